This design comes from an exercise in tuning for small area on the open sky130 flow, not from production work. At most, simulation tests tie the RTL to the original design; equivalence was not proved. Order is by start time. A run may have started before the one above it ended, and the first run may already hold edits. Some runs may be left out. An edit can pass the tests and still lose a function that they never use. The RTL of runs 5 to 7 and 14 was laid out without a check of its function. Power figures rest on the tool's default switching activity, not on a simulated workload.

==> flow/constraint.sdc <==
create_clock -name core_clock -period 5.0 [get_ports {pclk}]
set_input_delay 1.0000 -clock core_clock [delete_from_list [all_inputs] [get_ports {pclk}]]
set_output_delay 1.0000 -clock core_clock [all_outputs]
set_load 0.01 [all_outputs]
==> flow/run.sh <==
#!/bin/bash
# synth_recipe.tcl (not shown) runs the flow's synth.tcl, then flattens the netlist and writes it again
# the make line also repeats each setting of config.mk as NAME=value (left out here)
make -C /OpenROAD-flow-scripts/flow DESIGN_CONFIG=/design/flow/config.mk WORK_HOME=/design/flow/orfs CLKGATE_MAP_FILE= SYNTH_SCRIPT=/design/flow/synth_recipe.tcl finish
==> flow/design.v <==
module apb_mem_slave #(
  parameter int ADDR_WIDTH  = 8,
  parameter int DATA_WIDTH  = 32,
  parameter int STRB_WIDTH  = DATA_WIDTH / 8,
  parameter int MEM_DEPTH   = 64,
  parameter int WAIT_STATES = 2
) (
  input  logic                  pclk,
  input  logic                  preset,
  input  logic [ADDR_WIDTH-1:0] paddr,
  input  logic                  psel,
  input  logic                  penable,
  input  logic                  pwrite,
  input  logic [DATA_WIDTH-1:0] pwdata,
  input  logic [STRB_WIDTH-1:0] pstrb,
  output logic [DATA_WIDTH-1:0] prdata,
  output logic                  pready,
  output logic                  pslverr
);
  localparam int IDX_W = (MEM_DEPTH > 1) ? $clog2(MEM_DEPTH) : 1;
  typedef enum logic {
    IDLE,
    ACCESS
  } state_t;
  state_t                state;
  logic [3:0]            cnt;
  logic [MEM_DEPTH-1:0][DATA_WIDTH-1:0] mem;
  logic                  in_rng;
  logic [IDX_W-1:0]      idx;
  logic [DATA_WIDTH-1:0] rd_word;
  logic                  setup;
  logic                  go_ready;
  logic                  wr_fire;
  assign in_rng  = 32'(paddr) < 32'(MEM_DEPTH);
  assign idx     = paddr[IDX_W-1:0];
  assign rd_word = in_rng ? mem[idx] : '0;
  assign setup   = psel && !penable;
  assign wr_fire = (state == ACCESS) && pready && psel && pwrite && in_rng;
  for (genvar w = 0; w < MEM_DEPTH; w++) begin : g_word
    for (genvar b = 0; b < STRB_WIDTH; b++) begin : g_byte
      logic [7:0] q;
      always_ff @(posedge pclk) begin
        if (preset) begin
          q <= '0;
        end else if (wr_fire && (idx == IDX_W'(w)) && pstrb[b]) begin
          q <= pwdata[8*b +: 8];
        end
      end
      assign mem[w][8*b +: 8] = q;
    end
  end
  always_comb begin
    go_ready = 1'b0;
    unique case (state)
      IDLE:    go_ready = setup && (WAIT_STATES == 0);
      ACCESS:  go_ready = !pready && psel && (cnt == 4'd1);
      default: go_ready = 1'b0;
    endcase
  end
  always_ff @(posedge pclk) begin
    if (preset) begin
      state   <= IDLE;
      cnt     <= '0;
      pready  <= 1'b0;
      pslverr <= 1'b0;
      prdata  <= '0;
    end else begin
      unique case (state)
        IDLE: begin
          if (setup) begin
            state <= ACCESS;
            cnt   <= 4'(WAIT_STATES);
          end
        end
        ACCESS: begin
          if (pready) begin
            state   <= IDLE;
            pready  <= 1'b0;
            pslverr <= 1'b0;
          end else if (!psel) begin
            state <= IDLE;
          end else if (cnt != 4'd0) begin
            cnt <= cnt - 4'd1;
          end
        end
        default: state <= IDLE;
      endcase
      if (go_ready) begin
        pready  <= 1'b1;
        pslverr <= !in_rng;
        if (!pwrite) begin
          prdata <= rd_word;
        end
      end
    end
  end
endmodule
==> flow/config.mk <==
export PLATFORM = sky130hd
export DESIGN_NAME = apb_mem_slave
export DESIGN_NICKNAME = apb_mem_slave
export VERILOG_FILES = /design/flow/design.v
export SDC_FILE = /design/flow/constraint.sdc
export NUM_CORES = 4
export LEC_CHECK = 0
export CAP_MARGIN = 40
export CORE_MARGIN = 2
export CORE_UTILIZATION = 30
export SLEW_MARGIN = 20
==> impl_results.md, run 1 <==
* Status: timing/DRC/antenna clean
* CP Class: primary input to register
* Final Skew at between 100 and 150 ps
* Routed WL per cell at between 20 and 25 microns
* Nets at around 10k
* FF-to-FF setup slack at around 1900 ps
* First-pass GRT wire length at about 470 mm
* Worst r2r dst: g_word[4].g_byte[0].q[4]
* DR pass1 iterations at 6
* Synthesized area per cell at ~8.5 sq um
* Final period utilization at 67.7%
* Final Setup Violations at 0
* Netlist cell types at 55
* Final Worst Setup Slack at approximately 1600 ps
* Critical Path End Type: register
* Hold Crit Start: pwdata[0]
* Top post-synthesis cells by area: dfxtp_1 45%, nand2_1 10%, a21oi_1 9.9%, mux4_2 7.8%, mux2i_1 7.3%
* Mapped cell area at between 0.09 and 0.1 sq mm
* Most frequent cells in the layout: 2565 x nand2_1, 2087 x dfxtp_1, 1825 x a21oi_1
* Largest net degree at the start of global routing at between 200 and 250
* Die ar. at slightly above 0.3 sq mm
* Starting Density at roughly 30%
* Unrepaired setup endpoints after global routing: false
* Synth area leader: dfxtp_1
* IO buf count at 82
* Total wire length at between 300 and 400 mm
* TNS Setup at 0 ps
* Resized cells post-CTS at 0
* TritonCTS clock tree: done
* Critical path arrival at roughly 4100 ps
* Placer congestion estimate at between 0.8 and 0.9
* Synth top area share at 45.4%
* H-tree lvl count at 4
* Setup Fix Bufs, Post-CTS at 0
* Post-synthesis register bit count at 2087
* Height of the die at between 500 and 600 microns
* Place WS at around 790 ps
* Worst slew margin at between 20% and 30%
* Hold depth at 3
* Routed vias at 78.6k
* DRC errors left at 0
* LEAKAGE at about 35 nW
* Ys flop type: dfxtp_1
* Total gr overflow at 0
* Hold Fails Final Rpt at 0
* Number of fill cells at roughly 31k
* CTS Buf Count at about 220
* Least-Margin Pin Slew at approximately 1200 ps
* Commonest non-fill, non-tap cell in the layout: nand2_1
* Overall Global Routing Usage at 19.2%
* Vias in the first global route at 72.9k
* Tot Pwr at around 35 mW
* EDFF count, synth at 0
* Max FO, Critical Path at 15
* 1st-iter DRT viols at 8979
* I/O pin count at 83
* CTS Buffer Depth at 4
* Sequential area share after synthesis at 45.4%
* Placed cell count at 14.3k
* WP data required at 5670 ps
* Mapped Nets at between 10k and 15k
* Clk sinks at around 2.1k
* Fin area at 0.104 sq mm
* Share of flip-flops with an asynchronous set or reset at 0%
* Initial antenna violation count at 31
* Max Fclk at 0.295 GHz
* Chip width at around 560 microns
* Power Dens Cells at roughly 330 mW/mm^2
* Root buffer cell: clkbuf_16
* Final instance count without filler cells at 14.7k
* Cells after Synth at between 10k and 15k
* Antenna-violating nets left at 0
* Peak supply drop at between 0.2 and 0.3 mV
* Clk slew on worst S/H paths at roughly 60 ps
* Vias per cell at around 5.4
* Rows at approximately 200
* Core area at between 0.3 and 0.4 sq mm
* Startpoint types: primary input
* Placed instance area at 0.0972 sq mm
* Synth warn at 1
* Post-CTS Hold Fix Bufs at 0
* Tmin final at around 3400 ps
* Reg2reg start: state
* Max Transition Viols Final at 0
* R2R cell count at 7
* Hold Path Sink: g_word[58].g_byte[0].q[0]
* Worst skew pair latency at 920 ps
* Synth-to-Final Area Change at 13.2%
* Post-DP HPWL at 198 mm
* Share of cells above drive strength 1 at a little over a tenth
* Total of max-cap violations at 0
* Hold Crit Class: primary input to register
[how the worst max path moves through the flow]
stage	start	endpoint	slack [ps]
after detailed placement	paddr[0]	prdata[9]	790
after CTS	paddr[2]	g_word[4].g_byte[3].q[6]	1730
after floorplan	paddr[1]	prdata[21]	1860
final	paddr[2]	g_word[4].g_byte[0].q[4]	1610
after global routing	paddr[2]	g_word[4].g_byte[3].q[5]	1520
after global placement	paddr[0]	prdata[10]	880
[per-layer routing]
metal / wire (microns) / up-vias / part of all wire, % / track usage [%]
met4: 11600 / 10 / 3.7 / 7.32
met2: 140000 / 2959 / 45 / 29.8
met1: 133000 / 38200 / 43 / 26.4
li1: - / 37000 / - / -
met3: 26200 / 465 / 8.4 / 3.64
met5: 64 / - / 0.021 / 0
[per-stage QoR]
stage	hold slack (ps)	util [%]
floorplan	429	-
global placement	435	31.6
detailed placement	440	31.8
CTS	427	34.1
global route	419	34.1
finish	428	34.1
[cells in the mapped netlist (all sizes together), types with 10 or more instances]
master / count
mux4: 320
or4: 35
dfxtp: 2087
clkbuf: 791
a22o: 32
nor4: 35
nor2b: 10
a21oi: 1825
nor2: 336
buf: 284
and3: 73
nand3: 1099
a22oi: 256
o21ai: 320
a31oi: 33
nand2: 2566
a221oi: 32
mux2i: 672
[state kept, by name, indices dropped and copies added, names as in the netlist]
name	count
cnt	4
g_word.g_byte.q	2048
prdata	32
pready	1
pslverr	1
state	1
[logic make-up after synthesis]
kind of cell               Yosys count  synth area share [%]
muxes                              992                  15.1
xor gates and xnor gates             3                0.0285
AOI/OAI and AO/OA                 2503                  14.6
adders and majority gates            2                0.0272
buffers and inverters             1080                  4.83
and+or+nand+nor                   4188                  20.0
DFF                               2087                  45.4
[area by class of cell]
| cell class | count | area [sq um] | area share (%) |
|---|---|---|---|
| antenna | 16 | 40.0 | 0.0384 |
| clock buffer | 331 | 6430 | 6.17 |
| clock inverter | 53 | 559 | 0.536 |
| inverter | 5 | 18.8 | 0.0180 |
| multi-input combinational | 7688 | 46100 | 44.2 |
| sequential | 2087 | 41800 | 40.1 |
| tap | 4100 | 5130 | 4.92 |
| timing repair buffer | 411 | 4260 | 4.08 |
[critical path, cell delays in order]
cell	delay (ps)
clkdlybuf4s50_1	940
nand2b_1	110
buf_4	250
nor4_2	600
buf_4	280
nand3_1	490
mux2i_1	320
nor2_1	50
[power breakdown]
| part | switching, mW | internal, mW |
|---|---|---|
| Clock | 6.92 | 9.33 |
| Combinational | 1.49 | 0.473 |
| Sequential | 0.00398 | 16.6 |
==> run 2, diff against run 1 <==
==> flow/design.v (replaced) <==
module apb_mem_slave #(
  parameter int ADDR_WIDTH  = 8,
  parameter int DATA_WIDTH  = 32,
  parameter int STRB_WIDTH  = DATA_WIDTH / 8,
  parameter int MEM_DEPTH   = 64,
  parameter int WAIT_STATES = 2
) (
  input  logic                  pclk,
  input  logic                  preset,
  input  logic [ADDR_WIDTH-1:0] paddr,
  input  logic                  psel,
  input  logic                  penable,
  input  logic                  pwrite,
  input  logic [DATA_WIDTH-1:0] pwdata,
  input  logic [STRB_WIDTH-1:0] pstrb,
  output logic [DATA_WIDTH-1:0] prdata,
  output logic                  pready,
  output logic                  pslverr
);
  localparam int NPORT = MEM_DEPTH / 4;
  logic       acc1, acc2;           
  logic [5:0] rot;                  
  logic [1:0] clr_cnt;              
  logic       clearing;
  logic       in_rng;
  logic       wr_commit;
  logic       pend;                 
  logic       wr_act;
  logic [5:0] wa;                   
  logic [DATA_WIDTH-1:0] wd;        
  logic [STRB_WIDTH-1:0] ws;        
  assign in_rng    = (paddr[7:6] == 2'b00);
  assign pslverr   = !in_rng;
  assign wr_commit = pready && psel && pwrite && in_rng;
  assign wr_act    = wr_commit || pend;
  assign clearing  = preset || (clr_cnt != 2'd0);
  logic [5:0] wpos;
  logic       whit;
  assign wpos = wa + rot + 6'd1;
  assign whit = wr_act && (wpos[1:0] == 2'd0);
  always_ff @(posedge pclk) begin
    if (preset) begin
      acc1    <= 1'b0;
      acc2    <= 1'b0;
      pready  <= 1'b0;
      rot     <= '0;
      clr_cnt <= 2'd3;
      pend    <= 1'b0;
    end else begin
      acc1    <= psel && !penable;
      acc2    <= acc1 && psel;
      pready  <= acc2 && psel;
      rot     <= rot + 6'd1;
      if (clr_cnt != 2'd0) clr_cnt <= clr_cnt - 2'd1;
      pend    <= wr_act && !whit;
    end
  end
  always_ff @(posedge pclk) begin
    if (acc2) begin
      wa <= paddr[5:0];
      wd <= pwdata;
      ws <= pstrb;
    end
  end
  logic [DATA_WIDTH-1:0] ring [MEM_DEPTH];
  logic [DATA_WIDTH-1:0] wdat;
  assign wdat = clearing ? '0 : wd;
  for (genvar p = 0; p < MEM_DEPTH; p++) begin : g_pos
    if (p % 4 == 0) begin : g_port
      logic hit;
      assign hit = whit && (wpos[5:2] == 4'(p / 4));
      for (genvar b = 0; b < STRB_WIDTH; b++) begin : g_byte
        logic [7:0] q;
        always_ff @(posedge pclk) begin
          if (clearing || (hit && ws[b])) q <= wdat[8*b +: 8];
          else                            q <= ring[(p + MEM_DEPTH - 1) % MEM_DEPTH][8*b +: 8];
        end
        assign ring[p][8*b +: 8] = q;
      end
    end else begin : g_shift
      logic [DATA_WIDTH-1:0] q;
      always_ff @(posedge pclk) q <= ring[p - 1];
      assign ring[p] = q;
    end
  end
  logic [5:0] rpos;
  logic [NPORT-1:0] rsel;
  logic [DATA_WIDTH-1:0] tap;
  logic [DATA_WIDTH-1:0] cap;
  assign rpos = paddr[5:0] + rot;
  always_comb begin
    tap = '0;
    for (int i = 0; i < NPORT; i++) begin
      rsel[i] = in_rng && (rpos[1:0] == 2'd0) && (rpos[5:2] == 4'(i));
      tap     = tap | ({DATA_WIDTH{rsel[i]}} & ring[4 * i]);
    end
  end
  always_ff @(posedge pclk) begin
    cap <= tap | (penable ? cap : '0);
  end
  assign prdata = tap | cap;
endmodule
==> run 2 against run 1 <==
  * Flip-flop and latch count rose by 47
  * Power fell by 6.0%
  * Non-clock buffer count up 62
  * Design area is 32% lower
  * Worst setup slack got worse by 1500 ps
  * Area after synthesis is 37% lower
  * Clock-buffer cell count down 75
  * Sequential power is 3% higher
  * Clock power is about 10% lower
  * Critical path depth up 9
  * Critical endpoint is now prdata[27]
  * Largest cell class is now flip-flops and latches
  * Largest power group unchanged
  * Highest routed layer is now met4
==> impl_results.md, run 2 <==
* Final Skew at about 55 ps
* Synth-to-Final Area Change at 23.0%
* DRC errors left at 0
* H-tree lvl count at 4
* Largest family of logic cells by synthesized area: simple AND/OR/NAND/NOR gates
* FF-to-FF setup slack at around 1800 ps
* IO buf count at 82
* Worst hold slack at 293 ps
* Top post-synthesis cells by count: 2092 x dfxtp_1, 674 x nand3_1, 547 x o21ai_0
* Share of flip-flops with an asynchronous set or reset at 0%
* Worst skew pair latency at 830 ps
* Hold Fails Final Rpt at 0
* Initial antenna violation count at 5
* Fin area at a little over 0.07 sq mm
* CTS Buf Count at approximately 180
* Place WS at -1100 ps
* Worst r2r dst: g_pos[24].g_port.g_byte[2].q[1]
* Hold Crit Start: g_pos[53].g_shift.q[18]
* Mapped Nets at approximately 4.9k
* Total gr overflow at 0
* Post-DP HPWL at approximately 100 mm
* CP Class: primary input to output port
* Number of fill cells at between 15k and 20k
* Worst slew margin at a little under half
* Hold Path Sink: g_pos[54].g_shift.q[18]
* Total of max-cap violations at 0
* DR pass1 iterations at 6
* Clk sinks at approximately 2.1k
* LEAKAGE at about 26 nW
* Final Worst Setup Slack at between 80 and 90 ps
* Tot Pwr at approximately 33 mW
* Overall Global Routing Usage at ~15%
* Post-CTS Hold Fix Bufs at 0
* Hold depth at 0
* I/O pin count at between 80 and 90
* Critical Path End Type: output port
* Largest net degree at the start of global routing at 51
* Startpoint types: primary input
* Synth top area share at 72.4%
* Placer congestion estimate at approximately 0.84
* R2R cell count at 13
* Complex-gate fraction of the synthesized area at 9.03%
* 1st-iter DRT viols at 2687
* Synthesized area per cell at 11.9 sq um
* Antenna-violating nets left at 0
* Nets at 5248
* Vias per cell at roughly 4.6
* Post-synthesis register bit count at approximately 2.1k
* Commonest non-fill, non-tap cell in the layout: dfxtp_1
* Synth area leader: dfxtp_1
* Vias in the first global route at approximately 35k
* Biggest regs: g_pos.g_shift.q (1536), g_pos.g_port.g_byte.q (512)
* Final instance count without filler cells at 7861
* EDFF count, synth at 42
* Unrepaired setup endpoints after global routing: true
* Chip width at around 440 microns
* Routed vias at 36.0k
* Placed instance area at 0.0638 sq mm
* TritonCTS clock tree: done
* Mapped cell area at roughly 0.058 sq mm
* Starting Density at 30.1%
* Post-synthesis simple-gate area fraction at between 10% and 20%
* Cells after Synth at between 4k and 5k
* Reg2reg start: rot[0]
* Peak supply drop at 0.275 mV
* Root buffer cell: clkbuf_16
* Power Dens Cells at approximately 460 mW/mm^2
* Critical path arrival at roughly 4000 ps
* Status: timing/DRC/antenna clean
* Max Fclk at approximately 0.20 GHz
* Top-count cell post-synth: dfxtp_1
* WP data required at ~4000 ps
* Clk slew on worst S/H paths at ~70 ps
* Netlist cell types at 63
* Share of cells above drive strength 1 at ~16%
* Mux contribution to synthesized area at under 10%
* Final Setup Violations at 0
* Register with the most flip-flops: g_pos.g_shift.q
* CTS Buffer Depth at 3
* Top post-synthesis cells by area: dfxtp_1 72%, nand3_1 5.8%, o21ai_0 4.7%, nand2_1 3.2%, edfxtp_1 2.2%
* Final period utilization at a little over nine tenths
* Tmin final at between 4000 and 5000 ps
* Height of the die at 443 microns
* Xor-xnor portion of the synthesized cell area at less than 1%
* Placed cell count at 7482
* Max FO, Critical Path at 9
* Core area at between 0.15 and 0.2 sq mm
* Rows at 161
* Adder-cell share of the synthesized area at 0.294%
* Ys flop type: dfxtp_1
* Sequential area share after synthesis at 74.6%
* Least-Margin Pin Slew at between 800 and 900 ps
* First-pass GRT wire length at between 200 and 250 mm
* Die ar. at between 0.15 and 0.2 sq mm
* Hold Crit Class: register to register
* Synth warn at 2
* Total wire length at between 100 and 150 mm
* Max FFs per register at around 1.5k
* Routed WL per cell at between 15 and 20 microns
* Most frequent cells in the layout: 2088 x dfxtp_1, 673 x nand3_1, 544 x o21ai_0
* Max Transition Viols Final at 0
-- run 2: cell count changes in the layout (fill, tap and decap cells not counted), moves of 42 or more --
| cell | change |
|---|---|
| a21oi_1 | -1669 |
| nor2_1 | -279 |
| mux4_2 | -320 |
| o21ai_1 | +46 |
| and3_1 | -68 |
| a22oi_1 | -256 |
| nand2_1 | -2082 |
| o21ai_0 | +224 |
| mux2i_1 | -625 |
| buf_4 | +44 |
| nand3_1 | -406 |
| edfxtp_1 | +42 |
-- run 2: logic make-up after synthesis --
kind of cell    Yosys count
flops                  2134
simple gates           1345
compound gates          944
buf+inv                 331
mux                      65
xor+xnor                 19
fa+ha+maj                13
-- run 2: final cells by class --
class                      instances  area, sq um  share of cell area (%)
inverter                          10         37.5                  0.0527
tap                             2526         3160                    4.44
clock buffer                     256         5300                    7.44
multi-input combinational       2386        13800                    19.4
timing repair buffer             473         4640                    6.52
antenna                            3         7.51                  0.0105
sequential                      2134        43100                    60.6
clock inverter                    73         1040                    1.46
-- run 2: worst max-delay path by stage --
stage / from / to / cells after the start
6_report: paddr[1] / prdata[27] / 17
3_3_place_gp: paddr[0] / prdata[5] / 14
5_1_grt: paddr[1] / prdata[9] / 16
2_1_floorplan: paddr[0] / prdata[12] / 12
3_5_place_dp: paddr[0] / prdata[5] / 14
4_1_cts: paddr[0] / prdata[5] / 17
-- run 2: report_power, final --
part | internal [mW] | leakage [nW] | total, mW | switching [mW]
clock network | 8.30 | 3.10 | 14.6 | 6.33
logic | 0.410 | 5.47 | 1.06 | 0.653
registers | 17.1 | 17.2 | 17.1 | 0.0181
total | 25.8 | 25.8 | 32.8 | 7.00
-- run 2: what timing repair did --
item | 4_1_cts | 5_1_grt
cloned | 3 | 0
setup endpoints to repair | 32 | 32
hold endpoints to repair | 0 | 0
pin swaps | 50 | 23
setup buffers | 29 | 13
gates resized for setup | 210 | 28
-- run 2: worst max-delay path, cell delays in order --
cell and delay (ps):
clkbuf_2 110, buf_4 150, ha_4 250, a211o_4 360
buf_4 160, a21oi_2 140, buf_4 130, xnor2_1 90
a31oi_4 230, buf_4 150, buf_6 160, buf_6 140
o22ai_1 70, buf_4 160, a211oi_4 220, nand4b_1 200
buf_2 200
-- run 2: through the flow --
step	TNS, ps	util [%]
final	0	37.1
after global placement	-27340	33.2
after CTS	-6.94	36.9
after global routing	-51.8	37.1
after floorplan	0	-
after detailed placement	-27830	33.2
-- run 2: per-layer routing --
metal	share of wire [%]	wire length (microns)	GRT usage (%)	vias up
met5	0	0	0	-
met4	3.0	4410	5.40	0
met3	5.3	7860	2.36	255
met2	46	68300	24.0	963
met1	46	68200	20.0	17500
li1	-	-	-	17300
==> run 3, diff against run 2 <==
--- a/flow/config.mk
+++ b/flow/config.mk
@@ -9,3 +9,4 @@
 export CORE_MARGIN = 2
 export CORE_UTILIZATION = 30
+export GPL_TIMING_DRIVEN = 0
 export SLEW_MARGIN = 20
==> run 3 against run 2 <==
  * Clock skew down 17 ps
  * The layout now fails its checks (negative setup slack)
  * Die area unchanged
  * Global-route usage grew 3.5 points
  * Fmax decreased by 4.5%
  * Non-clock buffer count increased by 76
  * Largest cell class unchanged
  * Design area up 2.0%
  * Largest power group unchanged
  * Critical path depth decreased by 3
==> impl_results.md, run 3 <==
* Status: complete, but fails checks
* Violated Checks: negative setup slack
* Placed instance area at between 0.06 and 0.07 sq mm
* TritonCTS clock tree: done
* Starting Density at a little under a third
* Hold Fails Final Rpt at 0
* Top post-synthesis cells by area: dfxtp_1 72%, nand3_1 5.8%, o21ai_0 4.7%, nand2_1 3.2%, edfxtp_1 2.2%
* 1st-iter DRT viols at between 3k and 4k
* Synth warn at 2
* Tot Pwr at about 34 mW
* CP bufs+invs at 6
* Ys flop type: dfxtp_1
* Max Transition Viols Final at 0
* Worst slew margin at between 30% and 40%
* Synth-to-Final Area Change at 25.5%
* Reg2reg start: rot[0]
* Vias in the first global route at 36.2k
* Routed vias at about 38k
* Total of max-cap violations at 0
* Mapped Nets at approximately 5k
* Largest net degree at the start of global routing at between 40 and 50
* DR pass1 iterations at 5
* IO buf count at 81
* Nets at approximately 5.3k
* Final Setup Violations at 12
* Core area at between 0.15 and 0.2 sq mm
* Final period utilization at 103%
* Clk network pwr share at about 46%
* Hold depth at 0
* Synth area leader: dfxtp_1
* Top post-synthesis cells by count: 2092 x dfxtp_1, 674 x nand3_1, 547 x o21ai_0
* Mapped cell area at about 0.058 sq mm
* H-tree lvl count at 4
* EDFF count, synth at 42
* Final Skew at around 38 ps
* Critical Path Source: paddr[2]
* Fin area at just over 0.07 sq mm
* Chip width at about 440 microns
* TNS Setup at -706 ps
* Register with the most flip-flops: g_pos.g_shift.q
* Antenna-violating nets left at 0
* Peak supply drop at around 0.40 mV
* Cells after Synth at approximately 4.9k
* Synth top area share at 72.4%
* Placer congestion estimate at 0.992
* Least-Margin Pin Slew at between 900 and 1000 ps
* DRC errors left at 0
* Internal power at roughly 26 mW
* Worst-path cell chain: dlygate4sd2_1, ha_4, or2_4, a21o_1, buf_12, nand2_8, buf_8, buf_12, buf_8, a31oi_4, o22ai_4, a211oi_2, nand4b_1, buf_2
* Synthesized area per cell at 11.9 sq um
* Adder-cell share of the synthesized area at 0.294%
* Final Worst Setup Slack at -154 ps
* Share of flip-flops with an asynchronous set or reset at 0%
* Height of the die at 443 microns
* Max Fclk at approximately 0.19 GHz
* Post-synthesis simple-gate area fraction at about an eighth
* R2R cell count at 12
* Complex-gate fraction of the synthesized area at around 9.0%
* Critical path arrival at 4150 ps
* WP data required at roughly 4000 ps
* Overall Global Routing Usage at 18.4%
* CTS Buf Count at between 150 and 200
* Root buffer cell: clkbuf_16
* Crit-path max cell delay at 430 ps
* Initial antenna violation count at 17
* Hold Crit Class: register to register
* Share of cells above drive strength 1 at 18.0%
* Max FFs per register at approximately 1.5k
* Power Dens Cells at between 400 and 500 mW/mm^2
* Largest family of logic cells by synthesized area: simple AND/OR/NAND/NOR gates
* Switching Fraction at ~22%
* Top Family by Delay on Critical Path: buffers and inverters
* Mux contribution to synthesized area at 1.13%
* Clk sinks at between 2k and 2.5k
* Reg power frac at roughly half
* Max FO, Critical Path at 10
* CP Class: primary input to output port
* Xor-xnor portion of the synthesized cell area at less than 1%
* Place WS at -2610 ps
* Critical Path End Type: output port
* Unrepaired setup endpoints after global routing: true
* Netlist cell types at 63
* Hold Crit Start: g_pos[58].g_shift.q[0]
* Worst skew pair latency at about 830 ps
* I/O pin count at 83
* First-pass GRT wire length at about 260 mm
* Critical path depth at 14
* Post-synthesis register bit count at ~2.1k
* Sequential area share after synthesis at roughly 75%
* Routed WL per cell at approximately 23 microns
* Rows at roughly 160
* CP max stage cell: nand4b_1
* CTS Buffer Depth at 3
* Top-count cell post-synth: dfxtp_1
* Total wire length at ~190 mm
* Tmin final at a little over 5000 ps
* Commonest non-fill, non-tap cell in the layout: dfxtp_1
* Most frequent cells in the layout: 2086 x dfxtp_1, 651 x nand3_1, 515 x o21ai_0
* LEAKAGE at 26.1 nW
* Vias per cell at 4.74
* Number of fill cells at ~18k
* Total gr overflow at 0
* Die ar. at 0.196 sq mm
* Post-DP HPWL at 141 mm
* Gate power share at between 3 and 4%
* Worst hold slack at around 300 ps
* P_sw at ~7.5 mW
* Biggest regs: g_pos.g_shift.q (1536), g_pos.g_port.g_byte.q (512)
* Startpoint types: primary input
* Clk slew on worst S/H paths at ~60 ps
[run 3: logic make-up (layout without fill, tap and decap cells)]
group / count (synthesis) / after routing
mux: 65 / 65
buf+inv: 331 / 919
fa+ha+maj: 13 / 13
other cells: 0 / 9
flops: 2134 / 2134
compound gates: 944 / 944
simple gates: 1345 / 1345
xor+xnor: 19 / 19
[run 3: metal layers]
layer / routed length, microns / global-route usage [%] / vias to the layer above
met1: 78100 / 23.5 / 18400
met3: 12500 / 2.97 / 418
met4: 11200 / 9.69 / 0
li1: - / - / 17500
met2: 85100 / 29.9 / 1531
met5: 0 / 0 / -
[run 3: path summary, 6_finish.rpt]
| path | end | slack (ps) |
|---|---|---|
| worst max register to register | g_pos[12].g_port.g_byte[1].q[1] | 1100 |
| worst max-delay path | prdata[21] | -150 |
| worst min-delay path | g_pos[59].g_shift.q[0] | 300 |
| worst min register to register | g_pos[59].g_shift.q[0] | 300 |
[run 3: repair_timing]
item	4_1_cts	5_1_grt
hold buffers	0	0
setup buffers	63	27
endpoints found under the hold margin	0	0
pin swaps	81	84
endpoints found under the setup margin	33	32
cloned	5	2
resized for setup	565	174
[run 3: layout make-up]
| class | count | area (sq um) | area share [%] |
|---|---|---|---|
| Tap cell | 2526 | 3160 | 4.35 |
| Buffer | 316 | 2200 | 3.03 |
| Multi-Input combinational cell | 2386 | 14800 | 20.4 |
| Inverter | 10 | 37.5 | 0.0517 |
| Clock inverter | 94 | 1220 | 1.68 |
| Antenna cell | 9 | 22.5 | 0.0310 |
| Timing Repair Buffer | 233 | 2410 | 3.33 |
| Clock buffer | 266 | 5600 | 7.71 |
| Sequential cell | 2134 | 43200 | 59.4 |
[run 3: power groups by stage]
stage | sequential, mW | combinational [mW] | clock, mW
finish | 17.1 | 1.32 | 15.5
global route | 17.1 | 1.33 | 16.4
CTS | 17.1 | 1.22 | 15.7
detailed placement | 17.4 | 1.00 | 0
global placement | 17.5 | 0.929 | 0
floorplan | 17.4 | 0.417 | 0
[run 3: stage by stage]
step | cells | utilization [%]
floorplan | 4851 | -
global placement | 7458 | 32.2
detailed placement | 7509 | 32.5
CTS | 7932 | 37.3
global route | 7965 | 37.8
finish | 7974 | 37.8
==> run 4, diff against run 3 <==
--- a/flow/config.mk
+++ b/flow/config.mk
@@ -6,7 +6,8 @@
 export NUM_CORES = 4
 export LEC_CHECK = 0
-export CAP_MARGIN = 40
+export CAP_MARGIN = 0
 export CORE_MARGIN = 2
-export CORE_UTILIZATION = 30
+export CORE_UTILIZATION = 60
+export CTS_BUF_LIST = sky130_fd_sc_hd__clkbuf_8
 export GPL_TIMING_DRIVEN = 0
-export SLEW_MARGIN = 20
+export SLEW_MARGIN = 0
==> run 4 against run 3 <==
  * The layout fails its checks (max-capacitance violations, max-slew violations, negative setup slack)
  * Flip-flop and latch count unchanged
  * Die area decreased by 50%
  * Sequential share of layout area rose by 2.8 points
  * Worst setup slack improved by 77 ps
  * Clock skew increased by 26 ps
  * First-iteration DRC count increased by 16%
  * Worst hold slack worse by 4.0 ps
  * Register-to-register slack worse by 500 ps
  * Cell count down 14%
  * Design area is 4.4% lower
  * Via count increased by 1.6%
  * Power decreased by 5.1%
  * Critical endpoint is now prdata[4]
  * Largest cell class unchanged
  * Highest routed layer is now met5
==> impl_results.md, run 4 <==
* Status: complete, but fails checks
* Violated Checks: max-capacitance violations, max-slew violations, negative setup slack
* Synth area leader: dfxtp_1
* Post-CTS Hold Fix Bufs at 0
* LEAKAGE at roughly 26 nW
* Clk sinks at between 2k and 2.5k
* Worst-path cell chain: ha_4, or2_2, a21o_1, buf_6, nand2_2, clkbuf_16, clkbuf_8, a31oi_4, o22ai_4, a211oi_2, nand4b_1, buf_2
* Reg2reg start: clr_cnt[0]
* Die ar. at around 0.099 sq mm
* Final Worst Setup Slack at -76.8 ps
* Number of fill cells at 6774
* Hold Path Sink: g_pos[30].g_shift.q[24]
* Top post-synthesis cells by area: dfxtp_1 72%, nand3_1 5.8%, o21ai_0 4.7%, nand2_1 3.2%, edfxtp_1 2.2%
* EDFF count, synth at between 40 and 50
* Height of the die at 314 microns
* Synthesized area per cell at around 12 sq um
* Final period utilization at 102%
* DRC errors left at 0
* R2R cell count at 8
* Antenna-violating nets left at 0
* TritonCTS clock tree: done
* Max Transition Viols Final at 19
* Worst skew pair latency at slightly below 1000 ps
* Post-DP HPWL at 133 mm
* Overall Global Routing Usage at 35.7%
* Tmin final at a little over 5000 ps
* Critical Path End Type: output port
* Rows at 113
* Register with the most flip-flops: g_pos.g_shift.q
* Vias in the first global route at approximately 36k
* Reg area at 0.0432 sq mm
* Clk network pwr share at 43.3%
* Synth-to-Final Area Change at 20.0%
* Unrepaired setup endpoints after global routing: true
* Hold Crit Start: g_pos[29].g_shift.q[24]
* Synth top area share at between 70% and 80%
* Share of cells above drive strength 1 at about 18%
* 1st-iter DRT viols at between 4k and 5k
* Sequential area share after synthesis at approximately 75%
* Least-Margin Pin Slew at between 1500 and 2000 ps
* Area occupied by multi-input gates at approximately 0.015 sq mm
* Largest net degree at the start of global routing at 38
* Hold Fails Final Rpt at 0
* Tot Pwr at between 30 and 40 mW
* Startpoint types: register
* Cells after Synth at 4851
* Reg power frac at a little over half
* P_sw at slightly above 7 mW
* Mapped Nets at between 4k and 5k
* Total wire length at around 180 mm
* Hold depth at 0
* Power Dens Cells at around 460 mW/mm^2
* Switching Fraction at 22.5%
* Critical path arrival at a little over 4000 ps
* Hold Crit Class: register to register
* Routed vias at 38.4k
* Netlist cell types at 63
* Synth warn at 2
* Commonest non-fill, non-tap cell in the layout: dfxtp_1
* Max FO, Critical Path at 10
* Nets at 5383
* Max FFs per register at about 1.5k
* Chip width at roughly 310 microns
* Total of max-cap violations at 2
* Mapped cell area at slightly below 0.06 sq mm
* DR pass1 iterations at 6
* TNS Setup at -469 ps
* CP max stage cell: dfxtp_4
* Peak supply drop at about 0.31 mV
* Worst r2r dst: g_pos[36].g_port.g_byte[2].q[7]
* I/O pin count at just over 80
* Total gr overflow at 0
* Worst slew margin at -1.22%
* Ys flop type: dfxtp_1
* Vias per cell at between 5 and 6
* Place WS at -2770 ps
* Clk slew on worst S/H paths at ~60 ps
* IO buf count at slightly above 80
* Gate power share at under 10%
* Crit-path max cell delay at between 300 and 400 ps
* Root buffer cell: clkbuf_8
* Internal power at approximately 25 mW
* Post-synthesis register bit count at 2134
* CP Class: register to output port
* Routed WL per cell at approximately 26 microns
* Final Setup Violations at 12
* Top-count cell post-synth: dfxtp_1
* CTS Buffer Depth at 4
* Worst hold slack at between 200 and 300 ps
* Layout Utilization at ~73%
* Starting Density at about three fifths
* H-tree lvl count at 5
* Core area at 0.0953 sq mm
* Most frequent cells in the layout: 2088 x dfxtp_1, 664 x nand3_1, 527 x o21ai_0
* Share of flip-flops with an asynchronous set or reset at 0%
* Max Fclk at between 0.15 and 0.2 GHz
* FF-to-FF setup slack at about 600 ps
* Final Skew at roughly 64 ps
* CTS Buf Count at between 300 and 400
* WP data required at approximately 4000 ps
* Biggest regs: g_pos.g_shift.q (1536), g_pos.g_port.g_byte.q (512)
* CP bufs+invs at 4
* Initial antenna violation count at 13
* Top Family by Delay on Critical Path: buffers and inverters
* Top post-synthesis cells by count: 2092 x dfxtp_1, 674 x nand3_1, 547 x o21ai_0
* First-pass GRT wire length at approximately 250 mm
* Placer congestion estimate at between 0.9 and 1
==> run 4: final cells by class <==
class / count / share of cell area [%]
inverters: 10 / 0.0541
clock inverters: 156 / 1.13
clock buffers: 410 / 8.13
well taps: 1265 / 2.28
flip-flops and latches: 2134 / 62.2
plain buffers: 315 / 3.17
repair buffers: 147 / 1.88
multi-input cells: 2387 / 21.1
diodes: 20 / 0.0721
==> run 4: kinds of logic (layout without fill, tap and decap cells) <==
group / Yosys count / count (layout) / synth area share (%)
xor gates and xnor gates: 19 / 19 / 0.353
adders and majority gates: 13 / 13 / 0.294
other: 0 / 20 / 0
AOI/OAI and AO/OA: 944 / 944 / 9.03
buffers and inverters: 331 / 1038 / 2.65
and+or+nand+nor: 1345 / 1346 / 12.0
muxes: 65 / 65 / 1.13
DFF: 2134 / 2134 / 74.6
==> run 4: stage by stage <==
step	cells	area, sq um
3_5_place_dp	6199	60300
6_report	6844	69400
4_1_cts	6808	68900
5_1_grt	6838	69400
3_3_place_gp	6197	60200
2_1_floorplan	4851	57800
==> run 4: what timing repair did <==
| item | in CTS | in global routing |
|---|---|---|
| gates resized for setup | 559 | 112 |
| setup endpoints to repair | 56 | 32 |
| pin swaps | 62 | 49 |
| cloned | 3 | 2 |
| setup buffers | 45 | 14 |
==> run 4: worst max path at each step <==
stage | startpoint | endpoint | cells after the start
after floorplan | paddr[0] | prdata[12] | 12
after global placement | paddr[0] | prdata[23] | 13
after detailed placement | paddr[0] | prdata[23] | 13
after CTS | rot[0] | prdata[10] | 12
after global routing | rot[0] | prdata[7] | 14
final | rot[2] | prdata[4] | 12
==> run 4: power groups by stage <==
stage	clock [mW]	combinational [mW]	sequential, mW
2_1_floorplan	0	0.417	17.4
3_3_place_gp	0	0.904	17.4
3_5_place_dp	0	0.914	17.4
4_1_cts	14.0	1.11	17.1
5_1_grt	14.8	1.18	17.1
6_report	13.9	1.17	17.1
==> run 4: layer usage <==
layer	vias to the layer above	share of wire, %	track usage, %
met5	-	0.0073	0
met1	18700	43	49.9
met3	383	9.4	8.91
met4	2	4.4	15.8
li1	17700	-	-
met2	1733	43	52.6
==> run 5, diff against run 4 <==
--- a/flow/design.v
+++ b/flow/design.v
@@ -27,5 +27,6 @@
   logic       pend;                 
   logic       wr_act;
-  logic [5:0] wa;                   
+  logic [3:0] wi;                   
+  logic [1:0] wlo;                  
   logic [DATA_WIDTH-1:0] wd;        
   logic [STRB_WIDTH-1:0] ws;        
@@ -35,8 +36,8 @@
   assign wr_act    = wr_commit || pend;
   assign clearing  = preset || (clr_cnt != 2'd0);
-  logic [5:0] wpos;
+  logic [1:0] wph;
   logic       whit;
-  assign wpos = wa + rot + 6'd1;
-  assign whit = wr_act && (wpos[1:0] == 2'd0);
+  assign wph  = wlo + rot[1:0] + 2'd1;
+  assign whit = wr_act && (wph == 2'd0);
   always_ff @(posedge pclk) begin
     if (preset) begin
@@ -58,5 +59,6 @@
   always_ff @(posedge pclk) begin
     if (acc2) begin
-      wa <= paddr[5:0];
+      wi  <= 4'((paddr[5:0] + rot + 6'd5) >> 2);
+      wlo <= paddr[1:0];
       wd <= pwdata;
       ws <= pstrb;
@@ -64,16 +66,20 @@
   end
   logic [DATA_WIDTH-1:0] ring [MEM_DEPTH];
-  logic [DATA_WIDTH-1:0] wdat;
-  assign wdat = clearing ? '0 : wd;
   for (genvar p = 0; p < MEM_DEPTH; p++) begin : g_pos
     if (p % 4 == 0) begin : g_port
       logic hit;
-      assign hit = whit && (wpos[5:2] == 4'(p / 4));
+      assign hit = whit && (wi == 4'(p / 4));
       for (genvar b = 0; b < STRB_WIDTH; b++) begin : g_byte
-        logic [7:0] q;
-        always_ff @(posedge pclk) begin
-          if (clearing || (hit && ws[b])) q <= wdat[8*b +: 8];
-          else                            q <= ring[(p + MEM_DEPTH - 1) % MEM_DEPTH][8*b +: 8];
+        logic [7:0] q, d;
+        logic       wen, shf;
+        assign wen = !clearing && hit && ws[b];
+        assign shf = !clearing && !(hit && ws[b]);
+        for (genvar k = 0; k < 8; k++) begin : g_bit
+          apb_mem_slave_ao22 u_sel (
+            .a1(ring[(p + MEM_DEPTH - 1) % MEM_DEPTH][8*b + k]), .a2(shf),
+            .b1(wd[8*b + k]), .b2(wen), .y(d[k])
+          );
         end
+        always_ff @(posedge pclk) q <= d;
         assign ring[p][8*b +: 8] = q;
       end
@@ -84,19 +90,82 @@
     end
   end
-  logic [5:0] rpos;
-  logic [NPORT-1:0] rsel;
-  logic [DATA_WIDTH-1:0] tap;
-  logic [DATA_WIDTH-1:0] cap;
+  logic [5:0]       rpos;
+  logic [NPORT-1:0] rdec, rsel_now, rsel_nxt, rsel_r, rsel_n;
+  logic             any_n, pen_n;
+  logic [DATA_WIDTH-1:0] capn;
   assign rpos = paddr[5:0] + rot;
   always_comb begin
-    tap = '0;
     for (int i = 0; i < NPORT; i++) begin
-      rsel[i] = in_rng && (rpos[1:0] == 2'd0) && (rpos[5:2] == 4'(i));
-      tap     = tap | ({DATA_WIDTH{rsel[i]}} & ring[4 * i]);
+      rdec[i]     = in_rng && (rpos[5:2] == 4'(i));
+      rsel_now[i] = rdec[i] && (rpos[1:0] == 2'd0);
+      rsel_nxt[(i + 1) % NPORT] = rdec[i] && (rpos[1:0] == 2'd3);
     end
   end
-  always_ff @(posedge pclk) begin
-    cap <= tap | (penable ? cap : '0);
+  always_ff @(posedge pclk) rsel_r <= rsel_nxt;
+  assign rsel_n = ~(penable ? rsel_r : rsel_now);
+  assign any_n  = &rsel_n;
+  assign pen_n  = !penable;
+  for (genvar k = 0; k < DATA_WIDTH; k++) begin : g_rd
+    logic [7:0] t;
+    logic [1:0] v;
+    logic       x;
+    for (genvar j = 0; j < 8; j++) begin : g_pair
+      apb_mem_slave_oai22 u_pair (
+        .a1(ring[8*j][k]), .a2(rsel_n[2*j]), .b1(ring[8*j + 4][k]), .b2(rsel_n[2*j + 1]),
+        .y(t[j])
+      );
+    end
+    apb_mem_slave_or4 u_lo (.a(t[3:0]), .y(v[0]));
+    apb_mem_slave_or4 u_hi (.a(t[7:4]), .y(v[1]));
+    apb_mem_slave_or3 u_x (.a({any_n, v}), .y(x));
+    apb_mem_slave_nand2 u_out (.a(x), .b(capn[k]), .y(prdata[k]));
+    apb_mem_slave_o21a u_cap (.a1(capn[k]), .a2(pen_n), .b1(x), .y(cap_d[k]));
   end
-  assign prdata = tap | cap;
+  logic [DATA_WIDTH-1:0] cap_d;
+  always_ff @(posedge pclk) capn <= cap_d;
 endmodule
+module apb_mem_slave_ao22 (
+  input  logic a1,
+  input  logic a2,
+  input  logic b1,
+  input  logic b2,
+  output logic y
+);
+  assign y = (a1 & a2) | (b1 & b2);
+endmodule
+module apb_mem_slave_oai22 (
+  input  logic a1,
+  input  logic a2,
+  input  logic b1,
+  input  logic b2,
+  output logic y
+);
+  assign y = !((a1 | a2) & (b1 | b2));
+endmodule
+module apb_mem_slave_or4 (
+  input  logic [3:0] a,
+  output logic       y
+);
+  assign y = |a;
+endmodule
+module apb_mem_slave_or3 (
+  input  logic [2:0] a,
+  output logic       y
+);
+  assign y = |a;
+endmodule
+module apb_mem_slave_nand2 (
+  input  logic a,
+  input  logic b,
+  output logic y
+);
+  assign y = !(a & b);
+endmodule
+module apb_mem_slave_o21a (
+  input  logic a1,
+  input  logic a2,
+  input  logic b1,
+  output logic y
+);
+  assign y = (a1 | a2) & b1;
+endmodule
==> flow/config.mk (replaced) <==
export PLATFORM = sky130hd
export DESIGN_NAME = apb_mem_slave
export DESIGN_NICKNAME = apb_mem_slave
export VERILOG_FILES = /design/flow/design.v
export SDC_FILE = /design/flow/constraint.sdc
export NUM_CORES = 4
export LEC_CHECK = 0
export CAP_MARGIN = 40
export CORE_MARGIN = 2
export CORE_UTILIZATION = 30
export SLEW_MARGIN = 20
export SYNTH_HIERARCHICAL = 1
export SYNTH_MINIMUM_KEEP_SIZE = 0
==> run 5 against run 4 <==
  * The layout fails its checks (negative setup slack)
  * Via count shrank 22%
  * Clock skew shrank 19 ps
  * Combinational power shrank 21%
  * Register-to-register slack gained 740 ps
  * Non-clock buffer count shrank 92
  * Clock-buffer cell count shrank 126
  * Area after synthesis shrank 9.1%
  * Largest power group unchanged
  * Power grew 3.9%
  * Clock power grew 9%
==> impl_results.md, run 5 <==
* CTS Buf Count at just under 200
* Share of cells above drive strength 1 at 21.0%
* Vias in the first global route at a little over 30k
* Clk network pwr share at between 40% and 50%
* Overall Global Routing Usage at about 15%
* Gate power share at ~2.8%
* Synth area leader: dfxtp_1
* Synth warn at 9
* Met2 GRT Util at between 20% and 30%
* Critical Path End Type: output port
* Top post-synthesis cells by area: dfxtp_1 80%, a22o_1 8.5%, o22ai_1 3.0%, edfxtp_1 2.4%, or4_1 0.93%
* I/O pin count at 83
* Register with the most flip-flops: g_pos.g_shift.q
* Final Worst Setup Slack at -424 ps
* EDFF count, synth at 42
* Clk slew on worst S/H paths at 60 ps
* CTS Buffer Depth at 3
* Initial antenna violation count at 2
* P_sw at 6.94 mW
* Hold Fails Final Rpt at 0
* Placed cell count at approximately 6.0k
* Least-Margin Pin Slew at 906 ps
* Hold Crit Class: register to register
* CP Class: register to output port
* Crit-path max cell delay at 570 ps
* Chip width at 423 microns
* Mapped cell area at roughly 0.053 sq mm
* Synthesized area per cell at around 15 sq um
* H-tree lvl count at 4
* Max Transition Viols Final at 0
* Synth top area share at 80.3%
* Routed vias at just under 30k
* WP data required at around 4000 ps
* Unrepaired setup endpoints after global routing: true
* Die ar. at around 0.18 sq mm
* Height of the die at roughly 420 microns
* First-pass GRT wire length at 201 mm
* Grt met3 use at approximately 3.1%
* Total wire length at about 140 mm
* Ys flop type: dfxtp_1
* Worst-path cell chain: ha_4, fa_2, a21o_1, a21o_1, and3_4, a31o_4, a22oi_2, buf_4, buf_12, buf_6, o22ai_2, or4_4, or3_4, nand2_2, buf_6
* Routed WL per cell at ~22 microns
* TritonCTS clock tree: done
* 1st-iter DRT viols at about 2.4k
* Max FFs per register at 1536
* Commonest non-fill, non-tap cell in the layout: dfxtp_1
* Tmin final at about 5400 ps
* Synth-to-Final Area Change at 28.6%
* Final Skew at between 40 and 50 ps
* Switching Fraction at between 20% and 30%
* Final instance count without filler cells at ~6.5k
* Critical path arrival at ~4400 ps
* DRC errors left at 0
* Worst skew pair latency at between 800 and 900 ps
* LEAKAGE at 27.0 nW
* Netlist cell types at 54
* Post-synthesis register bit count at roughly 2.2k
* Starting Density at about 30%
* Met1 usage at roughly a fifth
* CP max stage cell: or4_4
* Total of max-cap violations at 0
* Fin area at 0.0676 sq mm
* Root buffer cell: clkbuf_16
* Status: complete, but fails checks
* Nets at between 4k and 5k
* Peak supply drop at 0.350 mV
* Cells after Synth at 3423
* Vias per cell at 4.62
* IO buf count at 82
* Mapped Nets at around 3.5k
* Placer congestion estimate at between 0.8 and 0.9
* Internal power at about 26 mW
* Top Family by Delay on Critical Path: simple AND/OR/NAND/NOR gates
* Worst slew margin at between 30% and 40%
* Layout Utilization at ~39%
* Most frequent cells in the layout: 2105 x dfxtp_1, 512 x a22o_1, 207 x clkbuf_16
* Final period utilization at 108%
* Final Setup Violations at 32
* Biggest regs: g_pos.g_shift.q (1536), g_pos.g_port.g_byte.q (512)
* Sequential area share after synthesis at just over 80%
* Max FO, Critical Path at 8
* Total gr overflow at 0
* Power Dens Cells at between 400 and 500 mW/mm^2
* Share of flip-flops with an asynchronous set or reset at 0%
* Reg power frac at between 50% and 60%
* Post-DP HPWL at between 80 and 90 mm
* CP bufs+invs at 4
* Largest net degree at the start of global routing at 34
* Max Fclk at between 0.15 and 0.2 GHz
* GR peak layer: met2
* Violated Checks: negative setup slack
* Post-CTS Hold Fix Bufs at 0
* Top post-synthesis cells by count: 2108 x dfxtp_1, 512 x a22o_1, 256 x o22ai_1
* Startpoint types: register
* Core area at approximately 0.17 sq mm
* Placed instance area at just under 0.06 sq mm
* Top-count cell post-synth: dfxtp_1
* Clk sinks at about 2.2k
* Antenna-violating nets left at 0
* DR pass1 iterations at 8
* Rows at approximately 150
-- run 5: changes by cell type in the layout (fill, tap and decap cells not counted), sizes merged, moves of 106 or more --
| cell | previous run | this run |
|---|---|---|
| inv | 128 | 22 |
| nand3 | 674 | 9 |
| o22ai | 39 | 256 |
| nand2 | 487 | 57 |
| a22o | 0 | 512 |
| clkbuf | 609 | 302 |
| o21ai | 594 | 2 |
-- run 5: cell type report --
class	instances	area, sq um
Inverter	6	22.5
Multi-Input combinational cell	1242	10200
Clock inverter	71	931
Timing Repair Buffer	370	4330
Clock buffer	284	5760
Sequential cell	2150	43500
Antenna cell	2	5.00
Tap cell	2325	2910
Fill cell	15900	106000
-- run 5: repair_timing --
item,CTS,global route
setup buffers,73,13
endpoints found under the setup margin,32,32
pin swaps,144,56
gates resized for setup,381,43
gates cloned,21,3
-- run 5: kinds of logic (layout without fill, tap and decap cells) --
family | Yosys count | in the layout | synth area share [%]
flip-flops | 2150 | 2150 | 82.7
AO/OA/AOI/OAI | 903 | 903 | 13.2
AND/OR/NAND/NOR | 311 | 311 | 3.26
buffers and inverters | 31 | 731 | 0.226
XOR/XNOR | 19 | 19 | 0.381
adder cells (fa/ha/maj) | 8 | 8 | 0.205
multiplexers | 1 | 1 | 0.0190
other | 0 | 2 | 0
-- run 5: Yosys stat by module (local to each module, per instance) --
module	times used	flip-flops and latches	cells inside
apb_mem_slave_or3	32	0	1
apb_mem_slave_oai22	256	0	1
apb_mem_slave_o21a	32	0	1
apb_mem_slave_nand2	32	0	1
apb_mem_slave_ao22	512	0	1
apb_mem_slave	1	2150	2495
apb_mem_slave_or4	64	0	1
-- run 5: path summary, 6_finish.rpt --
path	from	cells after the start	endpoint	slack, ps
worst max-delay path	rot[0]	15	prdata[20]	-420
worst min-delay path	g_pos[18].g_shift.q[31]	0	g_pos[19].g_shift.q[31]	300
worst max register to register	rot[0]	15	capn[28]	1340
worst min register to register	g_pos[18].g_shift.q[31]	0	g_pos[19].g_shift.q[31]	300
-- run 5: per-stage QoR --
| step | hold WS [ps] | total power, mW | worst slack (ps) | setup TNS, ps |
|---|---|---|---|---|
| after floorplan | 310 | 18.0 | -227 | -6540 |
| after global placement | 310 | 18.4 | -1330 | -40020 |
| after CTS | 297 | 33.7 | -457 | -12740 |
| final | 296 | 33.4 | -424 | -11860 |
| after global routing | 311 | 34.4 | -537 | -15960 |
| after detailed placement | 312 | 18.5 | -1340 | -40750 |
-- run 5: power by group through the flow --
stage | sequential, mW | clock [mW] | combinational, mW
6_report | 17.3 | 15.2 | 0.927
2_1_floorplan | 17.7 | 0 | 0.344
3_5_place_dp | 17.7 | 0 | 0.789
5_1_grt | 17.3 | 16.2 | 0.982
4_1_cts | 17.3 | 15.5 | 0.903
3_3_place_gp | 17.7 | 0 | 0.756
-- run 5: layer usage --
metal	wire [microns]	part of all wire [%]
met1	64700	46
met2	61100	44
met3	8420	6.0
met4	5820	4.2
met5	37	0.026
==> run 6, diff against run 5 <==
--- a/flow/design.v
+++ b/flow/design.v
@@ -106,8 +106,9 @@
   assign any_n  = &rsel_n;
   assign pen_n  = !penable;
+  logic [DATA_WIDTH-1:0] cap_d;
   for (genvar k = 0; k < DATA_WIDTH; k++) begin : g_rd
     logic [7:0] t;
-    logic [1:0] v;
-    logic       x;
+    logic [3:0] u;
+    logic       v;
     for (genvar j = 0; j < 8; j++) begin : g_pair
       apb_mem_slave_oai22 u_pair (
@@ -116,11 +117,11 @@
       );
     end
-    apb_mem_slave_or4 u_lo (.a(t[3:0]), .y(v[0]));
-    apb_mem_slave_or4 u_hi (.a(t[7:4]), .y(v[1]));
-    apb_mem_slave_or3 u_x (.a({any_n, v}), .y(x));
-    apb_mem_slave_nand2 u_out (.a(x), .b(capn[k]), .y(prdata[k]));
-    apb_mem_slave_o21a u_cap (.a1(capn[k]), .a2(pen_n), .b1(x), .y(cap_d[k]));
+    for (genvar j = 0; j < 4; j++) begin : g_nor
+      apb_mem_slave_nor2 u_nor (.a(t[2*j]), .b(t[2*j + 1]), .y(u[j]));
+    end
+    apb_mem_slave_nand4 u_or (.a(u), .y(v));
+    apb_mem_slave_o21ai u_out (.a1(v), .a2(any_n), .b1(capn[k]), .y(prdata[k]));
+    apb_mem_slave_o22a u_cap (.a1(v), .a2(any_n), .b1(capn[k]), .b2(pen_n), .y(cap_d[k]));
   end
-  logic [DATA_WIDTH-1:0] cap_d;
   always_ff @(posedge pclk) capn <= cap_d;
 endmodule
@@ -143,24 +144,18 @@
   assign y = !((a1 | a2) & (b1 | b2));
 endmodule
-module apb_mem_slave_or4 (
-  input  logic [3:0] a,
-  output logic       y
-);
-  assign y = |a;
-endmodule
-module apb_mem_slave_or3 (
-  input  logic [2:0] a,
-  output logic       y
-);
-  assign y = |a;
-endmodule
-module apb_mem_slave_nand2 (
+module apb_mem_slave_nor2 (
   input  logic a,
   input  logic b,
   output logic y
 );
-  assign y = !(a & b);
+  assign y = !(a | b);
 endmodule
-module apb_mem_slave_o21a (
+module apb_mem_slave_nand4 (
+  input  logic [3:0] a,
+  output logic       y
+);
+  assign y = !(&a);
+endmodule
+module apb_mem_slave_o21ai (
   input  logic a1,
   input  logic a2,
@@ -168,4 +163,13 @@
   output logic y
 );
-  assign y = (a1 | a2) & b1;
+  assign y = !((a1 | a2) & b1);
 endmodule
+module apb_mem_slave_o22a (
+  input  logic a1,
+  input  logic a2,
+  input  logic b1,
+  input  logic b2,
+  output logic y
+);
+  assign y = (a1 | a2) & (b1 | b2);
+endmodule
--- a/flow/config.mk
+++ b/flow/config.mk
@@ -6,7 +6,10 @@
 export NUM_CORES = 4
 export LEC_CHECK = 0
-export CAP_MARGIN = 40
+export CAP_MARGIN = 20
 export CORE_MARGIN = 2
-export CORE_UTILIZATION = 30
+export CORE_UTILIZATION = 55
+export CTS_CLUSTER_DIAMETER = 60
+export CTS_CLUSTER_SIZE = 30
+export GPL_TIMING_DRIVEN = 0
 export SLEW_MARGIN = 20
 export SYNTH_HIERARCHICAL = 1
==> run 6 against run 5 <==
  * Clock skew down 8.1 ps
  * Combinational power down 2.7%
  * Cell count down 18%
  * Synthesized cell count is 1.9% higher
  * Still fails the layout checks on negative setup slack
==> impl_results.md, run 6 <==
* Critical Path End Type: output port
* Unrepaired setup endpoints after global routing: true
* Top-count cell post-synth: dfxtp_1
* I/O pin count at 83
* CP max stage cell: fa_2
* LEAKAGE at approximately 25 nW
* Total of max-cap violations at 0
* Ys flop type: dfxtp_1
* Height of the die at between 300 and 400 microns
* Gate power share at under 10%
* IO buf count at 82
* Post-DP HPWL at about 83 mm
* Share of flip-flops with an asynchronous set or reset at 0%
* Reg power frac at 59.1%
* Least-Margin Pin Slew at 1230 ps
* Hold depth at 0
* Synth-to-Final Area Change at 20.3%
* Largest net degree at the start of global routing at 32
* Placer congestion estimate at 0.831
* Max Transition Viols Final at 0
* Switching Fraction at 23.2%
* Mapped Nets at 3544
* Share of cells above drive strength 1 at a little under a fifth
* Vias in the first global route at between 20k and 30k
* Status: complete, but fails checks
* Final Worst Setup Slack at -170 ps
* Netlist cell types at 55
* Post-CTS Hold Fix Bufs at 0
* Total gr overflow at 0
* First-pass GRT wire length at around 190 mm
* Reg2reg start: rot[0]
* Max Fclk at 0.193 GHz
* Nets at around 4k
* Clk sinks at approximately 2.2k
* Synth top area share at about 80%
* Hold Path Sink: g_pos[39].g_shift.q[13]
* Overall Global Routing Usage at roughly a quarter
* Vias per cell at 5.54
* Most frequent cells in the layout: 2105 x dfxtp_1, 512 x a22o_1, 157 x o22ai_1
* CP Class: primary input to output port
* Starting Density at 55.5%
* Routed vias at slightly below 30k
* Worst hold slack at around 310 ps
* Worst skew pair latency at between 700 and 800 ps
* Synth warn at 9
* Final Skew at around 37 ps
* Initial antenna violation count at 1
* Sequential area share after synthesis at between 80 and 90%
* Final period utilization at 103%
* Biggest regs: g_pos.g_shift.q (1536), g_pos.g_port.g_byte.q (512)
* Hold Crit Class: register to register
* Worst slew margin at between 10% and 20%
* Layout Utilization at roughly 67%
* Synthesized area per cell at between 15 and 20 sq um
* Synth area leader: dfxtp_1
* Routed WL per cell at between 20 and 30 microns
* DRC errors left at 0
* 1st-iter DRT viols at between 2k and 3k
* Internal power at between 20 and 25 mW
* Tot Pwr at 29.2 mW
* Mapped cell area at between 0.05 and 0.06 sq mm
* Power Dens Cells at approximately 460 mW/mm^2
* Top post-synthesis cells by count: 2108 x dfxtp_1, 512 x a22o_1, 256 x o22ai_1
* Cells after Synth at ~3.5k
* Tmin final at 5170 ps
* CTS Buf Count at approximately 110
* Crit-path max cell delay at roughly 350 ps
* Top Family by Delay on Critical Path: compound AO/OA/AOI/OAI gates
* FF-to-FF setup slack at -50 ps
* Worst-path cell chain: buf_2, ha_4, fa_2, a21o_1, and2_4, nand3b_1, o211ai_1, buf_4, a22oi_2, buf_6, buf_6, o22ai_1, nor2_2, nand4_1, o21ai_2, buf_2
* Clk network pwr share at a little under two fifths
* Register with the most flip-flops: g_pos.g_shift.q
* Root buffer cell: clkbuf_16
* P_sw at 6.80 mW
* Max FO, Critical Path at 7
* Max FFs per register at about 1.5k
* Core area at about 0.095 sq mm
* Antenna-violating nets left at 0
* TritonCTS clock tree: done
* Rows at ~110
* EDFF count, synth at 42
* CTS Buffer Depth at 3
* Hold Crit Start: g_pos[38].g_shift.q[13]
* Startpoint types: primary input
* Final Setup Violations at 25
* Chip width at approximately 310 microns
* DR pass1 iterations at 6
* H-tree lvl count at 3
* Die ar. at between 0.09 and 0.1 sq mm
* Top post-synthesis cells by area: dfxtp_1 80%, a22o_1 8.5%, o22ai_1 3.0%, edfxtp_1 2.4%, nor2_1 1.6%
* CP bufs+invs at 5
* Clk slew on worst S/H paths at approximately 90 ps
* R2R cell count at 29
* Total wire length at about 130 mm
* Worst r2r dst: capn[15]
* Post-synthesis register bit count at about 2.2k
* WP data required at 4000 ps
* Commonest non-fill, non-tap cell in the layout: dfxtp_1
* Critical path arrival at between 4000 and 5000 ps
* Peak supply drop at ~0.35 mV
* Violated Checks: negative setup slack
* Hold Fails Final Rpt at 0
==> run 6: changes by cell type after synthesis <==
| cell | before | now |
|---|---|---|
| o21a_1 | 32 | 0 |
| o21ai_1 | 0 | 32 |
| or4_1 | 65 | 1 |
| nand4_1 | 2 | 34 |
| nand2_1 | 56 | 24 |
| o22a_1 | 0 | 32 |
| nor2_1 | 100 | 228 |
| or3_1 | 33 | 1 |
==> run 6: per-layer routing <==
| metal | track usage, % | vias up | wire length (microns) | share of wire, % |
|---|---|---|---|---|
| met4 | 10.1 | 4 | 5650 | 4.2 |
| li1 | - | 13500 | - | - |
| met2 | 40.6 | 878 | 59400 | 45 |
| met3 | 5.27 | 299 | 8330 | 6.2 |
| met1 | 37.1 | 14700 | 59800 | 45 |
| met5 | 0.532 | - | 92 | 0.069 |
==> run 6: worst max path at each step <==
| stage | cells after the start | end | startpoint | slack, ps |
|---|---|---|---|---|
| after global placement | 13 | prdata[7] | paddr[0] | -2830 |
| after global routing | 16 | prdata[12] | rot[0] | -180 |
| after floorplan | 11 | prdata[0] | paddr[0] | 160 |
| final | 16 | prdata[14] | paddr[0] | -170 |
| after CTS | 16 | prdata[7] | paddr[4] | 0.4 |
| after detailed placement | 13 | prdata[0] | paddr[7] | -1700 |
==> run 6: stage by stage <==
| stage | instances | setup slack [ps] | area, sq um | TNS, ps |
|---|---|---|---|---|
| finish | 5300 | -170 | 63400 | -1280 |
| global placement | 4834 | -2830 | 55100 | -123160 |
| floorplan | 3487 | 158 | 52700 | 0 |
| CTS | 5246 | 0.351 | 62000 | 0 |
| detailed placement | 4884 | -1700 | 55800 | -55820 |
| global route | 5298 | -178 | 63400 | -3900 |
==> run 6: worst register-to-register path: cells and delay by family (launching register included) <==
family                   cells  cell delay, ps
buffers and inverters       18            2410
AO/OA/AOI/OAI                5             960
AND/OR/NAND/NOR              4             720
adder cells (fa/ha/maj)      2             520
flip-flops                   1             380
==> run 6: Yosys stat by module (local to each module, per instance) <==
| module | flip-flops and latches | cells inside | copies in the design | area [sq um] |
|---|---|---|---|---|
| apb_mem_slave_nand4 | 0 | 1 | 32 | 6.26 |
| apb_mem_slave | 2150 | 2495 | 1 | 45400 |
| apb_mem_slave_o21ai | 0 | 1 | 32 | 5.00 |
| apb_mem_slave_oai22 | 0 | 1 | 256 | 6.26 |
| apb_mem_slave_ao22 | 0 | 1 | 512 | 8.76 |
| apb_mem_slave_o22a | 0 | 1 | 32 | 8.76 |
| apb_mem_slave_nor2 | 0 | 1 | 128 | 3.75 |
==> run 6: power by group through the flow <==
stage          logic [mW]  clock network, mW  registers, mW
2_1_floorplan       0.343                  0           17.7
3_3_place_gp        0.688                  0           17.7
3_5_place_dp        0.721                  0           17.7
4_1_cts             0.830               11.2           17.3
5_1_grt             0.945               11.8           17.3
6_report            0.902               11.1           17.3
==> run 6: cell type report <==
class / count / area [sq um]
antenna: 2 / 5.00
clock buffer: 121 / 2890
clock inverter: 92 / 1280
sequential: 2150 / 43500
buffer: 25 / 108
fill: 6714 / 31500
timing repair buffer: 333 / 3390
inverter: 6 / 22.5
multi-input combinational: 1306 / 10600
tap: 1265 / 1580
==> run 6: logic make-up (layout without fill, tap and decap cells) <==
| group | Yosys count | count (layout) | synth area share (%) |
|---|---|---|---|
| adder cells (fa/ha/maj) | 8 | 8 | 0.204 |
| AO/OA/AOI/OAI | 935 | 935 | 13.6 |
| AND/OR/NAND/NOR | 343 | 343 | 3.03 |
| multiplexers | 1 | 1 | 0.0190 |
| buffers and inverters | 31 | 577 | 0.226 |
| flip-flops | 2150 | 2150 | 82.6 |
| XOR/XNOR | 19 | 19 | 0.380 |
| other | 0 | 2 | 0 |
==> run 6: repair_timing <==
item,4_1_cts,5_1_grt
setup buffers,149,60
resized for setup,312,201
endpoints found under the setup margin,32,35
pin swaps,147,140
gates cloned,3,4
==> run 7, diff against run 6 <==
--- a/flow/config.mk
+++ b/flow/config.mk
@@ -11,5 +11,5 @@
 export CTS_CLUSTER_DIAMETER = 60
 export CTS_CLUSTER_SIZE = 30
-export GPL_TIMING_DRIVEN = 0
+export GPL_TIMING_DRIVEN = 1
 export SLEW_MARGIN = 20
 export SYNTH_HIERARCHICAL = 1
==> run 7 against run 6 <==
  * Still fails the layout checks on negative setup slack
  * Worst hold slack worse by 4.9 ps
  * Sequential power about the same
  * Global-route usage up 0.63 points
  * First-iteration DRC count up 8.7%
  * Register-to-register slack better by 40 ps
  * Utilization up 0.41 points
  * Clock power down 4%
  * Area after synthesis unchanged
  * Flip-flop and latch count unchanged
  * Critical path type unchanged
  * Highest routed layer is now met4
==> impl_results.md, run 7 <==
* Status: complete, but fails checks
* Violated Checks: negative setup slack
* Worst slew margin at 23.1%
* Vias per cell at about 5.6
* Most frequent cells in the layout: 2104 x dfxtp_1, 512 x a22o_1, 229 x buf_4
* Crit-path max cell delay at around 380 ps
* Hold Crit Class: register to register
* Hold Fails Final Rpt at 0
* Synth top area share at roughly 80%
* Routed WL per cell at ~26 microns
* Initial antenna violation count at 2
* Core area at about 0.095 sq mm
* Worst skew pair latency at approximately 730 ps
* Synth area leader: dfxtp_1
* First-pass GRT wire length at between 150 and 200 mm
* I/O pin count at 83
* H-tree lvl count at 3
* Top post-synthesis cells by count: 2108 x dfxtp_1, 512 x a22o_1, 256 x o22ai_1
* Total gr overflow at 0
* Startpoint types: primary input
* Clk slew on worst S/H paths at 100 ps
* Sequential area share after synthesis at just over 80%
* Ys flop type: dfxtp_1
* Register with the most flip-flops: g_pos.g_shift.q
* Max Transition Viols Final at 0
* Mapped Nets at about 3.5k
* DR pass1 iterations at 5
* Commonest non-fill, non-tap cell in the layout: dfxtp_1
* Critical path arrival at 4100 ps
* Total of max-cap violations at 0
* Largest net degree at the start of global routing at 33
* Top-count cell post-synth: dfxtp_1
* Max FO, Critical Path at 6
* Final Setup Violations at 31
* Rows at around 110
* Unrepaired setup endpoints after global routing: true
* Number of fill cells at ~6.7k
* Placed instance area at between 0.05 and 0.06 sq mm
* Die ar. at about 0.1 sq mm
* Worst r2r dst: capn[13]
* FF-to-FF setup slack at -10 ps
* Final Skew at between 30 and 40 ps
* CP max stage cell: o32a_1
* Critical Path End Type: output port
* CTS Buf Count at roughly 110
* Overall Global Routing Usage at between 20% and 30%
* 1st-iter DRT viols at between 2k and 3k
* Share of cells above drive strength 1 at about 20%
* TritonCTS clock tree: done
* Placer congestion estimate at 0.872
* Synth warn at 9
* Share of flip-flops with an asynchronous set or reset at 0%
* Crit-path most repeated cell: buf_4
* Post-synthesis register bit count at approximately 2.2k
* Fin area at between 0.06 and 0.07 sq mm
* Biggest regs: g_pos.g_shift.q (1536), g_pos.g_port.g_byte.q (512)
* Power Dens Cells at about 450 mW/mm^2
* Cells after Synth at between 3k and 4k
* Peak supply drop at approximately 0.43 mV
* Clk sinks at approximately 2.2k
* Nets at just over 4k
* LEAKAGE at 25.3 nW
* CP Class: primary input to output port
* Worst hold slack at around 310 ps
* CTS Buffer Depth at 3
* Total wire length at 137 mm
* EDFF count, synth at between 40 and 50
* Synth-to-Final Area Change at 21.1%
* Worst-path cell chain: buf_4, ha_4, fa_2, a21o_1, a21o_1, o32a_1, o211ai_1, buf_4, a22oi_2, buf_12, buf_4, buf_6, buf_6, o22ai_4, nor2_2, nand4_1, o21ai_2, buf_2
* Height of the die at approximately 310 microns
* Chip width at about 310 microns
* Post-CTS Hold Fix Bufs at 0
* Vias in the first global route at 30.0k
* Mapped cell area at between 0.05 and 0.06 sq mm
* Tmin final at a little over 5000 ps
* CP endpoint: prdata[4]
* IO buf count at 82
* Synthesized area per cell at between 15 and 20 sq um
* Antenna-violating nets left at 0
* Root buffer cell: clkbuf_16
* WP data required at around 4000 ps
* Netlist cell types at 55
* Final period utilization at 102%
* Reg2reg start: rot[0]
* Routed vias at a little under 30k
* Max FFs per register at ~1.5k
* Max Fclk at 0.196 GHz
* Final Worst Setup Slack at -95.6 ps
* Layout Utilization at about two thirds
* Critical Path Source: paddr[0]
* Top post-synthesis cells by area: dfxtp_1 80%, a22o_1 8.5%, o22ai_1 3.0%, edfxtp_1 2.4%, nor2_1 1.6%
* DRC errors left at 0
* Starting Density at 55.5%
* R2R cell count at 31
* Post-DP HPWL at approximately 83 mm
* Least-Margin Pin Slew at ~1200 ps
## run 7: cell counts after synthesis
No cell type changed its count.
## run 7: what timing repair did
action,in CTS,in global routing
resized for setup,274,210
setup endpoints to repair,32,37
pin swaps,83,123
gates cloned,9,3
setup buffers,112,44
## run 7: area by class of cell
| type | count | area [sq um] | area share, % |
|---|---|---|---|
| Timing Repair Buffer | 405 | 4020 | 6.30 |
| Tap cell | 1265 | 1580 | 2.48 |
| Sequential cell | 2150 | 43500 | 68.2 |
| Multi-Input combinational cell | 1306 | 10700 | 16.8 |
| Antenna cell | 1 | 2.50 | 0.00393 |
| Inverter | 6 | 26.3 | 0.0412 |
| Clock buffer | 119 | 2830 | 4.44 |
| Clock inverter | 83 | 1130 | 1.78 |
## run 7: metal layers
metal / track usage [%] / up-vias / wire length, microns
met5: 0 / - / 0
met4: 7.57 / 0 / 3780
met3: 4.08 / 223 / 8400
met2: 42.5 / 957 / 62500
met1: 39.2 / 15000 / 62700
li1: - / 13600 / -
## run 7: worst min-delay path by stage
stage | endpoint | startpoint | depth (start not counted)
CTS | g_pos[15].g_shift.q[19] | g_pos[14].g_shift.q[19] | 0
floorplan | g_pos[10].g_shift.q[0] | g_pos[9].g_shift.q[0] | 0
detailed placement | g_pos[50].g_shift.q[2] | g_pos[49].g_shift.q[2] | 0
global route | g_pos[15].g_shift.q[19] | g_pos[14].g_shift.q[19] | 0
finish | g_pos[23].g_shift.q[16] | g_pos[22].g_shift.q[16] | 0
global placement | g_pos[54].g_shift.q[14] | g_pos[53].g_shift.q[14] | 0
## run 7: stage by stage
step / cells / TNS (ps) / power, mW / setup slack [ps]
6_report: 5335 / -1820 / 28.9 / -95.6
5_1_grt: 5334 / -4010 / 29.7 / -173
4_1_cts: 5298 / -1030 / 28.9 / -76.8
3_5_place_dp: 4975 / -29820 / 18.4 / -1080
3_3_place_gp: 4975 / -26570 / 18.4 / -993
2_1_floorplan: 3487 / 0 / 18.0 / 158
## run 7: worst max-delay path: cells and delay by family
family                     cells  cell delay [ps]
AOI/OAI and AO/OA              7             1280
and+or+nand+nor                2              200
buffers and inverters          7             1070
adders and majority gates      2              520
## run 7: kinds of logic (layout without fill, tap and decap cells)
group | Yosys count | after routing | share of synthesized area (%)
XOR/XNOR | 19 | 19 | 0.380
buffers and inverters | 31 | 613 | 0.226
adder cells (fa/ha/maj) | 8 | 8 | 0.204
flip-flops | 2150 | 2150 | 82.6
AO/OA/AOI/OAI | 935 | 935 | 13.6
AND/OR/NAND/NOR | 343 | 343 | 3.03
other | 0 | 1 | 0
multiplexers | 1 | 1 | 0.0190
## run 7: power by group
group | internal [mW] | switching, mW
Sequential | 17.2 | 0.0563
Combinational | 0.369 | 0.485
Clock | 4.71 | 6.01
Total | 22.3 | 6.56
## run 7: Yosys stat by module, one instance, submodules excluded
module,copies in the design,flip-flops and latches
apb_mem_slave_nor2,128,0
apb_mem_slave_oai22,256,0
apb_mem_slave_ao22,512,0
apb_mem_slave_o22a,32,0
apb_mem_slave_nand4,32,0
apb_mem_slave,1,2150
apb_mem_slave_o21ai,32,0
==> run 8, diff against run 7 <==
--- a/flow/design.v
+++ b/flow/design.v
@@ -20,4 +20,6 @@
   localparam int NPORT = MEM_DEPTH / 4;
   logic       acc1, acc2;           
+  logic [1:0] rlo;                  
+  logic [3:0] rb;                   
   logic [5:0] rot;                  
   logic [1:0] clr_cnt;              
@@ -38,5 +40,6 @@
   logic [1:0] wph;
   logic       whit;
-  assign wph  = wlo + rot[1:0] + 2'd1;
+  assign rot  = {rb - 4'(rlo != 2'd0), rlo};
+  assign wph  = wlo + rlo + 2'd1;
   assign whit = wr_act && (wph == 2'd0);
   always_ff @(posedge pclk) begin
@@ -45,5 +48,6 @@
       acc2    <= 1'b0;
       pready  <= 1'b0;
-      rot     <= '0;
+      rlo     <= '0;
+      rb      <= '0;
       clr_cnt <= 2'd3;
       pend    <= 1'b0;
@@ -52,5 +56,6 @@
       acc2    <= acc1 && psel;
       pready  <= acc2 && psel;
-      rot     <= rot + 6'd1;
+      rlo     <= rlo + 2'd1;
+      if (rlo == 2'd0) rb <= rb + 4'd1;
       if (clr_cnt != 2'd0) clr_cnt <= clr_cnt - 2'd1;
       pend    <= wr_act && !whit;
@@ -94,9 +99,13 @@
   logic             any_n, pen_n;
   logic [DATA_WIDTH-1:0] capn;
-  assign rpos = paddr[5:0] + rot;
+  logic       at_tap;
+  logic [3:0] ridx;
+  assign at_tap = in_rng && (paddr[1:0] + rlo == 2'd0);
+  assign ridx   = paddr[5:2] + rb;
+  assign rpos   = paddr[5:0] + rot;
   always_comb begin
     for (int i = 0; i < NPORT; i++) begin
       rdec[i]     = in_rng && (rpos[5:2] == 4'(i));
-      rsel_now[i] = rdec[i] && (rpos[1:0] == 2'd0);
+      rsel_now[i] = at_tap && (ridx == 4'(i));
       rsel_nxt[(i + 1) % NPORT] = rdec[i] && (rpos[1:0] == 2'd3);
     end
==> run 8 against run 7 <==
  * Sequential power is essentially flat
  * Critical endpoint is now prdata[5]
  * Clock power grew 4%
  * Via count shrank 3.2%
  * Non-clock buffer count shrank 100
  * Wire length shrank 6.0%
  * The run now finishes clean
  * Sequential share of layout area grew 2.2 points
  * Die area shrank 0.11%
==> impl_results.md, run 8 <==
* Final instance count without filler cells at approximately 5.3k
* CP Class: primary input to output port
* Unrepaired setup endpoints after global routing: true
* Tot Pwr at ~30 mW
* WP data required at ~4000 ps
* Worst slew margin at 22.4%
* Post-synthesis simple-gate area fraction at around 2.9%
* Complex-gate fraction of the synthesized area at a little over an eighth
* Rows at about 110
* Hold Crit Class: register to register
* LEAKAGE at between 20 and 25 nW
* Largest net degree at the start of global routing at 65
* Number of fill cells at 6875
* Final Skew at roughly 30 ps
* Starting Density at between 50% and 60%
* Initial antenna violation count at 2
* Adder-cell share of the synthesized area at 0.385%
* Tmin final at 4940 ps
* Ys flop type: dfxtp_1
* Critical path arrival at roughly 4000 ps
* Max FFs per register at 1536
* First-pass GRT wire length at roughly 190 mm
* Startpoint types: primary input
* Wire length on met3 at ~6.3 mm
* Clk slew on worst S/H paths at about 100 ps
* Most frequent cells in the layout: 2105 x dfxtp_1, 512 x a22o_1, 252 x o22ai_1
* Placed cell count at approximately 5k
* Share of flip-flops with an asynchronous set or reset at 0%
* Root buffer cell: clkbuf_16
* Top-count cell post-synth: dfxtp_1
* Mapped Nets at 3556
* Nets at 3953
* Vias per cell at 5.49
* CP max stage cell: fa_2
* Total of max-cap violations at 0
* IO buf count at 82
* Top post-synthesis cells by area: dfxtp_1 80%, a22o_1 8.5%, o22ai_1 3.0%, edfxtp_1 2.4%, nor2_1 1.7%
* Sequential area share after synthesis at between 80 and 90%
* Core area at 0.0949 sq mm
* EDFF count, synth at between 40 and 50
* Worst-path cell chain: dlygate4sd2_1, ha_4, fa_2, xor2_4, nor3_2, buf_4, a22oi_2, buf_6, buf_16, buf_12, o22ai_1, nor2_1, nand4_1, o21ai_4, buf_2
* Overall Global Routing Usage at between 20% and 30%
* CTS Buffer Depth at 3
* Clk sinks at between 2k and 2.5k
* Largest family of logic cells by synthesized area: compound AO/OA/AOI/OAI gates
* Total gr overflow at 0
* Xor-xnor portion of the synthesized cell area at 0.362%
* Antenna-violating nets left at 0
* Die ar. at between 0.09 and 0.1 sq mm
* Status: timing/DRC/antenna clean
* Worst skew pair latency at 730 ps
* Placer congestion estimate at approximately 0.90
* CTS Buf Count at 114
* Post-CTS Hold Fix Bufs at 0
* Crit-path max cell delay at between 300 and 400 ps
* Top post-synthesis cells by count: 2108 x dfxtp_1, 512 x a22o_1, 256 x o22ai_1
* Total wire length at 129 mm
* Max Fclk at 0.203 GHz
* Post-synthesis register bit count at 2150
* Netlist cell types at 40
* Synth-to-Final Area Change at 17.5%
* TritonCTS clock tree: done
* Critical Path End Type: output port
* Mapped cell area at 0.0526 sq mm
* Height of the die at between 300 and 400 microns
* Share of cells above drive strength 1 at roughly 14%
* Top Metal Used: met4
* Synthesized area per cell at between 15 and 20 sq um
* DRC errors left at 0
* Final Setup Violations at 0
* Vias in the first global route at 29.1k
* Peak supply drop at 0.299 mV
* Chip width at between 300 and 400 microns
* Synth warn at 9
* Cells after Synth at between 3k and 4k
* Post-DP HPWL at around 80 mm
* Final period utilization at around 99%
* 1st-iter DRT viols at about 2.7k
* Hold Fails Final Rpt at 0
* Power Dens Cells at approximately 490 mW/mm^2
* Max Transition Viols Final at 0
* Biggest regs: g_pos.g_shift.q (1536), g_pos.g_port.g_byte.q (512)
* Routed WL per cell at about 25 microns
* Synth top area share at between 80% and 90%
* Synth area leader: dfxtp_1
* Mux contribution to synthesized area at less than 1%
* H-tree lvl count at 3
* Routed vias at between 20k and 30k
* Commonest non-fill, non-tap cell in the layout: dfxtp_1
* DR pass1 iterations at 5
* Metal2 WL at 58.8 mm
* Register with the most flip-flops: g_pos.g_shift.q
* Least-Margin Pin Slew at about 1200 ps
* I/O pin count at 83
* Max FO, Critical Path at 7
* Met1 WL at roughly 61 mm
## run 8: cell types whose count changed after synthesis, sizes merged, moves of 3 or more
cell / change
inv: +9
ha: +6
nor3: -4
a31oi: -3
nand3: -3
nand3b: +3
nand4: +3
nor4: -3
## run 8: stage by stage
step | hold WS, ps | utilization (%) | setup slack (ps) | TNS (ps) | cell area [sq um]
floorplan | 310 | - | -951 | -32650 | 52700
global placement | 310 | 59.6 | -693 | -16520 | 56500
detailed placement | 312 | 59.6 | -670 | -16540 | 56500
CTS | 323 | 65.1 | 0.791 | 0 | 61700
global route | 323 | 65.1 | -39.0 | -173 | 61800
finish | 318 | 65.1 | 64.4 | 0 | 61800
## run 8: worst max-delay path: cells and delay by family
family	cells	cell delay [ps]
xor+xnor	1	240
buf+inv	6	1080
fa+ha+maj	2	560
compound gates	3	570
simple gates	3	470
## run 8: area by class of cell
type	count	area (sq um)	share of cell area, %
Sequential cell	2150	43500	70.4
Antenna cell	2	5.00	0.00810
Timing Repair Buffer	305	3050	4.94
Tap cell	1265	1580	2.56
Inverter	15	56.3	0.0911
Clock inverter	91	1290	2.08
Clock buffer	124	2950	4.78
Multi-Input combinational cell	1303	9380	15.2
## run 8: path summary, 6_finish.rpt
kind,end,cells past startpoint,slack [ps],startpoint
setup / recovery,prdata[5],15,60,paddr[2]
hold / removal,g_pos[63].g_shift.q[30],0,320,g_pos[62].g_shift.q[30]
setup reg to reg,capn[5],18,1640,rlo[0]
hold reg to reg,g_pos[63].g_shift.q[30],0,320,g_pos[62].g_shift.q[30]
## run 8: timing repair
action                     CTS  global route
setup buffers               62             6
gates cloned                 6             0
pin swaps                   70            34
setup endpoints to repair   32            32
gates resized for setup    162            31
## run 8: power by group
group	switching, mW	total (mW)	internal [mW]
clock network	6.25	11.1	4.83
registers	0.105	17.4	17.3
logic	0.850	1.54	0.690
## run 8: modules after synthesis, one instance, submodules excluded
module,flip-flops and latches,cell area (sq um),times used,cells
apb_mem_slave_ao22,0,8.76,512,1
apb_mem_slave_nand4,0,6.26,32,1
apb_mem_slave_o21ai,0,5.00,32,1
apb_mem_slave_o22a,0,8.76,32,1
apb_mem_slave_nor2,0,3.75,128,1
apb_mem_slave,2150,45400,1,2500
apb_mem_slave_oai22,0,6.26,256,1
## run 8: kinds of logic (layout without fill, tap and decap cells)
group / after synthesis / in the layout
DFF: 2150 / 2150
AOI/OAI and AO/OA: 922 / 922
and+or+nand+nor: 344 / 344
buffers and inverters: 39 / 535
xor gates and xnor gates: 20 / 20
adders and majority gates: 15 / 15
muxes: 2 / 2
other: 0 / 2
## run 8: routing by layer
metal,global-route usage [%],up-vias
met2,41.2,765
met4,7.11,0
li1,-,13400
met3,3.73,177
met1,38.1,14500
met5,0,-
==> run 9, diff against run 8 <==
==> flow/flow/run.sh (new file) <==
#!/bin/bash
# Standard layout, with clock tree synthesis told not to add dummy loads
# and the port buffers taken as buf_2 cells.
set -euo pipefail
export CTS_ARGS="-sink_clustering_enable -repair_clock_nets -dont_use_dummy_load -sink_clustering_size ${CTS_SIZE:-30} -sink_clustering_max_diameter ${CTS_DIAM:-60}"
export BUFFER_PORTS_ARGS="-buffer_cell sky130_fd_sc_hd__buf_2"
bash standard.sh finish > standard.log 2>&1
==> flow/standard.sh (new file) <==
#!/bin/bash
# synth_recipe.tcl (not shown) runs the flow's synth.tcl, then flattens the netlist and writes it again
# the make line also repeats each setting of config.mk as NAME=value (left out here)
make -C /OpenROAD-flow-scripts/flow DESIGN_CONFIG=/design/flow/config.mk WORK_HOME=/design/flow/orfs CLKGATE_MAP_FILE= SYNTH_SCRIPT=/design/flow/synth_recipe.tcl "${@:-finish}"
--- a/flow/config.mk
+++ b/flow/config.mk
@@ -9,6 +9,4 @@
 export CORE_MARGIN = 2
 export CORE_UTILIZATION = 55
-export CTS_CLUSTER_DIAMETER = 60
-export CTS_CLUSTER_SIZE = 30
 export GPL_TIMING_DRIVEN = 1
 export SLEW_MARGIN = 20
removed: flow/run.sh
==> run 9 against run 8 <==
  * Die area unchanged
  * Global-route usage decreased by 0.77 points
  * Area after synthesis unchanged
  * Synthesized cell count unchanged
  * Clock power decreased by 22%
  * First-iteration DRC count increased by 9.4%
  * Register-to-register slack improved by 50 ps
  * Via count decreased by 1.5%
  * Worst setup slack improved by 80 ps
  * Clock skew increased by 31 ps
  * Critical path type unchanged
  * Largest cell class unchanged
  * Largest power group unchanged
==> impl_results.md, run 9 <==
* Status: timing/DRC/antenna clean
* Critical path arrival at 3860 ps
* Post-synthesis register bit count at approximately 2.2k
* 1st-iter DRT viols at 2904
* Rows at roughly 110
* Share of flip-flops with an asynchronous set or reset at 0%
* DR pass1 iterations at 6
* Least-Margin Pin Slew at between 1000 and 1500 ps
* Max Transition Viols Final at 0
* CP Class: primary input to output port
* Max Fclk at 0.206 GHz
* TritonCTS clock tree: done
* Top post-synthesis cells by count: 2108 x dfxtp_1, 512 x a22o_1, 256 x o22ai_1
* H-tree lvl count at 3
* Sequential area share after synthesis at between 80% and 90%
* IO buf count at 82
* Die ar. at between 0.09 and 0.1 sq mm
* Top-count cell post-synth: dfxtp_1
* Initial antenna violation count at 4
* Power Dens Cells at ~470 mW/mm^2
* Antenna-violating nets left at 0
* Placed cell count at just under 5k
* TNS Setup at 0 ps
* Total of max-cap violations at 0
* Grt met3 use at under 10%
* LEAKAGE at roughly 23 nW
* Vias in the first global route at between 20k and 30k
* Routed vias at between 20k and 30k
* Biggest regs: g_pos.g_shift.q (1536), g_pos.g_port.g_byte.q (512)
* Overall Global Routing Usage at around 25%
* Max FO, Critical Path at 16
* Synth-to-Final Area Change at 10.6%
* Met2 GRT Util at between 30% and 40%
* EDFF count, synth at 42
* Routed WL per cell at about 26 microns
* Hold Fails Final Rpt at 0
* WP data required at around 4000 ps
* Worst skew pair latency at just over 700 ps
* Synth warn at 9
* Clk slew on worst S/H paths at around 100 ps
* FF-to-FF setup slack at ~1700 ps
* Share of cells above drive strength 1 at 8.07%
* Peak supply drop at ~0.30 mV
* Final period utilization at around 97%
* Synth top area share at ~80%
* Synth area leader: dfxtp_1
* Startpoint types: primary input
* Core area at 0.0949 sq mm
* First-pass GRT wire length at 185 mm
* I/O pin count at 83
* Nets at around 3.8k
* Commonest non-fill, non-tap cell in the layout: dfxtp_1
* Synthesized area per cell at 15.1 sq um
* Hold Crit Class: register to register
* Ys flop type: dfxtp_1
* Height of the die at roughly 310 microns
* Final instance count without filler cells at 4995
* Placer congestion estimate at 0.891
* Critical Path End Type: output port
* Netlist cell types at 40
* Place WS at 52.0 ps
* GR peak layer: met2
* Register with the most flip-flops: g_pos.g_shift.q
* Post-DP HPWL at about 83 mm
* Root buffer cell: clkbuf_16
* Vias per cell at about 5.7
* Total wire length at roughly 130 mm
* Final Setup Violations at 0
* Chip width at about 310 microns
* DRC errors left at 0
* CTS Buf Count at 106
* Tmin final at between 4000 and 5000 ps
* Final Worst Setup Slack at 144 ps
* Top post-synthesis cells by area: dfxtp_1 80%, a22o_1 8.5%, o22ai_1 3.0%, edfxtp_1 2.4%, nor2_1 1.7%
* Most frequent cells in the layout: 2105 x dfxtp_1, 512 x a22o_1, 256 x o22ai_1
* Max FFs per register at approximately 1.5k
* Cells after Synth at 3492
* Clk sinks at 2150
* CTS Buffer Depth at 3
* Total gr overflow at 0
* Largest net degree at the start of global routing at 49
* Unrepaired setup endpoints after global routing: false
* Mapped cell area at between 0.05 and 0.06 sq mm
* Starting Density at between 50% and 60%
* Worst slew margin at 18.0%
* Mapped Nets at between 3k and 4k
* Met1 usage at between 30% and 40%
* Final Skew at a little over 60 ps
==> run 9: metal layers <==
metal / share of wire (%) / vias up
met2: 45 / 826
met5: 0 / -
li1: - / 13000
met1: 47 / 14400
met4: 2.3 / 0
met3: 5.9 / 175
==> run 9: Yosys stat by module (local to each module, per instance), excerpt <==
module,cells,cell area (sq um),copies in the design,flops+latches
apb_mem_slave,2500,45400,1,2150
apb_mem_slave_o22a,1,8.76,32,0
apb_mem_slave_ao22,1,8.76,512,0
apb_mem_slave_nand4,1,6.26,32,0
apb_mem_slave_o21ai,1,5.00,32,0
apb_mem_slave_nor2,1,3.75,128,0
==> run 9: layout make-up <==
class	count	area [sq um]
Timing Repair Buffer	155	1210
Sequential cell	2150	43500
Multi-Input combinational cell	1303	9160
Antenna cell	1	2.50
Clock buffer	106	2650
Fill cell	7215	36700
Inverter	15	56.3
Tap cell	1265	1580
==> run 9: kinds of logic (layout without fill, tap and decap cells) <==
kind of cell	after synthesis	in the layout	share of synthesized area (%)
muxes	2	2	0.0381
other	0	1	0
DFF	2150	2150	82.6
AOI/OAI and AO/OA	922	922	13.4
and+or+nand+nor	344	344	2.91
adders and majority gates	15	15	0.385
xor gates and xnor gates	20	20	0.362
buffers and inverters	39	276	0.281
==> run 9: final timing paths <==
check / startpoint / depth (start not counted) / endpoint
min: g_pos[1].g_shift.q[19] / 0 / g_pos[2].g_shift.q[19]
max reg2reg: clr_cnt[0] / 6 / g_pos[36].g_port.g_byte[1].q[6]
max: paddr[0] / 13 / prdata[12]
min reg2reg: g_pos[1].g_shift.q[19] / 0 / g_pos[2].g_shift.q[19]
==> run 9: through the flow <==
| step | util, % | instance area, sq um | hold slack, ps | power [mW] |
|---|---|---|---|---|
| floorplan | - | 52700 | 310 | 18.5 |
| global placement | 58.2 | 55300 | 310 | 19.0 |
| detailed placement | 58.2 | 55300 | 312 | 19.0 |
| CTS | 61.0 | 57900 | 290 | 27.5 |
| global route | 61.3 | 58100 | 290 | 28.2 |
| finish | 61.3 | 58100 | 293 | 27.4 |
==> run 9: where the power goes <==
group | switching (mW) | internal [mW]
clock | 4.93 | 3.77
sequential | 0.0954 | 17.3
combinational | 0.799 | 0.480
total | 5.82 | 21.6
==> run 9: repair_timing <==
action,in CTS,in global routing
pin swaps,0,7
hold buffers,0,0
cloned,0,6
setup buffers,0,7
setup endpoints to repair,1,22
resized for setup,1,5
==> run 9: critical path, cell delays in order <==
cell	delay [ps]
buf_2	110
ha_1	210
inv_1	70
fa_1	490
nand3b_1	230
nor2_1	110
a22oi_2	320
buf_4	340
o22ai_1	150
nor2_1	210
nand4_1	250
o21ai_1	190
buf_2	150
==> run 10, diff against run 9 <==
==> flow/flow/run.sh (replaced) <==
#!/bin/bash
set -euo pipefail
export CTS_ARGS="-sink_clustering_enable -repair_clock_nets -dont_use_dummy_load -buf_list sky130_fd_sc_hd__clkbuf_8 -root_buf sky130_fd_sc_hd__clkbuf_16 -sink_clustering_size 20 -sink_clustering_max_diameter 50"
export BUFFER_PORTS_ARGS="-buffer_cell sky130_fd_sc_hd__buf_2"
bash standard.sh finish > standard.log 2>&1
==> run 10 against run 9 <==
  * Clock power decreased by 14%
  * Clock-buffer cell count increased by 36
  * Area after synthesis unchanged
  * Largest power group unchanged
  * Worst setup slack improved by 12 ps
  * Sequential share of layout area increased by 0.88 points
  * First-iteration DRC count decreased by 11%
  * Critical endpoint unchanged
  * Synthesized cell count unchanged
  * Design area decreased by 1.2%
  * Critical path depth unchanged
  * Combinational power about the same
  * Largest cell class unchanged
  * Flip-flop and latch count unchanged
  * Still clean
==> impl_results.md, run 10 <==
* CP bufs+invs at 4
* Starting Density at between 50 and 60%
* Startpoint types: primary input
* Routed vias at between 20k and 30k
* Ys flop type: dfxtp_1
* CTS Buffer Depth at 3
* First-pass GRT wire length at approximately 190 mm
* Antenna-violating nets left at 0
* Top post-synthesis cells by area: dfxtp_1 80%, a22o_1 8.5%, o22ai_1 3.0%, edfxtp_1 2.4%, nor2_1 1.7%
* CP Class: primary input to output port
* Post-CTS Hold Fix Bufs at 0
* Synth top area share at 80.3%
* Overall Global Routing Usage at about a quarter
* Most frequent cells in the layout: 2105 x dfxtp_1, 512 x a22o_1, 256 x o22ai_1
* Critical path depth at 13
* Post-synthesis simple-gate area fraction at 2.91%
* Netlist cell types at 40
* 1st-iter DRT viols at roughly 2.6k
* Reg area at between 0.04 and 0.05 sq mm
* Vias per cell at between 5 and 6
* I/O pin count at 83
* Least-Margin Pin Slew at ~1200 ps
* Final Setup Violations at 0
* Top-count cell post-synth: dfxtp_1
* Synth warn at 9
* Fin area at between 0.05 and 0.06 sq mm
* Placed instance area at ~0.055 sq mm
* H-tree lvl count at 4
* Mux contribution to synthesized area at 0.0381%
* Max Transition Viols Final at 0
* CP max stage cell: fa_1
* Complex-gate fraction of the synthesized area at approximately an eighth
* Max FO, Critical Path at 16
* Top Metal Used: met4
* Initial antenna violation count at 4
* Clk slew on worst S/H paths at approximately 110 ps
* Placer congestion estimate at about 0.9
* Status: timing/DRC/antenna clean
* IO buf count at slightly above 80
* Height of the die at approximately 310 microns
* Synth-to-Final Area Change at 9.26%
* Critical path arrival at 3840 ps
* Share of flip-flops with an asynchronous set or reset at 0%
* Post-DP HPWL at between 80 and 90 mm
* DR pass1 iterations at 5
* Final period utilization at a little over nine tenths
* Adder-cell share of the synthesized area at less than 1%
* Crit-path max cell delay at about 490 ps
* Worst slew margin at about a quarter
* Routed WL per cell at 25.9 microns
* Worst skew pair latency at 750 ps
* WP data required at 4000 ps
* Hold depth at 0
* Unrepaired setup endpoints after global routing: false
* EDFF count, synth at 42
* LEAKAGE at about 23 nW
* Rows at 113
* Final Skew at 71.3 ps
* Core area at ~0.095 sq mm
* Xor-xnor portion of the synthesized cell area at 0.362%
* Max Fclk at approximately 0.21 GHz
* Chip width at between 300 and 400 microns
* Hold Fails Final Rpt at 0
* Worst-path cell chain: buf_2, ha_1, inv_1, fa_1, nand3b_1, nor2_1, a22oi_2, buf_4, o22ai_1, nor2_1, nand4_1, o21ai_1, buf_2
* Nets at approximately 3.8k
* Metal2 WL at 57.8 mm
* Largest family of logic cells by synthesized area: compound AO/OA/AOI/OAI gates
* Area occupied by multi-input gates at about 0.009 sq mm
* Vias in the first global route at between 20k and 30k
* DRC errors left at 0
* Hold Crit Class: register to register
* Max FFs per register at roughly 1.5k
* Peak supply drop at approximately 0.28 mV
* Register with the most flip-flops: g_pos.g_shift.q
* Share of cells above drive strength 1 at under 10%
* Tot Pwr at between 20 and 30 mW
* Biggest regs: g_pos.g_shift.q (1536), g_pos.g_port.g_byte.q (512)
* TNS Setup at 0 ps
* CTS Buf Count at 142
* Critical Path End Type: output port
* Largest net degree at the start of global routing at a little under 50
* Clk sinks at ~2.2k
* Synth area leader: dfxtp_1
* Total wire length at ~130 mm
* Cells after Synth at about 3.5k
* Synthesized area per cell at approximately 15 sq um
* Total gr overflow at 0
* Mapped cell area at approximately 0.053 sq mm
* Power Dens Cells at ~450 mW/mm^2
* Post-synthesis register bit count at 2150
* Number of fill cells at 7285
* Top post-synthesis cells by count: 2108 x dfxtp_1, 512 x a22o_1, 256 x o22ai_1
* Tmin final at a little under 5000 ps
* Die ar. at 0.0981 sq mm
* Sequential area share after synthesis at between 80% and 90%
* Commonest non-fill, non-tap cell in the layout: dfxtp_1
* Wire length on met3 at between 7 and 8 mm
* Mapped Nets at 3556
* Met1 WL at roughly 61 mm
* TritonCTS clock tree: done
* Total of max-cap violations at 0
* R2R cell count at 6
* Root buffer cell: clkbuf_16
* Top Family by Delay on Critical Path: simple AND/OR/NAND/NOR gates
## run 10: cell counts after synthesis
Identical to the previous run, type by type.
## run 10: layer usage
metal,global-route usage [%],up-vias
li1,-,13000
met1,37.4,14400
met2,39.1,861
met3,4.90,238
met4,7.49,0
met5,0,-
## run 10: repair_timing
item                       in CTS  in global routing
gates resized for setup         0                  6
setup buffers                   0                  7
setup endpoints to repair       0                 19
## run 10: per-module statistics from Yosys (local to each module, per instance), a selection
module	cell area (sq um)	times used	cells	flops+latches
apb_mem_slave_nand4	6.26	32	1	0
apb_mem_slave_o21ai	5.00	32	1	0
apb_mem_slave_nor2	3.75	128	1	0
apb_mem_slave_oai22	6.26	256	1	0
apb_mem_slave	45400	1	2500	2150
apb_mem_slave_ao22	8.76	512	1	0
## run 10: logic make-up after synthesis
| group | count (synthesis) |
|---|---|
| flops | 2150 |
| compound gates | 922 |
| simple gates | 344 |
| buf+inv | 39 |
| xor+xnor | 20 |
| fa+ha+maj | 15 |
| mux | 2 |
## run 10: final cells by class
cell class / instances / share of cell area (%)
diodes: 5 / 0.0218
well taps: 1265 / 2.75
repair buffers: 155 / 2.11
clock buffers: 142 / 3.42
flip-flops and latches: 2150 / 75.6
multi-input cells: 1303 / 15.9
inverters: 15 / 0.0980
## run 10: final timing paths
path	end	from	slack, ps
worst max-delay path	prdata[12]	paddr[0]	160
worst min-delay path	g_pos[35].g_shift.q[21]	g_pos[34].g_shift.q[21]	290
worst max register to register	g_pos[36].g_port.g_byte[1].q[6]	clr_cnt[0]	1710
worst min register to register	g_pos[35].g_shift.q[21]	g_pos[34].g_shift.q[21]	290
## run 10: power breakdown
group | leakage, nW | total, mW | switching (mW) | internal (mW)
combinational | 4.38 | 1.28 | 0.800 | 0.480
sequential | 17.4 | 17.4 | 0.0951 | 17.3
clock | 1.03 | 7.44 | 4.86 | 2.59
total | 22.8 | 26.1 | 5.75 | 20.4
## run 10: metrics by stage
stage	util [%]	setup WS [ps]	instances	hold WS, ps
2_1_floorplan	-	-951	3492	310
3_3_place_gp	58.2	119	4875	310
3_5_place_dp	58.2	52.0	4875	312
4_1_cts	60.3	3.44	5017	290
5_1_grt	60.6	29.3	5033	289
6_report	60.6	156	5035	291
==> run 11, diff against run 10 <==
--- a/flow/config.mk
+++ b/flow/config.mk
@@ -8,6 +8,6 @@
 export CAP_MARGIN = 20
 export CORE_MARGIN = 2
-export CORE_UTILIZATION = 55
-export GPL_TIMING_DRIVEN = 1
+export CORE_UTILIZATION = 65
+export GPL_TIMING_DRIVEN = 0
 export SLEW_MARGIN = 20
 export SYNTH_HIERARCHICAL = 1
==> run 11 against run 10 <==
  * Still clean on timing, DRC and antenna
  * Register-to-register slack worse by 200 ps
  * Global-route usage is 4.0 points higher
  * Design area hardly changed
  * Clock power is 2% lower
  * Sequential power hardly changed
  * Clock skew is 5.8 ps higher
  * Area after synthesis stayed put
  * Non-clock buffer count is 35 higher
  * Cell count is 3.4% lower
  * Combinational power hardly changed
  * Utilization is 11 points higher
  * Largest cell class unchanged
  * Largest power group unchanged
  * Highest routed layer is now met5
==> impl_results.md, run 11 <==
* Status: timing/DRC/antenna clean
* Peak supply drop at between 0.3 and 0.4 mV
* CP max stage cell: fa_1
* Mapped cell area at 0.0526 sq mm
* IO buf count at between 80 and 90
* First-pass GRT wire length at 181 mm
* Antenna-violating nets left at 0
* Root buffer cell: clkbuf_16
* Synth-to-Final Area Change at 9.26%
* Mux contribution to synthesized area at less than 1%
* Total wire length at between 100 and 150 mm
* Top-count cell post-synth: dfxtp_1
* Overall Global Routing Usage at between 20 and 30%
* Share of cells above drive strength 1 at about 9.3%
* Max Fclk at approximately 0.20 GHz
* Top post-synthesis cells by count: 2108 x dfxtp_1, 512 x a22o_1, 256 x o22ai_1
* Placer congestion estimate at approximately 0.87
* CTS Buffer Depth at 3
* Hold Crit Class: register to register
* Ys flop type: dfxtp_1
* Nets at ~3.9k
* Max Transition Viols Final at 0
* Power Dens Cells at about 450 mW/mm^2
* Rows at roughly 100
* Register with the most flip-flops: g_pos.g_shift.q
* Starting Density at 65.5%
* Initial antenna violation count at 1
* LEAKAGE at ~23 nW
* Top post-synthesis cells by area: dfxtp_1 80%, a22o_1 8.5%, o22ai_1 3.0%, edfxtp_1 2.4%, nor2_1 1.7%
* Critical Path End Type: output port
* Synthesized area per cell at ~15 sq um
* Core area at about 0.080 sq mm
* Post-synthesis register bit count at 2150
* Total gr overflow at 0
* Final Skew at 77.1 ps
* Worst-path cell chain: buf_2, ha_1, inv_1, fa_1, nand3b_1, buf_4, nor2_2, a22oi_2, buf_6, buf_6, o22ai_1, nor2_1, nand4_1, o21ai_1, buf_2
* Critical path arrival at 3910 ps
* Adder-cell share of the synthesized area at less than 1%
* 1st-iter DRT viols at roughly 2.2k
* DRC errors left at 0
* Cells after Synth at roughly 3.5k
* Worst skew pair latency at 710 ps
* CTS Buf Count at around 140
* Hold Fails Final Rpt at 0
* Largest net degree at the start of global routing at 36
* H-tree lvl count at 4
* Vias per cell at between 5 and 6
* Xor-xnor portion of the synthesized cell area at 0.362%
* Vias in the first global route at 29.1k
* Crit-path max cell delay at 450 ps
* Synth warn at 9
* Most frequent cells in the layout: 2106 x dfxtp_1, 512 x a22o_1, 256 x o22ai_1
* Post-DP HPWL at just over 80 mm
* Tot Pwr at roughly 26 mW
* Clk sinks at approximately 2.2k
* Routed WL per cell at around 25 microns
* Synth top area share at 80.3%
* Synth area leader: dfxtp_1
* Complex-gate fraction of the synthesized area at roughly an eighth
* Commonest non-fill, non-tap cell in the layout: dfxtp_1
* Max FFs per register at 1536
* Tmin final at about 5000 ps
* Total of max-cap violations at 0
* Sequential area share after synthesis at between 80 and 90%
* Routed vias at approximately 28k
* Biggest regs: g_pos.g_shift.q (1536), g_pos.g_port.g_byte.q (512)
* Least-Margin Pin Slew at between 1000 and 1500 ps
* Final Setup Violations at 0
* WP data required at about 4000 ps
* Unrepaired setup endpoints after global routing: false
* Worst slew margin at 16.7%
* EDFF count, synth at between 40 and 50
* Post-synthesis simple-gate area fraction at between 2 and 3%
* TritonCTS clock tree: done
* Die ar. at a little over 0.08 sq mm
* Startpoint types: primary input
* Mapped Nets at about 3.6k
* Final period utilization at 98.2%
* CP Class: primary input to output port
* TNS Setup at 0 ps
* Clk slew on worst S/H paths at about 100 ps
* Netlist cell types at 40
* Share of flip-flops with an asynchronous set or reset at 0%
* I/O pin count at between 80 and 90
* Largest family of logic cells by synthesized area: compound AO/OA/AOI/OAI gates
* Chip width at ~290 microns
* Max FO, Critical Path at 9
* Height of the die at 288 microns
* DR pass1 iterations at 8
* Post-CTS Hold Fix Bufs at 0
[run 11: worst paths after layout]
| kind | from | to | slack [ps] | cells after the start |
|---|---|---|---|---|
| setup / recovery | paddr[0] | prdata[4] | 90 | 15 |
| hold / removal | g_pos[17].g_shift.q[3] | g_pos[18].g_shift.q[3] | 300 | 0 |
| setup reg to reg | wlo[1] | g_pos[28].g_port.g_byte[1].q[6] | 1510 | 6 |
| hold reg to reg | g_pos[17].g_shift.q[3] | g_pos[18].g_shift.q[3] | 300 | 0 |
[run 11: cell families after synthesis]
kind of cell,Yosys count
flops,2150
compound gates,922
simple gates,344
buf+inv,39
xor+xnor,20
fa+ha+maj,15
mux,2
[run 11: metrics by stage]
| stage | area, sq um | hold slack [ps] | util, % | instances | setup WS [ps] |
|---|---|---|---|---|---|
| after floorplan | 52700 | 310 | - | 3492 | -951 |
| after global placement | 54500 | 309 | 67.9 | 4633 | -4420 |
| after detailed placement | 55200 | 312 | 68.8 | 4689 | -523 |
| after CTS | 57300 | 286 | 71.4 | 4848 | -48.0 |
| after global routing | 57400 | 290 | 71.5 | 4859 | 4.35 |
| final | 57500 | 297 | 71.6 | 4863 | 88.1 |
[run 11: area by class of cell]
type | instances | area [sq um]
repair buffers | 166 | 1380
clock buffers | 141 | 1950
fillers | 5370 | 22800
plain buffers | 24 | 91.3
inverters | 15 | 56.3
well taps | 1060 | 1330
multi-input cells | 1303 | 9170
diodes | 4 | 10.0
flip-flops and latches | 2150 | 43500
[run 11: critical path: cells and delay by family]
family	cells	cell delay, ps
buffers and inverters	6	900
adder cells (fa/ha/maj)	2	660
AND/OR/NAND/NOR	4	730
AO/OA/AOI/OAI	3	590
[run 11: per-layer routing]
metal  routed length [microns]  vias up  global-route usage, %
li1                          -    13100                      -
met1                     56700    14200                   41.6
met5                        71        -                      0
met4                      3660        2                   10.2
met3                      7410      246                   6.02
met2                     55900      874                   46.3
[run 11: power breakdown]
| part | switching [mW] | internal (mW) |
|---|---|---|
| logic | 0.773 | 0.481 |
| registers | 0.0937 | 17.3 |
| clock network | 4.75 | 2.57 |
[run 11: modules after synthesis, one instance, submodules excluded]
module | times used | cell area (sq um) | flops+latches | cells
apb_mem_slave_nand4 | 32 | 6.26 | 0 | 1
apb_mem_slave_ao22 | 512 | 8.76 | 0 | 1
apb_mem_slave_nor2 | 128 | 3.75 | 0 | 1
apb_mem_slave_oai22 | 256 | 6.26 | 0 | 1
apb_mem_slave | 1 | 45400 | 2150 | 2500
apb_mem_slave_o21ai | 32 | 5.00 | 0 | 1
apb_mem_slave_o22a | 32 | 8.76 | 0 | 1
[run 11: timing repair]
item / in CTS / in global routing
setup buffers: 18 / 11
gates cloned: 0 / 0
resized for setup: 3 / 5
pin swaps: 13 / 7
setup endpoints to repair: 32 / 32
==> run 12, diff against run 11 <==
==> flow/flow/run.sh (replaced) <==
#!/bin/bash
set -euo pipefail
export CTS_ARGS="-sink_clustering_enable -repair_clock_nets -dont_use_dummy_load -buf_list sky130_fd_sc_hd__clkbuf_8 -root_buf sky130_fd_sc_hd__clkbuf_16 -sink_clustering_size 25 -sink_clustering_max_diameter 40"
export BUFFER_PORTS_ARGS="-buffer_cell sky130_fd_sc_hd__buf_2"
bash standard.sh finish > standard.log 2>&1
--- a/flow/config.mk
+++ b/flow/config.mk
@@ -8,6 +8,6 @@
 export CAP_MARGIN = 20
 export CORE_MARGIN = 2
-export CORE_UTILIZATION = 65
-export GPL_TIMING_DRIVEN = 0
+export CORE_UTILIZATION = 55
+export GPL_TIMING_DRIVEN = 1
 export SLEW_MARGIN = 20
 export SYNTH_HIERARCHICAL = 1
==> run 12 against run 11 <==
  * Sequential power about the same
  * Register-to-register slack better by 180 ps
  * First-iteration DRC count up 12%
  * Power up 2.7%
  * Utilization down 11 points
  * Worst setup slack better by 94 ps
  * Combinational power about the same
  * Global-route usage down 4.0 points
  * Wire length up 5.4%
  * Synthesized cell count unchanged
  * Non-clock buffer count down 32
  * Critical path depth down 3
  * Largest cell class unchanged
==> impl_results.md, run 12 <==
* WP data required at approximately 4000 ps
* Crit-path max cell delay at 530 ps
* Top post-synthesis cells by area: dfxtp_1 80%, a22o_1 8.5%, o22ai_1 3.0%, edfxtp_1 2.4%, nor2_1 1.7%
* Total wire length at about 130 mm
* Routed vias at approximately 28k
* CTS Buffer Depth at 3
* Fin area at around 0.058 sq mm
* Post-synthesis register bit count at about 2.2k
* Hold Crit Class: register to register
* DR pass1 iterations at 6
* Initial antenna violation count at 3
* Mapped Nets at 3556
* Nets at slightly below 4k
* Max FFs per register at 1536
* Least-Margin Pin Slew at between 1000 and 1500 ps
* Worst hold slack at roughly 270 ps
* H-tree lvl count at 4
* Peak supply drop at 0.293 mV
* Ys flop type: dfxtp_1
* Worst-path cell chain: ha_1, inv_1, fa_1, nand3b_1, nor3_1, a22oi_2, buf_12, nand4_1, nor4_4, buf_12, o21ai_1, buf_2
* Worst skew pair latency at around 760 ps
* Vias in the first global route at 28.7k
* Wire length on met3 at ~8.5 mm
* Sequential area share after synthesis at between 80% and 90%
* Hold Fails Final Rpt at 0
* Placed instance area at roughly 0.055 sq mm
* DRC errors left at 0
* Synth-to-Final Area Change at 10.0%
* LEAKAGE at 23.0 nW
* Chip width at 313 microns
* Max Fclk at 0.208 GHz
* Clk sinks at about 2.2k
* CP bufs+invs at 4
* Internal power at 20.8 mW
* Netlist cell types at 40
* Share of cells above drive strength 1 at 9.70%
* Routed WL per cell at approximately 26 microns
* Post-DP HPWL at 82.5 mm
* Height of the die at ~310 microns
* Metal2 WL at approximately 58 mm
* Starting Density at between 50 and 60%
* 1st-iter DRT viols at 2420
* Tmin final at 4820 ps
* Rows at between 100 and 150
* Clk network pwr share at between 20 and 30%
* IO buf count at 82
* Status: timing/DRC/antenna clean
* P_sw at ~6 mW
* Final Skew at 81.0 ps
* Total gr overflow at 0
* Mapped cell area at about 0.053 sq mm
* TNS Setup at 0 ps
* Top-count cell post-synth: dfxtp_1
* Top post-synthesis cells by count: 2108 x dfxtp_1, 512 x a22o_1, 256 x o22ai_1
* Reg power frac at ~65%
* Largest net degree at the start of global routing at roughly 50
* Number of fill cells at ~7.3k
* Top Family by Delay on Critical Path: simple AND/OR/NAND/NOR gates
* Share of flip-flops with an asynchronous set or reset at 0%
* CP max stage cell: fa_1
* Placed cell count at 4875
* Placer congestion estimate at around 0.89
* Die ar. at roughly 0.1 sq mm
* Met1 WL at 60.6 mm
* Final period utilization at between 90% and 100%
* Tot Pwr at 26.7 mW
* Overall Global Routing Usage at 25.7%
* TritonCTS clock tree: done
* Synthesized area per cell at about 15 sq um
* CTS Buf Count at 169
* Place WS at 52.0 ps
* Top Metal Used: met4
* Max FO, Critical Path at 17
* Crit-path most repeated cell: buf_12
* Switching Fraction at around 22%
* Critical Path End Type: output port
* Core area at 0.0949 sq mm
* Commonest non-fill, non-tap cell in the layout: dfxtp_1
* Synth area leader: dfxtp_1
* Final Setup Violations at 0
* Layout Utilization at between 60% and 70%
* Final instance count without filler cells at just over 5k
* Critical path arrival at about 3800 ps
* Most frequent cells in the layout: 2106 x dfxtp_1, 512 x a22o_1, 256 x o22ai_1
* Total of max-cap violations at 0
* EDFF count, synth at 42
* Area occupied by multi-input gates at roughly 0.0092 sq mm
* Cells after Synth at 3492
* Final Worst Setup Slack at about 180 ps
* CP Class: register to output port
* I/O pin count at 83
* Startpoint types: register
* Vias per cell at around 5.6
* Worst slew margin at about a quarter
* Synth warn at 9
* Synth top area share at 80.3%
* Power Dens Cells at approximately 460 mW/mm^2
* Register with the most flip-flops: g_pos.g_shift.q
* First-pass GRT wire length at around 190 mm
* Clk slew on worst S/H paths at 110 ps
* Root buffer cell: clkbuf_16
* Biggest regs: g_pos.g_shift.q (1536), g_pos.g_port.g_byte.q (512)
* Antenna-violating nets left at 0
* Reg area at 0.0435 sq mm
* Gate power share at 4.8%
* Max Transition Viols Final at 0
run 12: logic make-up (layout without fill, tap and decap cells):
group | after synthesis | after routing | synth area share, %
and+or+nand+nor | 344 | 344 | 2.91
muxes | 2 | 2 | 0.0381
buffers and inverters | 39 | 342 | 0.281
xor gates and xnor gates | 20 | 20 | 0.362
adders and majority gates | 15 | 15 | 0.385
other | 0 | 2 | 0
AOI/OAI and AO/OA | 922 | 922 | 13.4
DFF | 2150 | 2150 | 82.6
run 12: power by group through the flow:
stage / Sequential, mW / Clock (mW) / Combinational [mW]
global placement: 17.8 / 0 / 1.21
finish: 17.4 / 7.98 / 1.28
CTS: 17.4 / 8.15 / 1.24
floorplan: 17.8 / 0 / 0.719
detailed placement: 17.8 / 0 / 1.24
global route: 17.4 / 8.81 / 1.37
run 12: final cells by class:
type / count / share of cell area (%)
timing repair buffer: 158 / 2.15
sequential: 2150 / 75.1
clock buffer: 169 / 4.04
multi-input combinational: 1303 / 15.8
inverter: 15 / 0.0973
tap: 1265 / 2.74
antenna: 2 / 0.00865
run 12: per-layer routing:
metal | vias to the layer above | track usage [%]
li1 | 13000 | -
met5 | - | 0
met3 | 210 | 5.13
met4 | 0 | 7.62
met1 | 14300 | 37.2
met2 | 882 | 39.3
run 12: repair_timing:
action                     CTS  global route
gates resized for setup      1             8
cloned                       0             6
setup buffers                0            10
setup endpoints to repair    1            20
pin swaps                    0             7
hold buffers                 0             0
run 12: worst reg2reg max path, stage by stage (launching register included):
cell and delay [ps]:
dfxtp_1 340, inv_1 60, ha_1 250, nor2b_1 720, nand2_1 750, nor2_1 870, a22o_1 250
run 12: worst paths after layout:
path	cells after the start	slack [ps]	end	from
hold reg to reg	0	270	g_pos[34].g_shift.q[30]	g_pos[33].g_shift.q[30]
setup / recovery	12	180	prdata[5]	rlo[0]
setup reg to reg	6	1690	g_pos[36].g_port.g_byte[1].q[6]	clr_cnt[0]
hold / removal	0	270	g_pos[34].g_shift.q[30]	g_pos[33].g_shift.q[30]
run 12: modules after synthesis, one instance, submodules excluded, a selection:
module	cells	times used	cell area (sq um)	flip-flops and latches
apb_mem_slave_o21ai	1	32	5.00	0
apb_mem_slave_ao22	1	512	8.76	0
apb_mem_slave_nor2	1	128	3.75	0
apb_mem_slave_o22a	1	32	8.76	0
apb_mem_slave_nand4	1	32	6.26	0
apb_mem_slave_oai22	1	256	6.26	0
==> run 13, diff against run 12 <==
--- a/flow/design.v
+++ b/flow/design.v
@@ -95,24 +95,18 @@
     end
   end
-  logic [5:0]       rpos;
-  logic [NPORT-1:0] rdec, rsel_now, rsel_nxt, rsel_r, rsel_n;
+  logic             at_tap;
+  logic [3:0]       ridx;
+  logic [NPORT-1:0] rsel_n;
   logic             any_n, pen_n;
   logic [DATA_WIDTH-1:0] capn;
-  logic       at_tap;
-  logic [3:0] ridx;
   assign at_tap = in_rng && (paddr[1:0] + rlo == 2'd0);
   assign ridx   = paddr[5:2] + rb;
-  assign rpos   = paddr[5:0] + rot;
   always_comb begin
     for (int i = 0; i < NPORT; i++) begin
-      rdec[i]     = in_rng && (rpos[5:2] == 4'(i));
-      rsel_now[i] = at_tap && (ridx == 4'(i));
-      rsel_nxt[(i + 1) % NPORT] = rdec[i] && (rpos[1:0] == 2'd3);
+      rsel_n[i] = !(at_tap && (ridx == 4'(i)));
     end
   end
-  always_ff @(posedge pclk) rsel_r <= rsel_nxt;
-  assign rsel_n = ~(penable ? rsel_r : rsel_now);
-  assign any_n  = &rsel_n;
-  assign pen_n  = !penable;
+  assign any_n = !at_tap;
+  assign pen_n = !penable;
   logic [DATA_WIDTH-1:0] cap_d;
   for (genvar k = 0; k < DATA_WIDTH; k++) begin : g_rd
==> flow/flow/run.sh (replaced) <==
#!/bin/bash
set -euo pipefail
export CTS_ARGS="-sink_clustering_enable -repair_clock_nets -dont_use_dummy_load -buf_list sky130_fd_sc_hd__clkbuf_8 -root_buf sky130_fd_sc_hd__clkbuf_16 -sink_clustering_size 20 -sink_clustering_max_diameter 50"
export BUFFER_PORTS_ARGS="-buffer_cell sky130_fd_sc_hd__buf_2"
bash standard.sh finish > standard.log 2>&1
==> run 13 against run 12 <==
  * Power fell by 5.5%
  * Flip-flop and latch count is 16 lower
  * Critical path depth up 2
  * Fmax fell by 2.1%
  * Synthesized cell count fell by 1.2%
  * Global-route usage is 0.11 points higher
  * Sequential share of layout area up 0.36 points
  * Design area shrank 1.2%
  * Largest cell class unchanged
==> impl_results.md, run 13 <==
* Max Transition Viols Final at 0
* Max FO, Critical Path at 10
* DR pass1 iterations at 5
* Mapped Nets at about 3.5k
* Final instance count without filler cells at ~5.0k
* Power Dens Cells at roughly 440 mW/mm^2
* 1st-iter DRT viols at ~2.4k
* Ys flop type: dfxtp_1
* TritonCTS clock tree: done
* Grt met3 use at about 5.1%
* Clk sinks at about 2.1k
* H-tree lvl count at 4
* Mux contribution to synthesized area at less than 1%
* EDFF count, synth at 42
* CTS Buffer Depth at 3
* Startpoint types: primary input
* Hold Fails Final Rpt at 0
* Core area at about 0.095 sq mm
* Die ar. at between 0.09 and 0.1 sq mm
* Chip width at about 310 microns
* Nets at between 3k and 4k
* Final period utilization at 98.5%
* Worst skew pair latency at between 700 and 800 ps
* Routed WL per cell at between 20 and 30 microns
* Clk slew on worst S/H paths at roughly 100 ps
* Post-synthesis register bit count at 2134
* Tmin final at about 4900 ps
* Final Skew at 72.7 ps
* LEAKAGE at 22.7 nW
* GR peak layer: met2
* Synthesized area per cell at around 15 sq um
* Least-Margin Pin Slew at ~1100 ps
* Largest net degree at the start of global routing at 65
* FF-to-FF setup slack at between 1500 and 2000 ps
* Placer congestion estimate at 0.871
* Root buffer cell: clkbuf_16
* Starting Density at a little under three fifths
* Worst-path cell chain: buf_2, ha_1, fa_1, xor2_4, nand2_1, nor3_1, nand2_1, buf_4, buf_4, o22ai_1, nor2_1, nand4_1, o21ai_1, buf_2
* CP endpoint: prdata[19]
* CP max stage cell: fa_1
* TNS Setup at 0 ps
* IO buf count at 82
* Top Family by Delay on Critical Path: simple AND/OR/NAND/NOR gates
* Share of flip-flops with an asynchronous set or reset at 0%
* Commonest non-fill, non-tap cell in the layout: dfxtp_1
* WP data required at 4000 ps
* Total gr overflow at 0
* Critical Path Source: paddr[2]
* Met2 GRT Util at roughly 39%
* Number of fill cells at around 7.3k
* Vias per cell at roughly 5.7
* Post-DP HPWL at about 82 mm
* Layout Utilization at between 60 and 70%
* Max FFs per register at roughly 1.5k
* Synth top area share at about four fifths
* Total wire length at approximately 130 mm
* Critical path depth at 14
* Share of cells above drive strength 1 at a little under a tenth
* Status: timing/DRC/antenna clean
* Initial antenna violation count at 1
* Hold Crit Class: register to register
* Max Fclk at between 0.2 and 0.25 GHz
* CP bufs+invs at 4
* Setup Fix Bufs, Post-CTS at 0
* Peak supply drop at approximately 0.28 mV
* Synth warn at 9
* I/O pin count at 83
* Unrepaired setup endpoints after global routing: true
* Routed vias at ~28k
* Post-CTS Hold Fix Bufs at 0
* Overall Global Routing Usage at around 26%
* DRC errors left at 0
* Critical Path End Type: output port
* Height of the die at ~310 microns
* Critical path arrival at between 3000 and 4000 ps
* R2R cell count at 10
* Register with the most flip-flops: g_pos.g_shift.q
* Sequential area share after synthesis at 82.5%
* Met1 usage at between 30% and 40%
* Worst slew margin at roughly 23%
* Post-synthesis simple-gate area fraction at under 10%
* Biggest regs: g_pos.g_shift.q (1536), g_pos.g_port.g_byte.q (512)
* Hold depth at 0
* Cells after Synth at between 3k and 4k
* Rows at about 110
* Vias in the first global route at 28.5k
* Final Setup Violations at 0
* Xor-xnor portion of the synthesized cell area at less than 1%
* Placed cell count at roughly 5k
* Synth-to-Final Area Change at 9.35%
* Top-count cell post-synth: dfxtp_1
* Worst hold slack at about 260 ps
* Worst r2r dst: capn[23]
* Netlist cell types at 42
* CTS Buf Count at approximately 140
* Synth area leader: dfxtp_1
* Total of max-cap violations at 0
* Complex-gate fraction of the synthesized area at a little over an eighth
* Mapped cell area at about 0.052 sq mm
* Adder-cell share of the synthesized area at less than 1%
* CP Class: primary input to output port
* Antenna-violating nets left at 0
* Largest family of logic cells by synthesized area: compound AO/OA/AOI/OAI gates
* Resized cells post-CTS at 2
* First-pass GRT wire length at approximately 190 mm
* Top post-synthesis cells by count: 2092 x dfxtp_1, 512 x a22o_1, 256 x o22ai_1
* Most frequent cells in the layout: 2091 x dfxtp_1, 512 x a22o_1, 256 x o22ai_1
* Crit-path max cell delay at around 500 ps
* Reg2reg start: rb[1]
* Top post-synthesis cells by area: dfxtp_1 80%, a22o_1 8.6%, o22ai_1 3.1%, edfxtp_1 2.4%, nor2_1 1.0%
==> run 13: changes by cell type after synthesis, moves of 8 or more <==
cell | previous run | this run
a21oi_1 | 67 | 59
a22oi_1 | 16 | 0
a31oi_1 | 0 | 8
dfxtp_1 | 2108 | 2092
nand3_1 | 6 | 14
nor2_1 | 234 | 141
nor3_1 | 5 | 63
nor4_1 | 1 | 9
==> run 13: layout make-up <==
type | count | area (sq um) | share of cell area, %
Sequential cell | 2134 | 43100 | 75.5
Multi-Input combinational cell | 1267 | 9050 | 15.8
Clock buffer | 141 | 1950 | 3.42
Tap cell | 1265 | 1580 | 2.77
Timing Repair Buffer | 181 | 1360 | 2.39
Inverter | 15 | 57.6 | 0.101
Antenna cell | 1 | 2.50 | 0.00438
==> run 13: worst min-delay path by stage <==
stage | from | to | slack, ps
5_1_grt | g_pos[26].g_shift.q[29] | g_pos[27].g_shift.q[29] | 260
3_3_place_gp | g_pos[58].g_shift.q[27] | g_pos[59].g_shift.q[27] | 310
4_1_cts | g_pos[26].g_shift.q[29] | g_pos[27].g_shift.q[29] | 270
2_1_floorplan | g_pos[9].g_shift.q[0] | g_pos[10].g_shift.q[0] | 310
3_5_place_dp | g_pos[10].g_shift.q[7] | g_pos[11].g_shift.q[7] | 310
6_report | g_pos[26].g_shift.q[29] | g_pos[27].g_shift.q[29] | 260
==> run 13: metal layers <==
metal,part of all wire [%],vias up
li1,-,12900
met1,48,14300
met2,44,942
met3,6.4,208
met4,2.4,0
met5,0,-
==> run 13: worst register-to-register path: stages (launching register included) <==
cell and delay, ps:
dfxtp_1 490, ha_1 300, a21o_1 170, a21oi_2 310, xnor2_1 330, nand2_2 200
buf_4 300, o22ai_1 160, nor2_1 320, nand4_1 300, o22a_1 280
==> run 13: power breakdown <==
| part | switching (mW) | internal [mW] | total, mW |
|---|---|---|---|
| clock network | 4.81 | 2.57 | 7.38 |
| logic | 0.464 | 0.228 | 0.693 |
| registers | 0.0519 | 17.1 | 17.1 |
| total | 5.33 | 19.9 | 25.2 |
==> run 13: logic make-up after synthesis <==
logic type               after synthesis
XOR/XNOR                              18
multiplexers                           2
flip-flops                          2134
AO/OA/AOI/OAI                        904
buffers and inverters                 48
adder cells (fa/ha/maj)               19
AND/OR/NAND/NOR                      324
==> run 13: per-module statistics from Yosys, one instance, submodules excluded <==
module	flops+latches	cell area [sq um]
apb_mem_slave_o21ai	0	5.00
apb_mem_slave_o22a	0	8.76
apb_mem_slave_oai22	0	6.26
apb_mem_slave	2134	45100
apb_mem_slave_nor2	0	3.75
apb_mem_slave_nand4	0	6.26
apb_mem_slave_ao22	0	8.76
==> run 13: per-stage QoR <==
step / setup slack, ps / power, mW / instance area [sq um]
5_1_grt: -1.02 / 26.0 / 57100
6_report: 77.5 / 25.2 / 57200
3_3_place_gp: 85.3 / 18.2 / 55100
2_1_floorplan: -204 / 17.9 / 52300
4_1_cts: 59.9 / 25.3 / 57100
3_5_place_dp: 58.5 / 18.2 / 55100
==> run 14, diff against run 13 <==
--- a/flow/design.v
+++ b/flow/design.v
@@ -97,13 +97,11 @@
   logic             at_tap;
   logic [3:0]       ridx;
-  logic [NPORT-1:0] rsel_n;
+  logic [NPORT-1:0] rsel_n [STRB_WIDTH];
   logic             any_n, pen_n;
   logic [DATA_WIDTH-1:0] capn;
   assign at_tap = in_rng && (paddr[1:0] + rlo == 2'd0);
   assign ridx   = paddr[5:2] + rb;
-  always_comb begin
-    for (int i = 0; i < NPORT; i++) begin
-      rsel_n[i] = !(at_tap && (ridx == 4'(i)));
-    end
+  for (genvar b = 0; b < STRB_WIDTH; b++) begin : g_rdec
+    apb_mem_slave_rdec u_rdec (.en(at_tap), .idx(ridx), .sel_n(rsel_n[b]));
   end
   assign any_n = !at_tap;
@@ -116,5 +114,5 @@
     for (genvar j = 0; j < 8; j++) begin : g_pair
       apb_mem_slave_oai22 u_pair (
-        .a1(ring[8*j][k]), .a2(rsel_n[2*j]), .b1(ring[8*j + 4][k]), .b2(rsel_n[2*j + 1]),
+        .a1(ring[8*j][k]), .a2(rsel_n[k / 8][2*j]), .b1(ring[8*j + 4][k]), .b2(rsel_n[k / 8][2*j + 1]),
         .y(t[j])
       );
@@ -177,2 +175,11 @@
   assign y = (a1 | a2) & (b1 | b2);
 endmodule
+module apb_mem_slave_rdec (
+  input  logic        en,
+  input  logic [3:0]  idx,
+  output logic [15:0] sel_n
+);
+  always_comb begin
+    for (int i = 0; i < 16; i++) sel_n[i] = !(en && (idx == 4'(i)));
+  end
+endmodule
==> run 14 against run 13 <==
  * Synthesized cell count rose by 1.9%
  * Sequential share of layout area is 0.37 points lower
  * Power is 0.34% higher
  * Area after synthesis increased by 0.73%
  * Clock-buffer cell count is the same
  * Clock skew increased by 11 ps
  * Worst setup slack got worse by 14 ps
  * Cell count is 1.3% higher
  * Combinational power grew 15%
  * Critical path type unchanged
  * Largest cell class unchanged
==> impl_results.md, run 14 <==
* CP Class: primary input to output port
* Synth warn at 11
* Max Transition Viols Final at 0
* Unrepaired setup endpoints after global routing: true
* Synth top area share at about 80%
* Ys flop type: dfxtp_1
* Power Dens Cells at 440 mW/mm^2
* Total gr overflow at 0
* Status: timing/DRC/antenna clean
* I/O pin count at 83
* Top post-synthesis cells by area: dfxtp_1 80%, a22o_1 8.5%, o22ai_1 3.0%, edfxtp_1 2.4%, nor2_1 1.0%
* Internal power at 19.9 mW
* Starting Density at ~55%
* EDFF count, synth at 42
* Max FO, Critical Path at 8
* Reg power frac at about two thirds
* Post-DP HPWL at approximately 86 mm
* Placer congestion estimate at 0.907
* Initial antenna violation count at 6
* Root buffer cell: clkbuf_16
* Vias per cell at roughly 5.7
* Synth area leader: dfxtp_1
* IO buf count at slightly above 80
* Register with the most flip-flops: g_pos.g_shift.q
* Startpoint types: primary input
* CTS Buf Count at ~140
* DR pass1 iterations at 5
* Mapped Nets at 3583
* Worst slew margin at between 20% and 30%
* Total of max-cap violations at 0
* Final instance count without filler cells at 5069
* Hold Crit Class: register to register
* Routed WL per cell at ~25 microns
* Final period utilization at 98.7%
* Setup Fix Bufs, Post-CTS at 0
* Number of fill cells at approximately 7.3k
* Mux contribution to synthesized area at less than 1%
* Netlist cell types at 44
* TNS Setup at 0 ps
* Clk slew on worst S/H paths at approximately 110 ps
* Clk sinks at 2134
* Top-count cell post-synth: dfxtp_1
* FF-to-FF setup slack at ~1700 ps
* Antenna-violating nets left at 0
* First-pass GRT wire length at 188 mm
* Final Skew at around 83 ps
* Commonest non-fill, non-tap cell in the layout: dfxtp_1
* Adder-cell share of the synthesized area at less than 1%
* Switching Fraction at approximately a fifth
* Worst hold slack at 287 ps
* H-tree lvl count at 4
* LEAKAGE at around 23 nW
* Mapped cell area at roughly 0.053 sq mm
* DRC errors left at 0
* Tmin final at around 5000 ps
* Share of flip-flops with an asynchronous set or reset at 0%
* Peak supply drop at roughly 0.34 mV
* Critical path arrival at 3940 ps
* Vias in the first global route at between 20k and 30k
* Total wire length at between 100 and 150 mm
* Synth-to-Final Area Change at 9.10%
* Rows at between 100 and 150
* Hold Fails Final Rpt at 0
* Nets at between 3k and 4k
* Xor-xnor portion of the synthesized cell area at less than 1%
* Placed cell count at between 4k and 5k
* 1st-iter DRT viols at between 2k and 3k
* Biggest regs: g_pos.g_shift.q (1536), g_pos.g_port.g_byte.q (512)
* Largest net degree at the start of global routing at 65
* Tot Pwr at around 25 mW
* Sequential area share after synthesis at between 80 and 90%
* Largest family of logic cells by synthesized area: compound AO/OA/AOI/OAI gates
* P_sw at about 5.4 mW
* Die ar. at 0.0982 sq mm
* Clk network pwr share at slightly below 30%
* Gate power share at 3.2%
* Height of the die at 313 microns
* Overall Global Routing Usage at between 20% and 30%
* Post-synthesis simple-gate area fraction at 3.70%
* Post-synthesis register bit count at 2134
* Layout Utilization at about three fifths
* Max FFs per register at 1536
* Most frequent cells in the layout: 2090 x dfxtp_1, 512 x a22o_1, 246 x o22ai_1
* Max Fclk at 0.203 GHz
* WP data required at roughly 4000 ps
* R2R cell count at 4
* Synthesized area per cell at between 10 and 15 sq um
* CTS Buffer Depth at 3
* Cells after Synth at roughly 3.5k
* Hold depth at 0
* Share of cells above drive strength 1 at between 9 and 10%
* Routed vias at 28.7k
* Worst skew pair latency at around 730 ps
* Least-Margin Pin Slew at 1140 ps
* Chip width at about 310 microns
* Core area at 0.0949 sq mm
* Final Setup Violations at 0
* Top post-synthesis cells by count: 2092 x dfxtp_1, 512 x a22o_1, 256 x o22ai_1
* Complex-gate fraction of the synthesized area at 13.1%
* Critical Path End Type: output port
* TritonCTS clock tree: done
-- run 14: cell count changes in the layout (fill, tap and decap cells not counted), sizes merged, moves of 2 or more --
cell / previous run / this run
and2: 8 / 10
and2b: 0 / 8
and3: 5 / 10
and3b: 2 / 10
buf: 181 / 176
inv: 14 / 18
nand2: 25 / 61
nand3: 14 / 24
nor2: 142 / 145
nor3: 64 / 60
nor3b: 3 / 8
nor4: 9 / 5
-- run 14: power groups by stage --
stage          clock [mW]  sequential (mW)  combinational, mW
2_1_floorplan           0             17.5              0.433
5_1_grt              8.16             17.2              0.857
4_1_cts              7.51             17.1              0.788
6_report             7.36             17.1              0.799
3_5_place_dp            0             17.5              0.780
3_3_place_gp            0             17.5              0.765
-- run 14: path summary, 6_finish.rpt --
| kind | startpoint | endpoint |
|---|---|---|
| worst min register to register | g_pos[25].g_shift.q[19] | g_pos[26].g_shift.q[19] |
| worst max register to register | wi[1] | g_pos[56].g_port.g_byte[3].q[1] |
| worst min-delay path | g_pos[25].g_shift.q[19] | g_pos[26].g_shift.q[19] |
| worst max-delay path | paddr[2] | prdata[8] |
-- run 14: cells by family after synthesis --
| kind of cell | count (synthesis) |
|---|---|
| buf+inv | 48 |
| simple gates | 392 |
| mux | 2 |
| compound gates | 904 |
| fa+ha+maj | 19 |
| flops | 2134 |
| xor+xnor | 16 |
-- run 14: layout make-up --
| type | count | area (sq um) | area share, % |
|---|---|---|---|
| Multi-Input combinational cell | 1333 | 9480 | 16.5 |
| Sequential cell | 2134 | 43100 | 75.1 |
| Timing Repair Buffer | 176 | 1200 | 2.10 |
| Clock buffer | 141 | 1950 | 3.40 |
| Antenna cell | 2 | 5.00 | 0.00871 |
| Inverter | 18 | 67.6 | 0.118 |
| Tap cell | 1265 | 1580 | 2.76 |
-- run 14: what timing repair did --
action | in CTS | in global routing
hold buffers | 0 | 0
resized for setup | 6 | 23
setup endpoints to repair | 22 | 25
-- run 14: critical path, cell delays in order --
cell and delay [ps]:
buf_2 180, ha_1 210, inv_1 60, fa_1 400, xnor2_2 300, buf_4 260, and3b_1 230, nand3_1 270
o22ai_1 200, nor2_1 340, nand4_1 180, o21ai_1 130, buf_2 150
-- run 14: metrics by stage --
step | cell area [sq um] | setup slack (ps)
after floorplan | 52600 | 41.6
after CTS | 57300 | 2.87
after detailed placement | 55300 | -97.4
after global placement | 55300 | -42.5
after global routing | 57400 | -2.18
final | 57400 | 63.9
-- run 14: routing by layer --
metal	vias up	global-route usage (%)	wire (microns)
met5	-	0	13
met4	2	7.98	3510
met3	238	4.88	7980
met2	972	39.9	57300
met1	14300	37.1	58900
li1	13100	-	-
-- run 14: per-module statistics from Yosys, one instance, submodules excluded --
| module | flip-flops and latches | times used | cell area, sq um | cells |
|---|---|---|---|---|
| apb_mem_slave_ao22 | 0 | 512 | 8.76 | 1 |
| apb_mem_slave | 2134 | 1 | 44900 | 2431 |
| apb_mem_slave_oai22 | 0 | 256 | 6.26 | 1 |
| apb_mem_slave_o21ai | 0 | 32 | 5.00 | 1 |
| apb_mem_slave_nor2 | 0 | 128 | 3.75 | 1 |
| apb_mem_slave_o22a | 0 | 32 | 8.76 | 1 |
| apb_mem_slave_rdec | 0 | 4 | 123 | 23 |
| apb_mem_slave_nand4 | 0 | 32 | 6.26 | 1 |
==> run 15, diff against run 14 <==
--- a/flow/design.v
+++ b/flow/design.v
@@ -97,11 +97,13 @@
   logic             at_tap;
   logic [3:0]       ridx;
-  logic [NPORT-1:0] rsel_n [STRB_WIDTH];
+  logic [NPORT-1:0] rsel_n;
   logic             any_n, pen_n;
   logic [DATA_WIDTH-1:0] capn;
   assign at_tap = in_rng && (paddr[1:0] + rlo == 2'd0);
   assign ridx   = paddr[5:2] + rb;
-  for (genvar b = 0; b < STRB_WIDTH; b++) begin : g_rdec
-    apb_mem_slave_rdec u_rdec (.en(at_tap), .idx(ridx), .sel_n(rsel_n[b]));
+  always_comb begin
+    for (int i = 0; i < NPORT; i++) begin
+      rsel_n[i] = !(at_tap && (ridx == 4'(i)));
+    end
   end
   assign any_n = !at_tap;
@@ -114,5 +116,5 @@
     for (genvar j = 0; j < 8; j++) begin : g_pair
       apb_mem_slave_oai22 u_pair (
-        .a1(ring[8*j][k]), .a2(rsel_n[k / 8][2*j]), .b1(ring[8*j + 4][k]), .b2(rsel_n[k / 8][2*j + 1]),
+        .a1(ring[8*j][k]), .a2(rsel_n[2*j]), .b1(ring[8*j + 4][k]), .b2(rsel_n[2*j + 1]),
         .y(t[j])
       );
@@ -175,11 +177,2 @@
   assign y = (a1 | a2) & (b1 | b2);
 endmodule
-module apb_mem_slave_rdec (
-  input  logic        en,
-  input  logic [3:0]  idx,
-  output logic [15:0] sel_n
-);
-  always_comb begin
-    for (int i = 0; i < 16; i++) sel_n[i] = !(en && (idx == 4'(i)));
-  end
-endmodule
==> flow/flow/run.sh (replaced) <==
#!/bin/bash
set -euo pipefail
export CTS_ARGS="-sink_clustering_enable -repair_clock_nets -dont_use_dummy_load -sink_clustering_size 36 -sink_clustering_max_diameter 55"
export BUFFER_PORTS_ARGS="-buffer_cell sky130_fd_sc_hd__buf_2"
bash standard.sh finish > standard.log 2>&1
==> run 15 against run 14 <==
  * Register-to-register slack gained 180 ps
  * Worst hold slack worse by 20 ps
  * First-iteration DRC count decreased by 6.9%
  * Via count fell by 1.2%
  * Sequential power about the same
  * Flip-flop and latch count stayed put
==> impl_results.md, run 15 <==
* Status: timing/DRC/antenna clean
* Critical path depth at 14
* Top post-synthesis cells by area: dfxtp_1 80%, a22o_1 8.6%, o22ai_1 3.1%, edfxtp_1 2.4%, nor2_1 1.0%
* Chip width at 312 microns
* Routed WL per cell at between 20 and 30 microns
* Mapped cell area at between 0.05 and 0.06 sq mm
* 1st-iter DRT viols at 2427
* IO buf count at 82
* Rows at roughly 110
* I/O pin count at just over 80
* Max FFs per register at ~1.5k
* Max Fclk at a little over 0.2 GHz
* Least-Margin Pin Slew at between 1000 and 1500 ps
* Die ar. at slightly below 0.1 sq mm
* Initial antenna violation count at 1
* Most frequent cells in the layout: 2091 x dfxtp_1, 512 x a22o_1, 256 x o22ai_1
* Total gr overflow at 0
* WP data required at approximately 4000 ps
* Synth top area share at about four fifths
* Cells after Synth at ~3.4k
* Synth area leader: dfxtp_1
* Worst-path cell chain: buf_2, ha_1, fa_1, xor2_4, nand2_1, nor3_2, nand2_1, buf_4, buf_4, o22ai_1, nor2_1, nand4_1, o21ai_1, buf_2
* CP Class: primary input to output port
* Register with the most flip-flops: g_pos.g_shift.q
* Routed vias at between 20k and 30k
* Worst hold slack at around 270 ps
* Place WS at about 59 ps
* Clk sinks at about 2.1k
* Hold Crit Class: register to register
* DRC errors left at 0
* Critical Path End Type: output port
* EDFF count, synth at 42
* R2R cell count at 5
* Largest net degree at the start of global routing at between 60 and 70
* Total wire length at 127 mm
* Hold depth at 0
* Share of flip-flops with an asynchronous set or reset at 0%
* Final Skew at 56.5 ps
* Synth warn at 9
* Startpoint types: primary input
* Clk slew on worst S/H paths at roughly 90 ps
* Final period utilization at 97.0%
* Max Transition Viols Final at 0
* Root buffer cell: clkbuf_16
* Top post-synthesis cells by count: 2092 x dfxtp_1, 512 x a22o_1, 256 x o22ai_1
* CP max stage cell: fa_1
* Placer congestion estimate at 0.871
* Worst slew margin at 19.6%
* Share of cells above drive strength 1 at under 10%
* Peak supply drop at roughly 0.31 mV
* CTS Buf Count at 136
* Antenna-violating nets left at 0
* Tot Pwr at around 28 mW
* Synth-to-Final Area Change at 12.2%
* LEAKAGE at 23.4 nW
* Ys flop type: dfxtp_1
* Top Family by Delay on Critical Path: simple AND/OR/NAND/NOR gates
* Vias in the first global route at ~29k
* Top-count cell post-synth: dfxtp_1
* Core area at 0.0946 sq mm
* Final Setup Violations at 0
* Crit-path max cell delay at around 500 ps
* Starting Density at a little under three fifths
* Commonest non-fill, non-tap cell in the layout: dfxtp_1
* Tmin final at about 4800 ps
* CTS Buffer Depth at 3
* Hold Fails Final Rpt at 0
* Placed instance area at 0.0551 sq mm
* Final Worst Setup Slack at around 150 ps
* Vias per cell at 5.67
* Final instance count without filler cells at 5002
* Post-synthesis register bit count at 2134
* Overall Global Routing Usage at roughly a quarter
* Power Dens Cells at roughly 470 mW/mm^2
* Worst skew pair latency at ~750 ps
* DR pass1 iterations at 6
* Unrepaired setup endpoints after global routing: false
* Placed cell count at approximately 4.9k
* Height of the die at ~310 microns
* TritonCTS clock tree: done
* Mapped Nets at between 3k and 4k
* Post-CTS Hold Fix Bufs at 0
* Max FO, Critical Path at 10
* Synthesized area per cell at ~15 sq um
* Sequential area share after synthesis at between 80% and 90%
* Total of max-cap violations at 0
* Netlist cell types at 42
* Nets at around 3.8k
* Fin area at just under 0.06 sq mm
* CP bufs+invs at 4
* Post-DP HPWL at 82.1 mm
* Biggest regs: g_pos.g_shift.q (1536), g_pos.g_port.g_byte.q (512)
* H-tree lvl count at 4
* First-pass GRT wire length at 187 mm
* Critical path arrival at 3850 ps
## run 15: changes by cell type after synthesis, sizes merged, moves of 4 or more
cell	previous run	this run
nand2	61	25
nor3b	8	3
nor3	60	64
buf	15	11
and3b	10	2
nand3	24	14
and2b	8	0
nor4	5	9
and3	10	5
clkbuf	15	22
## run 15: area by class of cell
class                           instances  area (sq um)
Clock buffer                          136          3400
Tap cell                             1265          1580
Antenna cell                            1          2.50
Multi-Input combinational cell       1267          9060
Timing Repair Buffer                  184          1380
Inverter                               15          57.6
Sequential cell                      2134         43100
Fill cell                            7113         36000
## run 15: routing by layer
| layer | vias to the layer above | track usage [%] | wire, microns |
|---|---|---|---|
| li1 | 13000 | - | - |
| met5 | - | 0 | 0 |
| met4 | 0 | 7.01 | 2900 |
| met3 | 199 | 5.06 | 8040 |
| met2 | 910 | 38.9 | 55400 |
| met1 | 14300 | 38.2 | 60400 |
## run 15: cell families (layout without fill, tap and decap cells)
logic type | count (synthesis) | in the layout | synth area share (%)
multiplexers | 2 | 2 | 0.0383
other | 0 | 1 | 0
buffers and inverters | 48 | 335 | 0.373
AND/OR/NAND/NOR | 324 | 324 | 2.99
AO/OA/AOI/OAI | 904 | 904 | 13.2
XOR/XNOR | 18 | 18 | 0.330
flip-flops | 2134 | 2134 | 82.5
adder cells (fa/ha/maj) | 19 | 19 | 0.484
## run 15: per-module statistics from Yosys (local to each module, per instance)
| module | area [sq um] | copies in the design | cells inside |
|---|---|---|---|
| apb_mem_slave | 45100 | 1 | 2457 |
| apb_mem_slave_ao22 | 8.76 | 512 | 1 |
| apb_mem_slave_nand4 | 6.26 | 32 | 1 |
| apb_mem_slave_nor2 | 3.75 | 128 | 1 |
| apb_mem_slave_o21ai | 5.00 | 32 | 1 |
| apb_mem_slave_o22a | 8.76 | 32 | 1 |
| apb_mem_slave_oai22 | 6.26 | 256 | 1 |
## run 15: path summary, 6_finish.rpt
check	from	end	slack [ps]
hold reg to reg	g_pos[26].g_shift.q[29]	g_pos[27].g_shift.q[29]	270
hold / removal	g_pos[26].g_shift.q[29]	g_pos[27].g_shift.q[29]	270
setup reg to reg	pend	g_pos[20].g_port.g_byte[1].q[0]	1860
setup / recovery	paddr[2]	prdata[16]	150
## run 15: repair_timing
| item | 4_1_cts | 5_1_grt |
|---|---|---|
| setup buffers | 0 | 2 |
| resized for setup | 2 | 5 |
| setup endpoints to repair | 7 | 26 |
## run 15: worst reg2reg max path: stages (launching register included)
cell	delay, ps
dfxtp_1	420
a41oi_4	770
nor2_1	480
buf_4	310
a21oi_1	800
a22o_1	310
## run 15: where the power goes
group | switching (mW) | internal (mW)
Clock | 5.11 | 4.82
Combinational | 0.465 | 0.230
Sequential | 0.0517 | 17.1
## run 15: per-stage QoR
step	setup TNS (ps)	utilization, %
6_report	0	62.0
5_1_grt	0	62.0
4_1_cts	0	61.9
3_5_place_dp	0	58.3
3_3_place_gp	0	58.3
2_1_floorplan	-6540	-
==> run 16, diff against run 15 <==
==> flow/flow/run.sh (replaced) <==
#!/bin/bash
set -euo pipefail
export CTS_ARGS="-sink_clustering_enable -repair_clock_nets -dont_use_dummy_load -buf_list sky130_fd_sc_hd__clkbuf_8 -root_buf sky130_fd_sc_hd__clkbuf_16 -sink_clustering_size 20 -sink_clustering_max_diameter 50"
export BUFFER_PORTS_ARGS="-buffer_cell sky130_fd_sc_hd__buf_1"
bash standard.sh finish > standard.log 2>&1
==> run 16 against run 15 <==
  * Critical endpoint is now prdata[1]
  * Non-clock buffer count is 27 lower
  * Sequential share of layout area is 2.1 points higher
  * Wire length is 0.54% lower
  * Worst setup slack worse by 26 ps
  * Worst hold slack better by 7.1 ps
  * Utilization is 1.8 points lower
  * Synthesized cell count stayed put
  * Area after synthesis stayed put
  * Global-route usage is 0.068 points lower
  * Combinational power is 5.3% higher
  * Cell count is 0.46% lower
  * Design area is 2.8% lower
==> impl_results.md, run 16 <==
* Synth area leader: dfxtp_1
* Root buffer cell: clkbuf_16
* Nets at roughly 3.8k
* N_diodes at 0
* Height of the die at ~310 microns
* I/O pin count at slightly above 80
* DRC errors left at 0
* Critical path arrival at 3870 ps
* EDFF count, synth at 42
* Total gr overflow at 0
* Max FFs per register at about 1.5k
* TritonCTS clock tree: done
* Mapped cell area at approximately 0.052 sq mm
* Synthesized area per cell at roughly 15 sq um
* Reg area at between 0.04 and 0.05 sq mm
* Total of max-cap violations at 0
* Share of flip-flops with an asynchronous set or reset at 0%
* Critical Path End Type: output port
* Worst hold slack at approximately 270 ps
* Post-DP HPWL at about 84 mm
* Max Fclk at 0.205 GHz
* Place WS at -159 ps
* Core area at approximately 0.095 sq mm
* Cells after Synth at around 3.4k
* First-pass GRT wire length at ~190 mm
* H-tree lvl count at 4
* Post-synthesis register bit count at between 2k and 2.5k
* Total wire length at approximately 130 mm
* Final period utilization at a little over nine tenths
* Placer congestion estimate at slightly below 0.9
* Max FO, Critical Path at 16
* Post-CTS Hold Fix Bufs at 0
* Antenna-violating nets left at 0
* Synth warn at 9
* Rows at around 110
* Placed cell count at 4837
* IO buf count at 82
* Power Dens Cells at 443 mW/mm^2
* Overall Global Routing Usage at around 26%
* Initial antenna violation count at 3
* Worst skew pair latency at 720 ps
* Status: timing/DRC/antenna clean
* Mapped Nets at approximately 3.5k
* CTS Buf Count at between 100 and 150
* Tmin final at between 4000 and 5000 ps
* Startpoint types: primary input
* Synth top area share at approximately four fifths
* Die ar. at slightly below 0.1 sq mm
* Largest net degree at the start of global routing at 65
* Setup Fix Bufs, Post-CTS at 0
* Netlist cell types at 42
* DR pass1 iterations at 6
* Hold Crit Class: register to register
* Final Worst Setup Slack at approximately 130 ps
* Unrepaired setup endpoints after global routing: true
* Biggest regs: g_pos.g_shift.q (1536), g_pos.g_port.g_byte.q (512)
* Clk sinks at 2134
* Area occupied by multi-input gates at between 0.009 and 0.01 sq mm
* Placed instance area at 0.0549 sq mm
* Starting Density at about 55%
* Share of cells above drive strength 1 at under 10%
* Ys flop type: dfxtp_1
* Top post-synthesis cells by count: 2092 x dfxtp_1, 512 x a22o_1, 256 x o22ai_1
* Fin area at around 0.057 sq mm
* Register with the most flip-flops: g_pos.g_shift.q
* Top post-synthesis cells by area: dfxtp_1 80%, a22o_1 8.6%, o22ai_1 3.1%, edfxtp_1 2.4%, nor2_1 1.0%
* CTS Buffer Depth at 3
* Synth-to-Final Area Change at 9.02%
* Routed vias at 28.1k
* Clk slew on worst S/H paths at ~110 ps
* LEAKAGE at 22.3 nW
* Max Transition Viols Final at 0
* Top-count cell post-synth: dfxtp_1
* CP Class: primary input to output port
* Most frequent cells in the layout: 2091 x dfxtp_1, 512 x a22o_1, 256 x o22ai_1
* Chip width at 312 microns
* Worst slew margin at between 20% and 30%
* Hold Fails Final Rpt at 0
* Routed WL per cell at 25.3 microns
* Commonest non-fill, non-tap cell in the layout: dfxtp_1
* Number of fill cells at 7262
* Vias in the first global route at ~29k
* Resized cells post-CTS at 4
* Peak supply drop at ~0.27 mV
* Final Skew at between 60 and 70 ps
* Final instance count without filler cells at ~5.0k
* Sequential area share after synthesis at between 80 and 90%
* WP data required at roughly 4000 ps
* Vias per cell at 5.64
* Least-Margin Pin Slew at around 1100 ps
* 1st-iter DRT viols at 2333
* Final Setup Violations at 0
-- run 16: cell counts after synthesis --
Identical to the previous run, type by type.
-- run 16: final cells by class --
cell class              count  area share (%)
well taps                1265            2.78
multi-input cells        1267            16.1
repair buffers            157            1.92
flip-flops and latches   2134            75.7
inverters                  15          0.0988
clock buffers             141            3.43
-- run 16: power breakdown --
group	internal (mW)	switching, mW
logic	0.222	0.510
clock network	2.57	4.79
registers	17.1	0.0517
total	19.9	5.35
-- run 16: stage by stage --
step	utilization (%)	total power, mW	setup TNS, ps
finish	60.2	25.2	0
global route	60.2	26.1	-13.1
CTS	60.1	25.4	0
detailed placement	58.0	18.2	-453
global placement	58.0	18.2	-195
floorplan	-	17.9	-6540
-- run 16: path summary, 6_finish.rpt --
path              cells past startpoint                               to  slack, ps                     from
setup / recovery                     12                        prdata[1]        130                 paddr[1]
hold reg to reg                       0          g_pos[27].g_shift.q[31]        270  g_pos[26].g_shift.q[31]
hold / removal                        0          g_pos[27].g_shift.q[31]        270  g_pos[26].g_shift.q[31]
setup reg to reg                      4  g_pos[20].g_port.g_byte[2].q[5]       1660                    wi[1]
-- run 16: logic make-up after synthesis --
| group | Yosys count | share of synthesized area, % |
|---|---|---|
| mux | 2 | 0.0383 |
| flops | 2134 | 82.5 |
| xor+xnor | 18 | 0.330 |
| buf+inv | 48 | 0.373 |
| simple gates | 324 | 2.99 |
| fa+ha+maj | 19 | 0.484 |
| compound gates | 904 | 13.2 |
-- run 16: worst max-delay path, cell delays in order --
cell and delay [ps]:
buf_1 240, ha_4 280, xnor2_1 140, nand3b_1 300
nor4_1 610, nand2_2 170, buf_12 200, o22ai_1 300
nor2_1 160, nand4_1 210, o21ai_1 80, buf_1 160
-- run 16: Yosys stat by module (local to each module, per instance) --
| module | cell area (sq um) | flops+latches | times used | cells |
|---|---|---|---|---|
| apb_mem_slave_ao22 | 8.76 | 0 | 512 | 1 |
| apb_mem_slave_o22a | 8.76 | 0 | 32 | 1 |
| apb_mem_slave_o21ai | 5.00 | 0 | 32 | 1 |
| apb_mem_slave_nor2 | 3.75 | 0 | 128 | 1 |
| apb_mem_slave | 45100 | 2134 | 1 | 2457 |
| apb_mem_slave_nand4 | 6.26 | 0 | 32 | 1 |
| apb_mem_slave_oai22 | 6.26 | 0 | 256 | 1 |
-- run 16: layer usage --
metal | share of wire, % | GRT usage, %
met4 | 2.0 | 6.79
met1 | 47 | 37.6
met2 | 44 | 39.2
met5 | 0.024 | 0
met3 | 6.3 | 5.54
==> run 17, diff against run 16 <==
--- a/flow/config.mk
+++ b/flow/config.mk
@@ -6,9 +6,9 @@
 export NUM_CORES = 4
 export LEC_CHECK = 0
-export CAP_MARGIN = 20
+export CAP_MARGIN = 10
 export CORE_MARGIN = 2
 export CORE_UTILIZATION = 55
 export GPL_TIMING_DRIVEN = 1
-export SLEW_MARGIN = 20
+export SLEW_MARGIN = 10
 export SYNTH_HIERARCHICAL = 1
 export SYNTH_MINIMUM_KEEP_SIZE = 0
==> run 17 against run 16 <==
  * Still clean on timing, DRC and antenna
  * Worst hold slack got worse by 14 ps
  * Sequential power barely moved
  * Design area barely moved
  * Largest power group unchanged
==> impl_results.md, run 17 <==
* Max Fclk at 0.205 GHz
* Post-DP HPWL at ~84 mm
* Top-count cell post-synth: dfxtp_1
* Initial antenna violation count at 1
* Status: timing/DRC/antenna clean
* Synth warn at 9
* Share of cells above drive strength 1 at 6.81%
* Largest net degree at the start of global routing at 65
* Total gr overflow at 0
* Starting Density at 55.3%
* Clk slew on worst S/H paths at ~110 ps
* Mapped Nets at approximately 3.5k
* Height of the die at 312 microns
* H-tree lvl count at 4
* Final Skew at roughly 90 ps
* Routed WL per cell at between 20 and 30 microns
* Place WS at -165 ps
* Vias per cell at 5.66
* Top post-synthesis cells by area: dfxtp_1 80%, a22o_1 8.6%, o22ai_1 3.1%, edfxtp_1 2.4%, nor2_1 1.0%
* Synth area leader: dfxtp_1
* EDFF count, synth at 42
* Worst-path cell chain: buf_1, ha_4, xnor2_1, nand3b_1, nor4_1, nand2_2, buf_4, o22ai_1, nor2_1, nand4_1, o21ai_1, buf_1
* Share of flip-flops with an asynchronous set or reset at 0%
* Placed instance area at 0.0549 sq mm
* DR pass1 iterations at 7
* Total wire length at between 100 and 150 mm
* Cells after Synth at 3449
* Core area at 0.0946 sq mm
* Top post-synthesis cells by count: 2092 x dfxtp_1, 512 x a22o_1, 256 x o22ai_1
* Max FO, Critical Path at 16
* I/O pin count at a little over 80
* Sequential area share after synthesis at between 80 and 90%
* Final Setup Violations at 0
* Setup Fix Bufs, Post-CTS at 0
* Nets at approximately 3.8k
* CTS Buf Count at 140
* Vias in the first global route at between 20k and 30k
* 1st-iter DRT viols at 2368
* Routed vias at 28.2k
* Fin area at between 0.05 and 0.06 sq mm
* Most frequent cells in the layout: 2090 x dfxtp_1, 512 x a22o_1, 256 x o22ai_1
* Ys flop type: dfxtp_1
* Startpoint types: primary input
* TritonCTS clock tree: done
* Critical path arrival at 3870 ps
* Max Transition Viols Final at 0
* Peak supply drop at 0.291 mV
* Power Dens Cells at around 440 mW/mm^2
* Total of max-cap violations at 0
* Least-Margin Pin Slew at approximately 1300 ps
* IO buf count at 82
* Final Worst Setup Slack at about 130 ps
* Tmin final at roughly 5000 ps
* Crit-path most repeated cell: buf_1
* Hold Fails Final Rpt at 0
* CP bufs+invs at 3
* Final period utilization at a little over nine tenths
* Layout Utilization at around 60%
* Max FFs per register at approximately 1.5k
* Worst skew pair latency at between 700 and 800 ps
* Mapped cell area at 0.0523 sq mm
* DRC errors left at 0
* Clk sinks at 2134
* First-pass GRT wire length at 187 mm
* Synth top area share at 80.1%
* CP Class: primary input to output port
* Register with the most flip-flops: g_pos.g_shift.q
* Number of fill cells at 7319
* Die ar. at 0.0975 sq mm
* Synthesized area per cell at approximately 15 sq um
* Placer congestion estimate at 0.869
* Hold Crit Class: register to register
* Critical Path End Type: output port
* Top Family by Delay on Critical Path: simple AND/OR/NAND/NOR gates
* Overall Global Routing Usage at roughly a quarter
* Worst slew margin at about 14%
* Synth-to-Final Area Change at 8.91%
* Commonest non-fill, non-tap cell in the layout: dfxtp_1
* Rows at about 110
* WP data required at around 4000 ps
* LEAKAGE at around 22 nW
* Chip width at 312 microns
* Biggest regs: g_pos.g_shift.q (1536), g_pos.g_port.g_byte.q (512)
* Antenna-violating nets left at 0
* Unrepaired setup endpoints after global routing: true
* CTS Buffer Depth at 3
* Root buffer cell: clkbuf_16
* Post-synthesis register bit count at about 2.1k
* CP max stage cell: nor4_1
* Crit-path max cell delay at around 610 ps
* Netlist cell types at 42
## run 17: cell types whose count changed in the layout (fill, tap and decap cells not counted), sizes merged
cell	previous run	this run
clkbuf	141	140
buf	157	158
diode	0	3
## run 17: cell type report
cell class / count / area, sq um / area share, %
repair buffers: 158 / 1100 / 1.93
well taps: 1265 / 1580 / 2.78
multi-input cells: 1267 / 9100 / 16.0
diodes: 3 / 7.51 / 0.0132
flip-flops and latches: 2134 / 43100 / 75.8
clock buffers: 140 / 1940 / 3.40
inverters: 15 / 56.3 / 0.0989
## run 17: metrics by stage
step | TNS, ps | power (mW) | std cells | hold WS, ps
global route | -30.1 | 26.0 | 4979 | 263
CTS | 0 | 25.3 | 4978 | 264
global placement | -195 | 18.2 | 4837 | 310
detailed placement | -722 | 18.2 | 4838 | 312
finish | 0 | 25.2 | 4982 | 261
floorplan | -6540 | 17.9 | 3449 | 310
## run 17: worst paths after layout
kind	from	endpoint	slack, ps	depth (start not counted)
setup / recovery	paddr[1]	prdata[17]	130	12
setup reg to reg	wi[1]	g_pos[20].g_port.g_byte[2].q[0]	1520	4
hold reg to reg	g_pos[30].g_shift.q[29]	g_pos[31].g_shift.q[29]	260	0
hold / removal	g_pos[30].g_shift.q[29]	g_pos[31].g_shift.q[29]	260	0
## run 17: Yosys stat by module, one instance, submodules excluded
module	cell area, sq um	copies in the design	flops+latches
apb_mem_slave_nor2	3.75	128	0
apb_mem_slave_oai22	6.26	256	0
apb_mem_slave_ao22	8.76	512	0
apb_mem_slave_o21ai	5.00	32	0
apb_mem_slave_nand4	6.26	32	0
apb_mem_slave	45100	1	2134
apb_mem_slave_o22a	8.76	32	0
## run 17: routing by layer
layer / part of all wire, % / GRT usage, % / vias to the layer above / wire, microns
met5: 0.0095 / 0 / - / 12
met2: 44 / 39.0 / 874 / 55300
met4: 2.1 / 6.82 / 2 / 2600
met1: 48 / 37.9 / 14200 / 60300
met3: 6.0 / 4.70 / 197 / 7600
li1: - / - / 12900 / -
## run 17: cells by family after synthesis
logic type	after synthesis	synth area share, %
AO/OA/AOI/OAI	904	13.2
XOR/XNOR	18	0.330
adder cells (fa/ha/maj)	19	0.484
buffers and inverters	48	0.373
flip-flops	2134	82.5
multiplexers	2	0.0383
AND/OR/NAND/NOR	324	2.99
## run 17: repair_timing
| item | 4_1_cts | 5_1_grt |
|---|---|---|
| gates resized for setup | 4 | 9 |
| endpoints found under the setup margin | 32 | 28 |
| pin swaps | 0 | 1 |
| hold buffers | 0 | 0 |
## run 17: where the power goes
| part | total, mW | switching (mW) | internal (mW) |
|---|---|---|---|
| sequential | 17.1 | 0.0522 | 17.1 |
| combinational | 0.729 | 0.506 | 0.223 |
| clock | 7.33 | 4.78 | 2.55 |
| total | 25.2 | 5.34 | 19.9 |
==> run 18, diff against run 17 <==
==> flow/design.v (replaced) <==
module apb_mem_slave #(
  parameter int ADDR_WIDTH  = 8,
  parameter int DATA_WIDTH  = 32,
  parameter int STRB_WIDTH  = DATA_WIDTH / 8,
  parameter int MEM_DEPTH   = 64,
  parameter int WAIT_STATES = 2
) (
  input  logic                  pclk,
  input  logic                  preset,
  input  logic [ADDR_WIDTH-1:0] paddr,
  input  logic                  psel,
  input  logic                  penable,
  input  logic                  pwrite,
  input  logic [DATA_WIDTH-1:0] pwdata,
  input  logic [STRB_WIDTH-1:0] pstrb,
  output logic [DATA_WIDTH-1:0] prdata,
  output logic                  pready,
  output logic                  pslverr
);
  localparam int NRING = MEM_DEPTH / 4;
  logic       acc1, acc2;           
  logic [1:0] rot;                  
  logic [1:0] clr_cnt;              
  logic       clearing;
  logic       in_rng;
  logic       wr_commit;
  logic       pend;                 
  logic       wr_act;
  logic       whit;
  logic [3:0] wi;                   
  logic [1:0] wlo;                  
  logic [DATA_WIDTH-1:0] wd;        
  logic [STRB_WIDTH-1:0] ws;        
  assign in_rng    = (paddr[7:6] == 2'b00);
  assign pslverr   = !in_rng;
  assign wr_commit = pready && psel && pwrite && in_rng;
  assign wr_act    = wr_commit || pend;
  assign clearing  = preset || (clr_cnt != 2'd0);
  assign whit      = wr_act && (wlo + rot + 2'd1 == 2'd0);
  always_ff @(posedge pclk) begin
    if (preset) begin
      acc1    <= 1'b0;
      acc2    <= 1'b0;
      pready  <= 1'b0;
      rot     <= '0;
      clr_cnt <= 2'd3;
      pend    <= 1'b0;
    end else begin
      acc1    <= psel && !penable;
      acc2    <= acc1 && psel;
      pready  <= acc2 && psel;
      rot     <= rot + 2'd1;
      if (clr_cnt != 2'd0) clr_cnt <= clr_cnt - 2'd1;
      pend    <= wr_act && !whit;
    end
  end
  localparam int WREG = 6 + DATA_WIDTH + STRB_WIDTH;
  logic [WREG-1:0] wreg, wreg_in, wreg_d;
  logic            acc2_n;
  assign acc2_n  = !acc2;
  assign wreg_in = {paddr[5:0], pwdata, pstrb};
  for (genvar k = 0; k < WREG; k++) begin : g_wreg
    apb_mem_slave_ao22 u_ld (
      .a1(wreg[k]), .a2(acc2_n), .b1(wreg_in[k]), .b2(acc2), .y(wreg_d[k])
    );
  end
  always_ff @(posedge pclk) wreg <= wreg_d;
  assign {wi, wlo, wd, ws} = wreg;
  logic [DATA_WIDTH-1:0] tapq [NRING];    
  for (genvar g = 0; g < NRING; g++) begin : g_ring
    logic [DATA_WIDTH-1:0] q0, q1, q2, q3;
    logic hit;
    assign hit = whit && (wi == 4'(g));
    for (genvar b = 0; b < STRB_WIDTH; b++) begin : g_byte
      logic [7:0] d;
      logic       wen, shf;
      assign wen = !clearing && hit && ws[b];
      assign shf = !clearing && !(hit && ws[b]);
      for (genvar k = 0; k < 8; k++) begin : g_bit
        apb_mem_slave_ao22 u_sel (
          .a1(q3[8*b + k]), .a2(shf), .b1(wd[8*b + k]), .b2(wen), .y(d[k])
        );
      end
      always_ff @(posedge pclk) q0[8*b +: 8] <= d;
    end
    always_ff @(posedge pclk) begin
      q1 <= q0;
      q2 <= q1;
      q3 <= q2;
    end
    assign tapq[g] = q0;
  end
  logic             at_tap;
  logic [NRING-1:0] rsel_n;
  logic             any_n, keep;
  logic [DATA_WIDTH-1:0] capn, cap_d;
  assign at_tap = in_rng && (paddr[1:0] + rot == 2'd0);
  always_comb begin
    for (int i = 0; i < NRING; i++) begin
      rsel_n[i] = !(at_tap && (paddr[5:2] == 4'(i)));
    end
  end
  assign any_n = !at_tap;
  assign keep  = psel && !pready;
  for (genvar k = 0; k < DATA_WIDTH; k++) begin : g_rd
    logic [7:0] t;
    logic [3:0] u;
    logic       v;
    for (genvar j = 0; j < 8; j++) begin : g_pair
      apb_mem_slave_oai22 u_pair (
        .a1(tapq[2*j][k]), .a2(rsel_n[2*j]), .b1(tapq[2*j + 1][k]), .b2(rsel_n[2*j + 1]),
        .y(t[j])
      );
    end
    for (genvar j = 0; j < 4; j++) begin : g_nor
      apb_mem_slave_nor2 u_nor (.a(t[2*j]), .b(t[2*j + 1]), .y(u[j]));
    end
    apb_mem_slave_nand4 u_or (.a(u), .y(v));
    apb_mem_slave_o21ai u_out (.a1(v), .a2(any_n), .b1(capn[k]), .y(prdata[k]));
    apb_mem_slave_nand2 u_cap (.a(prdata[k]), .b(keep), .y(cap_d[k]));
  end
  always_ff @(posedge pclk) capn <= cap_d;
endmodule
module apb_mem_slave_ao22 (
  input  logic a1,
  input  logic a2,
  input  logic b1,
  input  logic b2,
  output logic y
);
  assign y = (a1 & a2) | (b1 & b2);
endmodule
module apb_mem_slave_oai22 (
  input  logic a1,
  input  logic a2,
  input  logic b1,
  input  logic b2,
  output logic y
);
  assign y = !((a1 | a2) & (b1 | b2));
endmodule
module apb_mem_slave_nor2 (
  input  logic a,
  input  logic b,
  output logic y
);
  assign y = !(a | b);
endmodule
module apb_mem_slave_nand4 (
  input  logic [3:0] a,
  output logic       y
);
  assign y = !(&a);
endmodule
module apb_mem_slave_o21ai (
  input  logic a1,
  input  logic a2,
  input  logic b1,
  output logic y
);
  assign y = !((a1 | a2) & b1);
endmodule
module apb_mem_slave_nand2 (
  input  logic a,
  input  logic b,
  output logic y
);
  assign y = !(a & b);
endmodule
==> run 18 against run 17 <==
  * Power rose by 1.5%
  * Flip-flop and latch count fell by 4
  * Die area decreased by 0.81%
  * Critical endpoint is now prdata[3]
==> impl_results.md, run 18 <==
* Chip width at ~310 microns
* Sequential area share after synthesis at between 80% and 90%
* Final Skew at between 70 and 80 ps
* Vias in the first global route at 28.7k
* Commonest non-fill, non-tap cell in the layout: dfxtp_1
* Height of the die at 311 microns
* TritonCTS clock tree: done
* LEAKAGE at between 20 and 25 nW
* Total wire length at about 130 mm
* Overall Global Routing Usage at about a quarter
* Reg2reg start: rot[0]
* Antenna-violating nets left at 0
* Share of flip-flops with an asynchronous set or reset at 0%
* Mapped Nets at approximately 3.5k
* Least-Margin Pin Slew at around 1300 ps
* Critical path arrival at between 3000 and 4000 ps
* Netlist cell types at between 40 and 50
* FF-to-FF setup slack at between 1500 and 2000 ps
* Worst slew margin at between 10% and 20%
* Synth area leader: dfxtp_1
* Setup Fix Bufs, Post-CTS at 0
* Unrepaired setup endpoints after global routing: false
* First-pass GRT wire length at between 150 and 200 mm
* Crit-path most repeated cell: buf_4
* Root buffer cell: clkbuf_16
* Clk slew on worst S/H paths at 110 ps
* Hold Fails Final Rpt at 0
* H-tree lvl count at 4
* CP Class: primary input to output port
* Top post-synthesis cells by count: 2130 x dfxtp_1, 570 x a22o_1, 256 x o22ai_1
* Top-count cell post-synth: dfxtp_1
* Crit-path max cell delay at 440 ps
* Mapped cell area at 0.0518 sq mm
* CTS Buf Count at approximately 140
* Most frequent cells in the layout: 2129 x dfxtp_1, 570 x a22o_1, 256 x o22ai_1
* Placer congestion estimate at around 0.86
* Post-DP HPWL at ~80 mm
* Synth-to-Final Area Change at 8.24%
* Ys flop type: dfxtp_1
* WP data required at 4000 ps
* Vias per cell at 5.70
* Final Setup Violations at 0
* DR pass1 iterations at 6
* Resized cells post-CTS at 0
* Worst hold slack at 280 ps
* Final period utilization at between 80 and 90%
* Number of fill cells at ~7.2k
* I/O pin count at 83
* Post-synthesis register bit count at ~2.1k
* Tmin final at roughly 4500 ps
* CP max stage cell: buf_4
* Largest net degree at the start of global routing at 54
* Share of cells above drive strength 1 at between 6 and 7%
* CTS Buffer Depth at 3
* EDFF count, synth at 0
* CP endpoint: prdata[3]
* Routed WL per cell at between 20 and 30 microns
* Critical Path End Type: output port
* N_diodes at 0
* Total gr overflow at 0
* Top Family by Delay on Critical Path: buffers and inverters
* IO buf count at just over 80
* Critical path depth at 13
* Top post-synthesis cells by area: dfxtp_1 82%, a22o_1 9.6%, o22ai_1 3.1%, nor2_1 0.97%, nand4_1 0.51%
* Rows at 112
* R2R cell count at 4
* Total of max-cap violations at 0
* Tot Pwr at roughly 26 mW
* Post-CTS Hold Fix Bufs at 0
* Startpoint types: primary input
* Power Dens Cells at roughly 460 mW/mm^2
* Status: timing/DRC/antenna clean
* Max Transition Viols Final at 0
* Die ar. at around 0.097 sq mm
* Layout Utilization at between 60 and 70%
* Worst-path cell chain: buf_1, nor2_1, buf_4, inv_1, nor3_2, buf_4, nand4_1, buf_4, o22ai_1, nor2_1, nand4_1, o21ai_1, buf_1
* Worst r2r dst: g_ring[7].q0[13]
* Routed vias at around 28k
* TNS Setup at 0 ps
* Worst skew pair latency at between 700 and 800 ps
* Synth warn at 9
* Synthesized area per cell at roughly 15 sq um
* 1st-iter DRT viols at between 2k and 3k
* Max FO, Critical Path at 24
* Initial antenna violation count at 6
* Max Fclk at about 0.22 GHz
* Hold Crit Class: register to register
* CP bufs+invs at 6
* Critical Path Source: paddr[7]
* Clk sinks at 2130
* Starting Density at a little under three fifths
* Peak supply drop at between 0.3 and 0.4 mV
* Core area at 0.0933 sq mm
* Nets at ~3.8k
* Cells after Synth at between 3k and 4k
* Synth top area share at 82.3%
* DRC errors left at 0
[run 18: cell count changes after synthesis, sizes merged, moves of 9 or more]
cell and delta:
xor2 -9, nand2 +13, edfxtp -42, a21oi -11
a22o +58, o22a -32, dfxtp +38, inv -10
nor3 -10, ha -15
[run 18: layer usage]
metal	wire (microns)	GRT usage, %
met1	60600	38.5
met4	3910	9.05
met3	9160	5.69
met2	55900	39.5
met5	40	0
[run 18: worst register-to-register path, stage by stage (launching register included)]
cell and delay, ps:
dfxtp_1 430, xnor2_1 360, or4b_1 1100, nor3_1 1250
a22o_1 260
[run 18: layout make-up]
cell class                      instances  area [sq um]  share of cell area, %
Tap cell                             1254          1570                   2.80
Multi-Input combinational cell       1275          9070                   16.2
Sequential cell                      2130         42600                   76.0
Timing Repair Buffer                  152           853                   1.52
Clock buffer                          141          1950                   3.48
Inverter                                5          18.8                 0.0335
[run 18: how the worst min path moves through the flow]
stage / startpoint / end / slack (ps) / cells past startpoint
global route: g_ring[15].q1[23] / g_ring[15].q2[23] / 290 / 0
finish: g_ring[15].q1[23] / g_ring[15].q2[23] / 280 / 0
CTS: g_ring[14].q2[20] / g_ring[14].q3[20] / 290 / 0
detailed placement: g_ring[13].q2[3] / g_ring[13].q3[3] / 310 / 0
floorplan: g_ring[0].q1[0] / g_ring[0].q2[0] / 310 / 0
global placement: g_ring[8].q2[5] / g_ring[8].q3[5] / 310 / 0
[run 18: per-stage QoR]
step	instances	cell area [sq um]	setup slack (ps)
detailed placement	4814	54100	605
global route	4957	56100	382
floorplan	3449	51800	831
global placement	4813	54100	635
CTS	4955	56100	590
finish	4957	56100	519
[run 18: report_power, final]
group / switching (mW) / internal (mW)
combinational: 0.389 / 0.174
sequential: 0.555 / 17.0
clock: 4.84 / 2.57
[run 18: logic make-up after synthesis]
logic type                 count (synthesis)  synth area share (%)
AOI/OAI and AO/OA                        924                  13.7
and+or+nand+nor                          343                  3.41
xor gates and xnor gates                   5                 0.113
buffers and inverters                     44                 0.418
adders and majority gates                  2                0.0483
muxes                                      1                0.0193
DFF                                     2130                  82.3
[run 18: per-module statistics from Yosys, one instance, submodules excluded, excerpt]
module / cells inside / flops+latches
apb_mem_slave: 2415 / 2130
apb_mem_slave_ao22: 1 / 0
apb_mem_slave_nand4: 1 / 0
apb_mem_slave_nor2: 1 / 0
apb_mem_slave_o21ai: 1 / 0
apb_mem_slave_oai22: 1 / 0
==> run 19, diff against run 18 <==
--- a/flow/config.mk
+++ b/flow/config.mk
@@ -8,5 +8,5 @@
 export CAP_MARGIN = 10
 export CORE_MARGIN = 2
-export CORE_UTILIZATION = 55
+export CORE_UTILIZATION = 65
 export GPL_TIMING_DRIVEN = 1
 export SLEW_MARGIN = 10
==> run 19 against run 18 <==
  * Still clean
  * Die area fell by 15%
  * Clock power barely moved
  * Via count rose by 0.74%
  * Power fell by 0.27%
  * Global-route usage rose by 3.4 points
  * Wire length fell by 5.0%
  * Worst hold slack got worse by 14 ps
==> impl_results.md, run 19 <==
* Area occupied by multi-input gates at just over 0.009 sq mm
* Hold Crit Class: register to register
* Die ar. at 0.0820 sq mm
* IO buf count at 82
* Hold Fails Final Rpt at 0
* I/O pin count at a little over 80
* Starting Density at 65.6%
* Nets at 3756
* Netlist cell types at 45
* Post-DP HPWL at between 70 and 80 mm
* Synth top area share at ~80%
* Top-count cell post-synth: dfxtp_1
* H-tree lvl count at 4
* CP max stage cell: buf_4
* 1st-iter DRT viols at 2145
* Synthesized area per cell at between 15 and 20 sq um
* Sequential area share after synthesis at 82.3%
* Mapped cell area at 0.0518 sq mm
* CTS Buf Count at ~140
* Root buffer cell: clkbuf_16
* Worst slew margin at approximately 9.7%
* Crit-path max cell delay at 350 ps
* Height of the die at around 290 microns
* Commonest non-fill, non-tap cell in the layout: dfxtp_1
* Final instance count without filler cells at ~4.8k
* Ys flop type: dfxtp_1
* Critical path arrival at between 3000 and 4000 ps
* Reg area at around 0.043 sq mm
* Antenna-violating nets left at 0
* WP data required at roughly 4000 ps
* Post-synthesis register bit count at between 2k and 2.5k
* Top post-synthesis cells by area: dfxtp_1 82%, a22o_1 9.6%, o22ai_1 3.1%, nor2_1 0.97%, nand4_1 0.51%
* EDFF count, synth at 0
* Clk slew on worst S/H paths at ~110 ps
* Rows at roughly 100
* Most frequent cells in the layout: 2129 x dfxtp_1, 570 x a22o_1, 256 x o22ai_1
* Resized cells post-CTS at 0
* Final Setup Violations at 0
* Synth area leader: dfxtp_1
* Mapped Nets at 3500
* Critical Path End Type: output port
* Vias per cell at ~6
* Overall Global Routing Usage at 29.9%
* Power Dens Cells at between 400 and 500 mW/mm^2
* Worst skew pair latency at 720 ps
* Placed instance area at about 0.054 sq mm
* Worst-path cell chain: buf_1, xor3_1, nor3_2, buf_4, nand4_1, buf_4, o22ai_1, nor2_1, nand4_1, o21ai_1, buf_1
* Fin area at about 0.056 sq mm
* Top post-synthesis cells by count: 2130 x dfxtp_1, 570 x a22o_1, 256 x o22ai_1
* First-pass GRT wire length at roughly 180 mm
* Number of fill cells at 5405
* Total of max-cap violations at 0
* Placed cell count at around 4.6k
* Synth warn at 9
* Vias in the first global route at 28.8k
* Worst hold slack at between 200 and 300 ps
* Routed WL per cell at roughly 26 microns
* Post-CTS Hold Fix Bufs at 0
* Least-Margin Pin Slew at 1340 ps
* Final Worst Setup Slack at about 480 ps
* Largest net degree at the start of global routing at 44
* Final Skew at between 90 and 100 ps
* Cells after Synth at 3449
* Chip width at 286 microns
* Initial antenna violation count at 6
* CTS Buffer Depth at 3
* TritonCTS clock tree: done
* Max FO, Critical Path at 17
* Max Transition Viols Final at 0
* CP Class: primary input to output port
* Setup Fix Bufs, Post-CTS at 0
* LEAKAGE at between 20 and 25 nW
* Synth-to-Final Area Change at 7.98%
* Tmin final at 4520 ps
* Share of flip-flops with an asynchronous set or reset at 0%
* Routed vias at between 20k and 30k
* Place WS at between 500 and 600 ps
* Max Fclk at 0.221 GHz
* Unrepaired setup endpoints after global routing: false
* Status: timing/DRC/antenna clean
* Core area at just under 0.08 sq mm
* Layout Utilization at between 70 and 80%
* Peak supply drop at ~0.34 mV
* Total wire length at between 100 and 150 mm
* DR pass1 iterations at 6
* Final period utilization at ~90%
* TNS Setup at 0 ps
* Tot Pwr at approximately 26 mW
* Placer congestion estimate at about 0.87
* Total gr overflow at 0
* Clk sinks at 2130
* DRC errors left at 0
* Startpoint types: primary input
* Share of cells above drive strength 1 at about 6.5%
==> run 19: cell counts after synthesis <==
Identical to the previous run, type by type.
==> run 19: cell families after synthesis <==
logic type / after synthesis / share of synthesized area [%]
buf+inv: 44 / 0.418
flops: 2130 / 82.3
mux: 1 / 0.0193
xor+xnor: 5 / 0.113
compound gates: 924 / 13.7
simple gates: 343 / 3.41
fa+ha+maj: 2 / 0.0483
==> run 19: final timing paths <==
kind	from	end	slack, ps	cells past startpoint
setup / recovery	paddr[1]	prdata[23]	480	11
hold / removal	g_ring[3].q2[16]	g_ring[3].q3[16]	270	0
setup reg to reg	wreg[39]	g_ring[2].q0[7]	1540	4
hold reg to reg	g_ring[3].q2[16]	g_ring[3].q3[16]	270	0
==> run 19: cell type report <==
class                      instances  share of cell area (%)
sequential                      2130                    76.2
multi-input combinational       1275                    16.2
clock buffer                     143                    3.54
tap                             1050                    2.35
timing repair buffer             150                    1.66
inverter                           5                  0.0335
antenna                            1                 0.00447
==> run 19: modules after synthesis, one instance, submodules excluded <==
module,times used,flip-flops and latches,cells
apb_mem_slave_nor2,128,0,1
apb_mem_slave_nand4,32,0,1
apb_mem_slave_nand2,32,0,1
apb_mem_slave_ao22,554,0,1
apb_mem_slave,1,2130,2415
apb_mem_slave_o21ai,32,0,1
apb_mem_slave_oai22,256,0,1
==> run 19: critical path: cells and delay by family <==
family / cells / cell delay, ps
compound gates: 2 / 370
xor+xnor: 1 / 310
buf+inv: 4 / 1010
simple gates: 4 / 820
==> run 19: per-layer routing <==
layer	share of wire [%]	global-route usage, %	wire (microns)	up-vias
met2	44	44.7	53900	1049
met1	45	43.4	55900	14200
li1	-	-	-	12900
met5	0.039	0	48	-
met3	7.7	6.39	9460	254
met4	3.0	10.5	3740	6
==> run 19: report_power, final <==
| group | leakage, nW | internal [mW] | switching [mW] |
|---|---|---|---|
| registers | 17.2 | 17.0 | 0.514 |
| logic | 3.82 | 0.179 | 0.393 |
| clock network | 1.03 | 2.60 | 4.78 |
| total | 22.0 | 19.8 | 5.68 |
==> run 20, diff against run 19 <==
--- a/flow/config.mk
+++ b/flow/config.mk
@@ -8,6 +8,7 @@
 export CAP_MARGIN = 10
 export CORE_MARGIN = 2
-export CORE_UTILIZATION = 65
+export CORE_UTILIZATION = 55
 export GPL_TIMING_DRIVEN = 1
+export PLACE_DENSITY = 0.68
 export SLEW_MARGIN = 10
 export SYNTH_HIERARCHICAL = 1
==> run 20 against run 19 <==
  * Fmax fell by 0.78%
  * Combinational power fell by 1%
  * Largest power group unchanged
  * Still clean on timing, DRC and antenna
  * First-iteration DRC count rose by 4.8%
  * Sequential share of layout area fell by 0.26 points
  * Sequential power barely moved
  * Area after synthesis did not move
  * Die area rose by 18%
  * Critical endpoint is now prdata[9]
  * Synthesized cell count did not move
  * Register-to-register slack got worse by 80 ps
  * Largest cell class unchanged
  * Clock-buffer cell count fell by 8
==> impl_results.md, run 20 <==
* WP data required at approximately 4000 ps
* Core area at between 0.09 and 0.1 sq mm
* CP Class: primary input to output port
* Share of flip-flops with an asynchronous set or reset at 0%
* Vias in the first global route at 26.8k
* Synth top area share at 82.3%
* CTS Buffer Depth at 3
* Hold Fails Final Rpt at 0
* Critical Path End Type: output port
* Largest family of logic cells by synthesized area: compound AO/OA/AOI/OAI gates
* Max Fclk at 0.219 GHz
* Placer congestion estimate at between 0.8 and 0.9
* Startpoint types: primary input
* Post-CTS Hold Fix Bufs at 0
* Tot Pwr at between 20 and 30 mW
* Rows at 112
* Post-DP HPWL at 74.2 mm
* Clk slew on worst S/H paths at roughly 80 ps
* 1st-iter DRT viols at between 2k and 2.5k
* Peak supply drop at 0.221 mV
* Share of cells above drive strength 1 at ~6.5%
* Max Transition Viols Final at 0
* IO buf count at 82
* Post-synthesis register bit count at ~2.1k
* Synthesized area per cell at ~15 sq um
* Hold depth at 0
* Status: timing/DRC/antenna clean
* Final period utilization at around nine tenths
* FF-to-FF setup slack at roughly 1500 ps
* Top post-synthesis cells by count: 2130 x dfxtp_1, 570 x a22o_1, 256 x o22ai_1
* Mapped cell area at between 0.05 and 0.06 sq mm
* Antenna-violating nets left at 0
* Cells after Synth at 3449
* Worst slew margin at roughly 16%
* Unrepaired setup endpoints after global routing: false
* Root buffer cell: clkbuf_16
* Final Worst Setup Slack at 442 ps
* Worst r2r dst: g_ring[2].q0[10]
* Nets at 3749
* Complex-gate fraction of the synthesized area at a little over an eighth
* Hold Crit Class: register to register
* Vias per cell at between 5 and 6
* Top post-synthesis cells by area: dfxtp_1 82%, a22o_1 9.6%, o22ai_1 3.1%, nor2_1 0.97%, nand4_1 0.51%
* Height of the die at ~310 microns
* R2R cell count at 4
* Routed WL per cell at roughly 24 microns
* Commonest non-fill, non-tap cell in the layout: dfxtp_1
* Final instance count without filler cells at 4951
* Place WS at approximately 540 ps
* Worst-path cell chain: buf_1, ha_1, xor3_1, nor3_2, buf_4, nand4_1, buf_4, o22ai_1, nor2_1, nand4_1, o21ai_1, buf_1
* Synth warn at 9
* Power Dens Cells at roughly 450 mW/mm^2
* Adder-cell share of the synthesized area at less than 1%
* Total gr overflow at 0
* Post-synthesis simple-gate area fraction at around 3.4%
* Starting Density at a little under three fifths
* Clk sinks at ~2.1k
* TNS Setup at 0 ps
* Layout Utilization at between 60% and 70%
* Hold Path Sink: g_ring[13].q2[20]
* Final Skew at a little over 90 ps
* LEAKAGE at approximately 22 nW
* Sequential area share after synthesis at between 80% and 90%
* Synth-to-Final Area Change at 8.34%
* Largest net degree at the start of global routing at 54
* First-pass GRT wire length at approximately 170 mm
* Top-count cell post-synth: dfxtp_1
* Placed cell count at between 4k and 5k
* H-tree lvl count at 4
* Most frequent cells in the layout: 2129 x dfxtp_1, 570 x a22o_1, 256 x o22ai_1
* Die ar. at roughly 0.097 sq mm
* DR pass1 iterations at 7
* Routed vias at 27.6k
* Resized cells post-CTS at 0
* Xor-xnor portion of the synthesized cell area at less than 1%
* Total of max-cap violations at 0
* Initial antenna violation count at 4
* Tmin final at about 4600 ps
* Mapped Nets at ~3.5k
* EDFF count, synth at 0
* I/O pin count at 83
* Ys flop type: dfxtp_1
* Total wire length at 116 mm
* TritonCTS clock tree: done
* Mux contribution to synthesized area at less than 1%
* Crit-path max cell delay at 360 ps
* Worst skew pair latency at 730 ps
* Hold Crit Start: g_ring[13].q1[20]
* Overall Global Routing Usage at a little under a quarter
* Least-Margin Pin Slew at ~1300 ps
* CP max stage cell: nor3_2
* Setup Fix Bufs, Post-CTS at 0
* Netlist cell types at 45
* DRC errors left at 0
* CTS Buf Count at 135
* Reg2reg start: wreg[39]
* Max FO, Critical Path at 16
* Chip width at 311 microns
* Critical path arrival at 3560 ps
* Synth area leader: dfxtp_1
* Final Setup Violations at 0
## run 20: cell counts after synthesis
Identical to the previous run, type by type.
## run 20: report_power, final
part / switching (mW) / internal [mW] / leakage [nW]
Combinational: 0.387 / 0.178 / 3.83
Sequential: 0.509 / 17.0 / 17.2
Clock: 4.70 / 2.46 / 0.976
## run 20: worst max-delay path: cells and delay by family
kind            cells  cell delay, ps
compound gates      2             460
xor+xnor            1             230
fa+ha+maj           1             210
buf+inv             4             980
simple gates        4             680
## run 20: cell type report
class	count	area [sq um]
Antenna cell	1	2.50
Multi-Input combinational cell	1275	9100
Sequential cell	2130	42600
Fill cell	7233	37200
Inverter	5	18.8
Clock buffer	135	1870
Tap cell	1254	1570
Timing Repair Buffer	151	951
## run 20: per-stage QoR
step           instance area [sq um]  hold WS, ps
2_1_floorplan                  51800          310
3_3_place_gp                   54300          309
3_5_place_dp                   54300          312
4_1_cts                        56200          264
5_1_grt                        56200          272
6_report                       56200          262
## run 20: per-layer routing
layer | wire (microns) | global-route usage (%) | share of wire [%] | up-vias
li1 | - | - | - | 12900
met1 | 56100 | 35.3 | 48 | 13600
met2 | 49700 | 35.2 | 43 | 848
met3 | 7440 | 4.43 | 6.4 | 192
met4 | 3230 | 7.76 | 2.8 | 2
met5 | 13 | 0 | 0.011 | -
## run 20: worst max path at each step
stage	startpoint	end	slack (ps)	cells after the start
floorplan	paddr[0]	prdata[0]	830	9
global placement	paddr[0]	prdata[13]	530	12
finish	paddr[0]	prdata[9]	440	12
global route	paddr[0]	prdata[20]	340	12
CTS	paddr[0]	prdata[13]	520	11
detailed placement	paddr[0]	prdata[9]	540	12
## run 20: per-module statistics from Yosys, one instance, submodules excluded
module	times used	flip-flops and latches
apb_mem_slave	1	2130
apb_mem_slave_ao22	554	0
apb_mem_slave_nand4	32	0
apb_mem_slave_oai22	256	0
apb_mem_slave_o21ai	32	0
apb_mem_slave_nand2	32	0
apb_mem_slave_nor2	128	0
## run 20: kinds of logic after synthesis
logic type	count (synthesis)
flip-flops	2130
AO/OA/AOI/OAI	924
AND/OR/NAND/NOR	343
buffers and inverters	44
XOR/XNOR	5
adder cells (fa/ha/maj)	2
multiplexers	1
==> run 21, diff against run 20 <==
--- a/flow/config.mk
+++ b/flow/config.mk
@@ -10,5 +10,5 @@
 export CORE_UTILIZATION = 55
 export GPL_TIMING_DRIVEN = 1
-export PLACE_DENSITY = 0.68
+export PLACE_DENSITY = 0.75
 export SLEW_MARGIN = 10
 export SYNTH_HIERARCHICAL = 1
==> run 21 against run 20 <==
  * Global-route usage grew 0.052 points
  * Wire length grew 0.99%
  * Fmax shrank 2.8%
  * Utilization shrank 0.11 points
  * Highest routed layer unchanged
==> impl_results.md, run 21 <==
* Status: timing/DRC/antenna clean
* Worst slew margin at between 10% and 20%
* Layout Utilization at between 60% and 70%
* Post-CTS Hold Fix Bufs at 0
* Synth area leader: dfxtp_1
* DRC errors left at 0
* Max Fclk at between 0.2 and 0.25 GHz
* Overall Global Routing Usage at 23.8%
* Critical path arrival at between 3000 and 4000 ps
* Tot Pwr at 25.3 mW
* Clk sinks at between 2k and 2.5k
* Final period utilization at 93.8%
* Peak supply drop at 0.278 mV
* H-tree lvl count at 4
* Mux contribution to synthesized area at 0.0193%
* Commonest non-fill, non-tap cell in the layout: dfxtp_1
* Initial antenna violation count at 5
* Top post-synthesis cells by area: dfxtp_1 82%, a22o_1 9.6%, o22ai_1 3.1%, nor2_1 0.97%, nand4_1 0.51%
* Share of flip-flops with an asynchronous set or reset at 0%
* Power Dens Cells at 451 mW/mm^2
* Height of the die at just over 300 microns
* 1st-iter DRT viols at roughly 2.5k
* Total gr overflow at 0
* Top Family by Delay on Critical Path: buffers and inverters
* Least-Margin Pin Slew at 1320 ps
* Clk slew on worst S/H paths at about 100 ps
* Max FO, Critical Path at 32
* Cells after Synth at 3449
* Area occupied by multi-input gates at ~0.0091 sq mm
* Hold Fails Final Rpt at 0
* Adder-cell share of the synthesized area at 0.0483%
* Largest family of logic cells by synthesized area: compound AO/OA/AOI/OAI gates
* Routed vias at between 20k and 30k
* Antenna-violating nets left at 0
* Vias in the first global route at between 20k and 30k
* Crit-path max cell delay at approximately 500 ps
* CP max stage cell: buf_4
* Top-count cell post-synth: dfxtp_1
* First-pass GRT wire length at 174 mm
* Startpoint types: primary input
* Xor-xnor portion of the synthesized cell area at 0.113%
* Chip width at between 300 and 400 microns
* Mapped Nets at approximately 3.5k
* CTS Buf Count at approximately 130
* LEAKAGE at between 20 and 25 nW
* Share of cells above drive strength 1 at under 10%
* Synthesized area per cell at around 15 sq um
* Netlist cell types at 45
* Root buffer cell: clkbuf_16
* Routed WL per cell at 23.7 microns
* Worst hold slack at between 200 and 300 ps
* Placer congestion estimate at about 0.85
* Total wire length at 118 mm
* Crit-path most repeated cell: buf_4
* Synth top area share at between 80 and 90%
* Complex-gate fraction of the synthesized area at a little over an eighth
* IO buf count at just over 80
* CP Class: primary input to output port
* DR pass1 iterations at 5
* WP data required at ~4000 ps
* Final Skew at between 90 and 100 ps
* Largest net degree at the start of global routing at between 40 and 50
* CTS Buffer Depth at 3
* Total of max-cap violations at 0
* Mapped cell area at between 0.05 and 0.06 sq mm
* Nets at 3754
* Worst skew pair latency at 730 ps
* Tmin final at 4690 ps
* Unrepaired setup endpoints after global routing: false
* CP bufs+invs at 6
* Synth warn at 9
* TNS Setup at 0 ps
* Critical Path End Type: output port
* Top post-synthesis cells by count: 2130 x dfxtp_1, 570 x a22o_1, 256 x o22ai_1
* Ys flop type: dfxtp_1
* Post-synthesis register bit count at between 2k and 2.5k
* Vias per cell at around 5.7
* EDFF count, synth at 0
* Rows at about 110
* Number of fill cells at around 7.1k
* Post-synthesis simple-gate area fraction at 3.41%
* TritonCTS clock tree: done
* Resized cells post-CTS at 0
* Worst-path cell chain: buf_1, nor2_1, buf_4, inv_1, nor3_2, buf_4, nand4_1, buf_4, o22ai_1, nor2_1, nand4_1, o21ai_1, buf_1
* Setup Fix Bufs, Post-CTS at 0
* Die ar. at 0.0967 sq mm
* Starting Density at between 50% and 60%
* Core area at 0.0933 sq mm
* Max Transition Viols Final at 0
* Hold Crit Class: register to register
* Reg area at about 0.043 sq mm
* Sequential area share after synthesis at approximately 82%
* Final Setup Violations at 0
* I/O pin count at 83
* Synth-to-Final Area Change at 8.15%
* Most frequent cells in the layout: 2129 x dfxtp_1, 570 x a22o_1, 256 x o22ai_1
* Post-DP HPWL at between 70 and 80 mm
## run 21: cell counts after synthesis
Identical to the previous run, type by type.
## run 21: worst reg2reg max path: stages (launching register included)
cell     delay (ps)
dfxtp_1         870
or4b_2          790
nor3_1          700
a31oi_1         560
a22o_1          350
## run 21: area by class of cell
type,count,area share (%)
clock buffer,134,3.31
antenna,3,0.0134
multi-input combinational,1275,16.2
timing repair buffer,157,1.58
sequential,2130,76.1
tap,1254,2.80
inverter,5,0.0335
## run 21: power by group
part,internal [mW],switching (mW),total (mW)
clock,2.45,4.71,7.16
sequential,17.0,0.510,17.6
combinational,0.171,0.379,0.550
## run 21: logic make-up (layout without fill, tap and decap cells)
group / count (synthesis) / in the layout
flip-flops: 2130 / 2130
AO/OA/AOI/OAI: 924 / 924
AND/OR/NAND/NOR: 343 / 343
buffers and inverters: 44 / 296
XOR/XNOR: 5 / 5
adder cells (fa/ha/maj): 2 / 2
multiplexers: 1 / 1
other: 0 / 3
## run 21: path summary, 6_finish.rpt
kind	start	to	slack, ps	cells after the start
hold / removal	g_ring[2].q2[15]	g_ring[2].q3[15]	270	0
setup reg to reg	wreg[39]	g_ring[2].q0[10]	1610	4
setup / recovery	paddr[6]	prdata[20]	310	13
hold reg to reg	g_ring[2].q2[15]	g_ring[2].q3[15]	270	0
## run 21: metal layers
metal / wire [microns] / up-vias / GRT usage, %
li1: - / 12900 / -
met1: 53800 / 13800 / 34.5
met2: 50700 / 1155 / 35.5
met3: 9280 / 238 / 4.79
met4: 3840 / 4 / 8.97
met5: 22 / - / 0
## run 21: Yosys stat by module, one instance, submodules excluded
| module | cell area [sq um] | cells inside | flops+latches | times used |
|---|---|---|---|---|
| apb_mem_slave | 44400 | 2415 | 2130 | 1 |
| apb_mem_slave_ao22 | 8.76 | 1 | 0 | 554 |
| apb_mem_slave_nand4 | 6.26 | 1 | 0 | 32 |
| apb_mem_slave_oai22 | 6.26 | 1 | 0 | 256 |
| apb_mem_slave_o21ai | 5.00 | 1 | 0 | 32 |
| apb_mem_slave_nand2 | 3.75 | 1 | 0 | 32 |
| apb_mem_slave_nor2 | 3.75 | 1 | 0 | 128 |
## run 21: stage by stage
step,instance area [sq um],worst slack [ps],instances
after detailed placement,54200,425,4821
after floorplan,51800,831,3449
final,56100,310,4958
after CTS,56000,421,4955
after global routing,56000,218,4955
after global placement,54200,456,4821
==> run 22, diff against run 21 <==
--- a/flow/design.v
+++ b/flow/design.v
@@ -33,9 +33,9 @@
   logic [STRB_WIDTH-1:0] ws;        
   assign in_rng    = (paddr[7:6] == 2'b00);
-  assign pslverr   = !in_rng;
   assign wr_commit = pready && psel && pwrite && in_rng;
   assign wr_act    = wr_commit || pend;
   assign clearing  = preset || (clr_cnt != 2'd0);
   assign whit      = wr_act && (wlo + rot + 2'd1 == 2'd0);
+  always_ff @(posedge pclk) pslverr <= !in_rng;
   always_ff @(posedge pclk) begin
     if (preset) begin
--- a/flow/config.mk
+++ b/flow/config.mk
@@ -10,5 +10,4 @@
 export CORE_UTILIZATION = 55
 export GPL_TIMING_DRIVEN = 1
-export PLACE_DENSITY = 0.75
 export SLEW_MARGIN = 10
 export SYNTH_HIERARCHICAL = 1
==> run 22 against run 21 <==
  * Still clean on timing, DRC and antenna
  * Wire length up 8.2%
  * Fmax down 2.8%
  * Power up 1.2%
  * Largest cell class unchanged
==> impl_results.md, run 22 <==
* Post-DP HPWL at approximately 80 mm
* Share of flip-flops with an asynchronous set or reset at 0%
* Top Metal Used: met5
* Sequential area share after synthesis at around 82%
* Total gr overflow at 0
* H-tree lvl count at 4
* Clk slew on worst S/H paths at 90 ps
* Largest net degree at the start of global routing at 46
* Total of max-cap violations at 0
* Die ar. at approximately 0.097 sq mm
* Post-CTS Hold Fix Bufs at 0
* Max Fclk at roughly 0.21 GHz
* Height of the die at 311 microns
* Mapped Nets at ~3.5k
* Layout Utilization at between 60% and 70%
* Clk sinks at approximately 2.1k
* Max FO, Critical Path at 12
* Xor-xnor portion of the synthesized cell area at less than 1%
* Starting Density at between 50% and 60%
* TNS Setup at 0 ps
* Most frequent cells in the layout: 2130 x dfxtp_1, 570 x a22o_1, 256 x o22ai_1
* Cells after Synth at between 3k and 4k
* Rows at roughly 110
* Netlist cell types at 45
* Total wire length at between 100 and 150 mm
* Met1 WL at approximately 60 mm
* Status: timing/DRC/antenna clean
* 1st-iter DRT viols at between 2k and 2.5k
* I/O pin count at just over 80
* Hold Fails Final Rpt at 0
* Final Worst Setup Slack at between 150 and 200 ps
* Vias per cell at ~5.7
* Startpoint types: primary input
* Final Setup Violations at 0
* Routed WL per cell at about 26 microns
* WP data required at roughly 4000 ps
* Top post-synthesis cells by area: dfxtp_1 82%, a22o_1 9.6%, o22ai_1 3.1%, nor2_1 0.97%, nand4_1 0.51%
* Commonest non-fill, non-tap cell in the layout: dfxtp_1
* Critical Path End Type: output port
* Clk network pwr share at 28.9%
* Tmin final at 4830 ps
* Post-synthesis register bit count at about 2.1k
* Initial antenna violation count at 9
* CTS Buf Count at between 100 and 150
* Metal2 WL at 55.6 mm
* Power Dens Cells at around 450 mW/mm^2
* Top post-synthesis cells by count: 2131 x dfxtp_1, 570 x a22o_1, 256 x o22ai_1
* CP max stage cell: nor2_1
* IO buf count at 82
* Placer congestion estimate at around 0.86
* Final Skew at 64.0 ps
* Internal power at 19.8 mW
* DRC errors left at 0
* Area occupied by multi-input gates at slightly above 0.009 sq mm
* Critical path arrival at 3830 ps
* Switching Fraction at 22.5%
* Complex-gate fraction of the synthesized area at 13.7%
* Peak supply drop at around 0.27 mV
* Routed vias at 28.3k
* Synth area leader: dfxtp_1
* Least-Margin Pin Slew at ~1300 ps
* Core area at slightly above 0.09 sq mm
* Overall Global Routing Usage at about a quarter
* Setup Fix Bufs, Post-CTS at 0
* Number of fill cells at roughly 7.3k
* Mapped cell area at approximately 0.052 sq mm
* Share of cells above drive strength 1 at between 6 and 7%
* Antenna-violating nets left at 0
* Worst skew pair latency at around 730 ps
* Resized cells post-CTS at 0
* Gate power share at 2.3%
* First-pass GRT wire length at about 190 mm
* CP Class: primary input to output port
* EDFF count, synth at 0
* Place WS at ~320 ps
* Adder-cell share of the synthesized area at 0.0483%
* Hold Crit Class: register to register
* Max Transition Viols Final at 0
* Top-count cell post-synth: dfxtp_1
* Worst slew margin at 11.3%
* Wire length on met3 at just over 8 mm
* P_sw at around 5.8 mW
* Reg area at roughly 0.043 sq mm
* Post-synthesis simple-gate area fraction at under 10%
* Synth warn at 9
* Mux contribution to synthesized area at less than 1%
* CTS Buffer Depth at 3
* Crit-path max cell delay at 360 ps
* Worst-path cell chain: buf_1, nor2_1, inv_1, nor3_2, buf_4, nand4_1, buf_4, buf_4, o22ai_1, nor2_1, nand4_1, o21ai_1, buf_1
* Chip width at 311 microns
* Ys flop type: dfxtp_1
* Synth top area share at 82.3%
* DR pass1 iterations at 5
* TritonCTS clock tree: done
* Synthesized area per cell at between 15 and 20 sq um
* Vias in the first global route at just under 30k
* LEAKAGE at 22.1 nW
* Final period utilization at between 90% and 100%
* Largest family of logic cells by synthesized area: compound AO/OA/AOI/OAI gates
* Root buffer cell: clkbuf_16
* Nets at roughly 3.8k
* Reg power frac at between 60% and 70%
* Unrepaired setup endpoints after global routing: false
* Crit-path most repeated cell: buf_4
* Synth-to-Final Area Change at 8.55%
-- run 22: through the flow --
step	cells	hold slack (ps)	total power [mW]	cell area, sq um
after detailed placement	4830	312	18.5	54300
after floorplan	3450	310	18.0	51900
final	4975	269	25.6	56300
after global routing	4974	268	26.4	56300
after CTS	4972	275	25.7	56300
after global placement	4829	310	18.5	54300
-- run 22: worst paths after layout --
kind	from	end	slack (ps)	cells after the start
setup / recovery	paddr[7]	prdata[13]	170	13
hold / removal	g_ring[5].q2[17]	g_ring[5].q3[17]	270	0
setup reg to reg	wreg[39]	g_ring[2].q0[0]	1380	4
hold reg to reg	g_ring[5].q2[17]	g_ring[5].q3[17]	270	0
-- run 22: cell families after synthesis --
group | Yosys count
DFF | 2131
AOI/OAI and AO/OA | 924
and+or+nand+nor | 343
buffers and inverters | 44
xor gates and xnor gates | 5
adders and majority gates | 2
muxes | 1
-- run 22: per-layer routing --
layer	global-route usage [%]	vias up
li1	-	12900
met1	38.0	14200
met2	39.0	947
met3	4.95	253
met4	8.44	6
met5	0	-
-- run 22: final cells by class --
type                       count  area share, %
sequential                  2131           75.8
multi-input combinational   1275           16.1
clock buffer                 142           3.49
tap                         1254           2.79
timing repair buffer         166           1.75
inverter                       5         0.0333
antenna                        2        0.00889
-- run 22: Yosys stat by module (local to each module, per instance) --
module,cells,cell area (sq um),copies in the design
apb_mem_slave_nor2,1,3.75,128
apb_mem_slave_nand4,1,6.26,32
apb_mem_slave_nand2,1,3.75,32
apb_mem_slave_oai22,1,6.26,256
apb_mem_slave,2416,44400,1
apb_mem_slave_ao22,1,8.76,554
apb_mem_slave_o21ai,1,5.00,32
-- run 22: worst max-delay path: cells and delay by family --
| family | cells | cell delay (ps) |
|---|---|---|
| and+or+nand+nor | 5 | 1160 |
| AOI/OAI and AO/OA | 2 | 270 |
| buffers and inverters | 6 | 1350 |
-- run 22: power by group through the flow --
stage | logic (mW) | clock network, mW | registers (mW)
floorplan | 0.353 | 0 | 17.6
CTS | 0.583 | 7.55 | 17.6
global route | 0.624 | 8.19 | 17.6
detailed placement | 0.582 | 0 | 18.0
finish | 0.594 | 7.40 | 17.6
global placement | 0.571 | 0 | 18.0
==> run 23, diff against run 22 <==
==> flow/flow/run.sh (replaced) <==
#!/bin/bash
set -euo pipefail
export CTS_ARGS="-sink_clustering_enable -repair_clock_nets -dont_use_dummy_load -buf_list sky130_fd_sc_hd__clkbuf_4 -root_buf sky130_fd_sc_hd__clkbuf_16 -sink_clustering_size 11 -sink_clustering_max_diameter 40"
export BUFFER_PORTS_ARGS="-buffer_cell sky130_fd_sc_hd__buf_1"
bash standard.sh finish > standard.log 2>&1
==> run 23 against run 22 <==
  * Critical endpoint is now prdata[20]
  * Via count grew 2.1%
  * Cell count grew 1.6%
  * Worst hold slack got worse by 15 ps
  * Combinational power about the same
  * Register-to-register slack improved by 70 ps
  * First-iteration DRC count down 13%
  * Sequential power about the same
  * Clock power fell by 6.9%
  * Critical path type unchanged
==> impl_results.md, run 23 <==
* Resized cells post-CTS at 0
* Mapped Nets at 3501
* Netlist cell types at 45
* Final Setup Violations at 0
* Metal2 WL at 56.4 mm
* Rows at 112
* Crit-path max cell delay at 350 ps
* CP bufs+invs at 5
* Critical Path End Type: output port
* Routed vias at about 29k
* DRC errors left at 0
* Clk slew on worst S/H paths at 120 ps
* Height of the die at 311 microns
* Most frequent cells in the layout: 2130 x dfxtp_1, 570 x a22o_1, 256 x o22ai_1
* Sequential area share after synthesis at roughly 80%
* CTS Buf Count at 220
* Die ar. at between 0.09 and 0.1 sq mm
* Mux contribution to synthesized area at 0.0193%
* Worst hold slack at between 200 and 300 ps
* Root buffer cell: clkbuf_16
* Synth-to-Final Area Change at 7.99%
* Xor-xnor portion of the synthesized cell area at less than 1%
* Top Metal Used: met5
* Overall Global Routing Usage at around a quarter
* Hold Fails Final Rpt at 0
* Final Skew at 104 ps
* Met1 WL at roughly 60 mm
* Post-CTS Hold Fix Bufs at 0
* Ys flop type: dfxtp_1
* TritonCTS clock tree: done
* Synth warn at 9
* Vias per cell at approximately 5.7
* Share of flip-flops with an asynchronous set or reset at 0%
* Max Transition Viols Final at 0
* Total of max-cap violations at 0
* Post-DP HPWL at between 80 and 90 mm
* Vias in the first global route at around 29k
* CTS Buffer Depth at 3
* R2R cell count at 4
* Chip width at just over 300 microns
* Hold depth at 0
* TNS Setup at 0 ps
* Critical path depth at 12
* IO buf count at between 80 and 90
* Top post-synthesis cells by area: dfxtp_1 82%, a22o_1 9.6%, o22ai_1 3.1%, nor2_1 0.97%, nand4_1 0.51%
* Final instance count without filler cells at 5056
* Startpoint types: primary input
* Post-synthesis simple-gate area fraction at under 10%
* Peak supply drop at roughly 0.24 mV
* Antenna-violating nets left at 0
* Adder-cell share of the synthesized area at 0.0483%
* LEAKAGE at roughly 22 nW
* Number of fill cells at 7387
* WP data required at 4000 ps
* Worst-path cell chain: buf_1, nor2_1, inv_1, nor3_2, buf_4, nand4_1, buf_4, o22ai_1, nor2_1, nand4_1, o21ai_1, buf_1
* Max FO, Critical Path at 16
* Top-count cell post-synth: dfxtp_1
* Placer congestion estimate at around 0.86
* I/O pin count at 83
* Final period utilization at between 90% and 100%
* Largest family of logic cells by synthesized area: compound AO/OA/AOI/OAI gates
* Hold Crit Class: register to register
* Starting Density at roughly 56%
* Total wire length at 128 mm
* Mapped cell area at roughly 0.052 sq mm
* Worst skew pair latency at 830 ps
* Core area at about 0.093 sq mm
* Power Dens Cells at 448 mW/mm^2
* Nets at between 3k and 4k
* Total gr overflow at 0
* Layout Utilization at between 50% and 60%
* EDFF count, synth at 0
* Synth area leader: dfxtp_1
* Commonest non-fill, non-tap cell in the layout: dfxtp_1
* First-pass GRT wire length at around 190 mm
* Wire length on met3 at between 8 and 9 mm
* Largest net degree at the start of global routing at 46
* CP Class: primary input to output port
* Top post-synthesis cells by count: 2131 x dfxtp_1, 570 x a22o_1, 256 x o22ai_1
* Status: timing/DRC/antenna clean
* Post-synthesis register bit count at ~2.1k
* Setup Fix Bufs, Post-CTS at 0
* Max Fclk at 0.209 GHz
* Complex-gate fraction of the synthesized area at between 10% and 20%
* Routed WL per cell at 25.4 microns
* Unrepaired setup endpoints after global routing: false
* H-tree lvl count at 4
* Clk sinks at roughly 2.1k
* Cells after Synth at about 3.5k
* Synthesized area per cell at 15.0 sq um
* Least-Margin Pin Slew at roughly 1300 ps
* Placed cell count at 4830
* 1st-iter DRT viols at ~2.1k
* Initial antenna violation count at 7
* Critical path arrival at 3780 ps
* DR pass1 iterations at 7
* Worst slew margin at 10.2%
* Top Family by Delay on Critical Path: simple AND/OR/NAND/NOR gates
* CP max stage cell: buf_4
* Synth top area share at 82.3%
* Tmin final at between 4000 and 5000 ps
* Share of cells above drive strength 1 at 8.90%
run 23: cell count changes in the layout (fill, tap and decap cells not counted), sizes merged:
cell	before	now
buf	165	166
clkbuf	143	221
diode	2	4
run 23: power by group:
part / leakage [nW] / internal [mW] / switching (mW)
Sequential: 17.2 / 17.1 / 0.527
Clock: 1.02 / 2.05 / 4.85
Combinational: 3.87 / 0.180 / 0.412
run 23: final timing paths:
kind	from	to	slack (ps)
worst min-delay path	g_ring[5].q2[17]	g_ring[5].q3[17]	250
worst max-delay path	paddr[7]	prdata[20]	220
worst min register to register	g_ring[5].q2[17]	g_ring[5].q3[17]	250
worst max register to register	wreg[39]	g_ring[2].q0[4]	1450
run 23: kinds of logic (layout without fill, tap and decap cells):
group                    Yosys count  after routing
buffers and inverters             44            392
multiplexers                       1              1
adder cells (fa/ha/maj)            2              2
XOR/XNOR                           5              5
AND/OR/NAND/NOR                  343            343
other                              0              4
AO/OA/AOI/OAI                    924            924
flip-flops                      2131           2131
run 23: per-layer routing:
metal	global-route usage, %	vias to the layer above
met3	5.59	217
met4	8.77	6
li1	-	13200
met1	37.9	14500
met2	39.5	988
met5	0	-
run 23: per-module statistics from Yosys (local to each module, per instance):
| module | times used | flip-flops and latches | area (sq um) |
|---|---|---|---|
| apb_mem_slave_nand4 | 32 | 0 | 6.26 |
| apb_mem_slave | 1 | 2131 | 44400 |
| apb_mem_slave_nor2 | 128 | 0 | 3.75 |
| apb_mem_slave_oai22 | 256 | 0 | 6.26 |
| apb_mem_slave_nand2 | 32 | 0 | 3.75 |
| apb_mem_slave_o21ai | 32 | 0 | 5.00 |
| apb_mem_slave_ao22 | 554 | 0 | 8.76 |
run 23: layout make-up:
| class | instances | area [sq um] | share of cell area (%) |
|---|---|---|---|
| tap | 1254 | 1570 | 2.80 |
| inverter | 5 | 18.8 | 0.0335 |
| timing repair buffer | 167 | 988 | 1.77 |
| antenna | 4 | 10.0 | 0.0179 |
| sequential | 2131 | 42700 | 76.2 |
| multi-input combinational | 1275 | 9080 | 16.2 |
| clock buffer | 220 | 1670 | 2.98 |
run 23: per-stage QoR:
stage / area (sq um) / worst slack (ps) / total power, mW
3_5_place_dp: 54300 / 322 / 18.5
6_report: 56000 / 225 / 25.1
5_1_grt: 56000 / 64.3 / 26.0
3_3_place_gp: 54300 / 342 / 18.5
2_1_floorplan: 51900 / 831 / 18.0
4_1_cts: 56000 / 282 / 25.3
==> run 24, diff against run 23 <==
--- a/flow/config.mk
+++ b/flow/config.mk
@@ -10,4 +10,5 @@
 export CORE_UTILIZATION = 55
 export GPL_TIMING_DRIVEN = 1
+export PLACE_DENSITY = 0.75
 export SLEW_MARGIN = 10
 export SYNTH_HIERARCHICAL = 1
==> run 24 against run 23 <==
  * Non-clock buffer count down 1
  * Clock skew is 8.3 ps lower
  * Sequential power hardly changed
  * First-iteration DRC count increased by 1.6%
  * Via count is 1.0% lower
  * Area after synthesis stayed put
  * Still clean on timing, DRC and antenna
  * Utilization about the same
  * Cell count down 0.16%
  * Design area barely moved
==> impl_results.md, run 24 <==
* TNS Setup at 0 ps
* Root buffer cell: clkbuf_16
* Total wire length at between 100 and 150 mm
* Final period utilization at 94.4%
* Routed vias at 28.6k
* Metal2 WL at approximately 53 mm
* Synth top area share at 82.3%
* Rows at about 110
* Clk slew on worst S/H paths at about 110 ps
* Complex-gate fraction of the synthesized area at a little over an eighth
* Vias per cell at 5.67
* Worst skew pair latency at around 800 ps
* Synthesized area per cell at 15.0 sq um
* Max Fclk at between 0.2 and 0.25 GHz
* Top Metal Used: met5
* Cells after Synth at 3450
* Initial antenna violation count at 3
* Synth area leader: dfxtp_1
* Worst slew margin at 19.5%
* Share of flip-flops with an asynchronous set or reset at 0%
* Core area at roughly 0.093 sq mm
* Wire length on met3 at 9.66 mm
* Top post-synthesis cells by count: 2131 x dfxtp_1, 570 x a22o_1, 256 x o22ai_1
* Post-CTS Hold Fix Bufs at 0
* Sequential area share after synthesis at 82.3%
* Status: timing/DRC/antenna clean
* DRC errors left at 0
* Top post-synthesis cells by area: dfxtp_1 82%, a22o_1 9.6%, o22ai_1 3.1%, nor2_1 0.97%, nand4_1 0.51%
* Tmin final at around 4700 ps
* Final Setup Violations at 0
* Routed WL per cell at about 24 microns
* Post-synthesis simple-gate area fraction at under 10%
* Xor-xnor portion of the synthesized cell area at less than 1%
* LEAKAGE at approximately 22 nW
* Peak supply drop at between 0.2 and 0.3 mV
* Share of cells above drive strength 1 at 8.81%
* Most frequent cells in the layout: 2130 x dfxtp_1, 570 x a22o_1, 256 x o22ai_1
* Ys flop type: dfxtp_1
* Power Dens Cells at between 400 and 500 mW/mm^2
* Synth warn at 9
* Chip width at about 310 microns
* First-pass GRT wire length at between 150 and 200 mm
* Vias in the first global route at about 28k
* Max FO, Critical Path at 17
* Overall Global Routing Usage at roughly a quarter
* H-tree lvl count at 4
* Least-Margin Pin Slew at ~1200 ps
* Netlist cell types at between 40 and 50
* Height of the die at roughly 310 microns
* IO buf count at between 80 and 90
* Hold Crit Class: register to register
* Resized cells post-CTS at 0
* Starting Density at between 50 and 60%
* Top-count cell post-synth: dfxtp_1
* WP data required at around 4000 ps
* Clk sinks at ~2.1k
* TritonCTS clock tree: done
* 1st-iter DRT viols at ~2.2k
* Met1 WL at 53.2 mm
* Nets at 3845
* I/O pin count at between 80 and 90
* Final Skew at 95.2 ps
* Commonest non-fill, non-tap cell in the layout: dfxtp_1
* Mapped cell area at between 0.05 and 0.06 sq mm
* Largest net degree at the start of global routing at 57
* Die ar. at between 0.09 and 0.1 sq mm
* Layout Utilization at between 60% and 70%
* Unrepaired setup endpoints after global routing: false
* Hold Fails Final Rpt at 0
* CTS Buf Count at 215
* Startpoint types: register
* Post-DP HPWL at between 70 and 80 mm
* Placer congestion estimate at slightly below 0.9
* CP Class: register to output port
* Total of max-cap violations at 0
* Setup Fix Bufs, Post-CTS at 0
* Post-synthesis register bit count at 2131
* CTS Buffer Depth at 3
* Synth-to-Final Area Change at 8.04%
* Critical Path End Type: output port
* DR pass1 iterations at 5
* Total gr overflow at 0
* Mapped Nets at 3501
* Antenna-violating nets left at 0
* Largest family of logic cells by synthesized area: compound AO/OA/AOI/OAI gates
* Max Transition Viols Final at 0
* EDFF count, synth at 0
* Adder-cell share of the synthesized area at 0.0483%
* Critical path arrival at about 3700 ps
* Mux contribution to synthesized area at less than 1%
-- run 24: changes by cell type in the layout (fill, tap and decap cells not counted), moves of 2 or more --
cell / before / now
buf_12: 4 / 9
buf_4: 78 / 74
clkbuf_4: 219 / 214
diode_2: 4 / 2
nand3_1: 15 / 12
nand3_2: 6 / 9
nor3_1: 39 / 42
nor3_2: 14 / 11
nor4_1: 16 / 14
nor4_2: 0 / 2
-- run 24: modules after synthesis, one instance, submodules excluded --
module               area (sq um)  cells inside  copies in the design
apb_mem_slave_ao22           8.76             1                   554
apb_mem_slave_oai22          6.26             1                   256
apb_mem_slave               44400          2416                     1
apb_mem_slave_nand4          6.26             1                    32
apb_mem_slave_nand2          3.75             1                    32
apb_mem_slave_nor2           3.75             1                   128
apb_mem_slave_o21ai          5.00             1                    32
-- run 24: cell type report --
type / count / area, sq um
Antenna cell: 2 / 5.00
Clock buffer: 215 / 1630
Fill cell: 7107 / 37300
Inverter: 5 / 18.8
Multi-Input combinational cell: 1275 / 9090
Sequential cell: 2131 / 42700
Tap cell: 1254 / 1570
Timing Repair Buffer: 166 / 1050
-- run 24: layer usage --
layer / global-route usage (%) / up-vias
met2: 37.2 / 1140
met1: 33.8 / 14100
met4: 8.86 / 2
met5: 0 / -
met3: 5.61 / 230
li1: - / 13200
-- run 24: critical path, stage by stage, from the launching register on --
cell and delay [ps]:
dfxtp_1 460, xor3_1 460, nor3_2 230, buf_12 200
nand3_2 420, buf_4 420, o22ai_1 250, nor2_1 80
nand4_1 140, o21ai_1 90, buf_1 170
-- run 24: final timing paths --
| kind | from | to | slack [ps] | depth (start not counted) |
|---|---|---|---|---|
| max | rot[1] | prdata[5] | 280 | 10 |
| min | g_ring[11].q1[21] | g_ring[11].q2[21] | 260 | 0 |
| max reg2reg | rot[1] | g_ring[15].q0[8] | 1600 | 5 |
| min reg2reg | g_ring[11].q1[21] | g_ring[11].q2[21] | 260 | 0 |
-- run 24: where the power goes --
group          total, mW  switching, mW  internal, mW  leakage (nW)
sequential          17.5          0.478          17.1          17.2
combinational      0.571          0.392         0.179          3.89
clock               6.78           4.78          2.00         0.997
-- run 24: through the flow --
step                      instance area, sq um  hold WS, ps  instances  total power, mW  worst slack [ps]
after floorplan                          51900          310       3450             18.0               831
after global placement                   54400          310       4830             18.5               389
after detailed placement                 54400          312       4831             18.5               366
after CTS                                56000          246       5046             25.0               319
after global routing                     56000          246       5046             25.8               175
final                                    56000          262       5048             24.9               279
-- run 24: cell families (layout without fill, tap and decap cells) --
logic type                 after synthesis  after routing
muxes                                    1              1
other                                    0              2
xor gates and xnor gates                 5              5
AOI/OAI and AO/OA                      924            924
and+or+nand+nor                        343            343
buffers and inverters                   44            386
DFF                                   2131           2131
adders and majority gates                2              2
==> run 25, diff against run 24 <==
--- a/flow/config.mk
+++ b/flow/config.mk
@@ -8,7 +8,6 @@
 export CAP_MARGIN = 10
 export CORE_MARGIN = 2
-export CORE_UTILIZATION = 55
+export CORE_UTILIZATION = 48
 export GPL_TIMING_DRIVEN = 1
-export PLACE_DENSITY = 0.75
 export SLEW_MARGIN = 10
 export SYNTH_HIERARCHICAL = 1
==> run 25 against run 24 <==
  * Still clean
  * Clock power grew 1%
  * Synthesized cell count is the same
  * Global-route usage shrank 2.2 points
  * Wire length grew 3.6%
  * Worst setup slack gained 210 ps
  * Clock-buffer cell count grew 6
  * Power grew 0.58%
  * Sequential power is essentially flat
  * Critical endpoint unchanged
==> impl_results.md, run 25 <==
* Final instance count without filler cells at 5210
* Vias in the first global route at roughly 28k
* Tot Pwr at between 20 and 30 mW
* CP Class: primary input to output port
* Routed vias at around 28k
* First-pass GRT wire length at between 150 and 200 mm
* Synth top area share at slightly above 80%
* Most frequent cells in the layout: 2130 x dfxtp_1, 570 x a22o_1, 256 x o22ai_1
* Synth-to-Final Area Change at 8.72%
* Post-synthesis register bit count at around 2.1k
* Power Dens Cells at between 400 and 500 mW/mm^2
* Layout Utilization at 52.7%
* Least-Margin Pin Slew at about 1300 ps
* TNS Setup at 0 ps
* DRC errors left at 0
* Mapped Nets at ~3.5k
* I/O pin count at 83
* 1st-iter DRT viols at ~2.2k
* Netlist cell types at 45
* Met1 WL at between 60 and 70 mm
* Routed WL per cell at between 20 and 25 microns
* Number of fill cells at approximately 9k
* Status: timing/DRC/antenna clean
* Max Fclk at approximately 0.22 GHz
* P_sw at approximately 5.7 mW
* Total of max-cap violations at 0
* Top Metal Used: met5
* Antenna-violating nets left at 0
* Hold depth at 0
* Top post-synthesis cells by area: dfxtp_1 82%, a22o_1 9.6%, o22ai_1 3.1%, nor2_1 0.97%, nand4_1 0.51%
* Max FO, Critical Path at 32
* Worst slew margin at a little over an eighth
* Largest net degree at the start of global routing at 43
* Overall Global Routing Usage at approximately 22%
* Synthesized area per cell at roughly 15 sq um
* Critical Path End Type: output port
* Post-DP HPWL at 76.5 mm
* Commonest non-fill, non-tap cell in the layout: dfxtp_1
* Hold Fails Final Rpt at 0
* Internal power at a little under 20 mW
* Wire length on met3 at roughly 7.5 mm
* Share of cells above drive strength 1 at roughly a tenth
* DR pass1 iterations at 5
* Placer congestion estimate at 0.827
* Placed cell count at 4988
* H-tree lvl count at 4
* Cells after Synth at 3450
* Area occupied by multi-input gates at a little over 0.009 sq mm
* Worst-path cell chain: buf_1, ha_1, xor3_1, nor3_2, buf_4, nand4_1, buf_12, o22ai_1, nor2_1, nand4_1, o21ai_1, buf_1
* Clk sinks at between 2k and 2.5k
* Synth area leader: dfxtp_1
* Core area at 0.107 sq mm
* Reg2reg start: wreg[39]
* EDFF count, synth at 0
* Metal2 WL at about 52 mm
* Resized cells post-CTS at 0
* Vias per cell at ~5.4
* Hold Crit Start: g_ring[1].q2[17]
* Synth warn at 9
* Top-count cell post-synth: dfxtp_1
* FF-to-FF setup slack at 1740 ps
* Final period utilization at between 90% and 100%
* Root buffer cell: clkbuf_16
* Die ar. at 0.111 sq mm
* Mapped cell area at a little over 0.05 sq mm
* CTS Buf Count at approximately 220
* Top post-synthesis cells by count: 2131 x dfxtp_1, 570 x a22o_1, 256 x o22ai_1
* WP data required at around 4000 ps
* Final Setup Violations at 0
* IO buf count at just over 80
* Clk network pwr share at between 20 and 30%
* Unrepaired setup endpoints after global routing: false
* Startpoint types: primary input
* Hold Crit Class: register to register
* Gate power share at 2.3%
* Hold Path Sink: g_ring[1].q3[17]
* Total wire length at approximately 120 mm
* Critical path arrival at roughly 3500 ps
* Rows at between 100 and 150
* Worst r2r dst: g_ring[2].q0[7]
* Reg area at 0.0427 sq mm
* Ys flop type: dfxtp_1
* CTS Buffer Depth at 3
* Worst skew pair latency at slightly above 800 ps
* Starting Density at 48.4%
* Sequential area share after synthesis at between 80% and 90%
* Post-CTS Hold Fix Bufs at 0
* Nets at ~3.9k
* Max Transition Viols Final at 0
* LEAKAGE at about 22 nW
* Reg power frac at about 70%
* Share of flip-flops with an asynchronous set or reset at 0%
* Switching Fraction at a little under a quarter
* Chip width at approximately 330 microns
* Final Skew at 107 ps
* Tmin final at between 4000 and 5000 ps
* Initial antenna violation count at 4
* Clk slew on worst S/H paths at about 120 ps
* Height of the die at 333 microns
* Peak supply drop at approximately 0.21 mV
* R2R cell count at 4
* Total gr overflow at 0
* Crit-path max cell delay at 380 ps
* CP max stage cell: o22ai_1
* Setup Fix Bufs, Post-CTS at 0
* TritonCTS clock tree: done
-- run 25: cell counts after synthesis --
No cell type changed its count.
-- run 25: worst max-delay path: cells and delay by family --
kind | cells | cell delay, ps
buffers and inverters | 4 | 1010
AND/OR/NAND/NOR | 4 | 570
AO/OA/AOI/OAI | 2 | 470
adder cells (fa/ha/maj) | 1 | 220
XOR/XNOR | 1 | 220
-- run 25: layout make-up --
class                           count  share of cell area, %
Timing Repair Buffer              174                   2.02
Tap cell                         1403                   3.11
Inverter                            5                 0.0333
Multi-Input combinational cell   1275                   16.2
Clock buffer                      221                   2.97
Antenna cell                        1                0.00444
Sequential cell                  2131                   75.7
-- run 25: power by group through the flow --
stage	Clock (mW)	Sequential (mW)	Combinational, mW
after floorplan	0	17.6	0.353
after global placement	0	18.0	0.567
after detailed placement	0	18.0	0.573
after CTS	7.11	17.6	0.574
after global routing	7.75	17.6	0.620
final	6.88	17.6	0.577
-- run 25: logic make-up after synthesis --
group / Yosys count / share of synthesized area [%]
adder cells (fa/ha/maj): 2 / 0.0483
flip-flops: 2131 / 82.3
multiplexers: 1 / 0.0193
buffers and inverters: 44 / 0.417
AND/OR/NAND/NOR: 343 / 3.41
XOR/XNOR: 5 / 0.113
AO/OA/AOI/OAI: 924 / 13.7
-- run 25: worst max path at each step --
stage	startpoint	to	cells after the start
detailed placement	paddr[0]	prdata[5]	12
global route	paddr[1]	prdata[5]	11
CTS	rot[1]	prdata[5]	10
global placement	paddr[0]	prdata[5]	12
floorplan	paddr[0]	prdata[0]	9
finish	paddr[0]	prdata[5]	12
-- run 25: routing by layer --
metal  vias up  track usage [%]
met3       199             4.58
met1     13900             32.8
met2       819             32.3
li1      13200                -
met4         4             6.93
met5         -                0
-- run 25: modules after synthesis (local to each module, per instance) --
module	copies in the design	cell area (sq um)	flops+latches	cells inside
apb_mem_slave_oai22	256	6.26	0	1
apb_mem_slave_nor2	128	3.75	0	1
apb_mem_slave_ao22	554	8.76	0	1
apb_mem_slave_nand2	32	3.75	0	1
apb_mem_slave_nand4	32	6.26	0	1
apb_mem_slave	1	44400	2131	2416
apb_mem_slave_o21ai	32	5.00	0	1
-- run 25: stage by stage --
| step | hold WS (ps) | cell area (sq um) | setup slack, ps |
|---|---|---|---|
| 2_1_floorplan | 310 | 51900 | 831 |
| 3_5_place_dp | 312 | 54700 | 550 |
| 5_1_grt | 260 | 56400 | 296 |
| 6_report | 262 | 56400 | 489 |
| 4_1_cts | 249 | 56400 | 498 |
| 3_3_place_gp | 309 | 54700 | 549 |
==> run 26, diff against run 25 <==
--- a/flow/design.v
+++ b/flow/design.v
@@ -37,5 +37,11 @@
   assign clearing  = preset || (clr_cnt != 2'd0);
   assign whit      = wr_act && (wlo + rot + 2'd1 == 2'd0);
-  always_ff @(posedge pclk) pslverr <= !in_rng;
+  logic [ADDR_WIDTH-1:0] ra, ta;
+  logic                  in_acc, ta_rng;
+  always_ff @(posedge pclk) ra <= paddr;
+  assign in_acc  = acc1 || acc2 || pready;
+  assign ta      = in_acc ? ra : paddr;
+  assign ta_rng  = (ta[7:6] == 2'b00);
+  assign pslverr = (ra[7:6] != 2'b00);
   always_ff @(posedge pclk) begin
     if (preset) begin
@@ -95,8 +101,8 @@
   logic             any_n, keep;
   logic [DATA_WIDTH-1:0] capn, cap_d;
-  assign at_tap = in_rng && (paddr[1:0] + rot == 2'd0);
+  assign at_tap = ta_rng && (ta[1:0] + rot == 2'd0);
   always_comb begin
     for (int i = 0; i < NRING; i++) begin
-      rsel_n[i] = !(at_tap && (paddr[5:2] == 4'(i)));
+      rsel_n[i] = !(at_tap && (ta[5:2] == 4'(i)));
     end
   end
==> flow/flow/run.sh (replaced) <==
#!/bin/bash
set -euo pipefail
export CTS_ARGS="-sink_clustering_enable -repair_clock_nets -dont_use_dummy_load -buf_list sky130_fd_sc_hd__clkbuf_4 -root_buf sky130_fd_sc_hd__clkbuf_16 -sink_clustering_size 10 -sink_clustering_max_diameter 35"
export BUFFER_PORTS_ARGS="-buffer_cell sky130_fd_sc_hd__buf_1"
bash standard.sh finish > standard.log 2>&1
--- a/flow/config.mk
+++ b/flow/config.mk
@@ -8,5 +8,5 @@
 export CAP_MARGIN = 10
 export CORE_MARGIN = 2
-export CORE_UTILIZATION = 48
+export CORE_UTILIZATION = 55
 export GPL_TIMING_DRIVEN = 1
 export SLEW_MARGIN = 10
==> run 26 against run 25 <==
  * Still clean on timing, DRC and antenna
  * Largest power group unchanged
  * First-iteration DRC count is 8.6% higher
  * Largest cell class unchanged
  * Via count grew 4.1%
  * Critical endpoint is now prdata[31]
  * Critical path depth increased by 3
  * Flip-flop and latch count increased by 7
==> impl_results.md, run 26 <==
* Status: timing/DRC/antenna clean
* Clk network pwr share at ~32%
* Number of fill cells at slightly above 7k
* CP Class: register to output port
* DR pass1 iterations at 5
* Largest family of logic cells by synthesized area: compound AO/OA/AOI/OAI gates
* CTS Buffer Depth at 4
* Largest net degree at the start of global routing at 65
* Clk slew on worst S/H paths at roughly 100 ps
* Synthesized area per cell at 14.9 sq um
* Final Setup Violations at 0
* Total of max-cap violations at 0
* Die ar. at 0.0966 sq mm
* Netlist cell types at 34
* Total gr overflow at 0
* Critical Path Source: acc1
* TritonCTS clock tree: done
* Routed vias at 29.4k
* Adder-cell share of the synthesized area at 0.0483%
* FF-to-FF setup slack at around 1600 ps
* Peak supply drop at about 0.27 mV
* 1st-iter DRT viols at 2365
* Chip width at between 300 and 400 microns
* Area occupied by multi-input gates at about 0.009 sq mm
* I/O pin count at 83
* Routed WL per cell at 25.6 microns
* Ys flop type: dfxtp_1
* Startpoint types: register
* Post-synthesis simple-gate area fraction at about 3.3%
* Hold depth at 0
* Share of cells above drive strength 1 at 13.0%
* Reg power frac at approximately two thirds
* Fin area at between 0.05 and 0.06 sq mm
* Xor-xnor portion of the synthesized cell area at less than 1%
* Mapped Nets at roughly 3.5k
* Placed cell count at 4878
* Core area at 0.0933 sq mm
* Vias per cell at 5.67
* Most frequent cells in the layout: 2135 x dfxtp_1, 554 x a22o_1, 248 x o22ai_1
* Reg area at roughly 0.043 sq mm
* Hold Path Sink: g_ring[13].q3[29]
* Unrepaired setup endpoints after global routing: false
* Synth top area share at 82.7%
* Post-synthesis register bit count at ~2.1k
* Synth-to-Final Area Change at 11.7%
* Top post-synthesis cells by count: 2138 x dfxtp_1, 554 x a22o_1, 258 x o22ai_1
* Placer congestion estimate at approximately 0.84
* Critical path arrival at 3860 ps
* IO buf count at just over 80
* Clk sinks at 2138
* Worst skew pair latency at about 800 ps
* Max FO, Critical Path at 8
* Reg2reg start: rot[0]
* P_sw at approximately 6.1 mW
* LEAKAGE at approximately 23 nW
* Final Skew at 77.1 ps
* Overall Global Routing Usage at 26.6%
* Final instance count without filler cells at 5177
* Hold Fails Final Rpt at 0
* Initial antenna violation count at 2
* Nets at ~4.0k
* Critical Path End Type: output port
* Total wire length at approximately 130 mm
* H-tree lvl count at 5
* Gate power share at around 2.3%
* TNS Setup at 0 ps
* Complex-gate fraction of the synthesized area at approximately 14%
* Power Dens Cells at roughly 460 mW/mm^2
* CTS Buf Count at ~280
* Tmin final at approximately 4900 ps
* Top-count cell post-synth: dfxtp_1
* Vias in the first global route at around 30k
* Worst r2r dst: g_ring[6].q0[8]
* Synth area leader: dfxtp_1
* Max Transition Viols Final at 0
* Switching Fraction at between 20 and 25%
* Mux contribution to synthesized area at 0.0193%
* Commonest non-fill, non-tap cell in the layout: dfxtp_1
* Hold Crit Class: register to register
* Antenna-violating nets left at 0
* Post-CTS Hold Fix Bufs at 0
* Placed instance area at 0.0546 sq mm
* Final period utilization at a little over nine tenths
* Hold Crit Start: g_ring[13].q2[29]
* Root buffer cell: clkbuf_16
* Max Fclk at about 0.2 GHz
* R2R cell count at 5
* First-pass GRT wire length at between 150 and 200 mm
* Rows at roughly 110
* EDFF count, synth at 0
* Least-Margin Pin Slew at 1250 ps
* Internal power at between 20 and 25 mW
* Height of the die at 311 microns
* Layout Utilization at ~62%
* Post-DP HPWL at between 70 and 80 mm
* Synth warn at 9
* Top post-synthesis cells by area: dfxtp_1 83%, a22o_1 9.4%, o22ai_1 3.1%, nor2_1 0.97%, nor3_1 0.73%
* Sequential area share after synthesis at around 83%
* Mapped cell area at 0.0518 sq mm
* Cells after Synth at around 3.5k
* Worst slew margin at 16.1%
* DRC errors left at 0
* WP data required at 4000 ps
* Share of flip-flops with an asynchronous set or reset at 0%
* Starting Density at 55.5%
[run 26: kinds of logic (layout without fill, tap and decap cells)]
logic type | count (synthesis) | after routing
AOI/OAI and AO/OA | 917 | 917
xor gates and xnor gates | 6 | 6
adders and majority gates | 2 | 2
buffers and inverters | 36 | 488
DFF | 2138 | 2138
muxes | 1 | 1
other | 0 | 7
and+or+nand+nor | 364 | 364
[run 26: critical path: stages, from the launching register on]
cell     delay, ps
dfxtp_2        360
or3_4          390
nand2_1         90
nand2_1         60
ha_1           210
xnor3_2        280
nand4_1        170
o31ai_4         80
buf_4          190
nand2_8        140
buf_12         190
o22ai_1        100
nor2_1         210
nand4_1        240
o21ai_2        190
buf_1          170
[run 26: power groups by stage]
stage,sequential [mW],clock [mW],combinational [mW]
final,17.6,8.61,0.619
after global routing,17.7,9.54,0.649
after CTS,17.6,8.83,0.588
after detailed placement,18.0,0,0.581
after global placement,18.0,0,0.566
after floorplan,17.7,0,0.331
[run 26: through the flow]
step	worst slack [ps]	hold WS, ps	power (mW)
after floorplan	722	310	18.0
after global placement	515	310	18.6
final	138	272	26.9
after CTS	20.4	276	27.0
after detailed placement	502	312	18.6
after global routing	7.13	276	27.8
[run 26: timing repair]
action | CTS | global route
pin swaps | 4 | 26
setup buffers | 0 | 6
setup endpoints to repair | 32 | 32
resized for setup | 36 | 70
cloned | 0 | 7
[run 26: metal layers]
metal,up-vias,wire length [microns],global-route usage [%]
met4,0,5080,11.3
met1,14600,61400,38.6
li1,13400,-,-
met2,1088,56700,38.7
met5,-,0,0
met3,294,9290,5.54
[run 26: worst max-delay path by stage]
| stage | depth (start not counted) | slack, ps | to |
|---|---|---|---|
| 4_1_cts | 14 | 20 | prdata[24] |
| 3_3_place_gp | 14 | 520 | prdata[31] |
| 5_1_grt | 15 | 7 | prdata[28] |
| 6_report | 15 | 140 | prdata[31] |
| 2_1_floorplan | 13 | 720 | prdata[0] |
| 3_5_place_dp | 14 | 500 | prdata[28] |
[run 26: layout make-up]
type	instances	area share (%)
flip-flops and latches	2138	74.0
repair buffers	204	2.66
well taps	1254	2.71
clock buffers	279	4.62
inverters	5	0.0324
multi-input cells	1290	16.0
diodes	7	0.0303
[run 26: Yosys stat by module, one instance, submodules excluded]
module,cells inside,times used
apb_mem_slave_nor2,1,128
apb_mem_slave_oai22,1,256
apb_mem_slave,2430,1
apb_mem_slave_ao22,1,554
apb_mem_slave_o21ai,1,32
apb_mem_slave_nand4,1,32
apb_mem_slave_nand2,1,32
==> run 27, diff against run 26 <==
==> flow/flow/run.sh (replaced) <==
#!/bin/bash
set -euo pipefail
export CTS_ARGS="-sink_clustering_enable -repair_clock_nets -dont_use_dummy_load -buf_list sky130_fd_sc_hd__clkbuf_8 -root_buf sky130_fd_sc_hd__clkbuf_16 -sink_clustering_size 20 -sink_clustering_max_diameter 50"
export BUFFER_PORTS_ARGS="-buffer_cell sky130_fd_sc_hd__buf_1"
bash standard.sh finish > standard.log 2>&1
==> run 27 against run 26 <==
  * Wire length down 2.5%
  * Power decreased by 4.7%
  * Combinational power down 3%
  * Clock-buffer cell count shrank 139
  * Clock skew is 4.7 ps lower
  * Die area did not move
  * Largest power group unchanged
==> impl_results.md, run 27 <==
* Status: timing/DRC/antenna clean
* LEAKAGE at roughly 22 nW
* Total gr overflow at 0
* Final period utilization at a little over nine tenths
* Cells after Synth at ~3.5k
* Layout Utilization at about 61%
* Routed vias at ~29k
* Grt met3 use at roughly 4.6%
* GR peak layer: met1
* IO buf count at just over 80
* Internal power at between 15 and 20 mW
* Height of the die at between 300 and 400 microns
* Share of flip-flops with an asynchronous set or reset at 0%
* Reg power frac at around 70%
* Final Worst Setup Slack at 88.3 ps
* Vias in the first global route at 28.8k
* Total of max-cap violations at 0
* Placer congestion estimate at 0.842
* Post-DP HPWL at 80.0 mm
* First-pass GRT wire length at roughly 190 mm
* Vias per cell at 5.68
* Clk slew on worst S/H paths at ~110 ps
* Met2 GRT Util at roughly 38%
* Max FO, Critical Path at 16
* Tot Pwr at 25.6 mW
* Startpoint types: register
* Top post-synthesis cells by area: dfxtp_1 83%, a22o_1 9.4%, o22ai_1 3.1%, nor2_1 0.97%, nor3_1 0.73%
* I/O pin count at 83
* Synth warn at 9
* Ys flop type: dfxtp_1
* Placed instance area at about 0.055 sq mm
* Most frequent cells in the layout: 2136 x dfxtp_1, 554 x a22o_1, 254 x o22ai_1
* CTS Buf Count at 140
* Routed WL per cell at between 20 and 30 microns
* Top post-synthesis cells by count: 2138 x dfxtp_1, 554 x a22o_1, 258 x o22ai_1
* TritonCTS clock tree: done
* Placed cell count at a little under 5k
* Final instance count without filler cells at roughly 5.0k
* Chip width at 311 microns
* Sequential area share after synthesis at 82.7%
* Clk network pwr share at 28.8%
* FF-to-FF setup slack at roughly 1700 ps
* Die ar. at between 0.09 and 0.1 sq mm
* Nets at about 3.8k
* DR pass1 iterations at 5
* Max Fclk at 0.204 GHz
* Final Skew at approximately 72 ps
* Unrepaired setup endpoints after global routing: true
* CTS Buffer Depth at 3
* WP data required at about 4000 ps
* Post-CTS Hold Fix Bufs at 0
* Netlist cell types at 34
* Fin area at roughly 0.057 sq mm
* Critical Path End Type: output port
* Mapped cell area at around 0.052 sq mm
* Mapped Nets at 3515
* Commonest non-fill, non-tap cell in the layout: dfxtp_1
* Worst hold slack at approximately 290 ps
* Synthesized area per cell at roughly 15 sq um
* Worst slew margin at around 17%
* Max Transition Viols Final at 0
* Synth area leader: dfxtp_1
* Core area at approximately 0.093 sq mm
* CP Class: register to output port
* Tmin final at between 4000 and 5000 ps
* 1st-iter DRT viols at around 2.4k
* Peak supply drop at approximately 0.28 mV
* Switching Fraction at about 22%
* Antenna-violating nets left at 0
* Starting Density at between 50% and 60%
* EDFF count, synth at 0
* Synth top area share at between 80 and 90%
* Hold Fails Final Rpt at 0
* Synth-to-Final Area Change at 9.71%
* Clk sinks at between 2k and 2.5k
* Largest net degree at the start of global routing at 65
* Critical path arrival at around 4000 ps
* Initial antenna violation count at 2
* Root buffer cell: clkbuf_16
* Least-Margin Pin Slew at approximately 1200 ps
* Final Setup Violations at 0
* Hold Crit Class: register to register
* Power Dens Cells at 451 mW/mm^2
* Total wire length at between 100 and 150 mm
* P_sw at 5.76 mW
* Rows at 112
* H-tree lvl count at 4
* Met1 usage at between 30% and 40%
* DRC errors left at 0
* TNS Setup at 0 ps
* Place WS at 502 ps
* Share of cells above drive strength 1 at between 8 and 9%
* Post-synthesis register bit count at 2138
* Gate power share at 2.3%
* Worst skew pair latency at around 700 ps
* Top-count cell post-synth: dfxtp_1
* Overall Global Routing Usage at a little over a quarter
==> run 27: path summary, 6_finish.rpt <==
path                         start                to  cells after the start
setup reg to reg            rot[0]  g_ring[7].q0[27]                      5
hold / removal    g_ring[9].q2[10]  g_ring[9].q3[10]                      0
hold reg to reg   g_ring[9].q2[10]  g_ring[9].q3[10]                      0
setup / recovery            pready        prdata[12]                     15
==> run 27: area by class of cell <==
cell class | count | area [sq um]
Clock buffer | 140 | 1940
Timing Repair Buffer | 194 | 1390
Tap cell | 1254 | 1570
Antenna cell | 1 | 2.50
Fill cell | 7299 | 36500
Sequential cell | 2138 | 42800
Inverter | 5 | 18.8
Multi-Input combinational cell | 1290 | 9080
==> run 27: Yosys stat by module, one instance, submodules excluded, a selection <==
module / cells inside / times used / area (sq um)
apb_mem_slave_nand4: 1 / 32 / 6.26
apb_mem_slave_nor2: 1 / 128 / 3.75
apb_mem_slave_nand2: 1 / 32 / 3.75
apb_mem_slave_o21ai: 1 / 32 / 5.00
apb_mem_slave_ao22: 1 / 554 / 8.76
apb_mem_slave_oai22: 1 / 256 / 6.26
==> run 27: what timing repair did <==
item / CTS / global route
endpoints found under the setup margin: 28 / 31
cloned: 0 / 2
gates resized for setup: 9 / 47
setup buffers: 0 / 1
pin swaps: 0 / 14
==> run 27: logic make-up (layout without fill, tap and decap cells) <==
group	after synthesis	in the layout	share of synthesized area, %
flops	2138	2138	82.7
compound gates	917	917	13.6
simple gates	364	364	3.27
buf+inv	36	339	0.292
xor+xnor	6	6	0.155
fa+ha+maj	2	2	0.0483
mux	1	1	0.0193
other cells	0	1	0
==> run 27: metal layers <==
| layer | share of wire [%] | vias to the layer above | wire [microns] |
|---|---|---|---|
| met4 | 3.1 | 0 | 4060 |
| met5 | 0 | - | 0 |
| met3 | 6.4 | 234 | 8320 |
| met1 | 47 | 14300 | 61100 |
| li1 | - | 13000 | - |
| met2 | 43 | 995 | 55700 |
==> run 27: critical path, stage by stage, from the launching register on <==
cell and delay [ps]:
dfxtp_2 390, or3_4 450, nand2_1 90, nand2_1 60, ha_1 210, xnor3_1 260, nand4_1 180, o31ai_4 90
buf_4 180, nand2_4 140, buf_12 210, o22ai_1 150, nor2_2 190, nand4_1 210, o21ai_1 210, buf_1 180
==> run 27: power groups by stage <==
stage	Sequential, mW	Combinational (mW)	Clock [mW]
floorplan	17.7	0.331	0
global placement	18.0	0.566	0
detailed placement	18.0	0.581	0
CTS	17.6	0.586	7.51
global route	17.7	0.634	8.13
finish	17.6	0.602	7.37
==> run 28, diff against run 27 <==
==> flow/flow/run.sh (replaced) <==
#!/bin/bash
set -euo pipefail
export CTS_ARGS="-sink_clustering_enable -repair_clock_nets -dont_use_dummy_load -buf_list sky130_fd_sc_hd__clkbuf_4 -root_buf sky130_fd_sc_hd__clkbuf_16 -sink_clustering_size 11 -sink_clustering_max_diameter 40"
export BUFFER_PORTS_ARGS="-buffer_cell sky130_fd_sc_hd__buf_1"
bash standard.sh finish > standard.log 2>&1
==> run 28 against run 27 <==
  * Clock skew grew 59 ps
  * Area after synthesis is the same
  * Power shrank 1.7%
  * Highest routed layer unchanged
  * Still clean
  * Sequential power is essentially flat
  * Register-to-register slack is essentially flat
  * Utilization shrank 0.16 points
==> impl_results.md, run 28 <==
* Hold Crit Class: register to register
* Synth-to-Final Area Change at 9.43%
* Placed instance area at approximately 0.055 sq mm
* Hold depth at 0
* Commonest non-fill, non-tap cell in the layout: dfxtp_1
* Rows at approximately 110
* Total gr overflow at 0
* Nets at about 3.9k
* TNS Setup at 0 ps
* Ys flop type: dfxtp_1
* Placed cell count at a little under 5k
* CTS Buffer Depth at 3
* IO buf count at 82
* TritonCTS clock tree: done
* Root buffer cell: clkbuf_16
* Netlist cell types at 34
* CTS Buf Count at 221
* Tmin final at about 4900 ps
* Final instance count without filler cells at approximately 5.1k
* Worst skew pair latency at approximately 830 ps
* Critical Path End Type: output port
* Top post-synthesis cells by count: 2138 x dfxtp_1, 554 x a22o_1, 258 x o22ai_1
* 1st-iter DRT viols at 2428
* Peak supply drop at around 0.27 mV
* R2R cell count at 5
* Max Transition Viols Final at 0
* Most frequent cells in the layout: 2136 x dfxtp_1, 554 x a22o_1, 245 x o22ai_1
* Max FO, Critical Path at 8
* WP data required at roughly 4000 ps
* EDFF count, synth at 0
* Worst slew margin at 17.4%
* Share of cells above drive strength 1 at about 11%
* Final period utilization at a little over nine tenths
* Startpoint types: register
* Final Setup Violations at 0
* Mapped Nets at around 3.5k
* FF-to-FF setup slack at 1680 ps
* Overall Global Routing Usage at between 20% and 30%
* Critical path arrival at between 3000 and 4000 ps
* Vias per cell at 5.66
* Chip width at 311 microns
* Total wire length at between 100 and 150 mm
* Clk sinks at approximately 2.1k
* Mapped cell area at about 0.052 sq mm
* First-pass GRT wire length at roughly 190 mm
* Unrepaired setup endpoints after global routing: true
* Max Fclk at 0.206 GHz
* Clk slew on worst S/H paths at around 110 ps
* Post-DP HPWL at roughly 80 mm
* Vias in the first global route at 29.5k
* Cells after Synth at around 3.5k
* I/O pin count at 83
* Synth warn at 9
* Least-Margin Pin Slew at 1240 ps
* DR pass1 iterations at 5
* Synth top area share at between 80% and 90%
* Number of fill cells at between 7k and 8k
* Die ar. at just under 0.1 sq mm
* H-tree lvl count at 4
* Routed WL per cell at 25.6 microns
* Starting Density at between 50% and 60%
* Final Skew at roughly 130 ps
* Post-synthesis register bit count at between 2k and 2.5k
* Initial antenna violation count at 2
* Height of the die at 311 microns
* Synthesized area per cell at around 15 sq um
* Share of flip-flops with an asynchronous set or reset at 0%
* Sequential area share after synthesis at between 80% and 90%
* Synth area leader: dfxtp_1
* Power Dens Cells at about 440 mW/mm^2
* CP Class: register to output port
* Top post-synthesis cells by area: dfxtp_1 83%, a22o_1 9.4%, o22ai_1 3.1%, nor2_1 0.97%, nor3_1 0.73%
* Total of max-cap violations at 0
* LEAKAGE at approximately 22 nW
* Hold Fails Final Rpt at 0
* Top-count cell post-synth: dfxtp_1
* Fin area at about 0.057 sq mm
* Placer congestion estimate at ~0.84
* Antenna-violating nets left at 0
* Core area at just over 0.09 sq mm
* Worst hold slack at about 240 ps
* Layout Utilization at between 60% and 70%
* Routed vias at between 20k and 30k
* DRC errors left at 0
* Status: timing/DRC/antenna clean
* Largest net degree at the start of global routing at between 60 and 70
run 28: cell counts after synthesis:
Identical to the previous run, type by type.
run 28: per-module statistics from Yosys (local to each module, per instance):
module,copies in the design,cells
apb_mem_slave_nand2,32,1
apb_mem_slave_nand4,32,1
apb_mem_slave_nor2,128,1
apb_mem_slave,1,2430
apb_mem_slave_o21ai,32,1
apb_mem_slave_oai22,256,1
apb_mem_slave_ao22,554,1
run 28: critical path: stages, from the launching register on:
cell and delay (ps):
dfxtp_4 390, or3_4 390, nand2_1 80, nand2_1 60, ha_1 210, xnor3_1 260
nand2_2 120, o31ai_4 430, nand2_4 210, clkbuf_16 260, o22ai_2 180, nor2_2 100
nand4_1 160, o21ai_1 100, buf_1 160
run 28: cell type report:
| class | instances | area (sq um) | share of cell area [%] |
|---|---|---|---|
| Clock buffer | 221 | 1680 | 2.96 |
| Multi-Input combinational cell | 1290 | 9150 | 16.1 |
| Tap cell | 1254 | 1570 | 2.77 |
| Antenna cell | 9 | 22.5 | 0.0398 |
| Sequential cell | 2138 | 42800 | 75.6 |
| Timing Repair Buffer | 195 | 1420 | 2.50 |
| Inverter | 5 | 18.8 | 0.0331 |
run 28: kinds of logic after synthesis:
group | Yosys count | synth area share [%]
simple gates | 364 | 3.27
xor+xnor | 6 | 0.155
mux | 1 | 0.0193
flops | 2138 | 82.7
buf+inv | 36 | 0.292
fa+ha+maj | 2 | 0.0483
compound gates | 917 | 13.6
run 28: stage by stage:
stage	worst slack, ps	total power [mW]
floorplan	722	18.0
global placement	515	18.6
detailed placement	502	18.6
CTS	-18.9	25.3
global route	-48.2	26.1
finish	139	25.2
run 28: power breakdown:
| part | internal (mW) | switching (mW) | leakage, nW |
|---|---|---|---|
| logic | 0.185 | 0.420 | 4.21 |
| registers | 17.1 | 0.521 | 17.2 |
| clock network | 2.06 | 4.87 | 1.02 |
| total | 19.4 | 5.82 | 22.5 |
run 28: per-layer routing:
layer | vias up | global-route usage (%) | share of wire (%)
met5 | - | 0 | 0
met4 | 0 | 9.69 | 3.0
met3 | 238 | 5.07 | 6.6
met2 | 991 | 39.1 | 44
met1 | 14400 | 38.6 | 47
li1 | 13300 | - | -
run 28: final timing paths:
path                    start          endpoint
max                    pready        prdata[12]
min          g_ring[0].q1[19]  g_ring[0].q2[19]
max reg2reg            rot[0]  g_ring[6].q0[13]
min reg2reg  g_ring[0].q1[19]  g_ring[0].q2[19]
run 28: timing repair:
action | 4_1_cts | 5_1_grt
setup endpoints to repair | 32 | 32
gates cloned | 0 | 3
pin swaps | 4 | 5
setup buffers | 0 | 1
hold buffers | 0 | 0
gates resized for setup | 29 | 46

port drivers added, routing unchanged:
No port has a modelled driver above. Below, the same layouts with a new extraction and two added sets of constraints.
Step 1: set_driving_cell puts a clkbuf_16 on pclk and a buf_2 on each other input, an assumption about the parent block.
Step 2 adds t to the input delays and takes it off the output delays; t is the mean of the earliest and latest rising clock arrival at the registers after step 1. Input paths then give back, and output paths get back, about the clock's delay inside the block.
Three values: no drivers, after step 1, after step 2; two values: the first two.
run | t, ns | setup slack, ns | worst hold slack (ns) | worst setup path at the end | cell pins on the clock port's net
run 1 | 0.964 | 1.613 / 1.499 / 0.535 | 0.428 / 0.352 / 0.446 | input to register | 1
run 2 | 0.879 | 0.080 / 0.015 / 0.058 | 0.293 / 0.293 / 0.293 | input to output | 1
run 3 | 0.887 | -0.154 / -0.189 / -0.180 | 0.301 / 0.301 / 0.301 | input to output | 1
run 4 | 1.013 | -0.077 / -0.146 / -0.209 | 0.297 / 0.295 / 0.297 | input to register | 1
run 5 | 0.874 | -0.424 / -0.499 / -0.459 | 0.296 / 0.296 / 0.296 | input to output | 1
run 6 | 0.795 | -0.170 / -0.217 / -0.823 | 0.314 / 0.314 / 0.314 | input to register | 1
run 7 | 0.782 | -0.096 / -0.127 / -0.784 | 0.309 / 0.309 / 0.309 | input to register | 1
run 8 | 0.785 | 0.064 / 0.048 / 0.048 | 0.318 / 0.318 / 0.318 | input to output | 1
run 9 | 0.759 | 0.144 / 0.119 / 0.126 | 0.293 / 0.293 / 0.293 | input to output | 1
run 10 | 0.783 | 0.156 / 0.118 / 0.131 | 0.291 / 0.291 / 0.291 | input to output | 1
run 11 | 0.743 | 0.088 / 0.055 / 0.069 | 0.297 / 0.297 / 0.297 | input to output | 1
run 12 | 0.792 | 0.182 / 0.107 / 0.158 | 0.269 / 0.269 / 0.269 | input to output | 1
run 13 | 0.760 | 0.077 / 0.027 / 0.053 | 0.263 / 0.263 / 0.263 | input to output | 1
run 14 | 0.760 | 0.064 / 0.035 / 0.042 | 0.287 / 0.287 / 0.287 | input to output | 1
run 15 | 0.783 | 0.151 / 0.115 / 0.126 | 0.268 / 0.268 / 0.268 | input to output | 1
run 16 | 0.758 | 0.125 / 0.064 / 0.097 | 0.275 / 0.275 / 0.275 | input to output | 1
run 17 | 0.752 | 0.130 / 0.068 / 0.099 | 0.261 / 0.261 / 0.261 | input to output | 1
run 18 | 0.760 | 0.519 / 0.466 / 0.466 | 0.280 / 0.280 / 0.280 | input to output | 1
run 19 | 0.742 | 0.478 / 0.451 / 0.451 | 0.266 / 0.266 / 0.266 | input to output | 1
run 20 | 0.751 | 0.442 / 0.415 / 0.415 | 0.262 / 0.262 / 0.262 | input to output | 1
run 21 | 0.748 | 0.310 / 0.277 / 0.277 | 0.266 / 0.266 / 0.266 | input to output | 1
run 22 | 0.764 | 0.175 / 0.079 / 0.079 | 0.269 / 0.269 / 0.269 | input to output | 1
run 23 | 0.851 | 0.225 / 0.140 / 0.140 | 0.253 / 0.253 / 0.253 | input to output | 1
run 24 | 0.818 | 0.279 / 0.210 / 0.276 | 0.262 / 0.262 / 0.262 | input to output | 1
run 25 | 0.830 | 0.489 / 0.457 / 0.457 | 0.262 / 0.262 / 0.262 | input to output | 1
run 26 | 0.830 | 0.138 / 0.071 / 0.485 | 0.272 / 0.272 / 0.272 | input to output | 1
run 27 | 0.758 | 0.088 / 0.016 / 0.443 | 0.287 / 0.287 / 0.287 | input to output | 1
run 28 | 0.834 | 0.139 / 0.074 / 0.504 | 0.241 / 0.241 / 0.241 | input to output | 1
For run 1, which loses most, drivers alone change the setup slack by -0.114 ns; drivers and shift together by -1.078 ns.
